Context: an optimization exercise on an open-source flow, tuned for a short achievable clock period and few clock cycles per item. The choices shown serve that exercise and are no tape-out recipe. At most, simulation tests tie the RTL to the original design; equivalence was not proved. Order is by start time. A run may have started before the one above it ended, and the first run may already hold edits. The series may have gaps, and a smaller design here may also do less where the tests do not look. Function not checked in runs 7, 9 to 14, 16, 20 to 25, 27 and 31: the RTL went through the layout flow alone. The clock cells of runs 16 to 18, 22, 24 to 33 and 35 to 37 come from the design's own scripts or RTL, not from TritonCTS. The flow treats the clock pin as an ideal source. Dropping or thinning the clock tree relies on that and would not hold on a real chip.

### flow/config.mk
export PLATFORM = sky130hd
export DESIGN_NAME = mem_arbiter_nport
export DESIGN_NICKNAME = mem_arbiter_nport
export VERILOG_FILES = /design/flow/design.v
export SDC_FILE = /design/flow/constraint.sdc
export NUM_CORES = 4
export LEC_CHECK = 0
export CAP_MARGIN = 20
export CORE_AREA = 10 10 550 550
export DIE_AREA = 0 0 560 560
export SLEW_MARGIN = 20
### flow/run.sh
#!/bin/bash
# synth_recipe.tcl (not shown) runs the flow's synth.tcl, then flattens the netlist and writes it again
# the make line also repeats each setting of config.mk as NAME=value (left out here)
make -C /OpenROAD-flow-scripts/flow DESIGN_CONFIG=/design/flow/config.mk WORK_HOME=/design/flow/orfs CLKGATE_MAP_FILE= SYNTH_SCRIPT=/design/flow/synth_recipe.tcl finish
### flow/design.v
module mem_arbiter_nport #(
    parameter int NUM_PORTS  = 4,
    parameter int BLOCK_SIZE = 32,
    parameter int ARB_MODE   = 1
) (
    input  logic                              clk,
    input  logic                              rst,
    input  logic [NUM_PORTS-1:0]              req_valid,
    input  logic [NUM_PORTS-1:0]              req_write,
    input  logic [NUM_PORTS-1:0]              req_single,
    input  logic [NUM_PORTS*32-1:0]           req_addr,
    input  logic [NUM_PORTS*BLOCK_SIZE*8-1:0] req_wdata,
    output logic [NUM_PORTS-1:0]              grant,
    output logic [NUM_PORTS-1:0]              resp_done,
    output logic [BLOCK_SIZE*8-1:0]           resp_rdata,
    output logic [31:0]                       addr,
    output logic                              write,
    output logic [31:0]                       wdata,
    output logic [1:0]                        transfer,
    input  logic [31:0]                       rdata,
    input  logic                              ready
);
    localparam int WORDS  = BLOCK_SIZE / 4;
    localparam int BEAT_W = (WORDS > 1) ? $clog2(WORDS) : 1;
    localparam int PORT_W = $clog2(NUM_PORTS);
    localparam int LINE_W = BLOCK_SIZE * 8;
    localparam logic [31:0]       BLOCK_MASK = ~(32'(BLOCK_SIZE) - 32'd1);
    localparam logic [31:0]       WORD_MASK  = ~32'd3;
    localparam logic [PORT_W-1:0] LAST_PORT  = PORT_W'(NUM_PORTS - 1);
    localparam logic [BEAT_W-1:0] LAST_WORD  = BEAT_W'(WORDS - 1);
    typedef enum logic [1:0] {IDLE, XFER, DONE} state_t;
    state_t               state, stateNext;
    logic [PORT_W-1:0]    winner, rrPtr, startPtr, pick;
    logic [NUM_PORTS-1:0] ownerOneHot;
    logic                 anyReq, lastBeat;
    logic [BEAT_W-1:0]    beat;
    logic [31:0]          baseAddr, pickAddr;
    logic                 wrLatch, singleLatch;
    logic [LINE_W-1:0]    wdLatch, lineBuf;
    always_comb begin
        startPtr = (ARB_MODE == 1) ? rrPtr : '0;
        pick     = '0;
        anyReq   = |req_valid;
        for (int i = NUM_PORTS - 1; i >= 0; i--) begin
            if (req_valid[(int'(startPtr) + i) % NUM_PORTS])
                pick = PORT_W'((int'(startPtr) + i) % NUM_PORTS);
        end
        pickAddr = req_addr[int'(pick)*32 +: 32];
    end
    assign lastBeat = singleLatch ? (beat == '0) : (beat == LAST_WORD);
    always_ff @(posedge clk or posedge rst) begin
        if (rst) state <= IDLE;
        else     state <= stateNext;
    end
    always_comb begin
        stateNext   = state;
        ownerOneHot = NUM_PORTS'(1) << winner;
        grant       = '0;
        resp_done   = '0;
        transfer    = 2'b00;
        addr        = baseAddr + (32'(beat) << 2);
        write       = wrLatch;
        wdata       = wdLatch[{beat, 5'b0} +: 32];
        resp_rdata  = lineBuf;
        case (state)
            IDLE: begin
                if (anyReq) stateNext = XFER;
            end
            XFER: begin
                grant    = ownerOneHot;
                transfer = (beat == '0) ? 2'b10 : 2'b11;
                if (ready && lastBeat) stateNext = DONE;
            end
            DONE: begin
                grant     = ownerOneHot;
                resp_done = ownerOneHot;
                stateNext = IDLE;
            end
            default: stateNext = IDLE;
        endcase
    end
    always_ff @(posedge clk or posedge rst) begin
        if (rst) begin
            winner      <= '0;
            rrPtr       <= '0;
            beat        <= '0;
            baseAddr    <= '0;
            wrLatch     <= 1'b0;
            singleLatch <= 1'b0;
            wdLatch     <= '0;
            lineBuf     <= '0;
        end else begin
            case (state)
                IDLE: begin
                    if (anyReq) begin
                        winner      <= pick;
                        wrLatch     <= req_write[pick];
                        singleLatch <= req_single[pick];
                        wdLatch     <= req_wdata[int'(pick)*LINE_W +: LINE_W];
                        baseAddr    <= pickAddr & (req_single[pick] ? WORD_MASK : BLOCK_MASK);
                        beat        <= '0;
                    end
                end
                XFER: begin
                    if (ready) begin
                        if (!wrLatch) lineBuf[{beat, 5'b0} +: 32] <= rdata;
                        if (!lastBeat) beat <= beat + 1'b1;
                    end
                end
                DONE: begin
                    rrPtr <= (winner == LAST_PORT) ? '0 : winner + 1'b1;
                end
                default: ;
            endcase
        end
    end
endmodule
### flow/constraint.sdc
create_clock -name core_clock -period 5.0 [get_ports {clk}]
set_input_delay 1.0000 -clock core_clock [delete_from_list [all_inputs] [get_ports {clk}]]
set_output_delay 1.0000 -clock core_clock [all_outputs]
set_load 0.01 [all_outputs]
==> results of run 1 <==
[cells by family after synthesis]
group	synth area share [%]
buf+inv	5.32
simple gates	31.8
other cells	0.0111
flops	41.1
fa+ha+maj	0.654
compound gates	14.9
mux	5.51
xor+xnor	0.728
[worst min path at each step]
stage                  from            to  depth (start not counted)
2_1_floorplan  wdLatch[100]  wdLatch[100]                          2
3_3_place_gp   wdLatch[106]  wdLatch[106]                          2
3_5_place_dp   wdLatch[107]  wdLatch[107]                          2
5_1_grt        wdLatch[123]  wdLatch[123]                          2
4_1_cts        wdLatch[107]  wdLatch[107]                          2
6_report        lineBuf[41]   lineBuf[41]                          2
[sequential cells by signal (all words and copies together), names as in the netlist]
name         count
wdLatch        256
state            2
winner           2
baseAddr        30
beat             3
singleLatch      1
wrLatch          1
rrPtr            2
lineBuf        256
[cells in the final DEF, fill, tap and decap left out, types with 10 or more instances in the layout]
cell             instances
xnor2_1                 20
inv_1                   15
ha_1                    15
nor2b_1                 37
o21ai_0                130
mux4_2                  64
dfrtp_1                550
clkinv_2                13
clkbuf_16               79
clkbuf_8                12
diode_2                108
buf_12                  33
nand2_1               1714
nand3_1                 20
and3_1                 573
o31ai_1                 36
o31ai_2                248
a22o_1                  96
and2_1                  10
mux2_2                  35
buf_4                  129
clkdlybuf4s50_1       1517
[per-stage QoR]
step	instances	setup slack, ns
floorplan	3983	-3.53
global placement	9229	0.501
detailed placement	9231	0.464
CTS	9367	0.0908
global route	9400	0.0809
finish	9475	0.358
[per-layer routing]
metal / vias up / track usage [%] / wire, µm
met2: 1961 / 30.0 / 139000
met3: 519 / 9.75 / 38900
met1: 18032 / 20.9 / 116000
met5: - / 0 / 1160
met4: 178 / 4.93 / 10400
li1: 16593 / - / -
[area by class of cell]
class	count	area share [%]
diodes	108	0.477
well taps	3900	8.61
flip-flops and latches	553	24.4
clock inverters	38	0.665
inverters	17	0.119
clock buffers	98	3.83
repair buffers	1681	29.8
multi-input cells	3080	32.1
[tightest hold or removal path, delay by kind of cell, from the launching register on]
kind / cells / cell delay (ns)
flops: 1 / 0.34
compound gates: 1 / 0.06
simple gates: 1 / 0.05
[repair_timing]
action                     CTS  global route
setup endpoints to repair    2             0
resized for setup            3             0
hold buffers                 0             0
setup buffers                0             0
==> flow_metrics.tcl, run 1 <==
set metrics [dict create \
    outcome "timing/DRC/antenna clean" \
    remaining_drc_errors 0 \
    die_y_um 560 \
    drive_gt1_share_pct 12.2 \
    htree_levels 3 \
    synth_edf_count 0 \
    fin_crit_sh_pct 92.8 \
    finalHoldViolCount 0 \
    maxClockFrequency_ghz 0.215 \
    start_util_pct 11.6 \
    reg2reg_slack_ns 0.76 \
    seq_area_mm2 0.0138 \
    die_area_mm2 0.314 \
    arrival_ns 3.64 \
    yosys_warnings 1 \
    yosysTopAreaCellShare_pct 41.1 \
    r2r-start "beat[0]" \
    min_path_type "flop to flop" \
    ioPinCount 1530 \
    syn-instance-count 3982 \
    period_minus_slack_ns 4.64 \
    yosysMostFrequentCell "nand2_1" \
    vias 37283 \
    syn_avg_cell_area_um2 8.46 \
    cts_root_buf "clkbuf_16" \
    async_reset_ff_share_pct 100 \
    gr-total-overflow 0 \
    setup_violations 0 \
    maxSlewViolCount 0 \
    slew_headroom_pct 27.7 \
    cp.required_ns 4.00 \
    postPlaceCellArea_mm2 0.0538 \
    crit_type "flop to output port" \
    r2r-end "lineBuf[235]" \
    ys.flop_type "dfrtp_1" \
    die_w_um 560 \
    dp_hpwl_mm 263 \
    wl_per_cell_um 32.2 \
    holdWs_ns 0.475 \
    finalInstanceArea_mm2 0.0566 \
    ctsLongestPathBuffers 4 \
    tns_ns 0 \
    ant_nets 0 \
    crit_path_end_kind "output port" \
    totalWireLength_mm 305 \
    syn_to_final_growth_pct 68.2 \
    nets 6627 \
    viasPerCell 3.93 \
    portBuffers 1519 \
    skew_ns 0.0691 \
    multi_input_area_mm2 0.0182 \
    worst_skew_pair.late_latency_ns 0.80 \
    gp_congestion 0.917 \
    grt_pass1_vias 36378 \
    grt_first_pass_wirelength_mm 383 \
    worst-path-buf-inv 2 \
    path_delay_family "simple AND/OR/NAND/NOR gates" \
    max_stage_delay_ns 0.69 \
    start_kind "flop" \
    path_clk_slew_ns 0.05 \
    num_rows 198 \
    fill_cells 32493 \
    rsz0062_at_grt "false" \
    worst_pin_slew_ns 1.08 \
    final_util_pct 19.5 \
    grt_max_degree 119 \
    path_depth 9 \
    drtIter0Drc 3537 \
    synth-seq-cells 553 \
    crit_path_end "addr[26]" \
    cp_slowest_cell "clkdlybuf4s50_1" \
    syn_area_mm2 0.0337 \
    cts_sinks 553 \
    first_pass_iters 5 \
    synthTopCellsByCount "nand2_1 (1718), and3_1 (574), dfrtp_1 (553), o31ai_2 (248), clkbuf_1 (145)" \
    grt_usage_pct 18.4 \
    grt_antenna_before_repair 273 \
    ys_seq_area_share_pct 41.1 \
    startpoint "beat[0]" \
    reg2reg_depth 8 \
    core_area_mm2 0.291 \
    crit_chain "ha_1 -> inv_1 -> fa_1 -> nor2b_1 -> or2_2 -> nor4b_4 -> nand3_1 -> xnor2_1 -> clkdlybuf4s50_1" \
    drv_cap 0 \
    crit_fanout 4 \
    cts_tree "done" \
    cts_buffers 78 \
    synth_top_cell_by_area "dfrtp_1" \
    yosys-top-cells-area "dfrtp_1 (41%), nand2_1 (19%), and3_1 (11%)" \
    ys_types 50 \
]
Testbench counts, summed over its fixed seeds: cycles 16,819, items 2,048.
Power of run 1 is not shown: the default activity estimate is doubtful for this run.
==> run 2: changes to the inputs <==
==> flow/design.v (replaced) <==
module mem_arbiter_nport #(
    parameter int NUM_PORTS  = 4,
    parameter int BLOCK_SIZE = 32,
    parameter int ARB_MODE   = 1
) (
    input  logic                              clk,
    input  logic                              rst,
    input  logic [NUM_PORTS-1:0]              req_valid,
    input  logic [NUM_PORTS-1:0]              req_write,
    input  logic [NUM_PORTS-1:0]              req_single,
    input  logic [NUM_PORTS*32-1:0]           req_addr,
    input  logic [NUM_PORTS*BLOCK_SIZE*8-1:0] req_wdata,
    output logic [NUM_PORTS-1:0]              grant,
    output logic [NUM_PORTS-1:0]              resp_done,
    output logic [BLOCK_SIZE*8-1:0]           resp_rdata,
    output logic [31:0]                       addr,
    output logic                              write,
    output logic [31:0]                       wdata,
    output logic [1:0]                        transfer,
    input  logic [31:0]                       rdata,
    input  logic                              ready
);
    localparam int NP     = NUM_PORTS;
    localparam int WORDS  = BLOCK_SIZE / 4;
    localparam int LINE_W = BLOCK_SIZE * 8;
    function automatic logic [NP-1:0] rr_pick(input logic [NP-1:0] req, input logic [NP-1:0] last);
        logic [NP-1:0] pick;
        logic          found;
        pick = '0;
        for (int s = 0; s < NP; s++) begin
            if (last[s]) begin
                found = 1'b0;
                for (int i = 1; i <= NP; i++) begin
                    if (!found && req[(s + i) % NP]) begin
                        pick[(s + i) % NP] = 1'b1;
                        found = 1'b1;
                    end
                end
            end
        end
        rr_pick = pick;
    endfunction
    function automatic logic [NP-1:0] between(input logic [NP-1:0] a, input logic [NP-1:0] b);
        logic [NP-1:0] m;
        logic          inBetween;
        m = '0;
        for (int s = 0; s < NP; s++) begin
            if (a[s]) begin
                inBetween = 1'b1;
                for (int i = 1; i < NP; i++) begin
                    if (b[(s + i) % NP]) inBetween = 1'b0;
                    if (inBetween) m[(s + i) % NP] = 1'b1;
                end
            end
        end
        between = m;
    endfunction
    logic [NP-1:0] ptr;      
    logic [NP-1:0] nxt;      
    logic          nxtV;
    logic [NP-1:0] busy;     
    logic          last;     
    logic [WORDS-1:0] beatOH;
    logic [NP-1:0] cand, pickHold, pickAfter, ok;
    logic          valid, go, selNew, commit;
    assign valid  = transfer[1];
    assign go     = !valid || ready;
    assign selNew = !valid || last;
    assign cand   = req_valid & ~busy;
    assign commit = nxtV && !(|(cand & between(ptr, nxt))) && go && selNew;
    assign pickHold  = rr_pick(cand, ptr);
    assign pickAfter = rr_pick(cand & ~nxt, nxt);
    logic [NP-1:0]    srcPort;
    logic [WORDS-1:0] srcWord;
    logic [31:0]      nextWdata, newAddr;
    logic             newWrite, newSingle;
    always_comb begin
        srcPort   = selNew ? nxt : grant;
        srcWord   = selNew ? WORDS'(1) : (beatOH << 1);
        nextWdata = '0;
        newAddr   = '0;
        newWrite  = 1'b0;
        newSingle = 1'b0;
        for (int p = 0; p < NP; p++) begin
            for (int w = 0; w < WORDS; w++)
                if (srcPort[p] && srcWord[w]) nextWdata = nextWdata | req_wdata[p*LINE_W + w*32 +: 32];
            if (nxt[p]) begin
                newAddr   = newAddr | req_addr[p*32 +: 32];
                newWrite  = newWrite | req_write[p];
                newSingle = newSingle | req_single[p];
            end
        end
        newAddr = newSingle ? {newAddr[31:2], 2'b00} : {newAddr[31:5], 5'b0};
    end
    always_ff @(posedge clk or posedge rst) begin
        if (rst) begin
            ptr  <= NP'(1) << (NP - 1);
            nxt  <= '0;
            nxtV <= 1'b0;
            busy <= '0;
        end else begin
            busy <= (busy & ~resp_done) | (commit ? nxt : '0);
            if (commit) begin
                ptr  <= nxt;
                nxt  <= pickAfter;
                nxtV <= |(cand & ~nxt);
            end else begin
                nxt  <= pickHold;
                nxtV <= |cand;
            end
        end
    end
    always_ff @(posedge clk or posedge rst) begin
        if (rst) begin
            transfer  <= 2'b00;
            resp_done <= '0;
            grant     <= '0;
            write     <= 1'b0;
            last      <= 1'b0;
            beatOH    <= '0;
            addr      <= '0;
            wdata     <= '0;
        end else begin
            resp_done <= (valid && last && ready) ? grant : '0;
            if (go) begin
                wdata <= nextWdata;
                if (selNew) begin
                    transfer <= commit ? 2'b10 : 2'b00;
                    grant    <= nxt;
                    write    <= newWrite;
                    last     <= newSingle;
                    beatOH   <= WORDS'(1);
                    addr     <= newAddr;
                end else begin
                    transfer  <= 2'b11;
                    last      <= beatOH[WORDS-2];
                    beatOH    <= beatOH << 1;
                    addr[4:2] <= addr[4:2] + 3'd1;
                end
            end
        end
    end
    always_ff @(posedge clk or posedge rst) begin
        if (rst) begin
            resp_rdata <= '0;
        end else begin
            for (int w = 0; w < WORDS; w++)
                if (valid && !write && beatOH[w]) resp_rdata[w*32 +: 32] <= rdata;
        end
    end
endmodule
==> run 2 against run 1 <==
  * Global-route usage decreased by 0.12 points
  * Non-clock buffer count decreased by 62
  * Register-to-register slack better by 0.29 ns
  * Clock-buffer cell count shrank 32
  * Clock skew shrank 0.0037 ns
  * First-iteration DRC count is 19% higher
  * Worst hold slack improved by 0.021 ns
  * Via count shrank 22%
==> flow_metrics.tcl, run 2 <==
set metrics [dict create \
    cts_sinks 351 \
    dp.cells 7125 \
    drv_cap 0 \
    setup_violations 0 \
    syn_to_final_growth_pct 112 \
    syn_area_mm2 0.0197 \
    fill_cells 32730 \
    top_register "resp_rdata" \
    cts_setup_buffers 0 \
    die_w_um 560 \
    fin_crit_sh_pct 78.9 \
    ys_seq_area_share_pct 44.6 \
    period_minus_slack_ns 3.95 \
    viasPerCell 3.94 \
    yosysTopAreaCellShare_pct 44.5 \
    synth_edf_count 0 \
    worst_skew_pair.late_latency_ns 0.69 \
    crit_type "flop to flop" \
    final_common_cell "clkdlybuf4s50_1" \
    htree_levels 2 \
    grt_usage_pct 18.3 \
    final_cell_mix "clkdlybuf4s50_1 (1519), dfrtp_1 (346), mux2_2 (260)" \
    vias 28937 \
    reg2reg_slack_ns 1.05 \
    drt-met1-wl_mm 104 \
    synthXorXnorAreaFrac_pct 0 \
    maxSlewViolCount 0 \
    die_area_mm2 0.314 \
    final_cells 7350 \
    ant_nets 0 \
    synth_comb_area_leader "compound AO/OA/AOI/OAI gates" \
    grt_first_pass_wirelength_mm 366 \
    synthAdderAreaFrac_pct 0.0635 \
    dp_hpwl_mm 267 \
    path_clk_slew_ns 0.07 \
    synthMuxAreaShare_pct 15.1 \
    dr_wl_met2_mm 136 \
    wl_per_cell_um 41.5 \
    synthTopCellsByCount "dfrtp_1 (350), mux2_2 (260), a22oi_1 (189), a221oi_1 (144), a22o_1 (132)" \
    holdWs_ns 0.496 \
    worst_pin_slew_ns 1.22 \
    syn_avg_cell_area_um2 10.9 \
    ys.flop_type "dfrtp_1" \
    dr.max_layer_used "met5" \
    synth_top_cell_by_area "dfrtp_1" \
    ys_types 49 \
    slew_headroom_pct 19.0 \
    grt_antenna_before_repair 305 \
    synthSimpleGateAreaFrac_pct 7.40 \
    grt_pass1_vias 27447 \
    tns_ns 0 \
    yosys_warnings 1 \
    outcome "timing/DRC/antenna clean" \
    crit_fanout 32 \
    async_reset_ff_share_pct 100 \
    largest_reg_flops 256 \
    gr-total-overflow 0 \
    first_pass_iters 10 \
    post_cts_resized 0 \
    maxClockFrequency_ghz 0.253 \
    drive_gt1_share_pct 14.7 \
    totalWireLength_mm 305 \
    wl_met3_mm 44.1 \
    skew_ns 0.0654 \
    start_kind "flop" \
    rsz0062_at_grt "false" \
    cts_buffers 45 \
    arrival_ns 4.48 \
    grt_max_degree 116 \
    holdBufCountCts 0 \
    start_util_pct 6.78 \
    gp_congestion 1.08 \
    remaining_drc_errors 0 \
    syn-instance-count 1804 \
    portBuffers 1519 \
    die_y_um 560 \
    min_path_type "flop to flop" \
    cp.required_ns 5.54 \
    crit_path_end_kind "flop" \
    finalHoldViolCount 0 \
    synth_compound_area_share_pct 28.1 \
    ioPinCount 1530 \
    yosys-top-cells-area "dfrtp_1 (44%), mux2_2 (15%), a22oi_1 (7.2%)" \
    cts_root_buf "clkbuf_16" \
    cts_tree "done" \
    synth-seq-cells 351 \
    yosysMostFrequentCell "dfrtp_1" \
    core_area_mm2 0.291 \
    ctsLongestPathBuffers 3 \
    reg_top3 "resp_rdata x256, wdata x32, addr x30" \
    num_rows 198 \
    drtIter0Drc 4219 \
    nets 4474 \
]
## run 2: cell types whose count changed after synthesis, sizes merged, moves of 110 or more
cell / previous run / this run
a22oi: 0 / 189
dfrtp: 553 / 350
nand2: 1718 / 50
o21ai: 135 / 25
and3: 574 / 8
a221oi: 0 / 144
o31ai: 284 / 0
mux2: 35 / 260
## run 2: worst paths after layout
check / startpoint / end / depth (start not counted)
worst max-delay path: last / wdata[8] / 6
worst min-delay path: busy[2] / busy[2] / 1
worst max register to register: last / wdata[8] / 6
worst min register to register: busy[2] / busy[2] / 1
max in group asynchronous: rst / nxt[2] / 3
min in group asynchronous: rst / resp_rdata[84] / 2
## run 2: layout make-up
type,instances,area (µm²),share of cell area (%)
Antenna cell,140,350,0.838
Multi-Input combinational cell,1240,10100,24.3
Clock inverter,17,196,0.470
Inverter,17,67.6,0.162
Clock buffer,66,1320,3.15
Tap cell,3900,4880,11.7
Timing Repair Buffer,1619,16100,38.4
Sequential cell,351,8800,21.0
## run 2: kinds of logic (layout without fill, tap and decap cells)
kind of cell    after synthesis  in the layout
fa+ha+maj                     1              1
mux                         265            265
other cells                   1            142
compound gates              696            696
simple gates                276            276
buf+inv                     214           1719
flops                       351            351
## run 2: through the flow
step           setup WS, ns  util, %  instance area [µm²]
6_report               1.05     14.4                41800
5_1_grt                1.01     14.3                41600
4_1_cts               0.808     14.3                41400
3_5_place_dp          0.757     13.7                39900
3_3_place_gp          0.840     13.7                39900
2_1_floorplan        -0.700        -                19700
## run 2: layer usage
layer  up-vias  global-route usage (%)
li1      10454                       -
met1     14248                    18.8
met2      3080                    29.0
met3       987                    11.2
met4       168                    9.26
met5         -                       0
## run 2: critical path, cell delays in order, from the launching register on
cell      delay, ns
dfrtp_1        0.97
and4b_2        0.41
buf_12         0.21
a22o_1         0.29
a221oi_1       0.94
nand4_1        0.51
o32a_1         0.43
Testbench counts for the RTL of run 2, summed over its fixed seeds: cycles 12,747, items 2,048.
Power of run 2 is not shown: the default activity estimate is doubtful for this run.
==> run 3: changes to the inputs <==
--- a/flow/design.v
+++ b/flow/design.v
@@ -114,38 +114,29 @@
         if (rst) begin
             transfer  <= 2'b00;
             resp_done <= '0;
-            grant     <= '0;
-            write     <= 1'b0;
-            last      <= 1'b0;
-            beatOH    <= '0;
-            addr      <= '0;
-            wdata     <= '0;
         end else begin
             resp_done <= (valid && last && ready) ? grant : '0;
-            if (go) begin
-                wdata <= nextWdata;
-                if (selNew) begin
-                    transfer <= commit ? 2'b10 : 2'b00;
-                    grant    <= nxt;
-                    write    <= newWrite;
-                    last     <= newSingle;
-                    beatOH   <= WORDS'(1);
-                    addr     <= newAddr;
-                end else begin
-                    transfer  <= 2'b11;
-                    last      <= beatOH[WORDS-2];
-                    beatOH    <= beatOH << 1;
-                    addr[4:2] <= addr[4:2] + 3'd1;
-                end
+            if (go) transfer <= selNew ? (commit ? 2'b10 : 2'b00) : 2'b11;
+        end
+    end
+    always_ff @(posedge clk) begin
+        if (go) begin
+            wdata <= nextWdata;
+            if (selNew) begin
+                grant  <= nxt;
+                write  <= newWrite;
+                last   <= newSingle;
+                beatOH <= WORDS'(1);
+                addr   <= newAddr;
+            end else begin
+                last      <= beatOH[WORDS-2];
+                beatOH    <= beatOH << 1;
+                addr[4:2] <= addr[4:2] + 3'd1;
             end
         end
     end
-    always_ff @(posedge clk or posedge rst) begin
-        if (rst) begin
-            resp_rdata <= '0;
-        end else begin
-            for (int w = 0; w < WORDS; w++)
-                if (valid && !write && beatOH[w]) resp_rdata[w*32 +: 32] <= rdata;
-        end
+    always_ff @(posedge clk) begin
+        for (int w = 0; w < WORDS; w++)
+            if (valid && !write && beatOH[w]) resp_rdata[w*32 +: 32] <= rdata;
     end
 endmodule
==> run 3 against run 2 <==
  * Worst setup slack worse by 0.28 ns
  * Non-clock buffer count increased by 17
  * Via count fell by 11%
  * Clock skew decreased by 0.021 ns
  * Utilization decreased by 0.60 points
  * Maximum frequency is 6.6% lower
  * Largest cell class unchanged
  * Flip-flop and latch count unchanged
  * Highest routed layer unchanged
  * Worst hold slack lost 0.025 ns
==> flow_metrics.tcl, run 3 <==
set metrics [dict create \
    ioPinCount 1530 \
    cts_setup_buffers 0 \
    first_pass_iters 8 \
    crit_chain "and4b_2 -> a222oi_1 -> nand4_1 -> or3_1" \
    yosysTopAreaCellShare_pct 56.0 \
    pre_cts_slack_ns 0.832 \
    final_common_cell "clkdlybuf4s50_1" \
    cts_buffers 45 \
    ctsLongestPathBuffers 3 \
    skew_ns 0.0448 \
    multi_input_area_mm2 0.00668 \
    worst_skew_pair.late_latency_ns 0.70 \
    async_reset_ff_share_pct 5.41 \
    dp_hpwl_mm 285 \
    syn_area_mm2 0.0178 \
    grt_first_pass_wirelength_mm 375 \
    top_register "resp_rdata" \
    yosys-top-cells-area "edfxtp_1 (56%), a22oi_1 (12%), a222oi_1 (4.4%)" \
    synth_edf_count 332 \
    grt_pass1_vias 23765 \
    syn-instance-count 1416 \
    outcome "timing/DRC/antenna clean" \
    syn_to_final_growth_pct 125 \
    fill_cells 32651 \
    cts_sinks 351 \
    ys_seq_area_share_pct 58.7 \
    yosysMostFrequentCell "edfxtp_1" \
    holdBufCountCts 0 \
    synth_top_cell_by_area "edfxtp_1" \
    wl_per_cell_um 45.5 \
    totalWireLength_mm 321 \
    synth-seq-cells 351 \
    setup_violations 0 \
    reg_top3 "resp_rdata x256, wdata x32, addr x30" \
    syn_avg_cell_area_um2 12.6 \
    portBuffers 1519 \
    period_minus_slack_ns 4.23 \
    postPlaceCellArea_mm2 0.0381 \
    path_clk_slew_ns 0.07 \
    r2r-start "last" \
    remaining_drc_errors 0 \
    crit_path_end_kind "flop" \
    start_util_pct 6.13 \
    nets 4149 \
    ant_nets 0 \
    arrival_ns 4.69 \
    gp_congestion 0.974 \
    drtIter0Drc 4249 \
    core_area_mm2 0.291 \
    finalWorstSetupSlack_ns 0.773 \
    viasPerCell 3.67 \
    vias 25880 \
    tns_ns 0 \
    largest_reg_flops 256 \
    die_w_um 560 \
    yosys_warnings 1 \
    crit_type "flop to flop" \
    maxClockFrequency_ghz 0.237 \
    grt_max_degree 36 \
    cts_root_buf "clkbuf_16" \
    num_rows 198 \
    synthTopCellsByCount "edfxtp_1 (332), a22oi_1 (279), a222oi_1 (79), a221oi_1 (77), clkbuf_1 (73)" \
    drive_gt1_share_pct 7.92 \
    final_cell_mix "clkdlybuf4s50_1 (1518), edfxtp_1 (332), a22oi_1 (279)" \
    ys.flop_type "edfxtp_1" \
    cts_tree "done" \
    finalHoldViolCount 0 \
    die_y_um 560 \
    min_path_type "flop to flop" \
    crit_fanout 29 \
    ys_types 57 \
    drv_cap 0 \
    start_kind "flop" \
    slew_headroom_pct 24.2 \
    startpoint "last" \
    min_from "resp_done[0]" \
    post_cts_resized 0 \
    fin_crit_sh_pct 84.5 \
    cp_slowest_cell "edfxtp_1" \
    seq_area_mm2 0.0105 \
    grt_usage_pct 19.3 \
    holdWs_ns 0.471 \
    worst_pin_slew_ns 1.14 \
    cp.required_ns 5.46 \
    htree_levels 2 \
    die_area_mm2 0.314 \
    max_stage_delay_ns 0.93 \
    maxSlewViolCount 0 \
    finalInstanceArea_mm2 0.0401 \
    gr-total-overflow 0 \
    rsz0062_at_grt "false" \
    grt_antenna_before_repair 374 \
]
==> run 3: changes by cell type in the layout (fill, tap and decap cells not counted), moves of 60 or more <==
cell | before | now
a22oi_1 | 189 | 279
a221oi_1 | 139 | 75
dfrtp_1 | 346 | 14
mux2_2 | 260 | 5
a22o_1 | 132 | 72
edfxtp_1 | 0 | 332
==> run 3: metal layers <==
layer  vias up  global-route usage [%]  wire [µm]
li1       9444                       -          -
met1     12861                    23.5     128000
met2      2723                    29.9     140000
met3       686                    9.96      42700
met4       166                    4.64       8940
met5         -                       0       1080
==> run 3: logic make-up after synthesis <==
family / synth area share [%]
adders and majority gates: 0.0703
DFF: 58.7
muxes: 0.541
buffers and inverters: 4.27
AOI/OAI and AO/OA: 27.0
other: 0.0211
xor gates and xnor gates: 0.0492
and+or+nand+nor: 9.34
==> run 3: worst paths after layout <==
kind,cells past startpoint,slack (ns),endpoint
max,4,0.77,wdata[8]
min,1,0.47,busy[0]
max reg2reg,4,0.77,wdata[8]
min reg2reg,1,0.47,busy[0]
max in group asynchronous,3,4.01,ptr[3]
min in group asynchronous,2,0.53,transfer[0]
==> run 3: cell type report <==
class / count / share of cell area [%]
antenna: 178 / 1.11
multi-input combinational: 905 / 16.7
clock buffer: 55 / 2.96
sequential: 351 / 26.1
timing repair buffer: 1636 / 40.2
tap: 3900 / 12.2
clock inverter: 21 / 0.640
inverter: 10 / 0.0937
==> run 3: through the flow <==
stage / std cells / utilization (%)
floorplan: 1417 / -
global placement: 6799 / 13.1
detailed placement: 6801 / 13.1
CTS: 6877 / 13.6
global route: 6925 / 13.7
finish: 7056 / 13.8
==> run 3: worst max-delay path: cells and delay by family, from the launching register on <==
kind,cells,cell delay (ns)
AOI/OAI and AO/OA,1,0.85
DFF,1,0.93
and+or+nand+nor,3,2.11
Testbench counts for the RTL of run 3, summed over its fixed seeds: cycles 12,747, items 2,048.
Power of run 3 is not shown: the default activity estimate is doubtful for this run.
==> run 4: changes to the inputs <==
--- a/flow/config.mk
+++ b/flow/config.mk
@@ -8,4 +8,5 @@
 export CAP_MARGIN = 20
 export CORE_AREA = 10 10 550 550
 export DIE_AREA = 0 0 560 560
+export SETUP_SLACK_MARGIN = 3.0
 export SLEW_MARGIN = 20
==> run 4 against run 3 <==
  * First-iteration DRC count shrank 2.5%
  * Still clean on timing, DRC and antenna
  * Cell count up 1.7%
  * Flip-flop and latch count is the same
  * Via count is 3.6% higher
  * Critical path type unchanged
==> flow_metrics.tcl, run 4 <==
set metrics [dict create \
    top_register "resp_rdata" \
    synth-seq-cells 351 \
    syn_to_final_growth_pct 135 \
    multi_input_area_mm2 0.00768 \
    yosysTopAreaCellShare_pct 56.0 \
    cts_sinks 351 \
    wl_met3_mm 50.7 \
    drv_cap 0 \
    synthTopCellsByCount "edfxtp_1 (332), a22oi_1 (279), a222oi_1 (79), a221oi_1 (77), clkbuf_1 (73)" \
    fill_cells 32580 \
    crit_fanout 8 \
    tns_ns 0 \
    ioPinCount 1530 \
    maxClockFrequency_ghz 0.289 \
    worst_skew_pair.late_latency_ns 0.70 \
    synth_top_cell_by_area "edfxtp_1" \
    cts_root_buf "clkbuf_16" \
    crit_path_end_kind "flop" \
    skew_ns 0.0703 \
    reg_top3 "resp_rdata x256, wdata x32, addr x30" \
    startpoint "transfer[1]" \
    ant_nets 0 \
    arrival_ns 3.90 \
    die_w_um 560 \
    syn_area_mm2 0.0178 \
    dp_hpwl_mm 262 \
    fin_crit_sh_pct 69.2 \
    maxSlewViolCount 0 \
    viasPerCell 3.74 \
    min_path_type "flop to flop" \
    dp.cells 6785 \
    remaining_drc_errors 0 \
    period_minus_slack_ns 3.46 \
    largest_reg_flops 256 \
    r2r-start "transfer[1]" \
    crit_type "flop to flop" \
    yosys_warnings 1 \
    ys.flop_type "edfxtp_1" \
    vias 26807 \
    num_rows 198 \
    grt_max_degree 42 \
    syn-instance-count 1416 \
    gr-total-overflow 0 \
    grt_first_pass_wirelength_mm 364 \
    syn_avg_cell_area_um2 12.6 \
    postPlaceCellArea_mm2 0.0383 \
    core_area_mm2 0.291 \
    drt-met1-wl_mm 117 \
    gp_congestion 1.10 \
    first_pass_iters 9 \
    final_cell_mix "clkdlybuf4s50_1 (1190), edfxtp_1 (332), buf_2 (268)" \
    totalWireLength_mm 315 \
    min_from "busy[0]" \
    dr.max_layer_used "met5" \
    seq_area_mm2 0.0105 \
    synth_edf_count 332 \
    worst_pin_slew_ns 1.17 \
    grt_antenna_before_repair 313 \
    yosys-top-cells-area "edfxtp_1 (56%), a22oi_1 (12%), a222oi_1 (4.4%)" \
    ys_seq_area_share_pct 58.7 \
    cts_buffers 46 \
    outcome "timing/DRC/antenna clean" \
    async_reset_ff_share_pct 5.41 \
    grt_usage_pct 18.6 \
    cts_tree "done" \
    slew_headroom_pct 22.0 \
    ctsLongestPathBuffers 3 \
    rsz0062_at_grt "true" \
    drive_gt1_share_pct 26.6 \
    path_clk_slew_ns 0.06 \
    ys_types 57 \
    start_util_pct 6.13 \
    final_cells 7175 \
    final_common_cell "clkdlybuf4s50_1" \
    dr_wl_met2_mm 134 \
    die_y_um 560 \
    finalHoldViolCount 0 \
    die_area_mm2 0.314 \
    yosysMostFrequentCell "edfxtp_1" \
    drtIter0Drc 4143 \
    cp.required_ns 5.44 \
    final_util_pct 14.4 \
    setup_violations 0 \
    wl_per_cell_um 44.0 \
    portBuffers 1519 \
    finalInstanceArea_mm2 0.0419 \
    htree_levels 2 \
    start_kind "flop" \
    grt_pass1_vias 24699 \
    nets 4307 \
]
==> run 4: cell counts after synthesis <==
No cell type changed its count.
==> run 4: logic make-up after synthesis <==
| kind of cell | count (synthesis) | synth area share [%] |
|---|---|---|
| xor+xnor | 1 | 0.0492 |
| flops | 351 | 58.7 |
| mux | 9 | 0.541 |
| compound gates | 603 | 27.0 |
| other cells | 1 | 0.0211 |
| simple gates | 289 | 9.34 |
| fa+ha+maj | 1 | 0.0703 |
| buf+inv | 161 | 4.27 |
==> run 4: through the flow <==
| step | setup WS, ns | hold WS (ns) |
|---|---|---|
| 2_1_floorplan | 2.29 | 0.487 |
| 3_3_place_gp | 1.26 | 0.548 |
| 3_5_place_dp | 1.25 | 0.556 |
| 4_1_cts | 1.81 | 0.562 |
| 5_1_grt | 1.65 | 0.581 |
| 6_report | 1.54 | 0.558 |
==> run 4: worst paths after layout <==
| check | slack, ns | cells past startpoint | to |
|---|---|---|---|
| worst max-delay path | 1.54 | 7 | wdata[16] |
| worst min-delay path | 0.56 | 2 | busy[0] |
| worst max register to register | 1.54 | 7 | wdata[16] |
| worst min register to register | 0.56 | 2 | busy[0] |
| max in group asynchronous | 3.46 | 2 | nxt[0] |
| min in group asynchronous | 0.83 | 2 | nxt[1] |
==> run 4: per-layer routing <==
layer,global-route usage [%],up-vias
met4,4.54,196
met5,1.68,-
met2,28.3,2841
met1,21.1,13114
li1,-,9765
met3,12.5,891
==> run 4: final cells by class <==
class / count / share of cell area, %
repair buffers: 1780 / 40.3
flip-flops and latches: 351 / 25.0
multi-input cells: 918 / 18.3
well taps: 3900 / 11.6
clock buffers: 55 / 2.88
clock inverters: 27 / 0.935
diodes: 134 / 0.800
inverters: 10 / 0.0896
==> run 4: critical path: stages, from the launching register on <==
cell      delay [ns]
dfrtp_2         0.52
buf_12          0.18
and4b_4         0.25
buf_4           0.20
a22o_1          0.27
a221oi_4        0.30
nand4_1         0.80
or3_1           0.64
==> run 4: repair_timing <==
item	CTS	global route
gates cloned	9	8
resized for setup	1617	104
setup buffers	107	50
setup endpoints to repair	706	601
pin swaps	67	73
hold buffers	0	0
Power of run 4 is not shown: the default activity estimate is doubtful for this run.
==> run 5: changes to the inputs <==
--- a/flow/config.mk
+++ b/flow/config.mk
@@ -5,8 +5,9 @@
 export SDC_FILE = /design/flow/constraint.sdc
 export NUM_CORES = 4
 export LEC_CHECK = 0
+export ABC_CLOCK_PERIOD_IN_PS = 1500
 export CAP_MARGIN = 20
 export CORE_AREA = 10 10 550 550
 export DIE_AREA = 0 0 560 560
-export SETUP_SLACK_MARGIN = 3.0
+export SETUP_SLACK_MARGIN = 3.3
 export SLEW_MARGIN = 20
==> run 5 against run 4 <==
  * Cell count increased by 1.9%
  * Utilization increased by 0.59 points
  * Via count increased by 4.4%
  * Highest routed layer unchanged
==> flow_metrics.tcl, run 5 <==
set metrics [dict create \
    worst-path-buf-inv 2 \
    worst_skew_pair.late_latency_ns 0.71 \
    slew_headroom_pct 9.11 \
    viasPerCell 3.83 \
    ys.flop_type "edfxtp_1" \
    postPlaceCellArea_mm2 0.0383 \
    min_path_type "flop to flop" \
    gp_congestion 1.06 \
    crit_type "primary input to flop" \
    crit_fanout 5 \
    reg_top3 "resp_rdata x256, wdata x32, addr x30" \
    syn_to_final_growth_pct 145 \
    ant_nets 0 \
    path_delay_family "simple AND/OR/NAND/NOR gates" \
    ys_types 57 \
    fill_cells 32429 \
    final_common_cell "clkdlybuf4s50_1" \
    wl_per_cell_um 43.8 \
    tns_ns 0 \
    synth-seq-cells 351 \
    maxClockFrequency_ghz 0.291 \
    htree_levels 2 \
    finalHoldViolCount 0 \
    drive_gt1_share_pct 30.1 \
    synth_edf_count 332 \
    cts_sinks 351 \
    portBuffers 1519 \
    crit_path_end_kind "flop" \
    num_rows 198 \
    holdWs_ns 0.528 \
    drv_cap 0 \
    cts_root_buf "clkbuf_16" \
    gr-total-overflow 0 \
    path_clk_slew_ns 0.07 \
    top_register "resp_rdata" \
    totalWireLength_mm 320 \
    min_from "busy[2]" \
    rsz0062_at_grt "true" \
    worst_pin_slew_ns 1.36 \
    finalInstanceArea_mm2 0.0436 \
    cp_slowest_cell "a222oi_1" \
    holdBufCountCts 0 \
    outcome "timing/DRC/antenna clean" \
    synthTopCellsByCount "edfxtp_1 (332), a22oi_1 (279), a222oi_1 (79), a221oi_1 (77), clkbuf_1 (73)" \
    hold_end "busy[2]" \
    ctsLongestPathBuffers 3 \
    grt_antenna_before_repair 357 \
    syn_avg_cell_area_um2 12.6 \
    grt_max_degree 41 \
    drtIter0Drc 4653 \
    start_util_pct 6.13 \
    reg2reg_slack_ns 1.59 \
    syn-instance-count 1416 \
    largest_reg_flops 256 \
    nets 4395 \
    dp_hpwl_mm 263 \
    start_kind "primary input" \
    arrival_ns 3.86 \
    cts_tree "done" \
    whs_path_depth 1 \
    yosys-top-cells-area "edfxtp_1 (56%), a22oi_1 (12%), a222oi_1 (4.4%)" \
    setup_violations 0 \
    first_pass_iters 9 \
    final_cell_mix "clkdlybuf4s50_1 (1187), edfxtp_1 (332), buf_2 (277)" \
    cts_buffers 45 \
    reg2reg_depth 7 \
    yosysTopAreaCellShare_pct 56.0 \
    period_minus_slack_ns 3.44 \
    die_y_um 560 \
    skew_ns 0.0798 \
    die_area_mm2 0.314 \
    vias 27983 \
    syn_area_mm2 0.0178 \
    ys_seq_area_share_pct 58.7 \
    remaining_drc_errors 0 \
    ioPinCount 1530 \
    core_area_mm2 0.291 \
    async_reset_ff_share_pct 5.41 \
    fin_crit_sh_pct 68.8 \
    synth_top_cell_by_area "edfxtp_1" \
    die_w_um 560 \
    grt_usage_pct 19.0 \
    grt_first_pass_wirelength_mm 373 \
    grt_pass1_vias 25182 \
    maxSlewViolCount 0 \
    r2r-start "nxt[1]" \
    yosys_warnings 1 \
    crit_chain "clkdlybuf4s50_1 -> a222oi_1 -> nor2_1 -> a211oi_1 -> buf_4 -> nand4_1 -> or3_1" \
    max_stage_delay_ns 0.65 \
    final_util_pct 15.0 \
    cp.required_ns 5.42 \
    r2r-end "wdata[2]" \
    yosysMostFrequentCell "edfxtp_1" \
]
## run 5: cell counts after synthesis
Identical to the previous run, type by type.
## run 5: area by class of cell
cell class	count	area, µm²	share of cell area (%)
clock buffer	49	1170	2.69
sequential	351	10500	24.0
tap	3900	4880	11.2
timing repair buffer	1860	18200	41.7
antenna	183	458	1.05
multi-input combinational	927	8040	18.4
inverter	10	46.3	0.106
clock inverter	32	359	0.823
## run 5: logic make-up (layout without fill, tap and decap cells)
family | Yosys count | in the layout | share of synthesized area [%]
fa+ha+maj | 1 | 1 | 0.0703
mux | 9 | 9 | 0.541
flops | 351 | 351 | 58.7
compound gates | 603 | 603 | 27.0
simple gates | 289 | 311 | 9.34
other cells | 1 | 185 | 0.0211
buf+inv | 161 | 1951 | 4.27
xor+xnor | 1 | 1 | 0.0492
## run 5: worst reg2reg max path, delay by kind of cell (launching register included)
family	cells	cell delay, ns
AND/OR/NAND/NOR	3	1.37
AO/OA/AOI/OAI	2	0.85
flip-flops	1	0.53
buffers and inverters	2	0.38
## run 5: how the worst max path moves through the flow
| stage | startpoint | to | slack, ns | cells past startpoint |
|---|---|---|---|---|
| 2_1_floorplan | ready | ptr[0] | 2.29 | 5 |
| 4_1_cts | nxt[1] | wdata[2] | 1.61 | 7 |
| 3_3_place_gp | req_wdata[530] | wdata[18] | 0.31 | 7 |
| 5_1_grt | nxt[1] | wdata[2] | 1.58 | 7 |
| 3_5_place_dp | req_wdata[530] | wdata[18] | 0.40 | 7 |
| 6_report | req_wdata[258] | wdata[2] | 1.56 | 7 |
## run 5: through the flow
step | setup WS, ns | instances
finish | 1.56 | 7312
global route | 1.58 | 7215
CTS | 1.61 | 7056
detailed placement | 0.405 | 6783
global placement | 0.312 | 6781
floorplan | 2.29 | 1417
## run 5: layer usage
metal  global-route usage, %  up-vias  wire, µm
li1                        -    10019         -
met3                    13.0      971     48700
met2                    29.5     3072    139000
met1                    20.7    13709    117000
met5                    1.69        -      2330
met4                    5.94      212     13400
## run 5: repair_timing
item | in CTS | in global routing
pin swaps | 124 | 74
setup buffers | 162 | 63
gates resized for setup | 1753 | 106
cloned | 30 | 10
setup endpoints to repair | 742 | 718
Power of run 5 is not shown: the default activity estimate is doubtful for this run.
==> run 6: changes to the inputs <==
==> flow/flow/run.sh (new file) <==
#!/bin/bash
# Standard ORFS flow with fast port buffers: buffer_ports uses buf_4 instead of its default
# pick, and the resizer may change a cell's footprint.
set -euo pipefail
sed -e 's|"${@:-finish}"|MATCH_CELL_FOOTPRINT=0 "BUFFER_PORTS_ARGS=-buffer_cell sky130_fd_sc_hd__buf_4" "${@:-finish}"|' standard.sh > flow_standard.sh
bash flow_standard.sh finish > make.log 2>&1
==> flow/standard.sh (new file) <==
#!/bin/bash
# synth_recipe.tcl (not shown) runs the flow's synth.tcl, then flattens the netlist and writes it again
# the make line also repeats each setting of config.mk as NAME=value (left out here)
make -C /OpenROAD-flow-scripts/flow DESIGN_CONFIG=/design/flow/config.mk WORK_HOME=/design/flow/orfs CLKGATE_MAP_FILE= SYNTH_SCRIPT=/design/flow/synth_recipe.tcl "${@:-finish}"
removed: flow/run.sh
==> run 6 against run 5 <==
  * Global-route usage increased by 0.64 points
  * Area after synthesis unchanged
  * Maximum frequency increased by 1.1%
  * Utilization decreased by 0.40 points
  * Cell count about the same
  * Synthesized cell count unchanged
  * Flip-flop and latch count unchanged
==> flow_metrics.tcl, run 6 <==
set metrics [dict create \
    outcome "timing/DRC/antenna clean" \
    gr-total-overflow 0 \
    startpoint "transfer[1]" \
    top_register "resp_rdata" \
    ioPinCount 1530 \
    syn-instance-count 1416 \
    final_common_cell "buf_4" \
    synth-seq-cells 351 \
    r2r-start "transfer[1]" \
    final_cells 7316 \
    ctsLongestPathBuffers 3 \
    slew_headroom_pct 8.41 \
    wl_per_cell_um 45.6 \
    async_reset_ff_share_pct 5.41 \
    die_area_mm2 0.314 \
    rsz0062_at_grt "true" \
    nets 4409 \
    postPlaceCellArea_mm2 0.0345 \
    tns_ns 0 \
    grt_first_pass_wirelength_mm 384 \
    cts_root_buf "clkbuf_16" \
    skew_ns 0.0643 \
    ys.flop_type "edfxtp_1" \
    cts_sinks 351 \
    start_kind "flop" \
    arrival_ns 3.86 \
    synth_top_cell_by_area "edfxtp_1" \
    fin_crit_sh_pct 68.1 \
    period_minus_slack_ns 3.40 \
    viasPerCell 3.80 \
    cp_slowest_cell "nand4_1" \
    final_util_pct 14.6 \
    ant_nets 0 \
    gp_congestion 1.09 \
    dp_hpwl_mm 270 \
    cts_buffers 46 \
    portBuffers 1519 \
    grt_antenna_before_repair 326 \
    worst_pin_slew_ns 1.37 \
    yosysTopAreaCellShare_pct 56.0 \
    core_area_mm2 0.291 \
    drive_gt1_share_pct 67.2 \
    vias 27795 \
    totalWireLength_mm 333 \
    grt_max_degree 35 \
    setup_violations 0 \
    maxSlewViolCount 0 \
    remaining_drc_errors 0 \
    dp.cells 6783 \
    yosys-top-cells-area "edfxtp_1 (56%), a22oi_1 (12%), a222oi_1 (4.4%)" \
    worst_skew_pair.late_latency_ns 0.72 \
    num_rows 198 \
    worst-path-buf-inv 3 \
    holdBufCountCts 0 \
    synthTopCellsByCount "edfxtp_1 (332), a22oi_1 (279), a222oi_1 (79), a221oi_1 (77), clkbuf_1 (73)" \
    syn_area_mm2 0.0178 \
    largest_reg_flops 256 \
    die_w_um 560 \
    synth_edf_count 332 \
    start_util_pct 6.13 \
    syn_avg_cell_area_um2 12.6 \
    syn_to_final_growth_pct 138 \
    path_clk_slew_ns 0.07 \
    min_path_type "primary input to async pin" \
    path_delay_family "simple AND/OR/NAND/NOR gates" \
    ys_types 57 \
    crit_fanout 8 \
    yosys_warnings 1 \
    finalInstanceArea_mm2 0.0424 \
    crit_chain "buf_16 -> buf_6 -> and4b_4 -> buf_12 -> a221oi_4 -> nand4_1 -> or3_1" \
    reg_top3 "resp_rdata x256, wdata x32, addr x30" \
    max_stage_delay_ns 0.89 \
    first_pass_iters 10 \
    die_y_um 560 \
    finalHoldViolCount 0 \
    drtIter0Drc 4845 \
    crit_path_end_kind "flop" \
    ys_seq_area_share_pct 58.7 \
    grt_usage_pct 19.7 \
    htree_levels 2 \
    drv_cap 0 \
    cts_tree "done" \
    crit_type "flop to flop" \
    yosysMostFrequentCell "edfxtp_1" \
    final_cell_mix "buf_4 (1392), buf_6 (370), edfxtp_1 (332)" \
    cp.required_ns 5.46 \
    maxClockFrequency_ghz 0.294 \
    grt_pass1_vias 25551 \
]
==> run 6: cell count changes in the layout (fill, tap and decap cells not counted), moves of 5 or more <==
cell	previous run	this run
buf_2	277	0
clkdlybuf4s50_1	1187	0
buf_6	118	370
a22oi_2	52	44
buf_4	159	1392
diode_2	183	169
buf_12	72	77
a22oi_1	227	235
buf_8	21	14
==> run 6: cell families after synthesis <==
group	count (synthesis)	synth area share, %
buffers and inverters	161	4.27
other	1	0.0211
AND/OR/NAND/NOR	289	9.34
XOR/XNOR	1	0.0492
multiplexers	9	0.541
AO/OA/AOI/OAI	603	27.0
flip-flops	351	58.7
adder cells (fa/ha/maj)	1	0.0703
==> run 6: layout make-up <==
cell class | count | area (µm²)
multi-input combinational | 924 | 8090
inverter | 10 | 47.5
fill | 32614 | 248000
tap | 3900 | 4880
timing repair buffer | 1876 | 17000
antenna | 169 | 423
clock inverter | 37 | 409
sequential | 351 | 10500
clock buffer | 49 | 1160
==> run 6: path summary, 6_finish.rpt <==
check	slack, ns	to	depth (start not counted)
max	1.60	wdata[5]	7
max reg2reg	1.60	wdata[5]	7
min in group core_clock	0.56	transfer[0]	1
max in group asynchronous	4.23	ptr[3]	3
min reg2reg	0.56	transfer[0]	1
min	0.26	transfer[0]	2
==> run 6: repair_timing <==
action / CTS / global route
pin swaps: 90 / 93
cloned: 30 / 7
hold endpoints to repair: 0 / 0
setup buffers: 179 / 61
resized for setup: 563 / 139
endpoints found under the setup margin: 743 / 742
==> run 6: stage by stage <==
stage	hold slack (ns)	setup slack (ns)
floorplan	0.487	2.29
global placement	0.495	0.900
detailed placement	0.513	0.873
CTS	0.522	1.80
global route	0.252	1.58
finish	0.257	1.60
==> run 6: routing by layer <==
metal	up-vias	GRT usage (%)	share of wire, %
met3	900	12.5	15
met1	13686	21.9	37
met2	3009	30.6	43
met5	-	4.33	0.62
met4	160	5.35	4.0
li1	10040	-	-
Power of run 6 is not shown: the default activity estimate is doubtful for this run.
==> run 7: changes to the inputs <==
==> flow/design.v (replaced) <==
module mem_arbiter_nport #(
    parameter int NUM_PORTS  = 4,
    parameter int BLOCK_SIZE = 32,
    parameter int ARB_MODE   = 1
) (
    input  logic                              clk,
    input  logic                              rst,
    input  logic [NUM_PORTS-1:0]              req_valid,
    input  logic [NUM_PORTS-1:0]              req_write,
    input  logic [NUM_PORTS-1:0]              req_single,
    input  logic [NUM_PORTS*32-1:0]           req_addr,
    input  logic [NUM_PORTS*BLOCK_SIZE*8-1:0] req_wdata,
    output logic [NUM_PORTS-1:0]              grant,
    output logic [NUM_PORTS-1:0]              resp_done,
    output logic [BLOCK_SIZE*8-1:0]           resp_rdata,
    output logic [31:0]                       addr,
    output logic                              write,
    output logic [31:0]                       wdata,
    output logic [1:0]                        transfer,
    input  logic [31:0]                       rdata,
    input  logic                              ready
);
    localparam int NP     = NUM_PORTS;
    localparam int WORDS  = BLOCK_SIZE / 4;
    localparam int LINE_W = BLOCK_SIZE * 8;
    localparam int NSEL   = NP * WORDS;
    function automatic logic [NP-1:0] rr_pick(input logic [NP-1:0] req, input logic [NP-1:0] after);
        logic [NP-1:0] pick;
        logic          found;
        pick = '0;
        for (int s = 0; s < NP; s++) begin
            if (after[s]) begin
                found = 1'b0;
                for (int i = 1; i <= NP; i++) begin
                    if (!found && req[(s + i) % NP]) begin
                        pick[(s + i) % NP] = 1'b1;
                        found = 1'b1;
                    end
                end
            end
        end
        rr_pick = pick;
    endfunction
    function automatic logic [NP-1:0] between(input logic [NP-1:0] a, input logic [NP-1:0] b);
        logic [NP-1:0] m;
        logic          inRange;
        m = '0;
        for (int s = 0; s < NP; s++) begin
            if (a[s]) begin
                inRange = 1'b1;
                for (int i = 1; i < NP; i++) begin
                    if (b[(s + i) % NP]) inRange = 1'b0;
                    if (inRange) m[(s + i) % NP] = 1'b1;
                end
            end
        end
        between = m;
    endfunction
    function automatic logic [NSEL-1:0] word_sel(input logic [NP-1:0] port, input int w);
        logic [NSEL-1:0] s;
        s = '0;
        for (int p = 0; p < NP; p++) s[p*WORDS + w] = port[p];
        word_sel = s;
    endfunction
    logic [NP-1:0] ptr;      
    logic [NP-1:0] nxt;      
    logic          nxtV;
    logic [NP-1:0] busy;     
    logic             idle;       
    logic             selNew;     
    logic             last;       
    logic [NP-1:0]    owner;      
    logic [WORDS-1:0] beatOH;     
    logic [WORDS-1:0] capture;    
    logic [NSEL-1:0]  contSel;    
    logic [NP-1:0] cand;
    logic          go, commit;
    assign go     = idle || ready;
    assign cand   = req_valid & ~busy;
    assign commit = nxtV && !(|(cand & between(ptr, nxt))) && go && selNew;
    logic [NSEL-1:0] wsel;
    logic [31:0]     nextWdata, newAddr;
    logic            newWrite, newSingle;
    always_comb begin
        wsel      = selNew ? word_sel(nxt, 0) : contSel;
        nextWdata = '0;
        newAddr   = '0;
        newWrite  = 1'b0;
        newSingle = 1'b0;
        for (int i = 0; i < NSEL; i++)
            nextWdata = nextWdata | (req_wdata[i*32 +: 32] & {32{wsel[i]}});
        for (int p = 0; p < NP; p++) begin
            newAddr   = newAddr | (req_addr[p*32 +: 32] & {32{nxt[p]}});
            newWrite  = newWrite | (req_write[p] & nxt[p]);
            newSingle = newSingle | (req_single[p] & nxt[p]);
        end
        newAddr = newSingle ? {newAddr[31:2], 2'b00} : {newAddr[31:5], 5'b0};
    end
    always_ff @(posedge clk or posedge rst) begin
        if (rst) begin
            ptr  <= NP'(1) << (NP - 1);
            nxt  <= '0;
            nxtV <= 1'b0;
            busy <= '0;
        end else begin
            busy <= (busy & ~resp_done) | (commit ? nxt : '0);
            if (commit) begin
                ptr  <= nxt;
                nxt  <= rr_pick(cand & ~nxt, nxt);
                nxtV <= |(cand & ~nxt);
            end else begin
                nxt  <= rr_pick(cand, ptr);
                nxtV <= |cand;
            end
        end
    end
    always_ff @(posedge clk or posedge rst) begin
        if (rst) begin
            transfer  <= 2'b00;
            idle      <= 1'b1;
            selNew    <= 1'b1;
            capture   <= '0;
            owner     <= '0;
            resp_done <= '0;
        end else begin
            resp_done <= (!idle && last && ready) ? owner : '0;
            if (go) begin
                if (selNew) begin
                    transfer <= commit ? 2'b10 : 2'b00;
                    idle     <= !commit;
                    selNew   <= !commit || newSingle;
                    capture  <= (commit && !newWrite) ? WORDS'(1) : '0;
                    owner    <= nxt;
                end else begin
                    transfer <= 2'b11;
                    selNew   <= beatOH[WORDS-2];
                    capture  <= capture << 1;
                end
            end
        end
    end
    always_ff @(posedge clk) begin
        if (go) begin
            wdata <= nextWdata;
            if (selNew) begin
                grant   <= nxt;
                write   <= newWrite;
                last    <= newSingle;
                beatOH  <= WORDS'(1);
                contSel <= word_sel(nxt, 1);
                addr    <= newAddr;
            end else begin
                last      <= beatOH[WORDS-2];
                beatOH    <= beatOH << 1;
                contSel   <= contSel << 1;
                addr[4:2] <= addr[4:2] + 3'd1;
            end
        end
    end
    always_ff @(posedge clk) begin
        for (int w = 0; w < WORDS; w++)
            if (capture[w]) resp_rdata[w*32 +: 32] <= rdata;
    end
endmodule
==> run 7 against run 6 <==
  * Global-route usage fell by 0.44 points
  * Die area did not move
  * Highest routed layer unchanged
  * Wire length fell by 3.3%
  * Maximum frequency rose by 24%
  * Area after synthesis rose by 7.4%
  * Clock-buffer cell count rose by 11
  * Register-to-register slack improved by 0.66 ns
  * Critical path depth rose by 3
  * Worst hold slack improved by 0.22 ns
  * Still clean on timing, DRC and antenna
  * Sequential share of layout area rose by 2.8 points
==> flow_metrics.tcl, run 7 <==
set metrics [dict create \
    outcome "timing/DRC/antenna clean" \
    min_from "owner[3]" \
    crit_path_end_kind "flop" \
    top_register "resp_rdata" \
    yosys-top-cells-area "edfxtp_1 (57%), a22o_1 (7.8%), a221oi_1 (7.4%)" \
    remaining_drc_errors 0 \
    holdBufCountCts 0 \
    gp_congestion 0.940 \
    ys_types 49 \
    first_pass_iters 10 \
    synth_edf_count 362 \
    totalWireLength_mm 322 \
    finalHoldViolCount 0 \
    cts_sinks 395 \
    ant_nets 0 \
    synth-seq-cells 395 \
    setup_violations 0 \
    cts_tree "done" \
    whs_path_depth 2 \
    drtIter0Drc 2906 \
    synth_compound_area_share_pct 27.2 \
    reg2reg_slack_ns 2.26 \
    ys.flop_type "edfxtp_1" \
    synthSimpleGateAreaFrac_pct 7.58 \
    fin_crit_sh_pct 54.8 \
    tns_ns 0 \
    min_path_type "flop to flop" \
    reg_top3 "resp_rdata x256, wdata x32, contSel x31" \
    die_y_um 560 \
    syn_avg_cell_area_um2 12.8 \
    final_common_cell "buf_4" \
    yosysTopAreaCellShare_pct 56.9 \
    largest_reg_flops 256 \
    cts_buffers 50 \
    ioPinCount 1530 \
    start_kind "flop" \
    drt-met1-wl_mm 118 \
    htree_levels 2 \
    maxSlewViolCount 0 \
    syn_to_final_growth_pct 124 \
    grt_usage_pct 19.2 \
    gr-total-overflow 0 \
    nets 4366 \
    grt_max_degree 43 \
    crit_fanout 6 \
    reg2reg_depth 10 \
    path_clk_slew_ns 0.07 \
    viasPerCell 3.59 \
    yosys_warnings 1 \
    ctsLongestPathBuffers 3 \
    period_minus_slack_ns 2.74 \
    dp_hpwl_mm 271 \
    portBuffers 1519 \
    slew_headroom_pct 30.1 \
    skew_ns 0.0607 \
    fill_cells 32794 \
    drive_gt1_share_pct 65.6 \
    dr.max_layer_used "met5" \
    wl_per_cell_um 44.6 \
    num_rows 198 \
    r2r-end "wdata[9]" \
    dr_wl_met2_mm 147 \
    wl_met3_mm 42.2 \
    die_w_um 560 \
    r2r-start "contSel[22]" \
    synthMuxAreaShare_pct 0.792 \
    syn-instance-count 1488 \
    grt_pass1_vias 25051 \
    start_util_pct 6.58 \
    drv_cap 0 \
    cp.required_ns 5.43 \
    vias 25913 \
    crit_type "flop to flop" \
    ys_seq_area_share_pct 61.2 \
    grt_antenna_before_repair 361 \
    synth_comb_area_leader "compound AO/OA/AOI/OAI gates" \
    hold_end "owner[3]" \
    worst_skew_pair.late_latency_ns 0.71 \
    synthAdderAreaFrac_pct 0.0655 \
    syn_area_mm2 0.0191 \
    synthXorXnorAreaFrac_pct 0.0458 \
    die_area_mm2 0.314 \
    synthTopCellsByCount "edfxtp_1 (362), a22o_1 (170), a221oi_1 (161), a22oi_1 (155), nand2_1 (125)" \
    startpoint "contSel[22]" \
    core_area_mm2 0.291 \
    final_cell_mix "buf_4 (1338), edfxtp_1 (362), buf_6 (353)" \
    maxClockFrequency_ghz 0.365 \
    grt_first_pass_wirelength_mm 375 \
    rsz0062_at_grt "true" \
    async_reset_ff_share_pct 8.35 \
    arrival_ns 3.17 \
    worst_pin_slew_ns 1.05 \
    synth_top_cell_by_area "edfxtp_1" \
    cts_root_buf "clkbuf_16" \
    yosysMostFrequentCell "edfxtp_1" \
]
[run 7: how the worst max path moves through the flow]
stage	depth (start not counted)	endpoint	slack (ns)
6_report	10	wdata[9]	2.26
5_1_grt	8	wdata[31]	2.30
4_1_cts	6	wdata[28]	2.27
3_5_place_dp	6	wdata[28]	1.49
3_3_place_gp	5	wdata[28]	1.44
2_1_floorplan	4	addr[10]	1.52
[run 7: cells by family after synthesis]
| logic type | Yosys count |
|---|---|
| other | 1 |
| AO/OA/AOI/OAI | 642 |
| XOR/XNOR | 1 |
| flip-flops | 395 |
| multiplexers | 14 |
| adder cells (fa/ha/maj) | 1 |
| buffers and inverters | 153 |
| AND/OR/NAND/NOR | 281 |
[run 7: metrics by stage]
| stage | worst slack, ns | utilization [%] | hold WS (ns) | area, µm² | std cells |
|---|---|---|---|---|---|
| global placement | 1.44 | 12.6 | 0.453 | 36600 | 6844 |
| detailed placement | 1.49 | 12.6 | 0.461 | 36600 | 6846 |
| global route | 2.30 | 14.7 | 0.500 | 42600 | 7150 |
| finish | 2.26 | 14.7 | 0.474 | 42800 | 7222 |
| CTS | 2.27 | 14.3 | 0.429 | 41500 | 7065 |
| floorplan | 1.52 | - | 0.442 | 20100 | 1489 |
[run 7: area by class of cell]
cell class / instances / area [µm²] / share of cell area (%)
clock buffers: 60 / 1310 / 3.06
repair buffers: 1764 / 15600 / 36.4
flip-flops and latches: 395 / 11700 / 27.4
diodes: 120 / 300 / 0.702
repair inverters: 1 / 7.51 / 0.0175
inverters: 10 / 56.3 / 0.132
well taps: 3900 / 4880 / 11.4
multi-input cells: 944 / 8620 / 20.1
clock inverters: 28 / 313 / 0.731
[run 7: worst max-delay path, stage by stage (launching register included)]
cell      delay [ns]
edfxtp_1        0.40
buf_6           0.15
buf_16          0.14
buf_4           0.19
buf_8           0.15
buf_12          0.14
a22o_1          0.21
a221oi_2        0.17
nand4_1         0.35
o21ai_2         0.38
nand4_1         0.14
[run 7: repair_timing]
item	CTS	global route
gates cloned	16	3
pin swaps	82	67
setup endpoints to repair	540	438
gates resized for setup	453	134
setup buffers	115	34
[run 7: per-layer routing]
metal | vias up | global-route usage (%)
li1 | 9941 | -
met4 | 186 | 6.97
met1 | 12903 | 21.3
met5 | - | 0
met3 | 677 | 10.5
met2 | 2206 | 31.0
Power of run 7 is not shown: the default activity estimate is doubtful for this run.
==> run 8: changes to the inputs <==
--- a/flow/design.v
+++ b/flow/design.v
@@ -23,7 +23,6 @@
     localparam int NP     = NUM_PORTS;
     localparam int WORDS  = BLOCK_SIZE / 4;
     localparam int LINE_W = BLOCK_SIZE * 8;
-    localparam int NSEL   = NP * WORDS;
     function automatic logic [NP-1:0] rr_pick(input logic [NP-1:0] req, input logic [NP-1:0] after);
         logic [NP-1:0] pick;
         logic          found;
@@ -56,12 +55,6 @@
         end
         between = m;
     endfunction
-    function automatic logic [NSEL-1:0] word_sel(input logic [NP-1:0] port, input int w);
-        logic [NSEL-1:0] s;
-        s = '0;
-        for (int p = 0; p < NP; p++) s[p*WORDS + w] = port[p];
-        word_sel = s;
-    endfunction
     logic [NP-1:0] ptr;      
     logic [NP-1:0] nxt;      
     logic          nxtV;
@@ -72,24 +65,22 @@
     logic [NP-1:0]    owner;      
     logic [WORDS-1:0] beatOH;     
     logic [WORDS-1:0] capture;    
-    logic [NSEL-1:0]  contSel;    
+    logic [LINE_W-1:0] line;      
     logic [NP-1:0] cand;
     logic          go, commit;
     assign go     = idle || ready;
     assign cand   = req_valid & ~busy;
     assign commit = nxtV && !(|(cand & between(ptr, nxt))) && go && selNew;
-    logic [NSEL-1:0] wsel;
-    logic [31:0]     nextWdata, newAddr;
-    logic            newWrite, newSingle;
+    logic [LINE_W-1:0] newLine;
+    logic [31:0]       newAddr;
+    logic              newWrite, newSingle;
     always_comb begin
-        wsel      = selNew ? word_sel(nxt, 0) : contSel;
-        nextWdata = '0;
+        newLine   = '0;
         newAddr   = '0;
         newWrite  = 1'b0;
         newSingle = 1'b0;
-        for (int i = 0; i < NSEL; i++)
-            nextWdata = nextWdata | (req_wdata[i*32 +: 32] & {32{wsel[i]}});
         for (int p = 0; p < NP; p++) begin
+            newLine   = newLine | (req_wdata[p*LINE_W +: LINE_W] & {LINE_W{nxt[p]}});
             newAddr   = newAddr | (req_addr[p*32 +: 32] & {32{nxt[p]}});
             newWrite  = newWrite | (req_write[p] & nxt[p]);
             newSingle = newSingle | (req_single[p] & nxt[p]);
@@ -141,22 +132,22 @@
     end
     always_ff @(posedge clk) begin
         if (go) begin
-            wdata <= nextWdata;
             if (selNew) begin
                 grant   <= nxt;
                 write   <= newWrite;
                 last    <= newSingle;
                 beatOH  <= WORDS'(1);
-                contSel <= word_sel(nxt, 1);
+                line    <= newLine;
                 addr    <= newAddr;
             end else begin
                 last      <= beatOH[WORDS-2];
                 beatOH    <= beatOH << 1;
-                contSel   <= contSel << 1;
+                line      <= {line[LINE_W-1 -: 32], line[LINE_W-1:32]};
                 addr[4:2] <= addr[4:2] + 3'd1;
             end
         end
     end
+    assign wdata = line[31:0];
     always_ff @(posedge clk) begin
         for (int w = 0; w < WORDS; w++)
             if (capture[w]) resp_rdata[w*32 +: 32] <= rdata;
==> flow/flow/run.sh (replaced) <==
#!/bin/bash
# Standard ORFS flow with fast port buffers (buffer_ports uses buf_4, and the resizer may
# change a cell's footprint) and I/O pins allowed one routing track apart.
set -euo pipefail
sed -e 's|"${@:-finish}"|MATCH_CELL_FOOTPRINT=0 "BUFFER_PORTS_ARGS=-buffer_cell sky130_fd_sc_hd__buf_4" "PLACE_PINS_ARGS=-min_distance 1 -min_distance_in_tracks" "${@:-finish}"|' standard.sh > flow_standard.sh
bash flow_standard.sh finish > make.log 2>&1
--- a/flow/config.mk
+++ b/flow/config.mk
@@ -7,7 +7,7 @@
 export LEC_CHECK = 0
 export ABC_CLOCK_PERIOD_IN_PS = 1500
 export CAP_MARGIN = 20
-export CORE_AREA = 10 10 550 550
-export DIE_AREA = 0 0 560 560
+export CORE_AREA = 5 5 315 315
+export DIE_AREA = 0 0 320 320
 export SETUP_SLACK_MARGIN = 3.3
 export SLEW_MARGIN = 20
==> run 8 against run 7 <==
  * Synthesized cell count increased by 36%
  * First-iteration DRC count increased by 6.8%
  * Utilization increased by 36 points
  * Largest cell class is now flip-flops and latches
  * Non-clock buffer count increased by 3
  * Global-route usage increased by 16 points
==> flow_metrics.tcl, run 8 <==
set metrics [dict create \
    skew_ns 0.0438 \
    grt_max_degree 77 \
    slew_headroom_pct 51.0 \
    syn-instance-count 2022 \
    syn_area_mm2 0.0261 \
    yosysTopAreaCellShare_pct 63.9 \
    gp_congestion 1.02 \
    nets 4843 \
    cts_tree "done" \
    ys.flop_type "edfxtp_1" \
    yosys-top-cells-area "edfxtp_1 (64%), a22oi_1 (16%), a31oi_1 (5.4%)" \
    totalWireLength_mm 198 \
    path_delay_family "flip-flops" \
    syn_avg_cell_area_um2 12.9 \
    holdBufCountCts 0 \
    first_pass_iters 6 \
    start_kind "flop" \
    crit_chain "buf_6" \
    drv_cap 0 \
    synth_top_cell_by_area "edfxtp_1" \
    ys_seq_area_share_pct 67.1 \
    rsz0062_at_grt "true" \
    ctsLongestPathBuffers 3 \
    crit_fanout 1 \
    die_y_um 320 \
    grt_usage_pct 35.0 \
    ioPinCount 1530 \
    core_area_mm2 0.0952 \
    cp_slowest_cell "edfxtp_1" \
    holdWs_ns 0.468 \
    vias 29237 \
    cp.required_ns 4.00 \
    path_clk_slew_ns 0.06 \
    gr-total-overflow 0 \
    synth-seq-cells 588 \
    remaining_drc_errors 0 \
    viasPerCell 5.73 \
    worst_pin_slew_ns 0.734 \
    final_cells 5103 \
    grt_antenna_before_repair 138 \
    pre_cts_slack_ns 1.52 \
    cts_sinks 588 \
    synthTopCellsByCount "a22oi_1 (568), edfxtp_1 (555), nor2_1 (238), a31oi_1 (224), clkbuf_1 (169)" \
    ys_types 39 \
    grt_first_pass_wirelength_mm 247 \
    setup_violations 0 \
    portBuffers 1519 \
    yosysMostFrequentCell "a22oi_1" \
    wl_per_cell_um 38.8 \
    drive_gt1_share_pct 60.2 \
    finalWorstSetupSlack_ns 2.72 \
    period_minus_slack_ns 2.28 \
    cts_root_buf "clkbuf_16" \
    crit_path_end_kind "output port" \
    die_area_mm2 0.102 \
    min_path_type "flop to flop" \
    die_w_um 320 \
    dp.cells 4617 \
    finalHoldViolCount 0 \
    dp_hpwl_mm 127 \
    fin_crit_sh_pct 45.6 \
    max_stage_delay_ns 0.47 \
    maxSlewViolCount 0 \
    htree_levels 3 \
    crit_type "flop to output port" \
    reg_top3 "line x256, resp_rdata x256, addr x30" \
    cts_buffers 70 \
    final_cell_mix "buf_4 (1263), edfxtp_1 (555), buf_6 (352)" \
    maxClockFrequency_ghz 0.438 \
    async_reset_ff_share_pct 5.61 \
    worst-path-buf-inv 1 \
    syn_to_final_growth_pct 84.7 \
    outcome "timing/DRC/antenna clean" \
    drtIter0Drc 3105 \
    yosys_warnings 1 \
    final_common_cell "buf_4" \
    start_util_pct 27.4 \
    num_rows 113 \
    synth_edf_count 555 \
    final_util_pct 50.6 \
    arrival_ns 1.28 \
    grt_pass1_vias 28201 \
    ant_nets 0 \
    worst_skew_pair.late_latency_ns 0.64 \
]
-- run 8: path summary, 6_finish.rpt --
path | start | end | slack [ns] | depth (start not counted)
min in group asynchronous | rst | capture[0] | 0.49 | 2
worst min register to register | owner[3] | resp_done[3] | 0.47 | 1
worst max register to register | nxt[1] | capture[0] | 2.99 | 8
max in group asynchronous | rst | nxt[3] | 4.00 | 2
worst min-delay path | owner[3] | resp_done[3] | 0.47 | 1
worst max-delay path | resp_rdata[97] | resp_rdata[97] | 2.72 | 1
-- run 8: worst register-to-register path, delay by kind of cell, from the launching register on --
family	cells	cell delay [ns]
simple gates	2	0.34
buf+inv	3	0.43
flops	1	0.49
compound gates	3	0.64
-- run 8: metrics by stage --
step                      TNS [ns]  instance area [µm²]
after detailed placement         0                38500
after global routing             0                48100
final                            0                48100
after CTS                        0                45700
after floorplan            -146.80                26200
after global placement           0                38500
-- run 8: layout make-up --
type	count	area, µm²
fillers	8460	47000
flip-flops and latches	588	17500
repair buffers	1767	17000
multi-input cells	1205	9360
clock buffers	89	1870
well taps	1265	1580
clock inverters	40	427
diodes	138	345
inverters	11	56.3
-- run 8: layer usage --
metal  track usage [%]  vias up  part of all wire [%]
met1              38.1    14149                    33
met5                 0        -                 0.057
li1                  -    11621                     -
met4              33.8       14                    12
met3              12.4      871                    11
met2              52.6     2582                    44
-- run 8: timing repair --
item | in CTS | in global routing
setup buffers | 77 | 30
endpoints found under the setup margin | 932 | 714
gates cloned | 79 | 33
pin swaps | 145 | 169
gates resized for setup | 586 | 260
-- run 8: cell families after synthesis --
logic type / Yosys count / share of synthesized area [%]
muxes: 13 / 0.538
and+or+nand+nor: 344 / 5.28
adders and majority gates: 1 / 0.0480
DFF: 588 / 67.1
xor gates and xnor gates: 1 / 0.0336
AOI/OAI and AO/OA: 844 / 23.1
buffers and inverters: 230 / 3.87
other: 1 / 0.0144
Testbench counts for the RTL of run 8, summed over its fixed seeds: cycles 12,747, items 2,048.
Power of run 8 is not shown: the default activity estimate is doubtful for this run.
==> run 9: changes to the inputs <==
--- a/flow/design.v
+++ b/flow/design.v
@@ -105,6 +105,26 @@
             end
         end
     end
+    logic [1:0]        transferN;
+    logic [NP-1:0]     grantN;
+    logic              writeN;
+    logic [31:0]       addrN;
+    logic [LINE_W-1:0] lineN;
+    always_comb begin
+        if (selNew) begin
+            transferN = commit ? 2'b10 : 2'b00;
+            grantN    = nxt;
+            writeN    = newWrite;
+            addrN     = newAddr;
+            lineN     = newLine;
+        end else begin
+            transferN = 2'b11;
+            grantN    = grant;
+            writeN    = write;
+            addrN     = {addr[31:5], addr[4:2] + 3'd1, addr[1:0]};
+            lineN     = {line[LINE_W-1 -: 32], line[LINE_W-1:32]};
+        end
+    end
     always_ff @(posedge clk or posedge rst) begin
         if (rst) begin
             transfer  <= 2'b00;
@@ -115,41 +135,39 @@
             resp_done <= '0;
         end else begin
             resp_done <= (!idle && last && ready) ? owner : '0;
+            transfer  <= (transferN & {2{go}}) | (transfer & {2{!go}});
             if (go) begin
                 if (selNew) begin
-                    transfer <= commit ? 2'b10 : 2'b00;
-                    idle     <= !commit;
-                    selNew   <= !commit || newSingle;
-                    capture  <= (commit && !newWrite) ? WORDS'(1) : '0;
-                    owner    <= nxt;
+                    idle    <= !commit;
+                    selNew  <= !commit || newSingle;
+                    capture <= (commit && !newWrite) ? WORDS'(1) : '0;
+                    owner   <= nxt;
                 end else begin
-                    transfer <= 2'b11;
-                    selNew   <= beatOH[WORDS-2];
-                    capture  <= capture << 1;
+                    selNew  <= beatOH[WORDS-2];
+                    capture <= capture << 1;
                 end
             end
         end
     end
     always_ff @(posedge clk) begin
+        grant       <= (grantN & {NP{go}}) | (grant & {NP{!go}});
+        write       <= (writeN & go) | (write & !go);
+        addr        <= (addrN & {32{go}}) | (addr & {32{!go}});
+        line[31:0]  <= (lineN[31:0] & {32{go}}) | (line[31:0] & {32{!go}});
         if (go) begin
+            line[LINE_W-1:32] <= lineN[LINE_W-1:32];
             if (selNew) begin
-                grant   <= nxt;
-                write   <= newWrite;
-                last    <= newSingle;
-                beatOH  <= WORDS'(1);
-                line    <= newLine;
-                addr    <= newAddr;
+                last   <= newSingle;
+                beatOH <= WORDS'(1);
             end else begin
-                last      <= beatOH[WORDS-2];
-                beatOH    <= beatOH << 1;
-                line      <= {line[LINE_W-1 -: 32], line[LINE_W-1:32]};
-                addr[4:2] <= addr[4:2] + 3'd1;
+                last   <= beatOH[WORDS-2];
+                beatOH <= beatOH << 1;
             end
         end
     end
     assign wdata = line[31:0];
     always_ff @(posedge clk) begin
         for (int w = 0; w < WORDS; w++)
-            if (capture[w]) resp_rdata[w*32 +: 32] <= rdata;
+            resp_rdata[w*32 +: 32] <= (rdata & {32{capture[w]}}) | (resp_rdata[w*32 +: 32] & {32{!capture[w]}});
     end
 endmodule
==> flow/flow/run.sh (replaced) <==
#!/bin/bash
# Standard ORFS flow with fast port buffers (buffer_ports uses buf_4, and the resizer may
# change a cell's footprint), I/O pins allowed one routing track apart, and the clock pin
# alone in the middle of the left edge.
set -euo pipefail
die=$(grep -o 'DIE_AREA=0 0 [0-9.]* [0-9.]*' standard.sh | awk '{print $4}')
lo=$(awk -v h="$die" 'BEGIN{print int(h/2-10)}'); hi=$(awk -v h="$die" 'BEGIN{print int(h/2+10)}')
sed -e "s|\"\${@:-finish}\"|MATCH_CELL_FOOTPRINT=0 'BUFFER_PORTS_ARGS=-buffer_cell sky130_fd_sc_hd__buf_4' 'PLACE_PINS_ARGS=-min_distance 1 -min_distance_in_tracks -exclude left:$lo-$hi' PRE_IO_PLACEMENT_TCL=$PWD/flow/pins.tcl \"\${@:-finish}\"|" standard.sh > flow_standard.sh
bash flow_standard.sh finish > make.log 2>&1
==> flow/flow/pins.tcl (new file) <==
# Put the clock pin in the middle of the left edge, with no other pin within 10 um of it
# (io placement keeps the other pins out of the region PLACE_PINS_ARGS excludes).
set die [[ord::get_db_block] getDieArea]
set mid [expr {($die yMin + $die yMax) / 2.0 / [[ord::get_db_tech] getDbUnitsPerMicron]}]
place_pin -pin_name clk -layer met3 -location [list 0 $mid] -pin_size {0.8 0.3} -force_to_die_boundary
==> run 9 against run 8 <==
  * The run now fails in 3_2_place_iop
  * Area after synthesis up 0.33%
  * Synthesized cell count increased by 0.74%
==> flow_metrics.tcl, run 9 <==
set metrics [dict create \
    ys_seq_area_share_pct 67.1 \
    yosys-top-cells-area "edfxtp_1 (64%), a22oi_1 (16%), a31oi_1 (5.4%)" \
    syn-instance-count 2037 \
    error "Error: io_placement.tcl, 21 invalid bareword \"yMin\"" \
    start_util_pct 27.5 \
    outcome "stopped before the end" \
    haltStage "3_2_place_iop" \
    synth-seq-cells 590 \
    ys.flop_type "edfxtp_1" \
    syn_area_mm2 0.0261 \
    synth_top_cell_by_area "edfxtp_1" \
    yosysTopAreaCellShare_pct 64.0 \
    num_rows 113 \
    synthTopCellsByCount "a22oi_1 (574), edfxtp_1 (557), nor2_1 (234), a31oi_1 (224), clkbuf_1 (161)" \
    yosysMostFrequentCell "a22oi_1" \
    synth_edf_count 557 \
    syn_avg_cell_area_um2 12.8 \
    yosys_warnings 1 \
    async_reset_ff_share_pct 5.59 \
    die_y_um 320 \
    die_w_um 320 \
    ys_types 41 \
]
-- run 9: changes by cell type after synthesis, moves of 3 or more --
cell	change
a22oi_1	+6
a22o_1	-5
a21oi_1	+3
inv_1	-3
nor3b_1	+5
nand2_1	+15
mux2_2	-3
buf_1	+8
nor2_1	-4
clkbuf_1	-8
-- run 9: cell families after synthesis --
family	synth area share [%]
adder cells (fa/ha/maj)	0.0478
XOR/XNOR	0.0335
buffers and inverters	3.80
AO/OA/AOI/OAI	22.9
AND/OR/NAND/NOR	5.67
multiplexers	0.407
flip-flops	67.1
==> run 10: changes to the inputs <==
--- a/flow/config.mk
+++ b/flow/config.mk
@@ -8,6 +8,8 @@
 export ABC_CLOCK_PERIOD_IN_PS = 1500
 export CAP_MARGIN = 20
 export CORE_AREA = 5 5 315 315
+export CTS_CLUSTER_DIAMETER = 100
+export CTS_CLUSTER_SIZE = 30
 export DIE_AREA = 0 0 320 320
 export SETUP_SLACK_MARGIN = 3.3
 export SLEW_MARGIN = 20
==> run 10 against run 9 <==
  * The flow again stops in 3_2_place_iop
  * Synthesized cell count did not move
  * Area after synthesis unchanged
==> flow_metrics.tcl, run 10 <==
set metrics [dict create \
    synth-seq-cells 590 \
    die_y_um 320 \
    ys_seq_area_share_pct 67.1 \
    yosys_warnings 1 \
    syn_area_mm2 0.0261 \
    synthTopCellsByCount "a22oi_1 (574), edfxtp_1 (557), nor2_1 (234), a31oi_1 (224), clkbuf_1 (161)" \
    start_util_pct 27.5 \
    ys_types 41 \
    synthXorXnorAreaFrac_pct 0.0335 \
    synth_edf_count 557 \
    outcome "stopped before the end" \
    synth_compound_area_share_pct 22.9 \
    ys.flop_type "edfxtp_1" \
    syn-instance-count 2037 \
    yosysMostFrequentCell "a22oi_1" \
    synthMuxAreaShare_pct 0.407 \
    num_rows 113 \
    error "Error: io_placement.tcl, 21 invalid bareword \"yMin\"" \
    synthAdderAreaFrac_pct 0.0478 \
    async_reset_ff_share_pct 5.59 \
    yosys-top-cells-area "edfxtp_1 (64%), a22oi_1 (16%), a31oi_1 (5.4%)" \
    synthSimpleGateAreaFrac_pct 5.67 \
    haltStage "3_2_place_iop" \
    syn_avg_cell_area_um2 12.8 \
    synth_top_cell_by_area "edfxtp_1" \
    die_w_um 320 \
    yosysTopAreaCellShare_pct 64.0 \
    synth_comb_area_leader "compound AO/OA/AOI/OAI gates" \
]
run 10: cell counts after synthesis:
No cell type changed its count.
run 10: kinds of logic after synthesis:
| group | Yosys count |
|---|---|
| DFF | 590 |
| and+or+nand+nor | 365 |
| muxes | 10 |
| adders and majority gates | 1 |
| AOI/OAI and AO/OA | 843 |
| buffers and inverters | 227 |
| xor gates and xnor gates | 1 |
==> run 11: changes to the inputs <==
==> flow/flow/pins.tcl (replaced) <==
# Put the clock pin in the middle of the left edge; PLACE_PINS_ARGS keeps the other pins
# out of the 20 um around it.
set die [[ord::get_db_block] getDieArea]
set mid [expr {([$die yMin] + [$die yMax]) / 2.0 / [[ord::get_db_tech] getDbUnitsPerMicron]}]
place_pin -pin_name clk -layer met3 -location [list 0 $mid] -pin_size {0.8 0.3} -force_to_die_boundary
--- a/flow/config.mk
+++ b/flow/config.mk
@@ -8,8 +8,6 @@
 export ABC_CLOCK_PERIOD_IN_PS = 1500
 export CAP_MARGIN = 20
 export CORE_AREA = 5 5 315 315
-export CTS_CLUSTER_DIAMETER = 100
-export CTS_CLUSTER_SIZE = 30
 export DIE_AREA = 0 0 320 320
 export SETUP_SLACK_MARGIN = 3.3
 export SLEW_MARGIN = 20
==> run 11 against run 10 <==
  * The run now finishes clean
  * Synthesized cell count stayed put
  * Area after synthesis stayed put
==> flow_metrics.tcl, run 11 <==
set metrics [dict create \
    setup_violations 0 \
    tns_ns 0 \
    cts_sinks 590 \
    ctsLongestPathBuffers 3 \
    max_stage_delay_ns 0.46 \
    ant_nets 0 \
    grt_pass1_vias 27516 \
    cp_slowest_cell "edfxtp_1" \
    ys_types 41 \
    drive_gt1_share_pct 57.2 \
    grt_usage_pct 33.9 \
    maxClockFrequency_ghz 0.437 \
    ys_seq_area_share_pct 67.1 \
    die_w_um 320 \
    gr-total-overflow 0 \
    crit_type "flop to output port" \
    arrival_ns 1.29 \
    worst_skew_pair.late_latency_ns 0.67 \
    fin_crit_sh_pct 45.8 \
    async_reset_ff_share_pct 5.59 \
    path_delay_family "flip-flops" \
    min_path_type "flop to flop" \
    cts_root_buf "clkbuf_16" \
    ioPinCount 1530 \
    fill_cells 8585 \
    die_y_um 320 \
    crit_path_end_kind "output port" \
    num_rows 113 \
    yosys_warnings 1 \
    synth_edf_count 557 \
    syn_to_final_growth_pct 81.6 \
    gp_congestion 0.996 \
    outcome "timing/DRC/antenna clean" \
    portBuffers 1521 \
    yosysTopAreaCellShare_pct 64.0 \
    totalWireLength_mm 204 \
    ys.flop_type "edfxtp_1" \
    syn_avg_cell_area_um2 12.8 \
    drtIter0Drc 3425 \
    period_minus_slack_ns 2.29 \
    htree_levels 3 \
    start_kind "flop" \
    cts_buffers 72 \
    rsz0062_at_grt "true" \
    die_area_mm2 0.102 \
    finalHoldViolCount 0 \
    cts_tree "done" \
    syn-instance-count 2037 \
    dp_hpwl_mm 133 \
    drv_cap 0 \
    grt_antenna_before_repair 188 \
    start_util_pct 27.5 \
    worst_pin_slew_ns 0.890 \
    wl_per_cell_um 39.7 \
    grt_first_pass_wirelength_mm 239 \
    worst-path-buf-inv 1 \
    yosysMostFrequentCell "a22oi_1" \
    maxSlewViolCount 0 \
    yosys-top-cells-area "edfxtp_1 (64%), a22oi_1 (16%), a31oi_1 (5.4%)" \
    crit_fanout 1 \
    path_clk_slew_ns 0.06 \
    first_pass_iters 9 \
    slew_headroom_pct 40.7 \
    vias 29809 \
    nets 4836 \
    viasPerCell 5.80 \
    final_common_cell "buf_4" \
    synth-seq-cells 590 \
    syn_area_mm2 0.0261 \
    grt_max_degree 66 \
    cp.required_ns 4.00 \
    final_cell_mix "buf_4 (1258), edfxtp_1 (557), a22oi_1 (367)" \
    synthTopCellsByCount "a22oi_1 (574), edfxtp_1 (557), nor2_1 (234), a31oi_1 (224), clkbuf_1 (161)" \
    crit_chain "buf_6" \
    core_area_mm2 0.0952 \
    remaining_drc_errors 0 \
    skew_ns 0.0281 \
    synth_top_cell_by_area "edfxtp_1" \
]
## run 11: cell counts after synthesis
Identical to the previous run, type by type.
## run 11: cells by family (layout without fill, tap and decap cells)
kind of cell | Yosys count | after routing | synth area share (%)
AOI/OAI and AO/OA | 843 | 843 | 22.9
DFF | 590 | 590 | 67.1
muxes | 10 | 10 | 0.407
xor gates and xnor gates | 1 | 1 | 0.0335
buffers and inverters | 227 | 1883 | 3.80
adders and majority gates | 1 | 1 | 0.0478
and+or+nand+nor | 365 | 365 | 5.67
other | 0 | 180 | 0
## run 11: layout make-up
type,instances,area (µm²),share of cell area [%]
antenna,180,450,0.949
timing repair buffer,1738,16500,34.6
tap,1265,1580,3.33
timing repair inverter,5,57.6,0.121
clock buffer,88,1900,4.01
multi-input combinational,1220,8940,18.8
sequential,590,17600,37.0
inverter,9,75.1,0.158
clock inverter,43,447,0.941
## run 11: path summary, 6_finish.rpt
check | startpoint | cells past startpoint | slack [ns] | endpoint
min in group asynchronous | rst | 2 | 0.50 | capture[0]
hold reg to reg | owner[3] | 2 | 0.47 | owner[3]
setup / recovery | flop | 1 | 2.71 | wdata[12]
hold / removal | owner[3] | 2 | 0.47 | owner[3]
max in group asynchronous | rst | 2 | 3.97 | nxt[0]
setup reg to reg | nxt[2] | 5 | 2.77 | line[134]
## run 11: routing by layer
metal / part of all wire, % / vias up / GRT usage (%)
li1: - / 11655 / -
met1: 33 / 14458 / 35.6
met2: 44 / 2688 / 50.4
met3: 11 / 980 / 12.0
met4: 13 / 28 / 36.6
met5: 0.088 / - / 0.0463
## run 11: metrics by stage
stage,cell area [µm²],instances,worst slack [ns],hold WS [ns],utilization [%]
detailed placement,38600,4633,1.58,0.461,40.5
floorplan,26200,2037,2.19,0.420,-
CTS,43900,4862,2.69,0.472,46.1
global route,47400,5112,2.69,0.507,49.8
global placement,38600,4633,1.60,0.457,40.5
finish,47500,5138,2.71,0.467,49.9
## run 11: repair_timing
| action | in CTS | in global routing |
|---|---|---|
| endpoints found under the hold margin | 0 | 0 |
| hold buffers | 0 | 0 |
| gates resized for setup | 390 | 335 |
| pin swaps | 15 | 77 |
| setup buffers | 69 | 26 |
| setup endpoints to repair | 832 | 641 |
| gates cloned | 29 | 70 |
Power of run 11 is not shown: the default activity estimate is doubtful for this run.
==> run 12: changes to the inputs <==
--- a/flow/config.mk
+++ b/flow/config.mk
@@ -8,6 +8,8 @@
 export ABC_CLOCK_PERIOD_IN_PS = 1500
 export CAP_MARGIN = 20
 export CORE_AREA = 5 5 315 315
+export CTS_CLUSTER_DIAMETER = 100
+export CTS_CLUSTER_SIZE = 30
 export DIE_AREA = 0 0 320 320
 export SETUP_SLACK_MARGIN = 3.3
 export SLEW_MARGIN = 20
==> run 12 against run 11 <==
  * Critical path depth is the same
  * Die area is the same
  * Maximum frequency grew 2.2%
  * Cell count grew 0.86%
  * Register-to-register slack gained 0.29 ns
  * Largest cell class is now buffers
==> flow_metrics.tcl, run 12 <==
set metrics [dict create \
    outcome "timing/DRC/antenna clean" \
    start_util_pct 27.5 \
    drtIter0Drc 3640 \
    r2r-start "nxt[3]" \
    drv_cap 0 \
    grt_antenna_before_repair 199 \
    final_util_pct 52.4 \
    yosysTopAreaCellShare_pct 64.0 \
    worst_pin_slew_ns 0.805 \
    tns_ns 0 \
    synthMuxAreaShare_pct 0.407 \
    syn_area_mm2 0.0261 \
    grt_first_pass_wirelength_mm 258 \
    drive_gt1_share_pct 64.4 \
    final_cell_mix "buf_4 (1261), edfxtp_1 (557), buf_6 (357)" \
    r2r-end "ptr[1]" \
    syn_avg_cell_area_um2 12.8 \
    vias 30694 \
    max_stage_delay_ns 0.47 \
    viasPerCell 5.92 \
    cp_slowest_cell "edfxtp_1" \
    crit_fanout 1 \
    grt_pass1_vias 28459 \
    syn-instance-count 2037 \
    crit_path_end_kind "output port" \
    cts_root_buf "clkbuf_16" \
    grt_max_degree 66 \
    num_rows 113 \
    setup_violations 0 \
    crit_type "flop to output port" \
    ys.flop_type "edfxtp_1" \
    ctsLongestPathBuffers 3 \
    cts_sinks 590 \
    final_cells 5182 \
    fin_crit_sh_pct 44.8 \
    first_pass_iters 5 \
    gp_congestion 0.996 \
    synth_edf_count 557 \
    remaining_drc_errors 0 \
    yosysMostFrequentCell "a22oi_1" \
    die_w_um 320 \
    portBuffers 1521 \
    synthXorXnorAreaFrac_pct 0.0335 \
    yosys-top-cells-area "edfxtp_1 (64%), a22oi_1 (16%), a31oi_1 (5.4%)" \
    synth-seq-cells 590 \
    reg2reg_slack_ns 3.06 \
    period_minus_slack_ns 2.24 \
    finalHoldViolCount 0 \
    worst_skew_pair.late_latency_ns 0.60 \
    ys_types 41 \
    rsz0062_at_grt "true" \
    die_area_mm2 0.102 \
    cp.required_ns 4.00 \
    path_delay_family "flip-flops" \
    holdBufCountCts 0 \
    die_y_um 320 \
    hold_end "owner[2]" \
    synth_top_cell_by_area "edfxtp_1" \
    synth_compound_area_share_pct 22.9 \
    synthTopCellsByCount "a22oi_1 (574), edfxtp_1 (557), nor2_1 (234), a31oi_1 (224), clkbuf_1 (161)" \
    dp_hpwl_mm 133 \
    arrival_ns 1.24 \
    ys_seq_area_share_pct 67.1 \
    ant_nets 0 \
    maxClockFrequency_ghz 0.447 \
    min_from "owner[2]" \
    path_clk_slew_ns 0.11 \
    start_kind "flop" \
    async_reset_ff_share_pct 5.59 \
    maxSlewViolCount 0 \
    skew_ns 0.0454 \
    yosys_warnings 1 \
    final_common_cell "buf_4" \
    core_area_mm2 0.0952 \
    slew_headroom_pct 46.2 \
    synthAdderAreaFrac_pct 0.0478 \
    wl_per_cell_um 41.1 \
    crit_chain "buf_6" \
    syn_to_final_growth_pct 90.8 \
    htree_levels 2 \
    ioPinCount 1530 \
    synthSimpleGateAreaFrac_pct 5.67 \
    whs_path_depth 2 \
    cts_buffers 37 \
    dp.cells 4633 \
    grt_usage_pct 36.9 \
    totalWireLength_mm 213 \
    synth_comb_area_leader "compound AO/OA/AOI/OAI gates" \
    cts_tree "done" \
    reg2reg_depth 8 \
    nets 4894 \
    gr-total-overflow 0 \
    min_path_type "flop to flop" \
    worst-path-buf-inv 1 \
]
run 12: cell counts after synthesis:
No cell type changed its count.
run 12: what timing repair did:
action                                  4_1_cts  5_1_grt
setup buffers                                79       45
cloned                                      112       51
pin swaps                                    73      250
resized for setup                           657      506
endpoints found under the setup margin      832      724
run 12: per-layer routing:
layer | global-route usage, % | part of all wire [%] | routed length (µm) | vias up
met5 | 0.648 | 0.036 | 76 | -
met4 | 40.5 | 14 | 28800 | 12
met3 | 12.1 | 11 | 23800 | 1026
met2 | 53.9 | 43 | 90600 | 2920
met1 | 39.9 | 33 | 69800 | 14936
li1 | - | - | - | 11800
run 12: worst max path at each step:
stage          slack [ns]  cells past startpoint  start        end
6_report             2.76                      1   flop  wdata[12]
5_1_grt              2.74                      1   flop  wdata[12]
2_1_floorplan        2.19                      6  ready     ptr[0]
4_1_cts              2.75                      1   flop    addr[7]
3_5_place_dp         1.58                      5  ready  line[229]
3_3_place_gp         1.60                      5  ready  line[224]
run 12: kinds of logic (layout without fill, tap and decap cells):
family | count (synthesis) | in the layout
AO/OA/AOI/OAI | 843 | 843
other | 0 | 200
flip-flops | 590 | 590
multiplexers | 10 | 10
buffers and inverters | 227 | 1907
AND/OR/NAND/NOR | 365 | 365
XOR/XNOR | 1 | 1
adder cells (fa/ha/maj) | 1 | 1
run 12: through the flow:
stage	hold slack, ns	instance area, µm²	setup WS, ns
2_1_floorplan	0.420	26200	2.19
3_3_place_gp	0.457	38600	1.60
3_5_place_dp	0.461	38600	1.58
4_1_cts	0.491	45700	2.75
5_1_grt	0.522	49800	2.74
6_report	0.487	49900	2.76
run 12: layout make-up:
class	count	area, µm²
antenna	200	500
clock buffer	41	983
clock inverter	21	313
fill	8325	45300
inverter	9	71.3
multi-input combinational	1220	10500
sequential	590	17600
tap	1265	1580
timing repair buffer	1831	18300
timing repair inverter	5	57.6
Power of run 12 is not shown: the default activity estimate is doubtful for this run.
==> run 13: changes to the inputs <==
--- a/flow/design.v
+++ b/flow/design.v
@@ -58,6 +58,9 @@
     logic [NP-1:0] ptr;      
     logic [NP-1:0] nxt;      
     logic          nxtV;
+    logic [NP-1:0] nxtLo;    
+    logic [NP-1:0] nxtHi;    
+    logic [NP-1:0] btw;      
     logic [NP-1:0] busy;     
     logic             idle;       
     logic             selNew;     
@@ -70,7 +73,7 @@
     logic          go, commit;
     assign go     = idle || ready;
     assign cand   = req_valid & ~busy;
-    assign commit = nxtV && !(|(cand & between(ptr, nxt))) && go && selNew;
+    assign commit = nxtV && !(|(cand & btw)) && go && selNew;
     logic [LINE_W-1:0] newLine;
     logic [31:0]       newAddr;
     logic              newWrite, newSingle;
@@ -80,12 +83,24 @@
         newWrite  = 1'b0;
         newSingle = 1'b0;
         for (int p = 0; p < NP; p++) begin
-            newLine   = newLine | (req_wdata[p*LINE_W +: LINE_W] & {LINE_W{nxt[p]}});
-            newAddr   = newAddr | (req_addr[p*32 +: 32] & {32{nxt[p]}});
-            newWrite  = newWrite | (req_write[p] & nxt[p]);
-            newSingle = newSingle | (req_single[p] & nxt[p]);
+            newLine[LINE_W/2-1:0] = newLine[LINE_W/2-1:0] | (req_wdata[p*LINE_W +: LINE_W/2] & {(LINE_W/2){nxtLo[p]}});
+            newLine[LINE_W-1:LINE_W/2] = newLine[LINE_W-1:LINE_W/2] | (req_wdata[p*LINE_W + LINE_W/2 +: LINE_W/2] & {(LINE_W/2){nxtHi[p]}});
+            newAddr   = newAddr | (req_addr[p*32 +: 32] & {32{nxtLo[p]}});
+            newWrite  = newWrite | (req_write[p] & nxtLo[p]);
+            newSingle = newSingle | (req_single[p] & nxtLo[p]);
         end
         newAddr = newSingle ? {newAddr[31:2], 2'b00} : {newAddr[31:5], 5'b0};
+    end
+    logic [NP-1:0] nxtN;
+    logic          nxtVN;
+    always_comb begin
+        if (commit) begin
+            nxtN  = rr_pick(cand & ~nxt, nxt);
+            nxtVN = |(cand & ~nxt);
+        end else begin
+            nxtN  = rr_pick(cand, ptr);
+            nxtVN = |cand;
+        end
     end
     always_ff @(posedge clk or posedge rst) begin
         if (rst) begin
@@ -93,17 +108,23 @@
             nxt  <= '0;
             nxtV <= 1'b0;
             busy <= '0;
+            btw  <= between(NP'(1) << (NP - 1), '0);
         end else begin
             busy <= (busy & ~resp_done) | (commit ? nxt : '0);
+            nxt  <= nxtN;
+            nxtV <= nxtVN;
             if (commit) begin
-                ptr  <= nxt;
-                nxt  <= rr_pick(cand & ~nxt, nxt);
-                nxtV <= |(cand & ~nxt);
+                ptr <= nxt;
+                btw <= between(nxt, nxtN);
             end else begin
-                nxt  <= rr_pick(cand, ptr);
-                nxtV <= |cand;
+                btw <= between(ptr, nxtN);
             end
         end
+    end
+    always_ff @(posedge clk) nxtLo <= nxtN;
+    always_ff @(posedge clk or posedge rst) begin
+        if (rst) nxtHi <= '1;
+        else     nxtHi <= nxtN;
     end
     logic [1:0]        transferN;
     logic [NP-1:0]     grantN;
@@ -113,7 +134,7 @@
     always_comb begin
         if (selNew) begin
             transferN = commit ? 2'b10 : 2'b00;
-            grantN    = nxt;
+            grantN    = nxtLo;
             writeN    = newWrite;
             addrN     = newAddr;
             lineN     = newLine;
--- a/flow/config.mk
+++ b/flow/config.mk
@@ -8,8 +8,6 @@
 export ABC_CLOCK_PERIOD_IN_PS = 1500
 export CAP_MARGIN = 20
 export CORE_AREA = 5 5 315 315
-export CTS_CLUSTER_DIAMETER = 100
-export CTS_CLUSTER_SIZE = 30
 export DIE_AREA = 0 0 320 320
 export SETUP_SLACK_MARGIN = 3.3
 export SLEW_MARGIN = 20
==> run 13 against run 12 <==
  * Wire length decreased by 19%
  * Worst hold slack got worse by 0.020 ns
  * Flip-flop and latch count increased by 12
  * Via count decreased by 9.8%
  * Clock-buffer cell count increased by 48
  * Non-clock buffer count decreased by 176
  * Register-to-register slack improved by 0.12 ns
  * Critical path depth unchanged
  * Sequential share of layout area increased by 4.7 points
  * Global-route usage decreased by 5.9 points
  * Synthesized cell count increased by 0.98%
==> flow_metrics.tcl, run 13 <==
set metrics [dict create \
    gp_congestion 1.04 \
    synth-seq-cells 602 \
    nets 4771 \
    cts_tree "done" \
    htree_levels 3 \
    drv_cap 0 \
    r2r-end "btw[3]" \
    final_util_pct 47.1 \
    yosys-top-cells-area "edfxtp_1 (63%), a22oi_1 (16%), a31oi_1 (5.3%)" \
    dp_hpwl_mm 120 \
    async_reset_ff_share_pct 6.81 \
    ant_nets 0 \
    syn_avg_cell_area_um2 12.9 \
    rsz0062_at_grt "true" \
    reg2reg_slack_ns 3.18 \
    crit_type "flop to output port" \
    cp_slowest_cell "edfxtp_1" \
    worst-path-buf-inv 1 \
    die_area_mm2 0.102 \
    yosys_warnings 1 \
    vias 27701 \
    path_clk_slew_ns 0.06 \
    crit_path_end_kind "output port" \
    syn-instance-count 2057 \
    drtIter0Drc 2669 \
    num_rows 113 \
    whs_path_depth 2 \
    worst_pin_slew_ns 0.945 \
    drive_gt1_share_pct 50.4 \
    syn_to_final_growth_pct 68.9 \
    path_delay_family "flip-flops" \
    maxClockFrequency_ghz 0.451 \
    viasPerCell 5.52 \
    totalWireLength_mm 172 \
    cts_root_buf "clkbuf_16" \
    r2r-start "selNew" \
    syn_area_mm2 0.0265 \
    holdWs_ns 0.467 \
    crit_fanout 1 \
    first_pass_iters 8 \
    start_util_pct 27.9 \
    cts_buffers 72 \
    skew_ns 0.0569 \
    setup_violations 0 \
    grt_pass1_vias 27373 \
    core_area_mm2 0.0952 \
    yosysMostFrequentCell "a22oi_1" \
    ioPinCount 1530 \
    outcome "timing/DRC/antenna clean" \
    remaining_drc_errors 0 \
    fin_crit_sh_pct 44.4 \
    reg2reg_depth 9 \
    synth_edf_count 557 \
    min_path_type "flop to flop" \
    finalHoldViolCount 0 \
    period_minus_slack_ns 2.22 \
    ys_seq_area_share_pct 67.2 \
    max_stage_delay_ns 0.44 \
    die_y_um 320 \
    die_w_um 320 \
    wl_per_cell_um 34.3 \
    final_common_cell "buf_4" \
    cp.required_ns 4.00 \
    ys.flop_type "edfxtp_1" \
    synth_top_cell_by_area "edfxtp_1" \
    grt_antenna_before_repair 129 \
    grt_first_pass_wirelength_mm 224 \
    ctsLongestPathBuffers 3 \
    start_kind "flop" \
    worst_skew_pair.late_latency_ns 0.64 \
    grt_max_degree 74 \
    maxSlewViolCount 0 \
    portBuffers 1521 \
    final_cell_mix "buf_4 (1252), a22oi_1 (563), edfxtp_1 (557)" \
    arrival_ns 1.22 \
    ys_types 51 \
    hold_end "owner[3]" \
    yosysTopAreaCellShare_pct 63.0 \
    cts_sinks 602 \
    crit_chain "buf_6" \
    min_from "owner[3]" \
    grt_usage_pct 30.9 \
    synthTopCellsByCount "a22oi_1 (568), edfxtp_1 (557), nor2_1 (229), a31oi_1 (225), clkbuf_1 (128)" \
    slew_headroom_pct 36.9 \
    gr-total-overflow 0 \
]
## run 13: worst max-delay path by stage
stage / end / slack [ns] / cells after the start
6_report: resp_rdata[171] / 2.78 / 1
3_3_place_gp: line[96] / 1.82 / 5
5_1_grt: resp_rdata[171] / 2.73 / 1
2_1_floorplan: flop / -0.12 / 2
3_5_place_dp: line[60] / 1.78 / 5
4_1_cts: resp_rdata[171] / 2.73 / 1
## run 13: repair_timing
action | in CTS | in global routing
pin swaps | 8 | 7
endpoints found under the setup margin | 952 | 458
resized for setup | 325 | 102
gates cloned | 17 | 10
hold buffers | 0 | 0
setup buffers | 66 | 13
## run 13: through the flow
step	instance area (µm²)	setup slack [ns]	instances	TNS, ns
after floorplan	26700	-0.120	2057	-28.40
after global placement	39000	1.82	4656	0
after detailed placement	39000	1.78	4656	0
after CTS	43800	2.73	4873	0
after global routing	44800	2.73	5013	0
final	44800	2.78	5019	0
## run 13: logic make-up after synthesis
family	count (synthesis)	share of synthesized area, %
compound gates	859	23.1
flops	602	67.2
simple gates	362	5.63
buf+inv	231	3.95
xor+xnor	1	0.0330
mux	1	0.0424
fa+ha+maj	1	0.0471
## run 13: cell type report
| type | instances | area (µm²) |
|---|---|---|
| clock inverters | 45 | 470 |
| clock buffers | 89 | 1870 |
| inverters | 14 | 67.6 |
| well taps | 1265 | 1580 |
| repair buffers | 1655 | 14700 |
| flip-flops and latches | 602 | 17900 |
| fillers | 8907 | 50300 |
| repair inverters | 2 | 15.0 |
| multi-input cells | 1224 | 7970 |
| diodes | 123 | 308 |
## run 13: worst reg2reg max path, stage by stage, from the launching register on
cell and delay (ns):
dfstp_4 0.65, o21ai_4 0.07, buf_12 0.13, a21o_4 0.20, nor2_4 0.10, buf_12 0.13, buf_6 0.10, a211oi_4 0.03
o22ai_2 0.17, a31oi_1 0.10
## run 13: layer usage
layer	wire length (µm)	track usage, %
met3	15400	9.48
met4	19100	30.5
met5	62	0
met1	61000	34.7
met2	76900	46.1
Power of run 13 is not shown: the default activity estimate is doubtful for this run.
==> run 14: changes to the inputs <==
--- a/flow/design.v
+++ b/flow/design.v
@@ -23,6 +23,7 @@
     localparam int NP     = NUM_PORTS;
     localparam int WORDS  = BLOCK_SIZE / 4;
     localparam int LINE_W = BLOCK_SIZE * 8;
+    localparam int NSEL   = NP * WORDS;
     function automatic logic [NP-1:0] rr_pick(input logic [NP-1:0] req, input logic [NP-1:0] after);
         logic [NP-1:0] pick;
         logic          found;
@@ -54,6 +55,12 @@
             end
         end
         between = m;
+    endfunction
+    function automatic logic [NSEL-1:0] word_sel(input logic [NP-1:0] port, input int w);
+        logic [NSEL-1:0] s;
+        s = '0;
+        for (int p = 0; p < NP; p++) s[p*WORDS + w] = port[p];
+        word_sel = s;
     endfunction
     logic [NP-1:0] ptr;      
     logic [NP-1:0] nxt;      
@@ -68,23 +75,25 @@
     logic [NP-1:0]    owner;      
     logic [WORDS-1:0] beatOH;     
     logic [WORDS-1:0] capture;    
-    logic [LINE_W-1:0] line;      
+    logic [NSEL-1:0]  contSel;    
     logic [NP-1:0] cand;
     logic          go, commit;
     assign go     = idle || ready;
     assign cand   = req_valid & ~busy;
     assign commit = nxtV && !(|(cand & btw)) && go && selNew;
-    logic [LINE_W-1:0] newLine;
+    logic [NSEL-1:0]   wsel;
+    logic [31:0]       nextWdata;
     logic [31:0]       newAddr;
     logic              newWrite, newSingle;
     always_comb begin
-        newLine   = '0;
+        wsel      = selNew ? word_sel(nxtHi, 0) : contSel;
+        nextWdata = '0;
+        for (int i = 0; i < NSEL; i++)
+            nextWdata = nextWdata | (req_wdata[i*32 +: 32] & {32{wsel[i]}});
         newAddr   = '0;
         newWrite  = 1'b0;
         newSingle = 1'b0;
         for (int p = 0; p < NP; p++) begin
-            newLine[LINE_W/2-1:0] = newLine[LINE_W/2-1:0] | (req_wdata[p*LINE_W +: LINE_W/2] & {(LINE_W/2){nxtLo[p]}});
-            newLine[LINE_W-1:LINE_W/2] = newLine[LINE_W-1:LINE_W/2] | (req_wdata[p*LINE_W + LINE_W/2 +: LINE_W/2] & {(LINE_W/2){nxtHi[p]}});
             newAddr   = newAddr | (req_addr[p*32 +: 32] & {32{nxtLo[p]}});
             newWrite  = newWrite | (req_write[p] & nxtLo[p]);
             newSingle = newSingle | (req_single[p] & nxtLo[p]);
@@ -130,20 +139,17 @@
     logic [NP-1:0]     grantN;
     logic              writeN;
     logic [31:0]       addrN;
-    logic [LINE_W-1:0] lineN;
     always_comb begin
         if (selNew) begin
             transferN = commit ? 2'b10 : 2'b00;
             grantN    = nxtLo;
             writeN    = newWrite;
             addrN     = newAddr;
-            lineN     = newLine;
         end else begin
             transferN = 2'b11;
             grantN    = grant;
             writeN    = write;
             addrN     = {addr[31:5], addr[4:2] + 3'd1, addr[1:0]};
-            lineN     = {line[LINE_W-1 -: 32], line[LINE_W-1:32]};
         end
     end
     always_ff @(posedge clk or posedge rst) begin
@@ -154,10 +160,18 @@
             capture   <= '0;
             owner     <= '0;
             resp_done <= '0;
+            grant     <= '0;
+            write     <= 1'b0;
+            addr      <= '0;
+            wdata     <= '0;
         end else begin
             resp_done <= (!idle && last && ready) ? owner : '0;
-            transfer  <= (transferN & {2{go}}) | (transfer & {2{!go}});
             if (go) begin
+                transfer <= transferN;
+                grant    <= grantN;
+                write    <= writeN;
+                addr     <= addrN;
+                wdata    <= nextWdata;
                 if (selNew) begin
                     idle    <= !commit;
                     selNew  <= !commit || newSingle;
@@ -171,24 +185,24 @@
         end
     end
     always_ff @(posedge clk) begin
-        grant       <= (grantN & {NP{go}}) | (grant & {NP{!go}});
-        write       <= (writeN & go) | (write & !go);
-        addr        <= (addrN & {32{go}}) | (addr & {32{!go}});
-        line[31:0]  <= (lineN[31:0] & {32{go}}) | (line[31:0] & {32{!go}});
         if (go) begin
-            line[LINE_W-1:32] <= lineN[LINE_W-1:32];
             if (selNew) begin
                 last   <= newSingle;
-                beatOH <= WORDS'(1);
+                beatOH  <= WORDS'(1);
+                contSel <= word_sel(nxtHi, 1);
             end else begin
                 last   <= beatOH[WORDS-2];
-                beatOH <= beatOH << 1;
-            end
-        end
-    end
-    assign wdata = line[31:0];
-    always_ff @(posedge clk) begin
-        for (int w = 0; w < WORDS; w++)
-            resp_rdata[w*32 +: 32] <= (rdata & {32{capture[w]}}) | (resp_rdata[w*32 +: 32] & {32{!capture[w]}});
+                beatOH  <= beatOH << 1;
+                contSel <= contSel << 1;
+            end
+        end
+    end
+    always_ff @(posedge clk or posedge rst) begin
+        if (rst) begin
+            resp_rdata <= '0;
+        end else begin
+            for (int w = 0; w < WORDS; w++)
+                if (capture[w]) resp_rdata[w*32 +: 32] <= rdata;
+        end
     end
 endmodule
==> run 14 against run 13 <==
  * Still clean
  * First-iteration DRC count is 82% higher
  * Worst setup slack worse by 0.36 ns
  * Critical path depth is 6 higher
  * Flip-flop and latch count is 195 lower
  * Global-route usage is 15 points higher
  * Cell count is 1.7% higher
  * Largest cell class is now buffers
==> flow_metrics.tcl, run 14 <==
set metrics [dict create \
    ys.flop_type "dfrtp_1" \
    async_reset_ff_share_pct 89.4 \
    worst_skew_pair.late_latency_ns 0.59 \
    ctsLongestPathBuffers 3 \
    worst-path-buf-inv 2 \
    crit_path_end_kind "flop" \
    synth-seq-cells 407 \
    die_y_um 320 \
    final_util_pct 44.2 \
    rsz0062_at_grt "true" \
    finalHoldViolCount 0 \
    ant_nets 0 \
    holdBufCountCts 0 \
    syn-instance-count 1862 \
    path_clk_slew_ns 0.07 \
    min_path_type "flop to flop" \
    cts_tree "done" \
    drv_cap 0 \
    ioPinCount 1530 \
    reg_top3 "resp_rdata x256, wdata x32, contSel x31" \
    portBuffers 1519 \
    crit_type "flop to flop" \
    nets 4783 \
    outcome "timing/DRC/antenna clean" \
    arrival_ns 3.06 \
    ys_types 59 \
    cts_buffers 45 \
    die_area_mm2 0.102 \
    viasPerCell 6.08 \
    cp_common_cell "buf_6" \
    wl_per_cell_um 48.6 \
    grt_pass1_vias 28714 \
    top_register "resp_rdata" \
    yosys-top-cells-area "dfrtp_1 (42%), mux2_2 (14%), a22oi_1 (8.9%)" \
    totalWireLength_mm 248 \
    ys_seq_area_share_pct 49.0 \
    start_kind "flop" \
    vias 30999 \
    setup_violations 0 \
    htree_levels 2 \
    grt_max_degree 95 \
    gr-total-overflow 0 \
    cts_sinks 407 \
    synthTopCellsByCount "dfrtp_1 (354), mux2_2 (268), a22oi_1 (252), a221oi_1 (136), clkbuf_1 (128)" \
    yosys_warnings 1 \
    syn_area_mm2 0.0212 \
    synth_edf_count 39 \
    crit_chain "buf_6 -> buf_6 -> a222oi_1 -> nand3_2 -> o21ai_2 -> nand3_1 -> o22a_1" \
    maxSlewViolCount 0 \
    remaining_drc_errors 0 \
    slew_headroom_pct 27.6 \
    largest_reg_flops 256 \
    max_stage_delay_ns 0.78 \
    worst_pin_slew_ns 1.09 \
    cp_slowest_cell "a222oi_1" \
    maxClockFrequency_ghz 0.388 \
    yosysTopAreaCellShare_pct 41.8 \
    core_area_mm2 0.0952 \
    final_common_cell "buf_4" \
    syn_avg_cell_area_um2 11.4 \
    gp_congestion 1.22 \
    crit_fanout 7 \
    synth_top_cell_by_area "dfrtp_1" \
    first_pass_iters 8 \
    syn_to_final_growth_pct 98.6 \
    drive_gt1_share_pct 67.2 \
    die_w_um 320 \
    cp.required_ns 5.48 \
    grt_first_pass_wirelength_mm 309 \
    final_cell_mix "buf_4 (1395), buf_6 (381), dfrtp_1 (344)" \
    drtIter0Drc 4858 \
    yosysMostFrequentCell "dfrtp_1" \
    grt_antenna_before_repair 231 \
    num_rows 113 \
    skew_ns 0.0286 \
    path_delay_family "compound AO/OA/AOI/OAI gates" \
    dp_hpwl_mm 192 \
    grt_usage_pct 45.6 \
    start_util_pct 22.3 \
    cts_root_buf "clkbuf_16" \
    fin_crit_sh_pct 51.6 \
    period_minus_slack_ns 2.58 \
]
## run 14: routing by layer
layer / global-route usage, % / wire [µm]
met1: 50.5 / 88000
met2: 64.9 / 102000
met3: 21.5 / 30100
met4: 39.2 / 27500
met5: 7.04 / 347
## run 14: area by class of cell
| class | instances | area [µm²] |
|---|---|---|
| Antenna cell | 221 | 553 |
| Clock buffer | 64 | 1330 |
| Clock inverter | 16 | 188 |
| Fill cell | 9305 | 53100 |
| Inverter | 15 | 71.3 |
| Multi-Input combinational cell | 1267 | 11700 |
| Sequential cell | 407 | 10400 |
| Tap cell | 1265 | 1580 |
| Timing Repair Buffer | 1847 | 16200 |
## run 14: per-stage QoR
step                      worst slack, ns  setup TNS, ns  cells  area [µm²]  hold WS (ns)
after floorplan                    -0.874        -309.42   1863       21900         0.454
after global placement               1.75              0   4542       34700         0.425
after detailed placement             1.75              0   4542       34700         0.451
after CTS                            2.65              0   4813       40700         0.472
after global routing                 2.57              0   5061       42000         0.498
final                                2.42              0   5102       42100         0.471
## run 14: logic make-up after synthesis
group	count (synthesis)	synth area share, %
DFF	407	49.0
muxes	274	14.5
adders and majority gates	1	0.0590
buffers and inverters	197	3.68
AOI/OAI and AO/OA	712	26.3
and+or+nand+nor	270	6.43
other	1	0.0177
## run 14: what timing repair did
action,4_1_cts,5_1_grt
gates resized for setup,577,61
pin swaps,107,62
gates cloned,21,2
setup endpoints to repair,493,451
hold endpoints to repair,0,0
setup buffers,170,66
## run 14: worst register-to-register path, stage by stage (launching register included)
cell	delay, ns
edfxtp_1	0.50
buf_6	0.18
buf_6	0.15
a222oi_1	0.79
nand3_2	0.33
o21ai_2	0.27
nand3_1	0.10
o22a_1	0.17
## run 14: path summary, 6_finish.rpt
path	from	endpoint	slack (ns)	depth (start not counted)
max in group asynchronous	rst	capture[2]	3.55	3
setup reg to reg	contSel[14]	wdata[21]	2.42	7
hold / removal	resp_done[2]	busy[2]	0.47	1
min in group asynchronous	rst	wdata[19]	0.48	2
hold reg to reg	resp_done[2]	busy[2]	0.47	1
setup / recovery	contSel[14]	wdata[21]	2.42	7
Power of run 14 is not shown: the default activity estimate is doubtful for this run.
==> run 15: changes to the inputs <==
--- a/flow/design.v
+++ b/flow/design.v
@@ -23,7 +23,6 @@
     localparam int NP     = NUM_PORTS;
     localparam int WORDS  = BLOCK_SIZE / 4;
     localparam int LINE_W = BLOCK_SIZE * 8;
-    localparam int NSEL   = NP * WORDS;
     function automatic logic [NP-1:0] rr_pick(input logic [NP-1:0] req, input logic [NP-1:0] after);
         logic [NP-1:0] pick;
         logic          found;
@@ -55,12 +54,6 @@
             end
         end
         between = m;
-    endfunction
-    function automatic logic [NSEL-1:0] word_sel(input logic [NP-1:0] port, input int w);
-        logic [NSEL-1:0] s;
-        s = '0;
-        for (int p = 0; p < NP; p++) s[p*WORDS + w] = port[p];
-        word_sel = s;
     endfunction
     logic [NP-1:0] ptr;      
     logic [NP-1:0] nxt;      
@@ -75,25 +68,23 @@
     logic [NP-1:0]    owner;      
     logic [WORDS-1:0] beatOH;     
     logic [WORDS-1:0] capture;    
-    logic [NSEL-1:0]  contSel;    
+    logic [LINE_W-1:32] lineHi;   
     logic [NP-1:0] cand;
     logic          go, commit;
     assign go     = idle || ready;
     assign cand   = req_valid & ~busy;
     assign commit = nxtV && !(|(cand & btw)) && go && selNew;
-    logic [NSEL-1:0]   wsel;
-    logic [31:0]       nextWdata;
+    logic [LINE_W-1:0] newLine;
     logic [31:0]       newAddr;
     logic              newWrite, newSingle;
     always_comb begin
-        wsel      = selNew ? word_sel(nxtHi, 0) : contSel;
-        nextWdata = '0;
-        for (int i = 0; i < NSEL; i++)
-            nextWdata = nextWdata | (req_wdata[i*32 +: 32] & {32{wsel[i]}});
+        newLine   = '0;
         newAddr   = '0;
         newWrite  = 1'b0;
         newSingle = 1'b0;
         for (int p = 0; p < NP; p++) begin
+            newLine[LINE_W/2-1:0] = newLine[LINE_W/2-1:0] | (req_wdata[p*LINE_W +: LINE_W/2] & {(LINE_W/2){nxtLo[p]}});
+            newLine[LINE_W-1:LINE_W/2] = newLine[LINE_W-1:LINE_W/2] | (req_wdata[p*LINE_W + LINE_W/2 +: LINE_W/2] & {(LINE_W/2){nxtHi[p]}});
             newAddr   = newAddr | (req_addr[p*32 +: 32] & {32{nxtLo[p]}});
             newWrite  = newWrite | (req_write[p] & nxtLo[p]);
             newSingle = newSingle | (req_single[p] & nxtLo[p]);
@@ -139,17 +130,20 @@
     logic [NP-1:0]     grantN;
     logic              writeN;
     logic [31:0]       addrN;
+    logic [LINE_W-1:0] lineN;
     always_comb begin
         if (selNew) begin
             transferN = commit ? 2'b10 : 2'b00;
             grantN    = nxtLo;
             writeN    = newWrite;
             addrN     = newAddr;
+            lineN     = newLine;
         end else begin
             transferN = 2'b11;
             grantN    = grant;
             writeN    = write;
             addrN     = {addr[31:5], addr[4:2] + 3'd1, addr[1:0]};
+            lineN     = {lineHi[LINE_W-1 -: 32], lineHi};
         end
     end
     always_ff @(posedge clk or posedge rst) begin
@@ -171,7 +165,7 @@
                 grant    <= grantN;
                 write    <= writeN;
                 addr     <= addrN;
-                wdata    <= nextWdata;
+                wdata    <= lineN[31:0];
                 if (selNew) begin
                     idle    <= !commit;
                     selNew  <= !commit || newSingle;
@@ -186,14 +180,13 @@
     end
     always_ff @(posedge clk) begin
         if (go) begin
+            lineHi <= lineN[LINE_W-1:32];
             if (selNew) begin
                 last   <= newSingle;
-                beatOH  <= WORDS'(1);
-                contSel <= word_sel(nxtHi, 1);
+                beatOH <= WORDS'(1);
             end else begin
                 last   <= beatOH[WORDS-2];
-                beatOH  <= beatOH << 1;
-                contSel <= contSel << 1;
+                beatOH <= beatOH << 1;
             end
         end
     end
==> run 15 against run 14 <==
  * Worst hold slack worse by 0.097 ns
  * Flip-flop and latch count up 193
  * Worst setup slack improved by 0.39 ns
  * Non-clock buffer count down 36
  * Register-to-register slack improved by 0.60 ns
  * Maximum frequency grew 18%
==> flow_metrics.tcl, run 15 <==
set metrics [dict create \
    outcome "timing/DRC/antenna clean" \
    cp_slowest_cell "dfrtp_1" \
    die_area_mm2 0.102 \
    portBuffers 1519 \
    core_area_mm2 0.0952 \
    yosys-top-cells-area "dfrtp_1 (31%), edfxtp_1 (25%), a22oi_1 (14%)" \
    synth_edf_count 232 \
    rsz0062_at_grt "true" \
    cts_tree "done" \
    start_kind "flop" \
    ys.flop_type "dfrtp_1" \
    syn_area_mm2 0.0283 \
    grt_usage_pct 34.7 \
    cts_sinks 600 \
    worst_skew_pair.late_latency_ns 0.64 \
    viasPerCell 5.69 \
    fin_crit_sh_pct 43.9 \
    crit_fanout 2 \
    final_cell_mix "buf_4 (1331), a22oi_1 (493), buf_6 (364)" \
    drv_cap 0 \
    syn_avg_cell_area_um2 11.7 \
    synthTopCellsByCount "a22oi_1 (514), dfrtp_1 (354), mux2_2 (266), edfxtp_1 (232), nor2_1 (204)" \
    first_pass_iters 5 \
    synth-seq-cells 600 \
    nets 5276 \
    worst_pin_slew_ns 0.721 \
    path_clk_slew_ns 0.06 \
    synth_top_cell_by_area "dfrtp_1" \
    gr-total-overflow 0 \
    start_util_pct 29.7 \
    path_delay_family "flip-flops" \
    finalHoldViolCount 0 \
    yosysTopAreaCellShare_pct 31.3 \
    vias 31319 \
    dp_hpwl_mm 136 \
    drtIter0Drc 2692 \
    grt_antenna_before_repair 116 \
    worst-path-buf-inv 1 \
    grt_first_pass_wirelength_mm 251 \
    holdWs_ns 0.374 \
    cts_buffers 71 \
    yosys_warnings 1 \
    cts_root_buf "clkbuf_16" \
    die_w_um 320 \
    grt_max_degree 121 \
    ys_seq_area_share_pct 57.2 \
    reg_top3 "resp_rdata x256, lineHi x224, wdata x32" \
    async_reset_ff_share_pct 60.7 \
    remaining_drc_errors 0 \
    pre_cts_slack_ns 0.957 \
    maxSlewViolCount 0 \
    crit_type "flop to output port" \
    grt_pass1_vias 30635 \
    skew_ns 0.0418 \
    arrival_ns 1.19 \
    drive_gt1_share_pct 57.3 \
    ctsLongestPathBuffers 3 \
    crit_chain "buf_6" \
    min_path_type "primary input to async pin" \
    cp.required_ns 4.00 \
    top_register "resp_rdata" \
    yosysMostFrequentCell "a22oi_1" \
    gp_congestion 1.03 \
    ant_nets 0 \
    maxClockFrequency_ghz 0.456 \
    slew_headroom_pct 51.9 \
    htree_levels 3 \
    syn-instance-count 2413 \
    die_y_um 320 \
    final_cells 5502 \
    ys_types 55 \
    max_stage_delay_ns 0.41 \
    finalWorstSetupSlack_ns 2.81 \
    setup_violations 0 \
    largest_reg_flops 256 \
    final_util_pct 51.9 \
    syn_to_final_growth_pct 74.7 \
    wl_per_cell_um 35.8 \
    num_rows 113 \
    crit_path_end_kind "output port" \
    period_minus_slack_ns 2.19 \
    ioPinCount 1530 \
    final_common_cell "buf_4" \
    totalWireLength_mm 197 \
    dp.cells 5004 \
]
## run 15: cell types whose count changed after synthesis, sizes merged, moves of 36 or more
cell,delta
a31oi,+168
edfxtp,+193
nor2,+178
a221oi,-106
a222oi,-42
nand4,-53
a22oi,+262
a21oi,+42
clkbuf,+56
nand3,-36
a22o,-74
## run 15: kinds of logic (layout without fill, tap and decap cells)
kind of cell	Yosys count	count (layout)	share of synthesized area, %
DFF	600	600	57.2
other	1	109	0.0133
adders and majority gates	1	1	0.0443
muxes	272	272	10.9
buffers and inverters	247	1957	3.47
AOI/OAI and AO/OA	946	946	23.4
and+or+nand+nor	346	352	4.98
## run 15: repair_timing
| action | in CTS | in global routing |
|---|---|---|
| cloned | 29 | 47 |
| setup endpoints to repair | 818 | 727 |
| resized for setup | 458 | 195 |
| setup buffers | 137 | 51 |
| hold buffers | 0 | 0 |
| pin swaps | 16 | 33 |
| hold endpoints to repair | 0 | 0 |
## run 15: stage by stage
stage,cell area [µm²],TNS [ns]
4_1_cts,46900,0
6_report,49400,0
2_1_floorplan,28400,-309.42
5_1_grt,49300,0
3_3_place_gp,40800,0
3_5_place_dp,40800,0
## run 15: layout make-up
type,instances,area (µm²)
Timing Repair inverter,4,51.3
Inverter,15,97.6
Multi-Input combinational cell,1573,12200
Fill cell,8613,45800
Clock buffer,102,2040
Tap cell,1265,1580
Timing Repair Buffer,1811,16600
Sequential cell,600,16200
Antenna cell,107,268
Clock inverter,25,335
## run 15: path summary, 6_finish.rpt
check,slack (ns),to,cells after the start,start
worst max register to register,3.02,btw[2],8,idle
worst min-delay path,0.37,addr[24],2,rst
min in group core_clock,0.47,resp_done[2],1,owner[2]
worst min register to register,0.47,resp_done[2],1,owner[2]
max in group asynchronous,3.60,resp_rdata[244],3,rst
worst max-delay path,2.81,grant[3],1,grant[3]
## run 15: per-layer routing
metal,up-vias,part of all wire (%),track usage [%]
met4,16,9.7,28.2
met2,2251,47,55.7
li1,12908,-,-
met1,15402,34,36.8
met5,-,0.047,0
met3,742,9.8,12.4
Testbench counts for the RTL of run 15, summed over its fixed seeds: cycles 12,747, items 2,048.
Power of run 15 is not shown: the default activity estimate is doubtful for this run.
==> run 16: changes to the inputs <==
--- a/flow/design.v
+++ b/flow/design.v
@@ -61,6 +61,7 @@
     logic [NP-1:0] nxtLo;    
     logic [NP-1:0] nxtHi;    
     logic [NP-1:0] btw;      
+    logic [NP-1:0] btwFree;  
     logic [NP-1:0] busy;     
     logic             idle;       
     logic             selNew;     
@@ -73,7 +74,7 @@
     logic          go, commit;
     assign go     = idle || ready;
     assign cand   = req_valid & ~busy;
-    assign commit = nxtV && !(|(cand & btw)) && go && selNew;
+    assign commit = nxtV && !(|(req_valid & btwFree)) && go && selNew;
     logic [LINE_W-1:0] newLine;
     logic [31:0]       newAddr;
     logic              newWrite, newSingle;
@@ -102,23 +103,26 @@
             nxtVN = |cand;
         end
     end
+    logic [NP-1:0] busyN, btwN;
+    always_comb begin
+        busyN = (busy & ~resp_done) | (commit ? nxt : '0);
+        btwN  = commit ? between(nxt, nxtN) : between(ptr, nxtN);
+    end
     always_ff @(posedge clk or posedge rst) begin
         if (rst) begin
-            ptr  <= NP'(1) << (NP - 1);
-            nxt  <= '0;
-            nxtV <= 1'b0;
-            busy <= '0;
-            btw  <= between(NP'(1) << (NP - 1), '0);
-        end else begin
-            busy <= (busy & ~resp_done) | (commit ? nxt : '0);
-            nxt  <= nxtN;
-            nxtV <= nxtVN;
-            if (commit) begin
-                ptr <= nxt;
-                btw <= between(nxt, nxtN);
-            end else begin
-                btw <= between(ptr, nxtN);
-            end
+            ptr     <= NP'(1) << (NP - 1);
+            nxt     <= '0;
+            nxtV    <= 1'b0;
+            busy    <= '0;
+            btw     <= between(NP'(1) << (NP - 1), '0);
+            btwFree <= between(NP'(1) << (NP - 1), '0);
+        end else begin
+            busy    <= busyN;
+            nxt     <= nxtN;
+            nxtV    <= nxtVN;
+            btw     <= btwN;
+            btwFree <= btwN & ~busyN;
+            if (commit) ptr <= nxt;
         end
     end
     always_ff @(posedge clk) nxtLo <= nxtN;
@@ -130,20 +134,22 @@
     logic [NP-1:0]     grantN;
     logic              writeN;
     logic [31:0]       addrN;
-    logic [LINE_W-1:0] lineN;
+    logic [31:0]       wdataN;
     always_comb begin
         if (selNew) begin
             transferN = commit ? 2'b10 : 2'b00;
             grantN    = nxtLo;
             writeN    = newWrite;
             addrN     = newAddr;
-            lineN     = newLine;
+            wdataN    = newLine[31:0];
         end else begin
             transferN = 2'b11;
             grantN    = grant;
             writeN    = write;
             addrN     = {addr[31:5], addr[4:2] + 3'd1, addr[1:0]};
-            lineN     = {lineHi[LINE_W-1 -: 32], lineHi};
+            wdataN    = '0;
+            for (int w = 1; w < WORDS; w++)
+                wdataN = wdataN | (lineHi[w*32 +: 32] & {32{beatOH[w-1]}});
         end
     end
     always_ff @(posedge clk or posedge rst) begin
@@ -165,7 +171,7 @@
                 grant    <= grantN;
                 write    <= writeN;
                 addr     <= addrN;
-                wdata    <= lineN[31:0];
+                wdata    <= wdataN;
                 if (selNew) begin
                     idle    <= !commit;
                     selNew  <= !commit || newSingle;
@@ -179,8 +185,8 @@
         end
     end
     always_ff @(posedge clk) begin
+        if (selNew) lineHi <= newLine[LINE_W-1:32];
         if (go) begin
-            lineHi <= lineN[LINE_W-1:32];
             if (selNew) begin
                 last   <= newSingle;
                 beatOH <= WORDS'(1);
==> flow/flow/run.sh (replaced) <==
#!/bin/bash
# Standard ORFS flow with: fast port buffers (buffer_ports uses buf_4, and the resizer may
# change a cell's footprint); I/O pins allowed one routing track apart, with the clock pin
# alone in the middle of the left edge; and a two-level clock tree built by cts_tree.tcl in
# place of TritonCTS (the clock port drives four buffers, each driving the leaf buffers of
# one region of flip-flops). ORFS writes each step's log under orfs/logs; make's own output
# goes to make.log.
set -euo pipefail
die=$(grep -o 'DIE_AREA=0 0 [0-9.]* [0-9.]*' standard.sh | awk '{print $4}')
lo=$(awk -v h="$die" 'BEGIN{print int(h/2-10)}'); hi=$(awk -v h="$die" 'BEGIN{print int(h/2+10)}')
sed -e "s|\"\${@:-finish}\"|MATCH_CELL_FOOTPRINT=0 'BUFFER_PORTS_ARGS=-buffer_cell sky130_fd_sc_hd__buf_4' 'PLACE_PINS_ARGS=-min_distance 1 -min_distance_in_tracks -exclude left:$lo-$hi' PRE_IO_PLACEMENT_TCL=$PWD/flow/pins.tcl PRE_CTS_TCL=$PWD/flow/cts_tree.tcl \"\${@:-finish}\"|" standard.sh > flow_standard.sh
bash flow_standard.sh finish > make.log 2>&1
==> flow/flow/cts_tree.tcl (new file) <==
# Manual clock tree: the clock port drives NG first-level clkbufs, each driving an equal share
# of the leaf clkbufs; each leaf clkbuf drives one k-means cluster of at most cap flip-flops.
proc mt_kmeans {pts K} {
  # pts: list of {x y}; returns {centers assign}
  set n [llength $pts]
  set sorted [lsort -real -index 0 $pts]
  set cx {}; set cy {}
  for {set k 0} {$k < $K} {incr k} {
    set s [lindex $sorted [expr {int(($k + 0.5) * $n / $K)}]]
    lappend cx [lindex $s 0]; lappend cy [lindex $s 1]
  }
  for {set iter 0} {$iter < 40} {incr iter} {
    set sx [lrepeat $K 0.0]; set sy [lrepeat $K 0.0]; set cnt [lrepeat $K 0]
    set assign {}
    foreach p $pts {
      set x [lindex $p 0]; set y [lindex $p 1]
      set best 0; set bd 1e30
      for {set k 0} {$k < $K} {incr k} {
        set d [expr {hypot($x-[lindex $cx $k], $y-[lindex $cy $k])}]
        if {$d < $bd} {set bd $d; set best $k}
      }
      lappend assign $best
      lset sx $best [expr {[lindex $sx $best]+$x}]
      lset sy $best [expr {[lindex $sy $best]+$y}]
      lset cnt $best [expr {[lindex $cnt $best]+1}]
    }
    for {set k 0} {$k < $K} {incr k} {
      if {[lindex $cnt $k] > 0} {
        lset cx $k [expr {[lindex $sx $k]/[lindex $cnt $k]}]
        lset cy $k [expr {[lindex $sy $k]/[lindex $cnt $k]}]
      }
    }
  }
  return [list $cx $cy $assign $cnt]
}

proc mt_buf {block master name x y inNet outNetName} {
  set inst [odb::dbInst_create $block $master $name]
  $inst setLocation [expr {int($x)}] [expr {int($y)}]
  $inst setPlacementStatus PLACED
  set net [odb::dbNet_create $block $outNetName]
  $net setSigType CLOCK
  [$inst findITerm A] connect $inNet
  [$inst findITerm X] connect $net
  return $net
}

proc mytree_build {K NG cap {leafMaster sky130_fd_sc_hd__clkbuf_16} {l1Master sky130_fd_sc_hd__clkbuf_16}} {
  set db [ord::get_db]
  set block [ord::get_db_block]
  set clkNet [$block findNet clk]
  set its {}; set pts {}
  foreach it [$clkNet getITerms] {
    set b [[$it getInst] getBBox]
    lappend its $it
    lappend pts [list [expr {([$b xMin]+[$b xMax])/2.0}] [expr {([$b yMin]+[$b yMax])/2.0}]]
  }
  lassign [mt_kmeans $pts $K] cx cy assign cnt
  # split clusters bigger than cap in two until none is
  while {1} {
    set big -1; set bigc $cap
    for {set k 0} {$k < [llength $cnt]} {incr k} { if {[lindex $cnt $k] > $bigc} { set big $k; set bigc [lindex $cnt $k] } }
    if {$big < 0} break
    set sub {}; set subi {}
    set i 0
    foreach p $pts a $assign { if {$a == $big} { lappend sub $p; lappend subi $i }; incr i }
    lassign [mt_kmeans $sub 2] scx scy sassign scnt
    set newk [llength $cnt]
    lset cx $big [lindex $scx 0]; lset cy $big [lindex $scy 0]; lset cnt $big [lindex $scnt 0]
    lappend cx [lindex $scx 1]; lappend cy [lindex $scy 1]; lappend cnt [lindex $scnt 1]
    foreach i $subi a $sassign { if {$a == 1} { lset assign $i $newk } }
  }
  set K [llength $cnt]
  set lpts {}; set lidx {}
  for {set k 0} {$k < $K} {incr k} {
    if {[lindex $cnt $k] > 0} { lappend lpts [list [lindex $cx $k] [lindex $cy $k]]; lappend lidx $k }
  }
  # balanced groups: leaves sorted by angle around their mean, cut into NG equal runs
  set mx 0.0; set my 0.0
  foreach p $lpts { set mx [expr {$mx + [lindex $p 0]}]; set my [expr {$my + [lindex $p 1]}] }
  set nl [llength $lpts]
  set mx [expr {$mx / $nl}]; set my [expr {$my / $nl}]
  set ang {}
  set i 0
  foreach p $lpts { lappend ang [list $i [expr {atan2([lindex $p 1] - $my, [lindex $p 0] - $mx)}]]; incr i }
  set ang [lsort -real -index 1 $ang]
  set gassign [lrepeat $nl 0]
  set gcnt [lrepeat $NG 0]; set gx [lrepeat $NG 0.0]; set gy [lrepeat $NG 0.0]
  set r 0
  foreach a $ang {
    set g [expr {$r * $NG / $nl}]
    set i [lindex $a 0]
    lset gassign $i $g
    lset gcnt $g [expr {[lindex $gcnt $g] + 1}]
    lset gx $g [expr {[lindex $gx $g] + [lindex $lpts $i 0]}]
    lset gy $g [expr {[lindex $gy $g] + [lindex $lpts $i 1]}]
    incr r
  }
  for {set g 0} {$g < $NG} {incr g} {
    lset gx $g [expr {[lindex $gx $g] / [lindex $gcnt $g]}]
    lset gy $g [expr {[lindex $gy $g] / [lindex $gcnt $g]}]
  }
  set leafM [$db findMaster $leafMaster]
  set l1M [$db findMaster $l1Master]
  set l1nets {}
  for {set g 0} {$g < $NG} {incr g} {
    if {[lindex $gcnt $g] == 0} { lappend l1nets {}; continue }
    lappend l1nets [mt_buf $block $l1M "mcts_l1_$g" [lindex $gx $g] [lindex $gy $g] $clkNet "mcts_l1_net_$g"]
  }
  set leafnet [dict create]
  foreach k $lidx g $gassign {
    dict set leafnet $k [mt_buf $block $leafM "mcts_leaf_$k" [lindex $cx $k] [lindex $cy $k] [lindex $l1nets $g] "mcts_leaf_net_$k"]
  }
  foreach it $its k $assign {
    $it disconnect
    $it connect [dict get $leafnet $k]
  }
  puts "mytree: [llength $its] sinks, [llength $lidx] leaves in $NG groups (sizes $gcnt), leaf sizes $cnt"
}
# Sourced by ORFS's cts.tcl before its clock_tree_synthesis call (PRE_CTS_TCL): build the
# tree here, then stand in for clock_tree_synthesis so that it only switches the clock to
# propagated, as clock_tree_synthesis does after building its own tree.
mytree_build 24 4 22
rename clock_tree_synthesis orfs_clock_tree_synthesis
proc clock_tree_synthesis {args} {
  set_propagated_clock [all_clocks]
  puts "clock tree built by cts_tree.tcl"
}
==> run 16 against run 15 <==
  * Sequential share of layout area up 1.2 points
  * Wire length up 6.1%
  * Critical path depth up 7
  * Flip-flop and latch count unchanged
  * Via count down 0.46%
  * Maximum frequency up 5.9%
  * Design area down 3.7%
  * Register-to-register slack better by 0.07 ns
  * Cell count down 1.4%
  * Global-route usage up 3.0 points
  * Worst hold slack better by 0.088 ns
  * Area after synthesis down 1.2%
==> flow_metrics.tcl, run 16 <==
set metrics [dict create \
    grt_max_degree 123 \
    path_depth 8 \
    gr-total-overflow 0 \
    ys_seq_area_share_pct 57.9 \
    crit_type "primary input to flop" \
    vias 31174 \
    die_y_um 320 \
    maxSlewViolCount 0 \
    crit_path_end_kind "flop" \
    crit_chain "buf_8 -> a22o_4 -> nor3_4 -> nand3_4 -> o21ai_1 -> nand4_1 -> buf_4 -> a21oi_2" \
    use_met2_pct 59.6 \
    grt_util_met3_pct 14.7 \
    yosysTopAreaCellShare_pct 31.7 \
    path_delay_family "simple AND/OR/NAND/NOR gates" \
    yosys-top-cells-area "dfrtp_1 (32%), edfxtp_1 (25%), a22oi_1 (16%)" \
    top_register "resp_rdata" \
    setup_violations 0 \
    whs_path_depth 1 \
    ys_types 54 \
    largest_reg_flops 256 \
    start_kind "primary input" \
    wl_per_cell_um 38.6 \
    r2r-end "wdata[18]" \
    synth_top_cell_by_area "dfrtp_1" \
    worst-path-buf-inv 2 \
    core_area_mm2 0.0952 \
    remaining_drc_errors 0 \
    totalWireLength_mm 209 \
    first_pass_iters 7 \
    start_util_pct 29.3 \
    min_path_type "flop to flop" \
    cp_slowest_cell "a22o_4" \
    maxClockFrequency_ghz 0.483 \
    synth-seq-cells 600 \
    finalWorstSetupSlack_ns 2.93 \
    nets 5210 \
    die_w_um 320 \
    ant_nets 0 \
    r2r-start "beatOH[1]" \
    gp_congestion 1.15 \
    dp_hpwl_mm 158 \
    async_reset_ff_share_pct 60.7 \
    worst_skew_pair.late_latency_ns 0.42 \
    cp.required_ns 5.32 \
    crit_path_end "btwFree[0]" \
    ys.flop_type "dfrtp_1" \
    period_minus_slack_ns 2.07 \
    final_util_pct 50.0 \
    grt_first_pass_wirelength_mm 267 \
    yosysMostFrequentCell "a22oi_1" \
    synth_edf_count 232 \
    drive_gt1_share_pct 58.0 \
    syn_to_final_growth_pct 70.4 \
    reg2reg_depth 5 \
    fin_crit_sh_pct 41.4 \
    skew_ns 0.0429 \
    drv_cap 0 \
    max_stage_delay_ns 0.27 \
    syn-instance-count 2350 \
    yosys_warnings 1 \
    outcome "timing/DRC/antenna clean" \
    met1_usage_pct 38.9 \
    grt_usage_pct 37.7 \
    syn_avg_cell_area_um2 11.9 \
    synthTopCellsByCount "a22oi_1 (579), dfrtp_1 (354), nand2_1 (284), mux2_2 (263), edfxtp_1 (232)" \
    crit_fanout 5 \
    ioPinCount 1530 \
    slew_headroom_pct 27.0 \
    arrival_ns 2.39 \
    final_cell_mix "buf_4 (1355), a22oi_1 (554), buf_6 (391)" \
    num_rows 113 \
    grt_antenna_before_repair 170 \
    finalHoldViolCount 0 \
    worst_pin_slew_ns 1.09 \
    reg2reg_slack_ns 3.09 \
    startpoint "req_valid[2]" \
    die_area_mm2 0.102 \
    portBuffers 1519 \
    rsz0062_at_grt "true" \
    drtIter0Drc 3148 \
    grt_pass1_vias 30299 \
    busiest_layer "met2" \
    pre_cts_slack_ns 1.54 \
    path_clk_slew_ns 0.06 \
    syn_area_mm2 0.0279 \
    viasPerCell 5.74 \
    reg_top3 "resp_rdata x256, lineHi x224, wdata x32" \
    final_common_cell "buf_4" \
]
run 16: cell count changes in the layout (fill, tap and decap cells not counted), sizes merged, moves of 8 or more:
cell,previous run,this run
a21oi,76,43
a222oi,0,32
a22oi,514,579
a31oi,192,2
buf,1775,1806
clkbuf,138,66
clkinv,21,1
diode,107,154
nand2,120,286
nand3,3,72
nor2,205,45
o21ai,77,85
run 16: how the worst min path moves through the flow:
stage	from	end	slack, ns
floorplan	owner[0]	resp_done[0]	0.45
global placement	owner[0]	resp_done[0]	0.46
detailed placement	resp_done[1]	busy[1]	0.46
CTS	owner[1]	resp_done[1]	0.47
global route	owner[1]	resp_done[1]	0.48
finish	owner[1]	resp_done[1]	0.46
run 16: area by class of cell:
type / instances / area [µm²]
inverter: 10 / 80.1
sequential: 600 / 16200
antenna: 154 / 385
buffer: 44 / 1100
timing repair buffer: 1828 / 16400
timing repair inverter: 4 / 38.8
multi-input combinational: 1522 / 11800
fill: 8765 / 47600
tap: 1265 / 1580
run 16: kinds of logic (layout without fill, tap and decap cells):
kind of cell | after synthesis | after routing | synth area share, %
AO/OA/AOI/OAI | 826 | 827 | 21.7
flip-flops | 600 | 600 | 57.9
other | 1 | 156 | 0.0134
multiplexers | 264 | 264 | 10.6
adder cells (fa/ha/maj) | 1 | 1 | 0.0448
AND/OR/NAND/NOR | 427 | 428 | 6.40
buffers and inverters | 231 | 1886 | 3.24
run 16: repair_timing:
| action | CTS | global route |
|---|---|---|
| setup buffers | 155 | 80 |
| cloned | 16 | 16 |
| hold buffers | 0 | 0 |
| pin swaps | 59 | 66 |
| setup endpoints to repair | 1222 | 565 |
| resized for setup | 518 | 97 |
run 16: routing by layer:
metal	routed length, µm	share of wire [%]
met4	23100	11
met5	320	0.15
met3	22000	10
met1	68100	33
met2	95800	46
run 16: worst reg2reg max path, delay by kind of cell (launching register included):
family	cells	cell delay, ns
DFF	1	0.47
buffers and inverters	1	0.19
and+or+nand+nor	1	0.20
AOI/OAI and AO/OA	3	0.92
run 16: metrics by stage:
stage | instances | cell area [µm²] | TNS (ns) | hold slack (ns)
final | 5427 | 47600 | 0 | 0.461
after global routing | 5394 | 47500 | 0 | 0.484
after CTS | 5177 | 45800 | 0 | 0.468
after detailed placement | 4962 | 40800 | 0 | 0.465
after global placement | 4962 | 40800 | 0 | 0.457
after floorplan | 2351 | 28300 | -309.42 | 0.447
Power of run 16 is not shown: the default activity estimate is doubtful for this run.
==> run 17: changes to the inputs <==
--- a/flow/design.v
+++ b/flow/design.v
@@ -92,21 +92,20 @@
         end
         newAddr = newSingle ? {newAddr[31:2], 2'b00} : {newAddr[31:5], 5'b0};
     end
-    logic [NP-1:0] nxtN;
+    logic [NP-1:0] pickA, pickH, btwA, btwH, freeA, freeH;
+    logic [NP-1:0] nxtN, busyN, btwN;
     logic          nxtVN;
     always_comb begin
-        if (commit) begin
-            nxtN  = rr_pick(cand & ~nxt, nxt);
-            nxtVN = |(cand & ~nxt);
-        end else begin
-            nxtN  = rr_pick(cand, ptr);
-            nxtVN = |cand;
-        end
-    end
-    logic [NP-1:0] busyN, btwN;
-    always_comb begin
-        busyN = (busy & ~resp_done) | (commit ? nxt : '0);
-        btwN  = commit ? between(nxt, nxtN) : between(ptr, nxtN);
+        pickA = rr_pick(cand & ~nxt, nxt);        
+        pickH = rr_pick(cand, ptr);               
+        btwA  = between(nxt, pickA);
+        btwH  = between(ptr, pickH);
+        freeA = ~((busy & ~resp_done) | nxt);
+        freeH = ~(busy & ~resp_done);
+        nxtN  = commit ? pickA : pickH;
+        nxtVN = commit ? |(cand & ~nxt) : |cand;
+        busyN = commit ? ~freeA : ~freeH;
+        btwN  = commit ? btwA : btwH;
     end
     always_ff @(posedge clk or posedge rst) begin
         if (rst) begin
@@ -121,7 +120,7 @@
             nxt     <= nxtN;
             nxtV    <= nxtVN;
             btw     <= btwN;
-            btwFree <= btwN & ~busyN;
+            btwFree <= commit ? (btwA & freeA) : (btwH & freeH);
             if (commit) ptr <= nxt;
         end
     end
==> run 17 against run 16 <==
  * Still clean
  * Wire length fell by 7.8%
  * First-iteration DRC count increased by 1.3%
  * Worst setup slack better by 0.051 ns
  * Die area unchanged
  * Utilization is 1.8 points lower
  * Design area is 3.7% lower
  * Flip-flop and latch count is the same
  * Critical path type unchanged
  * Largest cell class unchanged
==> flow_metrics.tcl, run 17 <==
set metrics [dict create \
    min_path_type "flop to flop" \
    start_kind "primary input" \
    r2r-end "wdata[23]" \
    remaining_drc_errors 0 \
    top_register "resp_rdata" \
    seq_area_mm2 0.0162 \
    dp_hpwl_mm 143 \
    gp_congestion 1.17 \
    largest_reg_flops 256 \
    grt_max_degree 118 \
    worst_pin_slew_ns 1.06 \
    totalWireLength_mm 193 \
    fin_crit_sh_pct 40.4 \
    ys.flop_type "dfrtp_1" \
    slew_headroom_pct 29.0 \
    synthTopCellsByCount "a22oi_1 (484), nand2_1 (371), dfrtp_1 (354), mux2_2 (267), edfxtp_1 (232)" \
    worst_skew_pair.late_latency_ns 0.43 \
    syn-instance-count 2363 \
    vias 30395 \
    path_delay_family "buffers and inverters" \
    synth_edf_count 232 \
    tns_ns 0 \
    final_util_pct 48.1 \
    async_reset_ff_share_pct 60.7 \
    skew_ns 0.0556 \
    path_clk_slew_ns 0.08 \
    holdBufCountCts 0 \
    setup_violations 0 \
    cp_slowest_cell "a222oi_1" \
    drtIter0Drc 3188 \
    maxClockFrequency_ghz 0.495 \
    die_y_um 320 \
    dp.cells 4964 \
    rsz0062_at_grt "true" \
    crit_chain "buf_6 -> a222oi_1 -> nand3_1 -> buf_6 -> nor2_4 -> buf_6 -> mux2_4" \
    whs_path_depth 1 \
    outcome "timing/DRC/antenna clean" \
    portBuffers 1519 \
    reg2reg_depth 5 \
    synth-seq-cells 600 \
    syn_area_mm2 0.0279 \
    first_pass_iters 9 \
    grt_first_pass_wirelength_mm 251 \
    yosysMostFrequentCell "a22oi_1" \
    final_cell_mix "buf_4 (1343), a22oi_1 (478), nand2_1 (367)" \
    multi_input_area_mm2 0.0113 \
    die_area_mm2 0.102 \
    crit_fanout 5 \
    finalHoldViolCount 0 \
    fill_cells 8772 \
    gr-total-overflow 0 \
    cp.required_ns 5.34 \
    grt_pass1_vias 30289 \
    cp_common_cell "buf_6" \
    period_minus_slack_ns 2.02 \
    crit_path_end_kind "flop" \
    final_common_cell "buf_4" \
    viasPerCell 5.70 \
    min_from "owner[1]" \
    die_w_um 320 \
    num_rows 113 \
    yosys-top-cells-area "dfrtp_1 (32%), edfxtp_1 (25%), a22oi_1 (13%)" \
    crit_type "primary input to flop" \
    r2r-start "nxtLo[0]" \
    ioPinCount 1530 \
    arrival_ns 2.36 \
    ant_nets 0 \
    worst-path-buf-inv 3 \
    syn_avg_cell_area_um2 11.8 \
    max_stage_delay_ns 0.31 \
    syn_to_final_growth_pct 64.0 \
    start_util_pct 29.4 \
    core_area_mm2 0.0952 \
    maxSlewViolCount 0 \
    synth_top_cell_by_area "dfrtp_1" \
    drive_gt1_share_pct 54.8 \
    grt_usage_pct 34.8 \
    hold_end "resp_done[1]" \
    drv_cap 0 \
    reg_top3 "resp_rdata x256, lineHi x224, wdata x32" \
    yosys_warnings 1 \
    yosysTopAreaCellShare_pct 31.7 \
    wl_per_cell_um 36.2 \
    grt_antenna_before_repair 138 \
    final_cells 5331 \
    ys_types 48 \
    reg2reg_slack_ns 3.21 \
    ys_seq_area_share_pct 57.9 \
    nets 5143 \
]
==> run 17: how the worst max path moves through the flow <==
stage | startpoint | endpoint | slack, ns | depth (start not counted)
after floorplan | rst | addr[10] | -0.87 | 1
after global placement | ready | grant[1] | 2.14 | 6
after detailed placement | ready | grant[2] | 2.13 | 6
after CTS | wdata[7] | wdata[7] | 3.01 | 1
after global routing | req_valid[0] | ptr[3] | 2.95 | 7
final | req_valid[0] | ptr[3] | 2.98 | 7
==> run 17: logic make-up (layout without fill, tap and decap cells) <==
| family | after synthesis | count (layout) | share of synthesized area (%) |
|---|---|---|---|
| mux | 269 | 269 | 10.8 |
| compound gates | 747 | 747 | 20.3 |
| buf+inv | 221 | 1797 | 3.06 |
| flops | 600 | 600 | 57.9 |
| fa+ha+maj | 1 | 1 | 0.0448 |
| simple gates | 524 | 525 | 7.88 |
| other cells | 1 | 127 | 0.0134 |
==> run 17: routing by layer <==
| metal | wire length [µm] | GRT usage, % | share of wire (%) | vias to the layer above |
|---|---|---|---|---|
| met1 | 64300 | 36.5 | 33 | 14997 |
| met2 | 87700 | 54.5 | 45 | 2165 |
| li1 | - | - | - | 12387 |
| met4 | 20400 | 29.4 | 11 | 42 |
| met5 | 313 | 1.57 | 0.16 | - |
| met3 | 20300 | 13.9 | 11 | 804 |
==> run 17: timing repair <==
| action | 4_1_cts | 5_1_grt |
|---|---|---|
| pin swaps | 17 | 24 |
| setup buffers | 119 | 60 |
| hold endpoints to repair | 0 | 0 |
| cloned | 9 | 9 |
| setup endpoints to repair | 821 | 632 |
| gates resized for setup | 388 | 34 |
==> run 17: cell type report <==
cell class | count | share of cell area (%)
multi-input combinational | 1544 | 24.7
inverter | 3 | 0.0382
tap | 1265 | 3.45
buffer | 45 | 2.46
antenna | 125 | 0.683
timing repair buffer | 1749 | 33.3
sequential | 600 | 35.4
==> run 17: metrics by stage <==
step                worst slack (ns)  instance area, µm²  hold slack [ns]
CTS                             3.01               44700            0.485
global placement                2.14               40700            0.454
global route                    2.95               45800            0.506
floorplan                     -0.874               28300            0.447
detailed placement              2.13               40700            0.458
finish                          2.98               45800            0.491
==> run 17: worst reg2reg max path, cell delays in order, from the launching register on <==
cell and delay [ns]:
dfxtp_4 0.41, buf_12 0.17, a222oi_1 0.63, nand3_2 0.28
nand3_2 0.13, nand2_1 0.05
Testbench counts for the RTL of run 17, summed over its fixed seeds: cycles 12,747, items 2,048.
Power of run 17 is not shown: the default activity estimate is doubtful for this run.
==> run 18: changes to the inputs <==
--- a/flow/config.mk
+++ b/flow/config.mk
@@ -9,5 +9,5 @@
 export CAP_MARGIN = 20
 export CORE_AREA = 5 5 315 315
 export DIE_AREA = 0 0 320 320
-export SETUP_SLACK_MARGIN = 3.3
+export SETUP_SLACK_MARGIN = 3.1
 export SLEW_MARGIN = 20
==> run 18 against run 17 <==
  * Sequential share of layout area up 0.51 points
  * Worst hold slack got worse by 0.018 ns
  * Register-to-register slack got worse by 0.21 ns
  * Clock skew up 0.0071 ns
  * Critical path type unchanged
  * Worst setup slack got worse by 0.015 ns
  * Maximum frequency decreased by 0.72%
==> flow_metrics.tcl, run 18 <==
set metrics [dict create \
    multi_input_area_mm2 0.0112 \
    hold_end "resp_done[1]" \
    crit_type "primary input to flop" \
    remaining_drc_errors 0 \
    dr.max_layer_used "met5" \
    arrival_ns 2.35 \
    worst_pin_slew_ns 1.11 \
    core_area_mm2 0.0952 \
    cp_slowest_cell "a222oi_1" \
    grt_pass1_vias 29574 \
    finalHoldViolCount 0 \
    syn-instance-count 2363 \
    reg_top3 "resp_rdata x256, lineHi x224, wdata x32" \
    gp_congestion 1.08 \
    final_cell_mix "buf_4 (1322), a22oi_1 (482), nand2_1 (369)" \
    tns_ns 0 \
    synth_edf_count 232 \
    die_w_um 320 \
    yosysTopAreaCellShare_pct 31.7 \
    cp.required_ns 5.31 \
    async_reset_ff_share_pct 60.7 \
    num_rows 113 \
    drtIter0Drc 3279 \
    worst-path-buf-inv 3 \
    maxClockFrequency_ghz 0.491 \
    final_util_pct 47.4 \
    dr_wl_met2_mm 87.0 \
    syn_area_mm2 0.0279 \
    path_depth 8 \
    ys_seq_area_share_pct 57.9 \
    portBuffers 1519 \
    syn_avg_cell_area_um2 11.8 \
    drive_gt1_share_pct 53.9 \
    startpoint "req_valid[0]" \
    cp_common_cell "buf_6" \
    reg2reg_slack_ns 3.00 \
    grt_antenna_before_repair 151 \
    grt_max_degree 140 \
    ioPinCount 1530 \
    r2r-end "lineHi[108]" \
    first_pass_iters 10 \
    fin_crit_sh_pct 40.7 \
    start_util_pct 29.4 \
    wl_per_cell_um 36.3 \
    die_y_um 320 \
    path_delay_family "simple AND/OR/NAND/NOR gates" \
    crit_fanout 7 \
    die_area_mm2 0.102 \
    totalWireLength_mm 192 \
    min_from "owner[1]" \
    path_clk_slew_ns 0.06 \
    fill_cells 8916 \
    skew_ns 0.0627 \
    ys_types 48 \
    grt_first_pass_wirelength_mm 248 \
    synth_top_cell_by_area "dfrtp_1" \
    max_stage_delay_ns 0.34 \
    worst_skew_pair.late_latency_ns 0.43 \
    synthTopCellsByCount "a22oi_1 (484), nand2_1 (371), dfrtp_1 (354), mux2_2 (267), edfxtp_1 (232)" \
    finalInstanceArea_mm2 0.0451 \
    crit_chain "buf_6 -> a222oi_1 -> nand3_2 -> buf_6 -> nor2_4 -> buf_12 -> a211oi_1 -> nor3_2" \
    maxSlewViolCount 0 \
    syn_to_final_growth_pct 61.7 \
    final_common_cell "buf_4" \
    synth-seq-cells 600 \
    viasPerCell 5.70 \
    ys.flop_type "dfrtp_1" \
    period_minus_slack_ns 2.04 \
    whs_path_depth 1 \
    setup_violations 0 \
    postPlaceCellArea_mm2 0.0407 \
    reg2reg_depth 3 \
    gr-total-overflow 0 \
    outcome "timing/DRC/antenna clean" \
    slew_headroom_pct 25.9 \
    r2r-start "nxtLo[0]" \
    largest_reg_flops 256 \
    seq_area_mm2 0.0162 \
    ant_nets 0 \
    holdBufCountCts 0 \
    top_register "resp_rdata" \
    wl_met3_mm 20.2 \
    yosys_warnings 1 \
    yosysMostFrequentCell "a22oi_1" \
    yosys-top-cells-area "dfrtp_1 (32%), edfxtp_1 (25%), a22oi_1 (13%)" \
    min_path_type "flop to flop" \
    drt-met1-wl_mm 63.7 \
    rsz0062_at_grt "true" \
    nets 5096 \
    crit_path_end_kind "flop" \
    dp_hpwl_mm 145 \
    vias 30159 \
    drv_cap 0 \
    grt_usage_pct 34.5 \
    start_kind "primary input" \
]
-- run 18: final cells by class --
class	instances	share of cell area (%)
multi-input cells	1543	24.9
flip-flops and latches	600	35.9
repair buffers	1701	32.3
plain buffers	47	2.61
inverters	3	0.0360
diodes	129	0.715
well taps	1265	3.51
-- run 18: metal layers --
metal  vias up  GRT usage [%]
li1      12314              -
met5         -          0.972
met3       779           13.7
met1     14893           35.7
met2      2143           54.4
met4        30           30.0
-- run 18: kinds of logic after synthesis --
| kind of cell | count (synthesis) | synth area share, % |
|---|---|---|
| AO/OA/AOI/OAI | 747 | 20.3 |
| adder cells (fa/ha/maj) | 1 | 0.0448 |
| buffers and inverters | 221 | 3.06 |
| flip-flops | 600 | 57.9 |
| multiplexers | 269 | 10.8 |
| other | 1 | 0.0134 |
| AND/OR/NAND/NOR | 524 | 7.88 |
-- run 18: worst max-delay path by stage --
stage | to | slack (ns)
after floorplan | addr[10] | -0.87
after global placement | nxt[1] | 2.32
after detailed placement | nxt[1] | 2.33
after CTS | addr[15] | 2.99
after global routing | nxtLo[0] | 2.87
final | nxtLo[0] | 2.96
-- run 18: repair_timing --
action / CTS / global route
pin swaps: 13 / 3
setup buffers: 97 / 44
cloned: 4 / 2
gates resized for setup: 362 / 19
endpoints found under the setup margin: 804 / 424
-- run 18: stage by stage --
stage                     hold WS, ns  worst slack [ns]  instances
final                           0.473              2.96       5288
after global routing            0.498              2.87       5268
after CTS                       0.474              2.99       5113
after detailed placement        0.459              2.33       4965
after global placement          0.451              2.32       4965
after floorplan                 0.447            -0.874       2364
Power of run 18 is not shown: the default activity estimate is doubtful for this run.
==> run 19: changes to the inputs <==
==> flow/flow/run.sh (replaced) <==
#!/bin/bash
# Standard ORFS flow with: fast port buffers (buffer_ports uses buf_4, and the resizer may
# change a cell's footprint); I/O pins allowed one routing track apart, with the clock pin
# alone in the middle of the left edge; and a two-level clock tree built by cts_tree.tcl in
# place of TritonCTS (the clock port drives four buffers, each driving the leaf buffers of
# one region of flip-flops); and after CTS, one more setup repair of the paths into the
# registers (post_cts.tcl). ORFS writes each step's log under orfs/logs; make's own output
# goes to make.log.
set -euo pipefail
die=$(grep -o 'DIE_AREA=0 0 [0-9.]* [0-9.]*' standard.sh | awk '{print $4}')
lo=$(awk -v h="$die" 'BEGIN{print int(h/2-10)}'); hi=$(awk -v h="$die" 'BEGIN{print int(h/2+10)}')
sed -e "s|\"\${@:-finish}\"|MATCH_CELL_FOOTPRINT=0 'BUFFER_PORTS_ARGS=-buffer_cell sky130_fd_sc_hd__buf_4' 'PLACE_PINS_ARGS=-min_distance 1 -min_distance_in_tracks -exclude left:$lo-$hi' PRE_IO_PLACEMENT_TCL=$PWD/flow/pins.tcl PRE_CTS_TCL=$PWD/flow/cts_tree.tcl POST_CTS_TCL=$PWD/flow/post_cts.tcl \"\${@:-finish}\"|" standard.sh > flow_standard.sh
bash flow_standard.sh finish > make.log 2>&1
==> flow/flow/post_cts.tcl (new file) <==
# Sourced by ORFS's cts.tcl after its own timing repair (POST_CTS_TCL). The paths to the
# output ports cannot be sped up by sizing, and repair_timing stops at the worst path, so the
# paths into the registers were left unrepaired. One more setup repair pass runs with the
# output delay lifted; then the SDC is read again, which puts the output delay back as given.
set_output_delay 0 -clock [all_clocks] [all_outputs]
repair_timing -setup -setup_margin $::env(SETUP_SLACK_MARGIN) -repair_tns 100 -verbose
read_sdc $::env(SDC_FILE)
set_propagated_clock [all_clocks]
detailed_placement
check_placement -verbose
estimate_parasitics -placement
report_worst_slack -max
--- a/flow/config.mk
+++ b/flow/config.mk
@@ -9,5 +9,5 @@
 export CAP_MARGIN = 20
 export CORE_AREA = 5 5 315 315
 export DIE_AREA = 0 0 320 320
-export SETUP_SLACK_MARGIN = 3.1
+export SETUP_SLACK_MARGIN = 3.3
 export SLEW_MARGIN = 20
==> run 19 against run 18 <==
  * The run now fails in 4_1_cts
  * Synthesized cell count is the same
  * Area after synthesis is the same
==> flow_metrics.tcl, run 19 <==
set metrics [dict create \
    dp.cells 4964 \
    ys_seq_area_share_pct 57.9 \
    yosysMostFrequentCell "a22oi_1" \
    syn-instance-count 2363 \
    yosysTopAreaCellShare_pct 31.7 \
    syn_area_mm2 0.0279 \
    ioPinCount 1530 \
    error "Error: cts.tcl, 90 can't read \"::env(SDC_FILE)\": no such variable" \
    ys_types 48 \
    die_w_um 320 \
    syn_avg_cell_area_um2 11.8 \
    outcome "stopped before the end" \
    postPlaceCellArea_mm2 0.0407 \
    dp_hpwl_mm 143 \
    synth_edf_count 232 \
    haltStage "4_1_cts" \
    yosys_warnings 1 \
    num_rows 113 \
    portBuffers 1519 \
    die_y_um 320 \
    async_reset_ff_share_pct 60.7 \
    ys.flop_type "dfrtp_1" \
    start_util_pct 29.4 \
    gp_congestion 1.17 \
    synthTopCellsByCount "a22oi_1 (484), nand2_1 (371), dfrtp_1 (354), mux2_2 (267), edfxtp_1 (232)" \
    synth-seq-cells 600 \
    synth_top_cell_by_area "dfrtp_1" \
    yosys-top-cells-area "dfrtp_1 (32%), edfxtp_1 (25%), a22oi_1 (13%)" \
]
-- run 19: cell counts after synthesis --
Identical to the previous run, type by type.
-- run 19: kinds of logic after synthesis --
kind of cell               after synthesis  share of synthesized area (%)
and+or+nand+nor                        524                           7.88
adders and majority gates                1                         0.0448
other                                    1                         0.0134
DFF                                    600                           57.9
AOI/OAI and AO/OA                      747                           20.3
muxes                                  269                           10.8
buffers and inverters                  221                           3.06
-- run 19: how the worst max path moves through the flow --
stage / to / cells past startpoint / slack, ns / startpoint
3_5_place_dp: grant[2] / 6 / 2.13 / ready
2_1_floorplan: addr[10] / 1 / -0.87 / rst
3_3_place_gp: grant[1] / 6 / 2.14 / ready
-- run 19: per-stage QoR --
| stage | setup slack, ns | utilization, % |
|---|---|---|
| floorplan | -0.874 | - |
| global placement | 2.14 | 42.8 |
| detailed placement | 2.13 | 42.8 |
==> run 20: changes to the inputs <==
--- a/flow/design.v
+++ b/flow/design.v
@@ -55,14 +55,28 @@
         end
         between = m;
     endfunction
+    logic          commitR;
+    logic [NP-1:0] nxtA, nxtH;        
+    logic          nxtVA, nxtVH;
+    logic [NP-1:0] dataA, dataH;      
+    logic [NP-1:0] dataHiA, dataHiH;  
+    logic [NP-1:0] freeBtwA, freeBtwH;
+    logic [NP-1:0] busyA, busyH;
+    logic [NP-1:0] ptrPrev, nxtPrev;
     logic [NP-1:0] ptr;      
     logic [NP-1:0] nxt;      
     logic          nxtV;
     logic [NP-1:0] nxtLo;    
     logic [NP-1:0] nxtHi;    
-    logic [NP-1:0] btw;      
     logic [NP-1:0] btwFree;  
     logic [NP-1:0] busy;     
+    assign ptr     = commitR ? nxtPrev : ptrPrev;
+    assign nxt     = commitR ? nxtA : nxtH;
+    assign nxtV    = commitR ? nxtVA : nxtVH;
+    assign nxtLo   = commitR ? dataA : dataH;
+    assign nxtHi   = commitR ? dataHiA : dataHiH;
+    assign btwFree = commitR ? freeBtwA : freeBtwH;
+    assign busy    = commitR ? busyA : busyH;
     logic             idle;       
     logic             selNew;     
     logic             last;       
@@ -92,42 +106,52 @@
         end
         newAddr = newSingle ? {newAddr[31:2], 2'b00} : {newAddr[31:5], 5'b0};
     end
-    logic [NP-1:0] pickA, pickH, btwA, btwH, freeA, freeH;
-    logic [NP-1:0] nxtN, busyN, btwN;
-    logic          nxtVN;
+    logic [NP-1:0] pickA, pickH, freeA, freeH;
     always_comb begin
         pickA = rr_pick(cand & ~nxt, nxt);        
         pickH = rr_pick(cand, ptr);               
-        btwA  = between(nxt, pickA);
-        btwH  = between(ptr, pickH);
         freeA = ~((busy & ~resp_done) | nxt);
         freeH = ~(busy & ~resp_done);
-        nxtN  = commit ? pickA : pickH;
-        nxtVN = commit ? |(cand & ~nxt) : |cand;
-        busyN = commit ? ~freeA : ~freeH;
-        btwN  = commit ? btwA : btwH;
-    end
-    always_ff @(posedge clk or posedge rst) begin
-        if (rst) begin
-            ptr     <= NP'(1) << (NP - 1);
-            nxt     <= '0;
-            nxtV    <= 1'b0;
-            busy    <= '0;
-            btw     <= between(NP'(1) << (NP - 1), '0);
-            btwFree <= between(NP'(1) << (NP - 1), '0);
-        end else begin
-            busy    <= busyN;
-            nxt     <= nxtN;
-            nxtV    <= nxtVN;
-            btw     <= btwN;
-            btwFree <= commit ? (btwA & freeA) : (btwH & freeH);
-            if (commit) ptr <= nxt;
-        end
-    end
-    always_ff @(posedge clk) nxtLo <= nxtN;
-    always_ff @(posedge clk or posedge rst) begin
-        if (rst) nxtHi <= '1;
-        else     nxtHi <= nxtN;
+    end
+    always_ff @(posedge clk or posedge rst) begin
+        if (rst) begin
+            commitR  <= 1'b0;
+            nxtA     <= '0;
+            nxtH     <= '0;
+            nxtVA    <= 1'b0;
+            nxtVH    <= 1'b0;
+            freeBtwA <= between(NP'(1) << (NP - 1), '0);
+            freeBtwH <= between(NP'(1) << (NP - 1), '0);
+            busyA    <= '0;
+            busyH    <= '0;
+            ptrPrev  <= NP'(1) << (NP - 1);
+            nxtPrev  <= NP'(1) << (NP - 1);
+        end else begin
+            commitR  <= commit;
+            nxtA     <= pickA;
+            nxtH     <= pickH;
+            nxtVA    <= |(cand & ~nxt);
+            nxtVH    <= |cand;
+            freeBtwA <= between(nxt, pickA) & freeA;
+            freeBtwH <= between(ptr, pickH) & freeH;
+            busyA    <= ~freeA;
+            busyH    <= ~freeH;
+            ptrPrev  <= ptr;
+            nxtPrev  <= nxt;
+        end
+    end
+    always_ff @(posedge clk) begin
+        dataA <= pickA;
+        dataH <= pickH;
+    end
+    always_ff @(posedge clk or posedge rst) begin
+        if (rst) begin
+            dataHiA <= '1;
+            dataHiH <= '1;
+        end else begin
+            dataHiA <= pickA;
+            dataHiH <= pickH;
+        end
     end
     logic [1:0]        transferN;
     logic [NP-1:0]     grantN;
==> flow/flow/post_cts.tcl (replaced) <==
# Sourced by ORFS's cts.tcl after its own timing repair (POST_CTS_TCL). The paths to the
# output ports cannot be sped up by sizing, and repair_timing stops at the worst path, so the
# paths into the registers were left unrepaired. One more setup repair pass runs with the
# output delay lifted; then the output delay is put back as the SDC gives it.
set f [open $::env(RESULTS_DIR)/3_place.sdc]
set sdc [read $f]
close $f
if {![regexp {set_output_delay\s+([0-9.]+)} $sdc -> outDelay]} { error "no output delay in the SDC" }
set_output_delay 0 -clock [all_clocks] [all_outputs]
repair_timing -setup -setup_margin $::env(SETUP_SLACK_MARGIN) -repair_tns 100 -verbose
set_output_delay $outDelay -clock [all_clocks] [all_outputs]
detailed_placement
check_placement -verbose
estimate_parasitics -placement
report_worst_slack -max
==> run 20 against run 19 <==
  * The run fails in 5_1_grt
  * Synthesized cell count increased by 0.55%
  * Area after synthesis increased by 3.3%
==> flow_metrics.tcl, run 20 <==
set metrics [dict create \
    syn_area_mm2 0.0288 \
    grt_max_degree 90 \
    ioPinCount 1530 \
    synth_edf_count 232 \
    syn_avg_cell_area_um2 12.1 \
    die_w_um 320 \
    grt_first_pass_wirelength_mm 299 \
    gr-total-overflow 3 \
    synthTopCellsByCount "a22oi_1 (554), dfrtp_1 (368), nand2_1 (311), mux2_2 (272), edfxtp_1 (232)" \
    async_reset_ff_share_pct 61.7 \
    yosys_warnings 1 \
    num_rows 113 \
    yosys-top-cells-area "dfrtp_1 (32%), edfxtp_1 (24%), a22oi_1 (14%)" \
    gp_congestion 1.12 \
    error "[ERROR GRT-0116] Global routing finished with congestion. Check the congestion regions in the DRC Viewer." \
    syn-instance-count 2376 \
    ys.flop_type "dfrtp_1" \
    haltStage "5_1_grt" \
    ys_seq_area_share_pct 58.3 \
    yosysTopAreaCellShare_pct 31.9 \
    die_y_um 320 \
    ys_types 47 \
    synth_top_cell_by_area "dfrtp_1" \
    start_util_pct 30.3 \
    outcome "stopped before the end" \
    yosysMostFrequentCell "a22oi_1" \
    synth-seq-cells 626 \
    dp_hpwl_mm 150 \
    grt_usage_pct 42.4 \
    portBuffers 1519 \
    grt_pass1_vias 35165 \
]
[run 20: worst max path at each step]
stage,endpoint,slack [ns],cells after the start
floorplan,addr[10],-1.18,1
global placement,wdata[21],1.66,5
detailed placement,addr[27],1.64,7
[run 20: cells by family after synthesis]
logic type                 count (synthesis)  share of synthesized area, %
AOI/OAI and AO/OA                        825                          21.6
DFF                                      626                          58.3
and+or+nand+nor                          411                          5.96
muxes                                    280                          10.9
buffers and inverters                    231                          3.15
adders and majority gates                  1                        0.0434
other                                      1                        0.0130
xor gates and xnor gates                   1                        0.0304
[run 20: layer usage]
| metal | track usage [%] | GRT overflow |
|---|---|---|
| met5 | 4.77 | 0 |
| met4 | 38.3 | 0 |
| met3 | 17.4 | 0 |
| met2 | 63.4 | 2 |
| met1 | 45.6 | 1 |
[run 20: through the flow]
step	utilization, %	instance area [µm²]	hold WS [ns]	worst slack, ns	cells
after detailed placement	43.8	41700	0.467	1.64	4988
after floorplan	-	29200	0.441	-1.18	2377
after global placement	43.8	41700	0.457	1.66	4988
==> run 21: changes to the inputs <==
--- a/flow/config.mk
+++ b/flow/config.mk
@@ -7,7 +7,7 @@
 export LEC_CHECK = 0
 export ABC_CLOCK_PERIOD_IN_PS = 1500
 export CAP_MARGIN = 20
-export CORE_AREA = 5 5 315 315
-export DIE_AREA = 0 0 320 320
+export CORE_AREA = 5 5 325 325
+export DIE_AREA = 0 0 330 330
 export SETUP_SLACK_MARGIN = 3.3
 export SLEW_MARGIN = 20
==> run 21 against run 20 <==
  * The run again fails in 5_1_grt
  * Synthesized cell count did not move
  * Area after synthesis did not move
==> flow_metrics.tcl, run 21 <==
set metrics [dict create \
    ys_seq_area_share_pct 58.3 \
    error "[ERROR GRT-0116] Global routing finished with congestion. Check the congestion regions in the DRC Viewer." \
    haltStage "5_1_grt" \
    grt_usage_pct 35.4 \
    syn-instance-count 2376 \
    ys.flop_type "dfrtp_1" \
    grt_pass1_vias 33874 \
    synthXorXnorAreaFrac_pct 0.0304 \
    synth_compound_area_share_pct 21.6 \
    die_y_um 330 \
    synth_top_cell_by_area "dfrtp_1" \
    ys_types 47 \
    synthAdderAreaFrac_pct 0.0434 \
    synth-seq-cells 626 \
    synthMuxAreaShare_pct 10.9 \
    synth_edf_count 232 \
    yosys-top-cells-area "dfrtp_1 (32%), edfxtp_1 (24%), a22oi_1 (14%)" \
    syn_avg_cell_area_um2 12.1 \
    yosysMostFrequentCell "a22oi_1" \
    syn_area_mm2 0.0288 \
    grt_max_degree 131 \
    synthSimpleGateAreaFrac_pct 5.96 \
    synth_comb_area_leader "compound AO/OA/AOI/OAI gates" \
    num_rows 117 \
    start_util_pct 28.3 \
    dp_hpwl_mm 132 \
    outcome "stopped before the end" \
    gr-total-overflow 2 \
    portBuffers 1519 \
    yosys_warnings 1 \
    gp_congestion 1.08 \
    grt_first_pass_wirelength_mm 268 \
    die_w_um 330 \
    ioPinCount 1530 \
    async_reset_ff_share_pct 61.7 \
    yosysTopAreaCellShare_pct 31.9 \
    synthTopCellsByCount "a22oi_1 (554), dfrtp_1 (368), nand2_1 (311), mux2_2 (272), edfxtp_1 (232)" \
]
-- run 21: per-stage QoR --
stage,hold slack (ns),std cells,setup slack (ns),instance area [µm²],utilization [%]
global placement,0.455,5088,1.62,41700,41.0
detailed placement,0.462,5088,1.60,41700,41.0
floorplan,0.441,2377,-1.18,29200,-
-- run 21: worst max-delay path by stage --
stage | startpoint | cells past startpoint | to
2_1_floorplan | rst | 1 | addr[10]
3_3_place_gp | commitR | 6 | wdata[24]
3_5_place_dp | commitR | 6 | wdata[24]
-- run 21: kinds of logic after synthesis --
group                      count (synthesis)
AOI/OAI and AO/OA                        825
DFF                                      626
and+or+nand+nor                          411
muxes                                    280
buffers and inverters                    231
adders and majority gates                  1
other                                      1
xor gates and xnor gates                   1
-- run 21: routing by layer --
layer | overflow | GRT usage, %
met5 | 0 | 2.26
met4 | 0 | 31.3
met3 | 0 | 14.0
met2 | 2 | 54.9
met1 | 0 | 37.0
==> run 22: changes to the inputs <==
--- a/flow/config.mk
+++ b/flow/config.mk
@@ -7,7 +7,8 @@
 export LEC_CHECK = 0
 export ABC_CLOCK_PERIOD_IN_PS = 1500
 export CAP_MARGIN = 20
-export CORE_AREA = 5 5 325 325
-export DIE_AREA = 0 0 330 330
+export CORE_AREA = 5 5 315 315
+export DIE_AREA = 0 0 320 320
+export PLACE_DENSITY = 0.5
 export SETUP_SLACK_MARGIN = 3.3
 export SLEW_MARGIN = 20
==> run 22 against run 21 <==
  * Now clean on timing, DRC and antenna
  * Synthesized cell count unchanged
  * Area after synthesis unchanged
==> flow_metrics.tcl, run 22 <==
set metrics [dict create \
    grt_pass1_vias 32307 \
    yosys_warnings 1 \
    grt_antenna_before_repair 64 \
    start_util_pct 30.3 \
    drtIter0Drc 3272 \
    die_w_um 320 \
    grt_first_pass_wirelength_mm 265 \
    yosys-top-cells-area "dfrtp_1 (32%), edfxtp_1 (24%), a22oi_1 (14%)" \
    core_area_mm2 0.0952 \
    ioPinCount 1530 \
    final_common_cell "buf_4" \
    die_area_mm2 0.102 \
    maxSlewViolCount 0 \
    setup_violations 0 \
    vias 32357 \
    finalHoldViolCount 0 \
    nets 5322 \
    portBuffers 1519 \
    final_cell_mix "buf_4 (1362), buf_6 (376), dfrtp_1 (364)" \
    viasPerCell 5.94 \
    period_minus_slack_ns 2.34 \
    startpoint "commitR" \
    worst_skew_pair.late_latency_ns 0.44 \
    reg_top3 "resp_rdata x256, lineHi x224, wdata x32" \
    gr-total-overflow 0 \
    syn_to_final_growth_pct 78.1 \
    ys_types 47 \
    postPlaceCellArea_mm2 0.0416 \
    async_reset_ff_share_pct 61.7 \
    gp_congestion 1.03 \
    die_y_um 320 \
    grt_max_degree 101 \
    largest_reg_flops 256 \
    yosysMostFrequentCell "a22oi_1" \
    cp.required_ns 5.32 \
    num_rows 113 \
    maxClockFrequency_ghz 0.427 \
    min_path_type "primary input to async pin" \
    syn-instance-count 2376 \
    crit_path_end "wdata[3]" \
    tns_ns 0 \
    seq_area_mm2 0.0168 \
    syn_avg_cell_area_um2 12.1 \
    crit_path_end_kind "flop" \
    synth_top_cell_by_area "dfrtp_1" \
    drive_gt1_share_pct 66.4 \
    crit_type "flop to flop" \
    reg2reg_depth 5 \
    ys.flop_type "dfrtp_1" \
    synth-seq-cells 626 \
    skew_ns 0.0652 \
    path_clk_slew_ns 0.09 \
    rsz0062_at_grt "true" \
    r2r-end "wdata[3]" \
    pre_cts_slack_ns 1.82 \
    crit_fanout 7 \
    synthTopCellsByCount "a22oi_1 (554), dfrtp_1 (368), nand2_1 (311), mux2_2 (272), edfxtp_1 (232)" \
    first_pass_iters 7 \
    yosysTopAreaCellShare_pct 31.9 \
    outcome "timing/DRC/antenna clean" \
    reg2reg_slack_ns 2.66 \
    drv_cap 0 \
    finalWorstSetupSlack_ns 2.66 \
    slew_headroom_pct 32.8 \
    worst_pin_slew_ns 1.01 \
    syn_area_mm2 0.0288 \
    synth_edf_count 232 \
    ys_seq_area_share_pct 58.3 \
    arrival_ns 2.66 \
    grt_usage_pct 36.6 \
    top_register "resp_rdata" \
    start_kind "flop" \
    r2r-start "commitR" \
    finalInstanceArea_mm2 0.0514 \
    fill_cells 8466 \
    dp_hpwl_mm 124 \
    multi_input_area_mm2 0.0149 \
    totalWireLength_mm 206 \
    ant_nets 0 \
    fin_crit_sh_pct 46.8 \
    wl_per_cell_um 37.8 \
    remaining_drc_errors 0 \
]
## run 22: cell counts after synthesis
Identical to the previous run, type by type.
## run 22: cell type report
cell class                      instances  area share, %
Sequential cell                       626           32.8
Timing Repair Buffer                 1839           32.5
Multi-Input combinational cell       1598           29.0
Tap cell                             1265           3.08
Buffer                                 45           2.19
Antenna cell                           62          0.302
Inverter                               11          0.119
Timing Repair inverter                  1         0.0146
## run 22: cell families after synthesis
| logic type | count (synthesis) | share of synthesized area (%) |
|---|---|---|
| AOI/OAI and AO/OA | 825 | 21.6 |
| DFF | 626 | 58.3 |
| and+or+nand+nor | 411 | 5.96 |
| muxes | 280 | 10.9 |
| buffers and inverters | 231 | 3.15 |
| adders and majority gates | 1 | 0.0434 |
| other | 1 | 0.0130 |
| xor gates and xnor gates | 1 | 0.0304 |
## run 22: worst min-delay path by stage
| stage | from | endpoint | slack, ns | cells past startpoint |
|---|---|---|---|---|
| 2_1_floorplan | owner[3] | owner[3] | 0.44 | 2 |
| 3_3_place_gp | owner[2] | resp_done[2] | 0.46 | 1 |
| 3_5_place_dp | owner[2] | resp_done[2] | 0.46 | 1 |
| 5_1_grt | rst | addr[16] | 0.45 | 2 |
| 6_report | rst | addr[16] | 0.48 | 2 |
## run 22: per-stage QoR
stage / cells / util [%] / hold slack, ns
after floorplan: 2377 / - / 0.441
after global placement: 4979 / 43.7 / 0.457
after detailed placement: 4979 / 43.7 / 0.458
after global routing: 5430 / 53.9 / 0.451
final: 5447 / 54.0 / 0.475
## run 22: worst max-delay path: stages, from the launching register on
cell	delay, ns
dfrtp_4	0.58
mux2_8	0.41
buf_12	0.18
a222oi_1	0.72
nand3_2	0.12
a22o_1	0.20
## run 22: layer usage
| layer | track usage [%] | vias to the layer above | routed length, µm |
|---|---|---|---|
| met3 | 11.6 | 810 | 19900 |
| met5 | 0.0463 | - | 83 |
| met1 | 41.7 | 16118 | 73900 |
| met2 | 58.0 | 2464 | 91900 |
| li1 | - | 12951 | - |
| met4 | 26.9 | 14 | 19900 |
Power of run 22 is not shown: the default activity estimate is doubtful for this run.
==> run 23: changes to the inputs <==
--- a/flow/config.mk
+++ b/flow/config.mk
@@ -7,8 +7,7 @@
 export LEC_CHECK = 0
 export ABC_CLOCK_PERIOD_IN_PS = 1500
 export CAP_MARGIN = 20
-export CORE_AREA = 5 5 315 315
-export DIE_AREA = 0 0 320 320
-export PLACE_DENSITY = 0.5
+export CORE_AREA = 12 12 318 318
+export DIE_AREA = 0 0 330 330
 export SETUP_SLACK_MARGIN = 3.3
 export SLEW_MARGIN = 20
==> run 23 against run 22 <==
  * The flow now stops in 5_1_grt
  * Synthesized cell count unchanged
  * Area after synthesis unchanged
==> flow_metrics.tcl, run 23 <==
set metrics [dict create \
    die_y_um 330 \
    portBuffers 1519 \
    grt_max_degree 164 \
    synth_top_cell_by_area "dfrtp_1" \
    error "[ERROR GRT-0116] Global routing finished with congestion. Check the congestion regions in the DRC Viewer." \
    grt_usage_pct 40.8 \
    grt_first_pass_wirelength_mm 304 \
    haltStage "5_1_grt" \
    synthXorXnorAreaFrac_pct 0.0304 \
    gp_congestion 1.14 \
    synth_compound_area_share_pct 21.6 \
    synthTopCellsByCount "a22oi_1 (554), dfrtp_1 (368), nand2_1 (311), mux2_2 (272), edfxtp_1 (232)" \
    syn-instance-count 2376 \
    yosysTopAreaCellShare_pct 31.9 \
    synthAdderAreaFrac_pct 0.0434 \
    pre_cts_slack_ns 1.48 \
    ys_types 47 \
    ioPinCount 1530 \
    yosys-top-cells-area "dfrtp_1 (32%), edfxtp_1 (24%), a22oi_1 (14%)" \
    yosysMostFrequentCell "a22oi_1" \
    dp.cells 4962 \
    start_util_pct 31.3 \
    synthSimpleGateAreaFrac_pct 5.96 \
    syn_avg_cell_area_um2 12.1 \
    die_w_um 330 \
    synthMuxAreaShare_pct 10.9 \
    gr-total-overflow 6 \
    synth-seq-cells 626 \
    outcome "stopped before the end" \
    ys_seq_area_share_pct 58.3 \
    syn_area_mm2 0.0288 \
    async_reset_ff_share_pct 61.7 \
    synth_edf_count 232 \
    ys.flop_type "dfrtp_1" \
    yosys_warnings 1 \
    grt_pass1_vias 34950 \
    dp_hpwl_mm 155 \
    num_rows 111 \
    synth_comb_area_leader "compound AO/OA/AOI/OAI gates" \
]
run 23: cell counts after synthesis:
Identical to the previous run, type by type.
run 23: metrics by stage:
stage                     hold slack, ns  area [µm²]
after detailed placement           0.462       41600
after global placement             0.457       41600
after floorplan                    0.441       29200
run 23: kinds of logic after synthesis:
| logic type | Yosys count |
|---|---|
| muxes | 280 |
| buffers and inverters | 231 |
| and+or+nand+nor | 411 |
| DFF | 626 |
| xor gates and xnor gates | 1 |
| other | 1 |
| adders and majority gates | 1 |
| AOI/OAI and AO/OA | 825 |
run 23: layer usage:
| layer | overflow | GRT usage (%) |
|---|---|---|
| met1 | 0 | 43.9 |
| met2 | 3 | 59.4 |
| met3 | 0 | 20.1 |
| met4 | 3 | 33.7 |
| met5 | 0 | 5.76 |
run 23: how the worst max path moves through the flow:
| stage | start | end | slack [ns] | cells past startpoint |
|---|---|---|---|---|
| 2_1_floorplan | rst | addr[10] | -1.18 | 1 |
| 3_3_place_gp | ready | addr[28] | 1.49 | 6 |
| 3_5_place_dp | ready | addr[21] | 1.48 | 6 |
==> run 24: changes to the inputs <==
--- a/flow/design.v
+++ b/flow/design.v
@@ -56,10 +56,7 @@
         between = m;
     endfunction
     logic          commitR;
-    logic [NP-1:0] nxtA, nxtH;        
     logic          nxtVA, nxtVH;
-    logic [NP-1:0] dataA, dataH;      
-    logic [NP-1:0] dataHiA, dataHiH;  
     logic [NP-1:0] freeBtwA, freeBtwH;
     logic [NP-1:0] busyA, busyH;
     logic [NP-1:0] ptrPrev, nxtPrev;
@@ -71,10 +68,7 @@
     logic [NP-1:0] btwFree;  
     logic [NP-1:0] busy;     
     assign ptr     = commitR ? nxtPrev : ptrPrev;
-    assign nxt     = commitR ? nxtA : nxtH;
     assign nxtV    = commitR ? nxtVA : nxtVH;
-    assign nxtLo   = commitR ? dataA : dataH;
-    assign nxtHi   = commitR ? dataHiA : dataHiH;
     assign btwFree = commitR ? freeBtwA : freeBtwH;
     assign busy    = commitR ? busyA : busyH;
     logic             idle;       
@@ -106,18 +100,18 @@
         end
         newAddr = newSingle ? {newAddr[31:2], 2'b00} : {newAddr[31:5], 5'b0};
     end
-    logic [NP-1:0] pickA, pickH, freeA, freeH;
+    logic [NP-1:0] pickA, pickH, freeA, freeH, nxtN;
     always_comb begin
         pickA = rr_pick(cand & ~nxt, nxt);        
         pickH = rr_pick(cand, ptr);               
         freeA = ~((busy & ~resp_done) | nxt);
         freeH = ~(busy & ~resp_done);
+        nxtN  = commit ? pickA : pickH;
     end
     always_ff @(posedge clk or posedge rst) begin
         if (rst) begin
             commitR  <= 1'b0;
-            nxtA     <= '0;
-            nxtH     <= '0;
+            nxt      <= '0;
             nxtVA    <= 1'b0;
             nxtVH    <= 1'b0;
             freeBtwA <= between(NP'(1) << (NP - 1), '0);
@@ -128,8 +122,7 @@
             nxtPrev  <= NP'(1) << (NP - 1);
         end else begin
             commitR  <= commit;
-            nxtA     <= pickA;
-            nxtH     <= pickH;
+            nxt      <= nxtN;
             nxtVA    <= |(cand & ~nxt);
             nxtVH    <= |cand;
             freeBtwA <= between(nxt, pickA) & freeA;
@@ -140,18 +133,10 @@
             nxtPrev  <= nxt;
         end
     end
-    always_ff @(posedge clk) begin
-        dataA <= pickA;
-        dataH <= pickH;
-    end
-    always_ff @(posedge clk or posedge rst) begin
-        if (rst) begin
-            dataHiA <= '1;
-            dataHiH <= '1;
-        end else begin
-            dataHiA <= pickA;
-            dataHiH <= pickH;
-        end
+    always_ff @(posedge clk) nxtLo <= nxtN;
+    always_ff @(posedge clk or posedge rst) begin
+        if (rst) nxtHi <= '1;
+        else     nxtHi <= nxtN;
     end
     logic [1:0]        transferN;
     logic [NP-1:0]     grantN;
--- a/flow/config.mk
+++ b/flow/config.mk
@@ -7,7 +7,7 @@
 export LEC_CHECK = 0
 export ABC_CLOCK_PERIOD_IN_PS = 1500
 export CAP_MARGIN = 20
-export CORE_AREA = 12 12 318 318
-export DIE_AREA = 0 0 330 330
+export CORE_AREA = 5 5 315 315
+export DIE_AREA = 0 0 320 320
 export SETUP_SLACK_MARGIN = 3.3
 export SLEW_MARGIN = 20
==> run 24 against run 23 <==
  * The run now finishes clean
  * Area after synthesis down 1.7%
  * Synthesized cell count is 1.1% lower
==> flow_metrics.tcl, run 24 <==
set metrics [dict create \
    yosys_warnings 1 \
    vias 30286 \
    nets 5207 \
    synth_edf_count 232 \
    syn_avg_cell_area_um2 12.1 \
    crit_chain "buf_12 -> a222oi_1 -> nand4_1 -> a21oi_4 -> buf_6 -> a311oi_1 -> a21o_1" \
    gr-total-overflow 0 \
    cp_slowest_cell "a222oi_1" \
    grt_max_degree 141 \
    top_register "resp_rdata" \
    gp_congestion 1.09 \
    worst_skew_pair.late_latency_ns 0.40 \
    dp.cells 4952 \
    core_area_mm2 0.0952 \
    reg_top3 "resp_rdata x256, lineHi x224, wdata x32" \
    viasPerCell 5.62 \
    totalWireLength_mm 190 \
    dp_hpwl_mm 139 \
    holdWs_ns 0.483 \
    maxClockFrequency_ghz 0.483 \
    cp.required_ns 5.28 \
    largest_reg_flops 256 \
    yosys-top-cells-area "dfrtp_1 (32%), edfxtp_1 (25%), a22oi_1 (15%)" \
    syn_to_final_growth_pct 68.0 \
    portBuffers 1519 \
    maxSlewViolCount 0 \
    die_y_um 320 \
    path_clk_slew_ns 0.08 \
    yosysMostFrequentCell "a22oi_1" \
    synthTopCellsByCount "a22oi_1 (580), dfrtp_1 (364), nand2_1 (273), mux2_2 (265), edfxtp_1 (232)" \
    die_w_um 320 \
    final_common_cell "buf_4" \
    ant_nets 0 \
    num_rows 113 \
    grt_first_pass_wirelength_mm 247 \
    syn_area_mm2 0.0284 \
    ioPinCount 1530 \
    grt_antenna_before_repair 133 \
    path_delay_family "compound AO/OA/AOI/OAI gates" \
    final_cells 5392 \
    min_path_type "flop to flop" \
    die_area_mm2 0.102 \
    period_minus_slack_ns 2.07 \
    max_stage_delay_ns 0.34 \
    crit_path_end_kind "flop" \
    async_reset_ff_share_pct 61.6 \
    rsz0062_at_grt "true" \
    drv_cap 0 \
    reg2reg_depth 5 \
    start_util_pct 29.8 \
    crit_type "primary input to flop" \
    reg2reg_slack_ns 3.00 \
    wl_per_cell_um 35.3 \
    ys.flop_type "dfrtp_1" \
    finalHoldViolCount 0 \
    setup_violations 0 \
    first_pass_iters 7 \
    slew_headroom_pct 29.0 \
    whs_path_depth 1 \
    synth_top_cell_by_area "dfrtp_1" \
    drive_gt1_share_pct 57.9 \
    drtIter0Drc 2996 \
    start_kind "primary input" \
    worst_pin_slew_ns 1.06 \
    outcome "timing/DRC/antenna clean" \
    fin_crit_sh_pct 41.4 \
    syn-instance-count 2349 \
    grt_usage_pct 34.1 \
    yosysTopAreaCellShare_pct 32.1 \
    skew_ns 0.0490 \
    arrival_ns 2.35 \
    crit_fanout 5 \
    path_depth 7 \
    final_cell_mix "buf_4 (1357), a22oi_1 (555), buf_6 (390)" \
    synth-seq-cells 614 \
    grt_pass1_vias 30101 \
    fill_cells 8721 \
    ys_types 62 \
    ys_seq_area_share_pct 58.3 \
    remaining_drc_errors 0 \
    worst-path-buf-inv 2 \
]
[run 24: cell types whose count changed after synthesis, moves of 20 or more]
cell     previous run  this run
nor2_1             16        49
nand3_1            35        66
a41oi_1            33         0
a22o_1             60        32
nand2_1           311       273
o21ai_0            43        63
a22oi_1           554       580
[run 24: cell type report]
class / instances / area, µm² / share of cell area (%)
Tap cell: 1265 / 1580 / 3.32
Sequential cell: 614 / 16600 / 34.8
Inverter: 5 / 35.0 / 0.0736
Multi-Input combinational cell: 1516 / 11800 / 24.7
Antenna cell: 122 / 305 / 0.641
Timing Repair Buffer: 1827 / 16300 / 34.2
Buffer: 43 / 1080 / 2.26
[run 24: per-stage QoR]
step	utilization (%)	cell area (µm²)	setup TNS, ns	setup slack [ns]
global route	50.0	47600	0	2.87
detailed placement	43.2	41100	0	1.96
finish	50.0	47600	0	2.93
floorplan	-	28600	-388.25	-1.07
global placement	43.2	41100	0	1.94
[run 24: cell families after synthesis]
group | synth area share (%)
muxes | 11.0
adders and majority gates | 0.0441
and+or+nand+nor | 6.55
buffers and inverters | 3.07
AOI/OAI and AO/OA | 21.1
DFF | 58.3
other | 0.0132
[run 24: worst paths after layout]
check / start / end
setup / recovery: req_valid[1] / nxt[2]
hold / removal: owner[2] / resp_done[2]
setup reg to reg: beatOH[3] / wdata[27]
hold reg to reg: owner[2] / resp_done[2]
max in group asynchronous: rst / capture[2]
min in group asynchronous: rst / resp_rdata[232]
[run 24: metal layers]
| metal | GRT usage, % | share of wire [%] | vias to the layer above |
|---|---|---|---|
| li1 | - | - | 12557 |
| met1 | 36.9 | 35 | 15002 |
| met4 | 27.3 | 9.7 | 14 |
| met2 | 54.5 | 46 | 2048 |
| met5 | 0 | 0.057 | - |
| met3 | 11.8 | 9.3 | 665 |
Power of run 24 is not shown: the default activity estimate is doubtful for this run.
==> run 25: changes to the inputs <==
--- a/flow/config.mk
+++ b/flow/config.mk
@@ -9,5 +9,6 @@
 export CAP_MARGIN = 20
 export CORE_AREA = 5 5 315 315
 export DIE_AREA = 0 0 320 320
+export PLACE_DENSITY = 0.5
 export SETUP_SLACK_MARGIN = 3.3
 export SLEW_MARGIN = 20
==> run 25 against run 24 <==
  * First-iteration DRC count is 26% lower
  * Sequential share of layout area up 1.1 points
  * Worst setup slack gained 0.022 ns
  * Area after synthesis stayed put
  * Highest routed layer unchanged
  * Register-to-register slack improved by 0.06 ns
  * Global-route usage down 2.6 points
  * Largest cell class is now flip-flops and latches
  * Design area is 3.0% lower
  * Still clean on timing, DRC and antenna
  * Critical path depth unchanged
  * Worst hold slack worse by 0.0043 ns
  * Wire length fell by 8.1%
  * Flip-flop and latch count unchanged
==> flow_metrics.tcl, run 25 <==
set metrics [dict create \
    outcome "timing/DRC/antenna clean" \
    crit_path_end_kind "flop" \
    start_kind "primary input" \
    maxSlewViolCount 0 \
    path_delay_family "compound AO/OA/AOI/OAI gates" \
    die_y_um 320 \
    arrival_ns 2.30 \
    vias 29007 \
    syn_avg_cell_area_um2 12.1 \
    worst-path-buf-inv 2 \
    yosys_warnings 1 \
    top_register "resp_rdata" \
    fill_cells 8874 \
    die_area_mm2 0.102 \
    path_clk_slew_ns 0.06 \
    finalHoldViolCount 0 \
    synthTopCellsByCount "a22oi_1 (580), dfrtp_1 (364), nand2_1 (273), mux2_2 (265), edfxtp_1 (232)" \
    synth_top_cell_by_area "dfrtp_1" \
    grt_first_pass_wirelength_mm 233 \
    ys_seq_area_share_pct 58.3 \
    core_area_mm2 0.0952 \
    num_rows 113 \
    ant_nets 0 \
    min_from "owner[3]" \
    largest_reg_flops 256 \
    drive_gt1_share_pct 55.6 \
    grt_usage_pct 31.6 \
    viasPerCell 5.54 \
    final_common_cell "buf_4" \
    ys.flop_type "dfrtp_1" \
    yosysMostFrequentCell "a22oi_1" \
    period_minus_slack_ns 2.05 \
    ys_types 62 \
    first_pass_iters 8 \
    synth_edf_count 232 \
    tns_ns 0 \
    final_util_pct 48.6 \
    min_path_type "flop to flop" \
    crit_type "primary input to flop" \
    wl_per_cell_um 33.4 \
    dp_hpwl_mm 130 \
    postPlaceCellArea_mm2 0.0412 \
    worst_pin_slew_ns 0.693 \
    async_reset_ff_share_pct 61.6 \
    die_w_um 320 \
    yosys-top-cells-area "dfrtp_1 (32%), edfxtp_1 (25%), a22oi_1 (15%)" \
    fin_crit_sh_pct 41.0 \
    gr-total-overflow 0 \
    totalWireLength_mm 175 \
    finalInstanceArea_mm2 0.0462 \
    crit_fanout 5 \
    cp.required_ns 5.25 \
    r2r-start "commitR" \
    max_stage_delay_ns 0.37 \
    portBuffers 1519 \
    slew_headroom_pct 53.8 \
    startpoint "req_valid[1]" \
    worst_skew_pair.late_latency_ns 0.41 \
    syn_area_mm2 0.0284 \
    grt_pass1_vias 29430 \
    gp_congestion 0.989 \
    skew_ns 0.0479 \
    yosysTopAreaCellShare_pct 32.1 \
    reg_top3 "resp_rdata x256, lineHi x224, wdata x32" \
    cp_slowest_cell "a222oi_1" \
    synth-seq-cells 614 \
    remaining_drc_errors 0 \
    drv_cap 0 \
    rsz0062_at_grt "true" \
    grt_max_degree 115 \
    ioPinCount 1530 \
    syn_to_final_growth_pct 62.9 \
    crit_chain "buf_12 -> a222oi_1 -> nand4_1 -> buf_4 -> a21oi_4 -> nor2_1 -> a22o_1" \
    start_util_pct 29.8 \
    maxClockFrequency_ghz 0.488 \
    syn-instance-count 2349 \
    nets 5122 \
    setup_violations 0 \
    grt_antenna_before_repair 66 \
    final_cell_mix "buf_4 (1322), a22oi_1 (564), dfrtp_1 (358)" \
    drtIter0Drc 2219 \
]
==> run 25: cell counts after synthesis <==
Identical to the previous run, type by type.
==> run 25: path summary, 6_finish.rpt <==
kind                                        end  slack (ns)  depth (start not counted)
worst min-delay path               resp_done[3]        0.48                          1
worst min register to register     resp_done[3]        0.48                          1
worst max register to register           nxt[1]        3.06                          5
min in group asynchronous       resp_rdata[101]        0.62                          2
worst max-delay path                     nxt[1]        2.95                          7
max in group asynchronous       resp_rdata[153]        3.41                          3
==> run 25: logic make-up after synthesis <==
logic type	Yosys count	synth area share, %
AO/OA/AOI/OAI	803	21.1
flip-flops	614	58.3
AND/OR/NAND/NOR	435	6.55
multiplexers	273	11.0
buffers and inverters	222	3.07
adder cells (fa/ha/maj)	1	0.0441
other	1	0.0132
==> run 25: worst reg2reg max path, cell delays in order (launching register included) <==
cell and delay [ns]:
dfrtp_4 0.54, buf_12 0.17, mux2_4 0.33, a211oi_1 0.40, o21bai_1 0.13, a22o_1 0.25
==> run 25: metrics by stage <==
| stage | setup slack, ns | cells | hold slack (ns) |
|---|---|---|---|
| after floorplan | -1.07 | 2350 | 0.427 |
| after global placement | 2.25 | 4958 | 0.457 |
| after detailed placement | 2.27 | 4958 | 0.463 |
| after global routing | 2.84 | 5226 | 0.482 |
| final | 2.95 | 5233 | 0.479 |
==> run 25: cell type report <==
type	count	area, µm²	share of cell area (%)
Multi-Input combinational cell	1515	11500	24.8
Tap cell	1265	1580	3.43
Buffer	47	1180	2.55
Inverter	5	30.0	0.0650
Sequential cell	614	16600	35.9
Antenna cell	48	120	0.260
Timing Repair Buffer	1739	15300	33.0
==> run 25: metal layers <==
metal  vias up  global-route usage, %  share of wire, %
li1      12318                      -                 -
met1     14205                   35.3                36
met2      1816                   51.9                47
met3       638                   10.2               9.1
met4        30                   20.5               8.0
met5         -                      0              0.10
Power of run 25 is not shown: the default activity estimate is doubtful for this run.
==> run 26: changes to the inputs <==
==> flow/design.v: back to that of run 17 <==
--- a/flow/config.mk
+++ b/flow/config.mk
@@ -9,6 +9,5 @@
 export CAP_MARGIN = 20
 export CORE_AREA = 5 5 315 315
 export DIE_AREA = 0 0 320 320
-export PLACE_DENSITY = 0.5
 export SETUP_SLACK_MARGIN = 3.3
 export SLEW_MARGIN = 20
==> run 26 against run 25 <==
  * Critical endpoint is now ptr[3]
  * Design area is 0.69% lower
  * Still clean on timing, DRC and antenna
  * Area after synthesis is 1.5% lower
  * Clock skew grew 0.0015 ns
  * Synthesized cell count is 0.60% higher
  * Flip-flop and latch count fell by 14
  * Register-to-register slack gained 0.10 ns
  * Cell count rose by 1.9%
  * Worst setup slack improved by 0.055 ns
  * Global-route usage grew 3.3 points
  * Sequential share of layout area down 0.54 points
==> flow_metrics.tcl, run 26 <==
set metrics [dict create \
    outcome "timing/DRC/antenna clean" \
    rsz0062_at_grt "true" \
    final_cell_mix "buf_4 (1344), a22oi_1 (478), nand2_1 (367)" \
    skew_ns 0.0494 \
    min_from "owner[0]" \
    syn-instance-count 2363 \
    gr-total-overflow 0 \
    arrival_ns 2.34 \
    fin_crit_sh_pct 39.9 \
    final_common_cell "buf_4" \
    ant_nets 0 \
    path_delay_family "buffers and inverters" \
    ys_seq_area_share_pct 57.9 \
    maxClockFrequency_ghz 0.501 \
    synth_edf_count 232 \
    grt_antenna_before_repair 136 \
    maxSlewViolCount 0 \
    worst_skew_pair.late_latency_ns 0.43 \
    largest_reg_flops 256 \
    async_reset_ff_share_pct 60.7 \
    num_rows 113 \
    top_register "resp_rdata" \
    synth_top_cell_by_area "dfrtp_1" \
    grt_max_degree 118 \
    final_cells 5334 \
    slew_headroom_pct 28.1 \
    gp_congestion 1.17 \
    synthTopCellsByCount "a22oi_1 (484), nand2_1 (371), dfrtp_1 (354), mux2_2 (267), edfxtp_1 (232)" \
    ioPinCount 1530 \
    holdWs_ns 0.491 \
    remaining_drc_errors 0 \
    drv_cap 0 \
    pre_cts_slack_ns 2.13 \
    crit_type "primary input to flop" \
    fill_cells 8759 \
    die_y_um 320 \
    grt_usage_pct 34.9 \
    worst_pin_slew_ns 1.08 \
    die_w_um 320 \
    hold_end "resp_done[0]" \
    postPlaceCellArea_mm2 0.0407 \
    synth-seq-cells 600 \
    setup_violations 0 \
    whs_path_depth 1 \
    start_util_pct 29.4 \
    path_clk_slew_ns 0.06 \
    ys.flop_type "dfrtp_1" \
    totalWireLength_mm 193 \
    syn_area_mm2 0.0279 \
    nets 5148 \
    first_pass_iters 7 \
    cp.required_ns 5.34 \
    grt_first_pass_wirelength_mm 252 \
    crit_chain "buf_6 -> a222oi_1 -> nand3_1 -> buf_6 -> nor2_4 -> buf_6 -> mux2_4" \
    cp_common_cell "buf_6" \
    reg2reg_slack_ns 3.16 \
    vias 30582 \
    r2r-end "wdata[27]" \
    ys_types 48 \
    syn_avg_cell_area_um2 11.8 \
    finalHoldViolCount 0 \
    crit_path_end_kind "flop" \
    start_kind "primary input" \
    die_area_mm2 0.102 \
    grt_pass1_vias 30339 \
    worst-path-buf-inv 3 \
    portBuffers 1519 \
    yosysTopAreaCellShare_pct 31.7 \
    drive_gt1_share_pct 54.8 \
    cp_slowest_cell "a222oi_1" \
    core_area_mm2 0.0952 \
    max_stage_delay_ns 0.31 \
    drtIter0Drc 3045 \
    r2r-start "nxtLo[0]" \
    reg2reg_depth 5 \
    yosys-top-cells-area "dfrtp_1 (32%), edfxtp_1 (25%), a22oi_1 (13%)" \
    min_path_type "flop to flop" \
    yosys_warnings 1 \
    finalInstanceArea_mm2 0.0459 \
    dp_hpwl_mm 143 \
    viasPerCell 5.73 \
    period_minus_slack_ns 2.00 \
    dp.cells 4964 \
    syn_to_final_growth_pct 64.3 \
    wl_per_cell_um 36.2 \
    reg_top3 "resp_rdata x256, lineHi x224, wdata x32" \
    yosysMostFrequentCell "a22oi_1" \
    finalWorstSetupSlack_ns 3.00 \
    crit_fanout 5 \
]
-- run 26: worst max path at each step --
stage | end | slack [ns] | startpoint | depth (start not counted)
final | ptr[3] | 3.00 | req_valid[0] | 7
after detailed placement | grant[2] | 2.13 | ready | 6
after global placement | grant[1] | 2.14 | ready | 6
after floorplan | addr[10] | -0.87 | rst | 1
after global routing | nxt[3] | 2.95 | req_valid[0] | 8
-- run 26: stage by stage --
stage / utilization (%) / setup TNS (ns)
global route: 48.2 / 0
floorplan: - / -309.42
global placement: 42.8 / 0
detailed placement: 42.8 / 0
finish: 48.2 / 0
-- run 26: cell type report --
type,instances,area (µm²),area share [%]
sequential,600,16200,35.3
inverter,3,20.0,0.0436
timing repair buffer,1754,15300,33.4
buffer,45,1130,2.45
antenna,123,308,0.671
multi-input combinational,1544,11300,24.7
tap,1265,1580,3.45
-- run 26: logic make-up after synthesis --
logic type | after synthesis | synth area share (%)
AOI/OAI and AO/OA | 747 | 20.3
adders and majority gates | 1 | 0.0448
buffers and inverters | 221 | 3.06
DFF | 600 | 57.9
muxes | 269 | 10.8
other | 1 | 0.0134
and+or+nand+nor | 524 | 7.88
-- run 26: routing by layer --
metal | GRT usage [%] | wire, µm | up-vias
li1 | - | - | 12404
met1 | 36.6 | 63500 | 15035
met2 | 54.7 | 87800 | 2253
met3 | 13.9 | 20800 | 846
met4 | 29.6 | 20800 | 44
met5 | 1.57 | 285 | -
Testbench counts for the RTL of run 26, summed over its fixed seeds: cycles 12,747, items 2,048.
Power of run 26 is not shown: the default activity estimate is doubtful for this run.
==> run 27: changes to the inputs <==
--- a/flow/design.v
+++ b/flow/design.v
@@ -69,13 +69,13 @@
     logic [NP-1:0]    owner;      
     logic [WORDS-1:0] beatOH;     
     logic [WORDS-1:0] capture;    
-    logic [LINE_W-1:32] lineHi;   
+    logic [NP*(WORDS-1)-1:0] wsel;  
     logic [NP-1:0] cand;
     logic          go, commit;
     assign go     = idle || ready;
     assign cand   = req_valid & ~busy;
     assign commit = nxtV && !(|(req_valid & btwFree)) && go && selNew;
-    logic [LINE_W-1:0] newLine;
+    logic [31:0]       newLine;    
     logic [31:0]       newAddr;
     logic              newWrite, newSingle;
     always_comb begin
@@ -84,8 +84,7 @@
         newWrite  = 1'b0;
         newSingle = 1'b0;
         for (int p = 0; p < NP; p++) begin
-            newLine[LINE_W/2-1:0] = newLine[LINE_W/2-1:0] | (req_wdata[p*LINE_W +: LINE_W/2] & {(LINE_W/2){nxtLo[p]}});
-            newLine[LINE_W-1:LINE_W/2] = newLine[LINE_W-1:LINE_W/2] | (req_wdata[p*LINE_W + LINE_W/2 +: LINE_W/2] & {(LINE_W/2){nxtHi[p]}});
+            newLine[31:0] = newLine[31:0] | (req_wdata[p*LINE_W +: 32] & {32{nxtHi[p]}});
             newAddr   = newAddr | (req_addr[p*32 +: 32] & {32{nxtLo[p]}});
             newWrite  = newWrite | (req_write[p] & nxtLo[p]);
             newSingle = newSingle | (req_single[p] & nxtLo[p]);
@@ -140,15 +139,16 @@
             grantN    = nxtLo;
             writeN    = newWrite;
             addrN     = newAddr;
-            wdataN    = newLine[31:0];
+            wdataN    = newLine;
         end else begin
             transferN = 2'b11;
             grantN    = grant;
             writeN    = write;
             addrN     = {addr[31:5], addr[4:2] + 3'd1, addr[1:0]};
             wdataN    = '0;
-            for (int w = 1; w < WORDS; w++)
-                wdataN = wdataN | (lineHi[w*32 +: 32] & {32{beatOH[w-1]}});
+            for (int p = 0; p < NP; p++)
+                for (int w = 1; w < WORDS; w++)
+                    wdataN = wdataN | (req_wdata[p*LINE_W + w*32 +: 32] & {32{wsel[p*(WORDS-1) + w-1]}});
         end
     end
     always_ff @(posedge clk or posedge rst) begin
@@ -184,14 +184,16 @@
         end
     end
     always_ff @(posedge clk) begin
-        if (selNew) lineHi <= newLine[LINE_W-1:32];
         if (go) begin
             if (selNew) begin
                 last   <= newSingle;
                 beatOH <= WORDS'(1);
+                for (int p = 0; p < NP; p++)
+                    wsel[p*(WORDS-1) +: WORDS-1] <= (WORDS-1)'(nxtLo[p]);
             end else begin
                 last   <= beatOH[WORDS-2];
                 beatOH <= beatOH << 1;
+                wsel   <= wsel << 1;
             end
         end
     end
==> flow/flow/run.sh (replaced) <==
#!/bin/bash
# Standard ORFS flow with: fast port buffers (buffer_ports uses buf_4, and the resizer may
# change a cell's footprint); I/O pins allowed one routing track apart, with the clock pin
# alone in the middle of the left edge; a two-level clock tree built by cts_tree.tcl in
# place of TritonCTS (the clock port drives four buffers, each driving the leaf buffers of
# one region of flip-flops); after CTS, one more setup repair of the paths into the
# registers (post_cts.tcl); and the slow complex gates a222oi_1 and a2111oi_0 added to the
# platform's don't-use cells (synthesis keeps the same registers). ORFS writes each step's
# log under orfs/logs; make's own output goes to make.log.
set -euo pipefail
die=$(grep -o 'DIE_AREA=0 0 [0-9.]* [0-9.]*' standard.sh | awk '{print $4}')
lo=$(awk -v h="$die" 'BEGIN{print int(h/2-10)}'); hi=$(awk -v h="$die" 'BEGIN{print int(h/2+10)}')
dontuse=$(make -s -C "$FLOW_HOME" DESIGN_CONFIG="$PWD/config.mk" WORK_HOME="$PWD/orfs" print-DONT_USE_CELLS 2> dontuse.log | sed -n 's/^DONT_USE_CELLS: //p')
[[ -n "$dontuse" ]] || { echo "could not read DONT_USE_CELLS" >&2; exit 1; }
dontuse="$dontuse sky130_fd_sc_hd__a222oi_1 sky130_fd_sc_hd__a2111oi_0"
sed -e "s|\"\${@:-finish}\"|MATCH_CELL_FOOTPRINT=0 'BUFFER_PORTS_ARGS=-buffer_cell sky130_fd_sc_hd__buf_4' 'PLACE_PINS_ARGS=-min_distance 1 -min_distance_in_tracks -exclude left:$lo-$hi' PRE_IO_PLACEMENT_TCL=$PWD/flow/pins.tcl PRE_CTS_TCL=$PWD/flow/cts_tree.tcl POST_CTS_TCL=$PWD/flow/post_cts.tcl 'DONT_USE_CELLS=$dontuse' \"\${@:-finish}\"|" standard.sh > flow_standard.sh
bash flow_standard.sh finish > make.log 2>&1
==> run 27 against run 26 <==
  * Clock skew down 0.0023 ns
  * First-iteration DRC count rose by 12%
  * Largest cell class unchanged
  * Highest routed layer unchanged
  * Utilization is 6.4 points lower
  * Via count decreased by 4.5%
==> flow_metrics.tcl, run 27 <==
set metrics [dict create \
    start_kind "flop" \
    final_cell_mix "buf_4 (1285), buf_6 (406), a22oi_1 (369)" \
    syn_to_final_growth_pct 86.7 \
    die_w_um 320 \
    start_util_pct 22.4 \
    outcome "timing/DRC/antenna clean" \
    grt_max_degree 128 \
    synthTopCellsByCount "a22oi_1 (389), dfrtp_1 (354), mux2_2 (267), nand4_1 (97), a22o_1 (95)" \
    finalWorstSetupSlack_ns 2.63 \
    viasPerCell 5.90 \
    worst-path-buf-inv 3 \
    yosysTopAreaCellShare_pct 41.5 \
    grt_util_met3_pct 21.4 \
    synth-seq-cells 404 \
    largest_reg_flops 256 \
    period_minus_slack_ns 2.37 \
    busiest_layer "met2" \
    crit_chain "buf_6 -> buf_6 -> clkbuf_16 -> a22oi_2 -> nand4_1 -> nor3_4 -> o21ai_1" \
    grt_antenna_before_repair 227 \
    met1_usage_pct 42.3 \
    reg_top3 "resp_rdata x256, wdata x32, addr x30" \
    cp_common_cell "buf_6" \
    portBuffers 1519 \
    synth_edf_count 36 \
    ys.flop_type "dfrtp_1" \
    yosys_warnings 1 \
    fin_crit_sh_pct 47.4 \
    maxClockFrequency_ghz 0.422 \
    ioPinCount 1530 \
    crit_type "flop to flop" \
    crit_path_end_kind "flop" \
    finalInstanceArea_mm2 0.0398 \
    synth_top_cell_by_area "dfrtp_1" \
    grt_pass1_vias 27562 \
    first_pass_iters 6 \
    remaining_drc_errors 0 \
    min_path_type "flop to flop" \
    worst_skew_pair.late_latency_ns 0.37 \
    gp_congestion 1.14 \
    ant_nets 0 \
    rsz0062_at_grt "true" \
    ys_seq_area_share_pct 48.2 \
    cp_slowest_cell "nand4_1" \
    setup_violations 0 \
    dp_hpwl_mm 173 \
    path_clk_slew_ns 0.07 \
    pre_cts_slack_ns 1.94 \
    totalWireLength_mm 224 \
    syn_area_mm2 0.0213 \
    arrival_ns 2.59 \
    holdWs_ns 0.499 \
    gr-total-overflow 0 \
    wl_per_cell_um 45.3 \
    nets 4680 \
    syn-instance-count 1883 \
    slew_headroom_pct 27.5 \
    drive_gt1_share_pct 64.3 \
    yosys-top-cells-area "dfrtp_1 (42%), mux2_2 (14%), a22oi_1 (14%)" \
    num_rows 113 \
    final_common_cell "buf_4" \
    drv_cap 0 \
    syn_avg_cell_area_um2 11.3 \
    finalHoldViolCount 0 \
    die_y_um 320 \
    core_area_mm2 0.0952 \
    ys_types 48 \
    skew_ns 0.0471 \
    tns_ns 0 \
    grt_usage_pct 41.1 \
    yosysMostFrequentCell "a22oi_1" \
    cp.required_ns 5.21 \
    async_reset_ff_share_pct 90.1 \
    die_area_mm2 0.102 \
    top_register "resp_rdata" \
    use_met2_pct 57.9 \
    max_stage_delay_ns 0.71 \
    vias 29193 \
    maxSlewViolCount 0 \
    crit_fanout 4 \
    worst_pin_slew_ns 1.09 \
    drtIter0Drc 3414 \
    postPlaceCellArea_mm2 0.0342 \
    path_delay_family "simple AND/OR/NAND/NOR gates" \
    grt_first_pass_wirelength_mm 283 \
]
==> run 27: per-layer routing <==
layer / routed length, µm / vias up
met5: 678 / -
met1: 73800 / 14366
met3: 28900 / 1174
met4: 29700 / 56
met2: 91300 / 2620
li1: - / 10977
==> run 27: cell families (layout without fill, tap and decap cells) <==
kind of cell,count (synthesis),count (layout),synth area share (%)
buffers and inverters,191,1781,4.43
AO/OA/AOI/OAI,742,742,26.2
flip-flops,404,404,48.2
multiplexers,268,268,14.1
adder cells (fa/ha/maj),1,1,0.0587
AND/OR/NAND/NOR,276,280,6.96
other,1,209,0.0176
==> run 27: area by class of cell <==
type	instances	area (µm²)
fillers	9396	55300
repair buffers	1745	15300
multi-input cells	1293	11300
flip-flops and latches	404	10300
well taps	1265	1580
plain buffers	30	751
diodes	207	518
inverters	6	33.8
==> run 27: per-stage QoR <==
| step | instances | util (%) |
|---|---|---|
| global placement | 4534 | 36.0 |
| global route | 4905 | 41.7 |
| finish | 4950 | 41.8 |
| floorplan | 1884 | - |
| detailed placement | 4534 | 36.0 |
==> run 27: path summary, 6_finish.rpt <==
check	from	end	slack, ns	cells after the start
worst max-delay path	wsel[16]	wdata[6]	2.63	7
worst min-delay path	owner[3]	resp_done[3]	0.50	1
worst max register to register	wsel[16]	wdata[6]	2.63	7
worst min register to register	owner[3]	resp_done[3]	0.50	1
max in group asynchronous	rst	wdata[9]	3.42	3
min in group asynchronous	rst	resp_rdata[61]	0.81	3
Power of run 27 is not shown: the default activity estimate is doubtful for this run.
==> run 28: changes to the inputs <==
==> flow/design.v: back to that of run 17 <==
==> run 28 against run 27 <==
  * Die area is the same
  * Via count is 4.1% higher
  * Design area is 15% higher
  * Register-to-register slack gained 0.63 ns
  * Clock skew down 0.00051 ns
  * Sequential share of layout area rose by 9.5 points
  * Flip-flop and latch count is 196 higher
  * Largest cell class is now flip-flops and latches
  * Critical path depth fell by 6
  * Wire length is 17% lower
  * Global-route usage fell by 7.6 points
  * Still clean
  * Worst setup slack improved by 0.37 ns
==> flow_metrics.tcl, run 28 <==
set metrics [dict create \
    grt_usage_pct 33.6 \
    worst_pin_slew_ns 1.02 \
    yosysTopAreaCellShare_pct 31.6 \
    totalWireLength_mm 185 \
    viasPerCell 5.70 \
    num_rows 113 \
    core_area_mm2 0.0952 \
    skew_ns 0.0466 \
    dp_hpwl_mm 135 \
    first_pass_iters 6 \
    path_delay_family "flip-flops" \
    grt_max_degree 88 \
    worst-path-buf-inv 1 \
    final_cell_mix "buf_4 (1317), a22oi_1 (505), nand2_1 (409)" \
    remaining_drc_errors 0 \
    ys_seq_area_share_pct 57.6 \
    nets 5159 \
    cp_slowest_cell "dfrtp_1" \
    gr-total-overflow 0 \
    grt_antenna_before_repair 121 \
    slew_headroom_pct 31.8 \
    wl_per_cell_um 34.8 \
    postPlaceCellArea_mm2 0.0406 \
    drtIter0Drc 3237 \
    yosysMostFrequentCell "a22oi_1" \
    grt_first_pass_wirelength_mm 244 \
    fin_crit_sh_pct 40.1 \
    outcome "timing/DRC/antenna clean" \
    max_stage_delay_ns 0.45 \
    crit_chain "buf_6" \
    syn_to_final_growth_pct 63.0 \
    portBuffers 1519 \
    die_area_mm2 0.102 \
    finalInstanceArea_mm2 0.0458 \
    ioPinCount 1530 \
    pre_cts_slack_ns 2.03 \
    r2r-end "lineHi[136]" \
    whs_path_depth 1 \
    ys_types 52 \
    drv_cap 0 \
    crit_path_end_kind "output port" \
    top_register "resp_rdata" \
    yosys-top-cells-area "dfrtp_1 (32%), edfxtp_1 (25%), a22oi_1 (14%)" \
    die_w_um 320 \
    synthTopCellsByCount "a22oi_1 (516), nand2_1 (416), dfrtp_1 (354), mux2_2 (264), edfxtp_1 (232)" \
    finalHoldViolCount 0 \
    period_minus_slack_ns 2.00 \
    finalWorstSetupSlack_ns 3.00 \
    crit_fanout 2 \
    final_util_pct 48.1 \
    ant_nets 0 \
    path_clk_slew_ns 0.07 \
    hold_end "resp_done[2]" \
    cp.required_ns 4.00 \
    largest_reg_flops 256 \
    arrival_ns 1.00 \
    min_path_type "flop to flop" \
    rsz0062_at_grt "true" \
    synth_edf_count 232 \
    gp_congestion 1.11 \
    yosys_warnings 1 \
    async_reset_ff_share_pct 60.7 \
    syn_avg_cell_area_um2 11.7 \
    min_from "owner[2]" \
    ys.flop_type "dfrtp_1" \
    die_y_um 320 \
    crit_type "flop to output port" \
    r2r-start "nxtHi[3]" \
    grt_pass1_vias 29760 \
    synth_top_cell_by_area "dfrtp_1" \
    start_kind "flop" \
    syn_area_mm2 0.0281 \
    start_util_pct 29.5 \
    synth-seq-cells 600 \
    final_common_cell "buf_4" \
    maxClockFrequency_ghz 0.499 \
    worst_skew_pair.late_latency_ns 0.41 \
    syn-instance-count 2403 \
    drive_gt1_share_pct 53.9 \
    vias 30386 \
    reg2reg_depth 4 \
    reg_top3 "resp_rdata x256, lineHi x224, wdata x32" \
    fill_cells 8852 \
    setup_violations 0 \
    reg2reg_slack_ns 3.26 \
    maxSlewViolCount 0 \
]
[run 28: layer usage]
metal / up-vias / GRT usage, % / part of all wire, %
li1: 12422 / - / -
met1: 14845 / 36.5 / 34
met2: 2295 / 51.9 / 45
met3: 800 / 12.7 / 11
met4: 24 / 28.1 / 10
met5: - / 0.880 / 0.10
[run 28: final cells by class]
cell class              instances  area (µm²)  area share [%]
flip-flops and latches        600       16200            35.4
repair buffers               1727       15200            33.1
multi-input cells            1585       11500            25.0
well taps                    1265        1580            3.46
plain buffers                  42        1050            2.30
diodes                        112         280           0.613
inverters                       2        13.8          0.0301
repair inverters                1        5.00          0.0109
[run 28: cells by family (layout without fill, tap and decap cells)]
group,count (synthesis),in the layout,share of synthesized area (%)
compound gates,745,745,19.9
fa+ha+maj,1,1,0.0446
buf+inv,221,1772,3.16
flops,600,600,57.6
mux,266,266,10.7
other cells,1,114,0.0134
simple gates,569,571,8.62
[run 28: worst max-delay path by stage]
stage,start,endpoint,slack [ns],cells after the start
finish,addr[22],addr[22],3.00,1
global route,addr[2],addr[2],2.98,1
detailed placement,selNew,nxt[1],2.03,4
global placement,selNew,btwFree[2],2.09,4
floorplan,rst,addr[10],-0.87,1
[run 28: through the flow]
step                hold slack [ns]  instances  setup TNS [ns]
floorplan                     0.447       2404         -309.42
global placement              0.454       4999               0
detailed placement            0.464       5000               0
global route                  0.516       5318               0
finish                        0.479       5334               0
Testbench counts for the RTL of run 28, summed over its fixed seeds: cycles 12,747, items 2,048.
Power of run 28 is not shown: the default activity estimate is doubtful for this run.
==> run 29: changes to the inputs <==
--- a/flow/design.v
+++ b/flow/design.v
@@ -70,6 +70,10 @@
     logic [WORDS-1:0] beatOH;     
     logic [WORDS-1:0] capture;    
     logic [LINE_W-1:32] lineHi;   
+    logic [31:0]      addrI;      
+    logic             writeI;
+    logic [31:0]      wdataI;
+    logic [LINE_W-1:0] rdataI;
     logic [NP-1:0] cand;
     logic          go, commit;
     assign go     = idle || ready;
@@ -143,9 +147,9 @@
             wdataN    = newLine[31:0];
         end else begin
             transferN = 2'b11;
-            grantN    = grant;
-            writeN    = write;
-            addrN     = {addr[31:5], addr[4:2] + 3'd1, addr[1:0]};
+            grantN    = owner;
+            writeN    = writeI;
+            addrN     = {addrI[31:5], addrI[4:2] + 3'd1, addrI[1:0]};
             wdataN    = '0;
             for (int w = 1; w < WORDS; w++)
                 wdataN = wdataN | (lineHi[w*32 +: 32] & {32{beatOH[w-1]}});
@@ -159,18 +163,16 @@
             capture   <= '0;
             owner     <= '0;
             resp_done <= '0;
-            grant     <= '0;
-            write     <= 1'b0;
-            addr      <= '0;
-            wdata     <= '0;
+            writeI    <= 1'b0;
+            addrI     <= '0;
+            wdataI    <= '0;
         end else begin
             resp_done <= (!idle && last && ready) ? owner : '0;
             if (go) begin
                 transfer <= transferN;
-                grant    <= grantN;
-                write    <= writeN;
-                addr     <= addrN;
-                wdata    <= wdataN;
+                writeI   <= writeN;
+                addrI    <= addrN;
+                wdataI   <= wdataN;
                 if (selNew) begin
                     idle    <= !commit;
                     selNew  <= !commit || newSingle;
@@ -184,6 +186,12 @@
         end
     end
     always_ff @(posedge clk) begin
+        grant <= go ? grantN : owner;
+        write <= go ? writeN : writeI;
+        addr  <= go ? addrN : addrI;
+        wdata <= go ? wdataN : wdataI;
+    end
+    always_ff @(posedge clk) begin
         if (selNew) lineHi <= newLine[LINE_W-1:32];
         if (go) begin
             if (selNew) begin
@@ -197,10 +205,14 @@
     end
     always_ff @(posedge clk or posedge rst) begin
         if (rst) begin
-            resp_rdata <= '0;
+            rdataI <= '0;
         end else begin
             for (int w = 0; w < WORDS; w++)
-                if (capture[w]) resp_rdata[w*32 +: 32] <= rdata;
-        end
+                if (capture[w]) rdataI[w*32 +: 32] <= rdata;
+        end
+    end
+    always_ff @(posedge clk) begin
+        for (int w = 0; w < WORDS; w++)
+            resp_rdata[w*32 +: 32] <= capture[w] ? rdata : rdataI[w*32 +: 32];
     end
 endmodule
==> run 29 against run 28 <==
  * Still clean on timing, DRC and antenna
  * Critical path depth unchanged
  * Cell count up 5.1%
  * Global-route usage up 0.62 points
  * Sequential share of layout area increased by 8.4 points
  * Area after synthesis grew 23%
  * First-iteration DRC count decreased by 7.7%
  * Wire length is 2.2% higher
  * Clock skew is 0.0041 ns lower
  * Flip-flop and latch count grew 323
==> flow_metrics.tcl, run 29 <==
set metrics [dict create \
    outcome "timing/DRC/antenna clean" \
    grt_pass1_vias 31817 \
    syn-instance-count 2715 \
    grt_first_pass_wirelength_mm 249 \
    crit_chain "buf_6" \
    vias 31995 \
    grt_antenna_before_repair 126 \
    postPlaceCellArea_mm2 0.0472 \
    gr-total-overflow 0 \
    yosysTopAreaCellShare_pct 25.6 \
    crit_path_end_kind "output port" \
    synth_edf_count 232 \
    fin_crit_sh_pct 40.4 \
    die_y_um 320 \
    num_rows 113 \
    yosys-top-cells-area "dfrtp_1 (26%), edfxtp_1 (20%), dfxtp_1 (19%)" \
    synthTopCellsByCount "a22oi_1 (667), dfrtp_1 (352), dfxtp_1 (329), nand2_1 (312), mux2_2 (256)" \
    path_delay_family "flip-flops" \
    start_kind "flop" \
    gp_congestion 1.08 \
    yosysMostFrequentCell "a22oi_1" \
    die_w_um 320 \
    drv_cap 0 \
    die_area_mm2 0.102 \
    synth_top_cell_by_area "dfrtp_1" \
    core_area_mm2 0.0952 \
    cp_slowest_cell "dfrtp_1" \
    crit_type "flop to output port" \
    ys_types 54 \
    grt_max_degree 95 \
    viasPerCell 5.71 \
    worst_skew_pair.late_latency_ns 0.48 \
    syn_avg_cell_area_um2 12.7 \
    remaining_drc_errors 0 \
    crit_fanout 2 \
    ioPinCount 1530 \
    synth-seq-cells 923 \
    worst-path-buf-inv 1 \
    multi_input_area_mm2 0.0115 \
    dp_hpwl_mm 139 \
    first_pass_iters 8 \
    nets 5423 \
    fill_cells 8256 \
    syn_area_mm2 0.0344 \
    path_clk_slew_ns 0.09 \
    slew_headroom_pct 46.5 \
    yosys_warnings 1 \
    max_stage_delay_ns 0.40 \
    grt_usage_pct 34.2 \
    start_util_pct 36.2 \
    min_path_type "flop to flop" \
    final_cell_mix "buf_4 (1246), a22oi_1 (624), buf_6 (356)" \
    cp.required_ns 4.00 \
    seq_area_mm2 0.0231 \
    period_minus_slack_ns 2.02 \
    maxClockFrequency_ghz 0.495 \
    totalWireLength_mm 189 \
    final_common_cell "buf_4" \
    reg_top3 "rdataI x256, resp_rdata x256, lineHi x224" \
    finalHoldViolCount 0 \
    skew_ns 0.0425 \
    ys.flop_type "dfrtp_1" \
    drive_gt1_share_pct 58.1 \
    final_util_pct 55.4 \
    worst_pin_slew_ns 0.798 \
    rsz0062_at_grt "true" \
    arrival_ns 1.02 \
    maxSlewViolCount 0 \
    drtIter0Drc 2987 \
    setup_violations 0 \
    portBuffers 1521 \
    ant_nets 0 \
    async_reset_ff_share_pct 39.2 \
    finalInstanceArea_mm2 0.0527 \
    wl_per_cell_um 33.8 \
    ys_seq_area_share_pct 65.7 \
    syn_to_final_growth_pct 53.0 \
]
-- run 29: changes by cell type in the layout (fill, tap and decap cells not counted), moves of 10 or more --
cell       previous run  this run
a221oi_1             41         0
dfxtp_2               0       324
diode_2             112       122
nand2_1             409       306
nand3_2               5        30
a22o_1               61         4
a22oi_2              13        43
nand3_1              59         3
a31oi_1               1        28
clkbuf_16            58        76
nor2_1               13        72
a221oi_2             20         2
buf_4              1317      1246
a22oi_1             505       624
-- run 29: metal layers --
metal  GRT usage (%)  share of wire (%)  wire [µm]
met5           0.972              0.048         91
met1            37.1                 35      65500
met4            31.4                 11      21200
met3            9.73                8.3      15700
met2            54.0                 46      87000
-- run 29: per-stage QoR --
| stage | worst slack [ns] | setup TNS, ns | hold slack [ns] | cells |
|---|---|---|---|---|
| 2_1_floorplan | -0.846 | -297.82 | 0.446 | 2715 |
| 3_3_place_gp | 1.94 | 0 | 0.469 | 5317 |
| 3_5_place_dp | 1.90 | 0 | 0.466 | 5317 |
| 5_1_grt | 2.94 | 0 | 0.484 | 5594 |
| 6_report | 2.98 | 0 | 0.465 | 5608 |
-- run 29: final timing paths --
check,depth (start not counted),slack (ns),start,endpoint
max,1,2.98,resp_done[1],resp_done[1]
min,1,0.46,rdataI[19],resp_rdata[19]
min reg2reg,1,0.46,rdataI[19],resp_rdata[19]
max reg2reg,6,3.15,beatOH[4],wdata[19]
min in group asynchronous,2,0.64,rst,rdataI[96]
max in group asynchronous,3,3.47,rst,wdataI[25]
-- run 29: cell type report --
cell class                 instances  area share (%)
sequential                       923            43.8
timing repair buffer            1661            27.7
multi-input combinational       1565            21.8
buffer                            64            3.04
tap                             1265            3.00
antenna                          122           0.579
inverter                           7          0.0712
timing repair inverter             1         0.00950
-- run 29: cell families after synthesis --
kind of cell	share of synthesized area (%)
AO/OA/AOI/OAI	17.1
adder cells (fa/ha/maj)	0.0363
buffers and inverters	2.70
flip-flops	65.7
multiplexers	8.40
AND/OR/NAND/NOR	6.13
Testbench counts for the RTL of run 29, summed over its fixed seeds: cycles 12,747, items 2,048.
Power of run 29 is not shown: the default activity estimate is doubtful for this run.
==> run 30: changes to the inputs <==
--- a/flow/config.mk
+++ b/flow/config.mk
@@ -9,5 +9,6 @@
 export CAP_MARGIN = 20
 export CORE_AREA = 5 5 315 315
 export DIE_AREA = 0 0 320 320
+export PLACE_DENSITY = 0.5
 export SETUP_SLACK_MARGIN = 3.3
 export SLEW_MARGIN = 20
==> run 30 against run 29 <==
  * Synthesized cell count unchanged
  * Flip-flop and latch count unchanged
  * Register-to-register slack improved by 0.03 ns
  * Worst setup slack improved by 0.030 ns
  * Worst hold slack improved by 0.0017 ns
  * Wire length decreased by 7.1%
  * Critical path depth unchanged
  * Utilization decreased by 0.40 points
  * Design area decreased by 0.71%
  * Critical endpoint is now transfer[1]
  * Highest routed layer unchanged
==> flow_metrics.tcl, run 30 <==
set metrics [dict create \
    outcome "timing/DRC/antenna clean" \
    drv_cap 0 \
    num_rows 113 \
    rsz0062_at_grt "true" \
    final_util_pct 55.0 \
    worst_pin_slew_ns 0.832 \
    synthTopCellsByCount "a22oi_1 (667), dfrtp_1 (352), dfxtp_1 (329), nand2_1 (312), mux2_2 (256)" \
    fill_cells 8374 \
    fin_crit_sh_pct 39.8 \
    pre_cts_slack_ns 2.06 \
    first_pass_iters 8 \
    ys_types 54 \
    finalHoldViolCount 0 \
    nets 5400 \
    grt_pass1_vias 31592 \
    yosysMostFrequentCell "a22oi_1" \
    gp_congestion 1.02 \
    reg_top3 "rdataI x256, resp_rdata x256, lineHi x224" \
    final_common_cell "buf_4" \
    die_area_mm2 0.102 \
    grt_first_pass_wirelength_mm 236 \
    synth_edf_count 232 \
    path_clk_slew_ns 0.08 \
    crit_path_end_kind "output port" \
    dr_wl_met2_mm 81.1 \
    finalInstanceArea_mm2 0.0523 \
    synth_top_cell_by_area "dfrtp_1" \
    drive_gt1_share_pct 57.2 \
    wl_met3_mm 13.7 \
    drt-met1-wl_mm 62.2 \
    path_delay_family "flip-flops" \
    crit_chain "buf_6" \
    period_minus_slack_ns 1.99 \
    arrival_ns 0.99 \
    ys.flop_type "dfrtp_1" \
    die_w_um 320 \
    final_cell_mix "buf_4 (1235), a22oi_1 (659), buf_6 (346)" \
    crit_type "flop to output port" \
    vias 30904 \
    ant_nets 0 \
    yosys-top-cells-area "dfrtp_1 (26%), edfxtp_1 (20%), dfxtp_1 (19%)" \
    finalWorstSetupSlack_ns 3.01 \
    min_path_type "flop to flop" \
    dr.max_layer_used "met5" \
    start_util_pct 36.2 \
    maxClockFrequency_ghz 0.502 \
    ioPinCount 1530 \
    remaining_drc_errors 0 \
    max_stage_delay_ns 0.40 \
    cp.required_ns 4.00 \
    slew_headroom_pct 44.2 \
    skew_ns 0.0443 \
    gr-total-overflow 0 \
    syn_avg_cell_area_um2 12.7 \
    syn_area_mm2 0.0344 \
    postPlaceCellArea_mm2 0.0472 \
    ys_seq_area_share_pct 65.7 \
    dp_hpwl_mm 125 \
    totalWireLength_mm 176 \
    start_kind "flop" \
    holdWs_ns 0.466 \
    syn_to_final_growth_pct 51.9 \
    worst_skew_pair.late_latency_ns 0.45 \
    die_y_um 320 \
    cp_slowest_cell "dfrtp_1" \
    setup_violations 0 \
    maxSlewViolCount 0 \
    syn-instance-count 2715 \
    grt_antenna_before_repair 64 \
    yosys_warnings 1 \
    async_reset_ff_share_pct 39.2 \
    wl_per_cell_um 31.9 \
    grt_usage_pct 32.0 \
    core_area_mm2 0.0952 \
    drtIter0Drc 2468 \
    synth-seq-cells 923 \
    worst-path-buf-inv 1 \
    yosysTopAreaCellShare_pct 25.6 \
    crit_fanout 2 \
    grt_max_degree 92 \
    viasPerCell 5.59 \
    portBuffers 1521 \
]
==> run 30: changes by cell type in the layout (fill, tap and decap cells not counted), moves of 4 or more <==
| cell | delta |
|---|---|
| a21oi_1 | -4 |
| a21oi_2 | +4 |
| a22oi_1 | +35 |
| a22oi_2 | -35 |
| buf_16 | +9 |
| buf_4 | -11 |
| buf_6 | -10 |
| clkbuf_16 | -5 |
| diode_2 | -60 |
==> run 30: logic make-up after synthesis <==
group	Yosys count	synth area share, %
compound gates	810	17.1
fa+ha+maj	1	0.0363
buf+inv	228	2.70
flops	923	65.7
mux	257	8.40
simple gates	496	6.13
==> run 30: worst reg2reg max path: stages (launching register included) <==
cell,delay (ns)
dfstp_4,0.59
buf_12,0.20
a22oi_1,0.45
nand2_1,0.28
==> run 30: worst paths after layout <==
path,to,cells past startpoint,slack (ns),start
worst max-delay path,transfer[1],1,3.01,transfer[1]
worst max register to register,lineHi[145],3,3.18,nxtHi[2]
worst min register to register,resp_rdata[151],1,0.47,rdataI[151]
worst min-delay path,resp_rdata[151],1,0.47,rdataI[151]
min in group asynchronous,rdataI[4],2,0.62,rst
max in group asynchronous,rdataI[93],3,3.54,rst
==> run 30: through the flow <==
stage               setup TNS, ns  std cells
floorplan                 -297.82       2715
global placement                0       5315
detailed placement              0       5315
global route                    0       5520
finish                          0       5525
==> run 30: per-layer routing <==
layer | vias up | GRT usage, %
li1 | 13153 | -
met1 | 15119 | 36.1
met2 | 1904 | 50.7
met3 | 724 | 7.82
met4 | 4 | 28.1
met5 | - | 0
==> run 30: cell type report <==
cell class	count	area, µm²	share of cell area, %
well taps	1265	1580	3.03
repair inverters	1	5.00	0.00957
diodes	62	155	0.297
repair buffers	1643	14600	27.8
flip-flops and latches	923	23100	44.1
multi-input cells	1565	11400	21.8
inverters	7	35.0	0.0670
plain buffers	59	1480	2.82
Power of run 30 is not shown: the default activity estimate is doubtful for this run.
==> run 31: changes to the inputs <==
--- a/flow/design.v
+++ b/flow/design.v
@@ -64,6 +64,8 @@
     logic [NP-1:0] btwFree;  
     logic [NP-1:0] busy;     
     logic             idle;       
+    logic             laterN;     
+    logic [NP-1:0]    doneN;      
     logic             selNew;     
     logic             last;       
     logic [NP-1:0]    owner;      
@@ -104,8 +106,8 @@
         pickH = rr_pick(cand, ptr);               
         btwA  = between(nxt, pickA);
         btwH  = between(ptr, pickH);
-        freeA = ~((busy & ~resp_done) | nxt);
-        freeH = ~(busy & ~resp_done);
+        freeA = ~((busy & doneN) | nxt);
+        freeH = ~(busy & doneN);
         nxtN  = commit ? pickA : pickH;
         nxtVN = commit ? |(cand & ~nxt) : |cand;
         busyN = commit ? ~freeA : ~freeH;
@@ -157,19 +159,19 @@
     end
     always_ff @(posedge clk or posedge rst) begin
         if (rst) begin
-            transfer  <= 2'b00;
             idle      <= 1'b1;
+            laterN    <= 1'b1;
+            doneN     <= '1;
             selNew    <= 1'b1;
             capture   <= '0;
             owner     <= '0;
-            resp_done <= '0;
             writeI    <= 1'b0;
             addrI     <= '0;
             wdataI    <= '0;
         end else begin
-            resp_done <= (!idle && last && ready) ? owner : '0;
+            doneN <= ~((!idle && last && ready) ? owner : '0);
             if (go) begin
-                transfer <= transferN;
+                laterN   <= !transferN[0];
                 writeI   <= writeN;
                 addrI    <= addrN;
                 wdataI   <= wdataN;
@@ -185,6 +187,15 @@
             end
         end
     end
+    always_ff @(posedge clk or posedge rst) begin
+        if (rst) begin
+            transfer  <= 2'b00;
+            resp_done <= '0;
+        end else begin
+            transfer  <= go ? transferN : {!idle, !laterN};
+            resp_done <= (!idle && last && ready) ? owner : '0;
+        end
+    end
     always_ff @(posedge clk) begin
         grant <= go ? grantN : owner;
         write <= go ? writeN : writeI;
==> run 31 against run 30 <==
  * Die area unchanged
  * Register-to-register slack about the same
  * Largest cell class unchanged
  * Flip-flop and latch count up 5
  * Critical path type unchanged
  * Still clean on timing, DRC and antenna
  * First-iteration DRC count rose by 12%
  * Critical endpoint is now resp_done[0]
  * Highest routed layer unchanged
==> flow_metrics.tcl, run 31 <==
set metrics [dict create \
    outcome "timing/DRC/antenna clean" \
    yosysTopAreaCellShare_pct 25.5 \
    cp.required_ns 4.00 \
    whs_path_depth 1 \
    path_depth 1 \
    nets 5446 \
    ant_nets 0 \
    crit_chain "buf_6" \
    drtIter0Drc 2758 \
    min_path_type "flop to flop" \
    ioPinCount 1530 \
    synth-seq-cells 928 \
    synthTopCellsByCount "a22oi_1 (668), dfrtp_1 (352), dfxtp_1 (329), nand2_1 (329), mux2_2 (256)" \
    synth_edf_count 232 \
    wl_per_cell_um 34.2 \
    path_clk_slew_ns 0.09 \
    crit_type "flop to output port" \
    yosys_warnings 1 \
    die_y_um 320 \
    ys_types 50 \
    worst_pin_slew_ns 0.925 \
    worst_skew_pair.late_latency_ns 0.47 \
    maxClockFrequency_ghz 0.494 \
    finalInstanceArea_mm2 0.0531 \
    crit_path_end_kind "output port" \
    final_common_cell "buf_4" \
    postPlaceCellArea_mm2 0.0473 \
    fin_crit_sh_pct 40.5 \
    period_minus_slack_ns 2.02 \
    die_area_mm2 0.102 \
    grt_antenna_before_repair 118 \
    core_area_mm2 0.0952 \
    remaining_drc_errors 0 \
    syn_area_mm2 0.0345 \
    yosysMostFrequentCell "a22oi_1" \
    ys.flop_type "dfrtp_1" \
    gr-total-overflow 0 \
    reg2reg_depth 6 \
    worst-path-buf-inv 1 \
    final_cell_mix "buf_4 (1243), a22oi_1 (635), buf_6 (360)" \
    async_reset_ff_share_pct 39.5 \
    synth_top_cell_by_area "dfrtp_1" \
    reg_top3 "rdataI x256, resp_rdata x256, lineHi x224" \
    grt_pass1_vias 31919 \
    grt_first_pass_wirelength_mm 252 \
    slew_headroom_pct 38.0 \
    holdWs_ns 0.423 \
    path_delay_family "flip-flops" \
    first_pass_iters 5 \
    setup_violations 0 \
    syn_to_final_growth_pct 53.8 \
    ys_seq_area_share_pct 65.9 \
    num_rows 113 \
    gp_congestion 1.06 \
    skew_ns 0.0647 \
    grt_max_degree 104 \
    dp.cells 5334 \
    max_stage_delay_ns 0.39 \
    finalHoldViolCount 0 \
    arrival_ns 1.02 \
    crit_fanout 1 \
    grt_usage_pct 34.5 \
    syn_avg_cell_area_um2 12.7 \
    finalWorstSetupSlack_ns 2.98 \
    start_util_pct 36.3 \
    drv_cap 0 \
    drive_gt1_share_pct 58.5 \
    rsz0062_at_grt "true" \
    totalWireLength_mm 192 \
    dp_hpwl_mm 142 \
    vias 31680 \
    start_kind "flop" \
    die_w_um 320 \
    cp_slowest_cell "dfrtp_1" \
    maxSlewViolCount 0 \
    viasPerCell 5.64 \
    pre_cts_slack_ns 2.10 \
    syn-instance-count 2729 \
    final_cells 5618 \
    portBuffers 1521 \
    yosys-top-cells-area "dfrtp_1 (25%), edfxtp_1 (20%), dfxtp_1 (19%)" \
]
==> run 31: changes by cell type after synthesis, sizes merged, moves of 3 or more <==
cell and delta:
nand2 +17, a21oi +6, nor3 -6, dfstp +5, o21ai -5, buf -4, clkbuf +3, nor2b -3
o21a -3, or3 +3
==> run 31: final timing paths <==
check                             start  slack, ns      endpoint
max                        resp_done[0]       2.98  resp_done[0]
min                            owner[1]       0.42      doneN[1]
max reg2reg                   beatOH[5]       3.19    wdataI[27]
min reg2reg                    owner[1]       0.42      doneN[1]
max in group asynchronous           rst       3.43   rdataI[178]
min in group asynchronous           rst       0.68    rdataI[43]
==> run 31: layout make-up <==
class,instances,area [µm²]
timing repair inverter,1,5.00
inverter,7,32.5
timing repair buffer,1672,14800
tap,1265,1580
multi-input combinational,1575,11700
antenna,109,273
sequential,928,23200
fill,8294,42000
buffer,61,1530
==> run 31: routing by layer <==
metal | GRT usage [%] | wire length [µm]
met4 | 31.8 | 21200
met3 | 10.2 | 15700
met2 | 53.6 | 87700
met1 | 38.1 | 67300
met5 | 0.324 | 86
==> run 31: kinds of logic after synthesis <==
family / after synthesis / share of synthesized area [%]
DFF: 928 / 65.9
AOI/OAI and AO/OA: 808 / 16.9
and+or+nand+nor: 507 / 6.19
muxes: 258 / 8.40
buffers and inverters: 227 / 2.56
adders and majority gates: 1 / 0.0362
==> run 31: stage by stage <==
stage	setup TNS, ns	util (%)
2_1_floorplan	-321.00	-
3_5_place_dp	0	49.8
6_report	0	55.8
3_3_place_gp	0	49.8
5_1_grt	0	55.8
Power of run 31 is not shown: the default activity estimate is doubtful for this run.
==> run 32: changes to the inputs <==
--- a/flow/design.v
+++ b/flow/design.v
@@ -75,7 +75,6 @@
     logic [31:0]      addrI;      
     logic             writeI;
     logic [31:0]      wdataI;
-    logic [LINE_W-1:0] rdataI;
     logic [NP-1:0] cand;
     logic          go, commit;
     assign go     = idle || ready;
@@ -216,14 +215,10 @@
     end
     always_ff @(posedge clk or posedge rst) begin
         if (rst) begin
-            rdataI <= '0;
+            resp_rdata <= '0;
         end else begin
             for (int w = 0; w < WORDS; w++)
-                if (capture[w]) rdataI[w*32 +: 32] <= rdata;
-        end
-    end
-    always_ff @(posedge clk) begin
-        for (int w = 0; w < WORDS; w++)
-            resp_rdata[w*32 +: 32] <= capture[w] ? rdata : rdataI[w*32 +: 32];
+                if (capture[w]) resp_rdata[w*32 +: 32] <= rdata;
+        end
     end
 endmodule
--- a/flow/config.mk
+++ b/flow/config.mk
@@ -9,6 +9,5 @@
 export CAP_MARGIN = 20
 export CORE_AREA = 5 5 315 315
 export DIE_AREA = 0 0 320 320
-export PLACE_DENSITY = 0.5
 export SETUP_SLACK_MARGIN = 3.3
 export SLEW_MARGIN = 20
==> run 32 against run 31 <==
  * Still clean
  * Clock skew is 0.012 ns lower
  * Global-route usage is 5.0 points higher
  * Wire length is 14% higher
  * Synthesized cell count is 7.9% lower
  * Critical path depth stayed put
  * Area after synthesis is 15% lower
  * Design area is 9.2% lower
  * Critical path type unchanged
  * Largest cell class unchanged
==> flow_metrics.tcl, run 32 <==
set metrics [dict create \
    dr_wl_met2_mm 93.3 \
    dr.max_layer_used "met5" \
    grt_first_pass_wirelength_mm 279 \
    syn_to_final_growth_pct 63.8 \
    drt-met1-wl_mm 77.9 \
    gp_congestion 1.16 \
    path_delay_family "flip-flops" \
    hold_end "doneN[2]" \
    fin_crit_sh_pct 40.4 \
    reg2reg_slack_ns 3.10 \
    crit_type "flop to output port" \
    yosys-top-cells-area "dfrtp_1 (30%), edfxtp_1 (24%), a22oi_1 (16%)" \
    crit_path_end_kind "output port" \
    maxClockFrequency_ghz 0.495 \
    syn-instance-count 2513 \
    crit_fanout 1 \
    final_util_pct 50.7 \
    cp.required_ns 4.00 \
    arrival_ns 1.02 \
    finalInstanceArea_mm2 0.0482 \
    drive_gt1_share_pct 56.4 \
    crit_chain "buf_6" \
    r2r-start "selNew" \
    wl_met3_mm 24.4 \
    yosysMostFrequentCell "a22oi_1" \
    postPlaceCellArea_mm2 0.0423 \
    viasPerCell 5.77 \
    largest_reg_flops 256 \
    yosys_warnings 1 \
    min_from "owner[2]" \
    final_cell_mix "buf_4 (1301), a22oi_1 (625), nand2_1 (430)" \
    first_pass_iters 7 \
    dp_hpwl_mm 164 \
    worst-path-buf-inv 1 \
    setup_violations 0 \
    die_area_mm2 0.102 \
    period_minus_slack_ns 2.02 \
    reg2reg_depth 7 \
    synth_top_cell_by_area "dfrtp_1" \
    synthTopCellsByCount "a22oi_1 (634), nand2_1 (442), dfrtp_1 (352), mux2_2 (257), edfxtp_1 (232)" \
    async_reset_ff_share_pct 54.6 \
    totalWireLength_mm 219 \
    ioPinCount 1530 \
    num_rows 113 \
    ys_types 45 \
    whs_path_depth 1 \
    holdWs_ns 0.414 \
    slew_headroom_pct 29.8 \
    synth_edf_count 232 \
    skew_ns 0.0531 \
    grt_usage_pct 39.5 \
    portBuffers 1521 \
    synth-seq-cells 672 \
    maxSlewViolCount 0 \
    grt_max_degree 141 \
    yosysTopAreaCellShare_pct 29.9 \
    grt_antenna_before_repair 171 \
    die_y_um 320 \
    ys.flop_type "dfrtp_1" \
    syn_avg_cell_area_um2 11.7 \
    start_util_pct 31.0 \
    drtIter0Drc 3336 \
    max_stage_delay_ns 0.46 \
    reg_top3 "resp_rdata x256, lineHi x224" \
    top_register "resp_rdata" \
    core_area_mm2 0.0952 \
    gr-total-overflow 0 \
    ant_nets 0 \
    grt_pass1_vias 30941 \
    ys_seq_area_share_pct 59.9 \
    wl_per_cell_um 39.8 \
    vias 31798 \
    worst_skew_pair.late_latency_ns 0.45 \
    path_clk_slew_ns 0.08 \
    outcome "timing/DRC/antenna clean" \
    r2r-end "nxt[2]" \
    die_w_um 320 \
    final_common_cell "buf_4" \
    pre_cts_slack_ns 1.91 \
    start_kind "flop" \
    remaining_drc_errors 0 \
    finalHoldViolCount 0 \
    min_path_type "flop to flop" \
    worst_pin_slew_ns 1.05 \
    nets 5283 \
    rsz0062_at_grt "true" \
    drv_cap 0 \
    syn_area_mm2 0.0295 \
    fill_cells 8674 \
    cp_slowest_cell "dfrtp_2" \
    finalWorstSetupSlack_ns 2.98 \
]
## run 32: changes by cell type in the layout (fill, tap and decap cells not counted), moves of 20 or more
| cell | before | now |
|---|---|---|
| nand2_1 | 312 | 430 |
| buf_4 | 1243 | 1301 |
| nand3_2 | 32 | 7 |
| nor2_1 | 68 | 17 |
| o21ai_2 | 7 | 29 |
| diode_2 | 109 | 162 |
| a21oi_1 | 37 | 5 |
| dfxtp_2 | 322 | 65 |
| nor2_4 | 4 | 24 |
| a22oi_2 | 34 | 9 |
| a21oi_2 | 11 | 32 |
## run 32: worst max path at each step
stage | from | to | slack (ns) | cells past startpoint
floorplan | rst | addrI[0] | -0.91 | 1
global placement | ready | addrI[2] | 1.95 | 4
detailed placement | ready | addrI[2] | 1.91 | 4
global route | transfer[1] | transfer[1] | 2.99 | 1
finish | transfer[1] | transfer[1] | 2.98 | 1
## run 32: cell families after synthesis
family / Yosys count / share of synthesized area, %
AOI/OAI and AO/OA: 804 / 19.5
buffers and inverters: 230 / 3.12
DFF: 672 / 59.9
and+or+nand+nor: 549 / 7.60
muxes: 257 / 9.83
adders and majority gates: 1 / 0.0425
## run 32: through the flow
step | cells | TNS, ns
floorplan | 2513 | -321.00
global placement | 5124 | 0
detailed placement | 5124 | 0
global route | 5447 | 0
finish | 5508 | 0
## run 32: worst reg2reg max path, cell delays in order (launching register included)
cell     delay (ns)
dfstp_4        0.66
o21ai_4        0.08
buf_6          0.12
nor4_4         0.31
buf_4          0.22
buf_6          0.14
o31ai_4        0.07
nor3b_4        0.17
## run 32: area by class of cell
cell class	instances	area, µm²	area share [%]
repair buffers	1733	15300	31.8
diodes	162	405	0.840
plain buffers	48	1200	2.49
well taps	1265	1580	3.28
multi-input cells	1616	11900	24.6
flip-flops and latches	672	17800	36.8
inverters	12	56.3	0.117
## run 32: layer usage
layer	track usage, %	up-vias
met5	3.15	-
met3	17.9	912
li1	-	12831
met1	43.5	15697
met4	32.2	44
met2	58.4	2314
Testbench counts for the RTL of run 32, summed over its fixed seeds: cycles 12,747, items 2,048.
Power of run 32 is not shown: the default activity estimate is doubtful for this run.
==> run 33: changes to the inputs <==
--- a/flow/config.mk
+++ b/flow/config.mk
@@ -9,5 +9,6 @@
 export CAP_MARGIN = 20
 export CORE_AREA = 5 5 315 315
 export DIE_AREA = 0 0 320 320
+export PLACE_DENSITY = 0.5
 export SETUP_SLACK_MARGIN = 3.3
 export SLEW_MARGIN = 20
==> run 33 against run 32 <==
  * Maximum frequency increased by 2.4%
  * Sequential share of layout area increased by 0.23 points
  * Utilization decreased by 0.32 points
  * Wire length decreased by 16%
  * Via count decreased by 5.4%
  * Global-route usage decreased by 6.4 points
  * Worst hold slack improved by 0.021 ns
  * Still clean on timing, DRC and antenna
  * Cell count decreased by 1.4%
  * Design area decreased by 0.63%
  * Worst setup slack improved by 0.047 ns
  * Highest routed layer unchanged
  * Flip-flop and latch count unchanged
  * Die area unchanged
==> flow_metrics.tcl, run 33 <==
set metrics [dict create \
    ant_nets 0 \
    grt_usage_pct 33.2 \
    synth_top_cell_by_area "dfrtp_1" \
    period_minus_slack_ns 1.97 \
    num_rows 113 \
    core_area_mm2 0.0952 \
    min_from "owner[3]" \
    start_util_pct 31.0 \
    portBuffers 1521 \
    min_path_type "flop to flop" \
    maxClockFrequency_ghz 0.507 \
    yosys-top-cells-area "dfrtp_1 (30%), edfxtp_1 (24%), a22oi_1 (16%)" \
    totalWireLength_mm 184 \
    final_util_pct 50.4 \
    final_cells 5431 \
    syn_to_final_growth_pct 62.7 \
    dp.cells 5124 \
    final_common_cell "buf_4" \
    skew_ns 0.0410 \
    grt_antenna_before_repair 95 \
    synth_comb_area_leader "compound AO/OA/AOI/OAI gates" \
    grt_pass1_vias 30347 \
    syn_area_mm2 0.0295 \
    ys_types 45 \
    synthXorXnorAreaFrac_pct 0 \
    yosysMostFrequentCell "a22oi_1" \
    die_y_um 320 \
    setup_violations 0 \
    top_register "resp_rdata" \
    dp_hpwl_mm 133 \
    drive_gt1_share_pct 55.7 \
    final_cell_mix "buf_4 (1314), a22oi_1 (617), nand2_1 (431)" \
    outcome "timing/DRC/antenna clean" \
    synth_edf_count 232 \
    arrival_ns 0.97 \
    ys.flop_type "dfrtp_1" \
    startpoint "resp_rdata[189]" \
    worst_pin_slew_ns 1.03 \
    maxSlewViolCount 0 \
    vias 30093 \
    drtIter0Drc 2500 \
    largest_reg_flops 256 \
    drv_cap 0 \
    worst-path-buf-inv 1 \
    synthAdderAreaFrac_pct 0.0425 \
    grt_max_degree 152 \
    crit_type "flop to output port" \
    die_area_mm2 0.102 \
    yosysTopAreaCellShare_pct 29.9 \
    ys_seq_area_share_pct 59.9 \
    ioPinCount 1530 \
    async_reset_ff_share_pct 54.6 \
    viasPerCell 5.54 \
    syn-instance-count 2513 \
    path_delay_family "flip-flops" \
    grt_first_pass_wirelength_mm 242 \
    nets 5287 \
    fin_crit_sh_pct 39.4 \
    syn_avg_cell_area_um2 11.7 \
    crit_path_end_kind "output port" \
    holdWs_ns 0.436 \
    start_kind "flop" \
    gr-total-overflow 0 \
    cp.required_ns 4.00 \
    synthMuxAreaShare_pct 9.83 \
    tns_ns 0 \
    crit_chain "buf_6" \
    remaining_drc_errors 0 \
    synth_compound_area_share_pct 19.5 \
    fill_cells 8861 \
    finalHoldViolCount 0 \
    gp_congestion 1.10 \
    r2r-start "selNew" \
    slew_headroom_pct 31.1 \
    synth-seq-cells 672 \
    wl_per_cell_um 34.0 \
    die_w_um 320 \
    cp_slowest_cell "dfrtp_1" \
    first_pass_iters 6 \
    path_clk_slew_ns 0.09 \
    synthTopCellsByCount "a22oi_1 (634), nand2_1 (442), dfrtp_1 (352), mux2_2 (257), edfxtp_1 (232)" \
    max_stage_delay_ns 0.40 \
    crit_fanout 2 \
    synthSimpleGateAreaFrac_pct 7.60 \
    rsz0062_at_grt "true" \
    worst_skew_pair.late_latency_ns 0.42 \
    reg_top3 "resp_rdata x256, lineHi x224" \
    yosys_warnings 1 \
]
run 33: cell counts after synthesis:
No cell type changed its count.
run 33: final timing paths:
kind	end	slack [ns]	depth (start not counted)
min in group asynchronous	capture[1]	0.99	3
setup reg to reg	addrI[21]	3.23	7
hold / removal	doneN[3]	0.44	1
max in group asynchronous	resp_rdata[222]	3.51	3
hold reg to reg	doneN[3]	0.44	1
setup / recovery	resp_rdata[189]	3.03	1
run 33: layout make-up:
class                           instances  area (µm²)  share of cell area (%)
Sequential cell                       672       17800                    37.1
Multi-Input combinational cell       1612       11700                    24.3
Inverter                               12        56.3                   0.117
Buffer                                 48        1200                    2.51
Antenna cell                           81         203                   0.423
Tap cell                             1265        1580                    3.30
Timing Repair Buffer                 1741       15500                    32.2
run 33: kinds of logic after synthesis:
| family | Yosys count |
|---|---|
| buffers and inverters | 230 |
| DFF | 672 |
| AOI/OAI and AO/OA | 804 |
| muxes | 257 |
| and+or+nand+nor | 549 |
| adders and majority gates | 1 |
run 33: through the flow:
stage          instance area (µm²)  worst slack (ns)
2_1_floorplan                29800            -0.912
3_3_place_gp                 42200              1.84
3_5_place_dp                 42200              1.79
5_1_grt                      47900              2.99
6_report                     47900              3.03
run 33: routing by layer:
layer  vias to the layer above  wire [µm]  global-route usage [%]
li1                      12720          -                       -
met1                     14736      66800                    38.0
met2                      1977      84100                    52.5
met3                       648      16800                    10.2
met4                        12      16700                    24.3
met5                         -         77                       0
Power of run 33 is not shown: the default activity estimate is doubtful for this run.
==> run 34: changes to the inputs <==
--- a/flow/config.mk
+++ b/flow/config.mk
@@ -7,8 +7,8 @@
 export LEC_CHECK = 0
 export ABC_CLOCK_PERIOD_IN_PS = 1500
 export CAP_MARGIN = 20
-export CORE_AREA = 5 5 315 315
-export DIE_AREA = 0 0 320 320
-export PLACE_DENSITY = 0.5
+export CORE_AREA = 5 5 295 295
+export DIE_AREA = 0 0 300 300
+export PLACE_DENSITY = 0.7
 export SETUP_SLACK_MARGIN = 3.3
 export SLEW_MARGIN = 20
==> run 34 against run 33 <==
  * The flow now stops in 5_1_grt
  * Synthesized cell count unchanged
  * Area after synthesis unchanged
==> flow_metrics.tcl, run 34 <==
set metrics [dict create \
    grt_max_degree 171 \
    pre_cts_slack_ns 1.84 \
    ys_seq_area_share_pct 59.9 \
    grt_usage_pct 40.6 \
    syn-instance-count 2513 \
    dp_hpwl_mm 141 \
    portBuffers 1521 \
    synth_comb_area_leader "compound AO/OA/AOI/OAI gates" \
    synthSimpleGateAreaFrac_pct 7.60 \
    ys.flop_type "dfrtp_1" \
    synth_edf_count 232 \
    synthXorXnorAreaFrac_pct 0 \
    synthAdderAreaFrac_pct 0.0425 \
    num_rows 106 \
    synth-seq-cells 672 \
    die_w_um 300 \
    async_reset_ff_share_pct 54.6 \
    start_util_pct 35.3 \
    gr-total-overflow 14 \
    yosysTopAreaCellShare_pct 29.9 \
    synthMuxAreaShare_pct 9.83 \
    haltStage "5_1_grt" \
    ioPinCount 1530 \
    yosys_warnings 1 \
    grt_pass1_vias 33026 \
    synth_top_cell_by_area "dfrtp_1" \
    synth_compound_area_share_pct 19.5 \
    postPlaceCellArea_mm2 0.0420 \
    synthTopCellsByCount "a22oi_1 (634), nand2_1 (442), dfrtp_1 (352), mux2_2 (257), edfxtp_1 (232)" \
    die_y_um 300 \
    yosysMostFrequentCell "a22oi_1" \
    error "[ERROR GRT-0116] Global routing finished with congestion. Check the congestion regions in the DRC Viewer." \
    syn_area_mm2 0.0295 \
    gp_congestion 1.12 \
    outcome "stopped before the end" \
    grt_first_pass_wirelength_mm 254 \
    syn_avg_cell_area_um2 11.7 \
    yosys-top-cells-area "dfrtp_1 (30%), edfxtp_1 (24%), a22oi_1 (16%)" \
    dp.cells 4939 \
    ys_types 45 \
]
## run 34: logic make-up after synthesis
family	count (synthesis)
AOI/OAI and AO/OA	804
adders and majority gates	1
buffers and inverters	230
and+or+nand+nor	549
DFF	672
muxes	257
## run 34: worst max-delay path by stage
| stage | from | to | slack [ns] | cells after the start |
|---|---|---|---|---|
| detailed placement | ready | addrI[2] | 1.84 | 4 |
| floorplan | rst | addrI[0] | -0.91 | 1 |
| global placement | ready | addrI[2] | 1.89 | 4 |
## run 34: metrics by stage
| stage | utilization [%] | hold slack (ns) |
|---|---|---|
| after global placement | 50.3 | 0.404 |
| after floorplan | - | 0.388 |
| after detailed placement | 50.3 | 0.414 |
## run 34: routing by layer
layer  overflow  GRT usage (%)
met5          0           2.00
met4          7           36.6
met3          0           17.6
met2          7           59.3
met1          0           44.4
==> run 35: changes to the inputs <==
--- a/flow/config.mk
+++ b/flow/config.mk
@@ -9,6 +9,5 @@
 export CAP_MARGIN = 20
 export CORE_AREA = 5 5 295 295
 export DIE_AREA = 0 0 300 300
-export PLACE_DENSITY = 0.7
 export SETUP_SLACK_MARGIN = 3.3
 export SLEW_MARGIN = 20
==> run 35 against run 34 <==
  * Now clean on timing, DRC and antenna
  * Synthesized cell count unchanged
  * Area after synthesis unchanged
==> flow_metrics.tcl, run 35 <==
set metrics [dict create \
    vias 30511 \
    grt_util_met3_pct 13.7 \
    remaining_drc_errors 0 \
    largest_reg_flops 256 \
    syn_avg_cell_area_um2 11.7 \
    slew_headroom_pct 35.9 \
    tns_ns 0 \
    synth_edf_count 232 \
    ant_nets 0 \
    synth_compound_area_share_pct 19.5 \
    synthSimpleGateAreaFrac_pct 7.60 \
    grt_usage_pct 35.6 \
    die_area_mm2 0.0900 \
    viasPerCell 5.84 \
    grt_pass1_vias 30041 \
    crit_fanout 2 \
    max_stage_delay_ns 0.42 \
    syn-instance-count 2513 \
    wl_per_cell_um 33.5 \
    cp.required_ns 4.00 \
    final_common_cell "buf_4" \
    reg_top3 "resp_rdata x256, lineHi x224" \
    drtIter0Drc 3161 \
    gp_congestion 1.11 \
    path_delay_family "flip-flops" \
    arrival_ns 0.99 \
    crit_path_end_kind "output port" \
    grt_antenna_before_repair 105 \
    grt_first_pass_wirelength_mm 229 \
    setup_violations 0 \
    skew_ns 0.0468 \
    syn_to_final_growth_pct 61.0 \
    maxClockFrequency_ghz 0.502 \
    top_register "resp_rdata" \
    r2r-end "nxt[2]" \
    met1_usage_pct 41.9 \
    drv_cap 0 \
    yosysMostFrequentCell "a22oi_1" \
    final_cell_mix "buf_4 (1290), a22oi_1 (621), nand2_1 (434)" \
    pre_cts_slack_ns 2.36 \
    outcome "timing/DRC/antenna clean" \
    fin_crit_sh_pct 39.8 \
    worst-path-buf-inv 1 \
    rsz0062_at_grt "true" \
    maxSlewViolCount 0 \
    synthMuxAreaShare_pct 9.83 \
    num_rows 106 \
    crit_type "flop to output port" \
    synth_comb_area_leader "compound AO/OA/AOI/OAI gates" \
    reg2reg_slack_ns 3.20 \
    synthXorXnorAreaFrac_pct 0 \
    synthTopCellsByCount "a22oi_1 (634), nand2_1 (442), dfrtp_1 (352), mux2_2 (257), edfxtp_1 (232)" \
    yosysTopAreaCellShare_pct 29.9 \
    dp_hpwl_mm 124 \
    drive_gt1_share_pct 55.3 \
    startpoint "resp_rdata[70]" \
    use_met2_pct 53.2 \
    synthAdderAreaFrac_pct 0.0425 \
    r2r-start "selNew" \
    ys_seq_area_share_pct 59.9 \
    synth-seq-cells 672 \
    worst_pin_slew_ns 0.956 \
    busiest_layer "met2" \
    period_minus_slack_ns 1.99 \
    portBuffers 1521 \
    crit_chain "buf_6" \
    async_reset_ff_share_pct 54.6 \
    core_area_mm2 0.0836 \
    worst_skew_pair.late_latency_ns 0.42 \
    crit_path_end "resp_rdata[70]" \
    reg2reg_depth 7 \
    die_w_um 300 \
    path_depth 1 \
    cp_slowest_cell "dfrtp_1" \
    syn_area_mm2 0.0295 \
    path_clk_slew_ns 0.08 \
    start_kind "flop" \
    gr-total-overflow 0 \
    start_util_pct 35.3 \
    final_util_pct 56.8 \
    first_pass_iters 6 \
    finalHoldViolCount 0 \
    ys_types 45 \
    yosys_warnings 1 \
    totalWireLength_mm 175 \
    nets 5255 \
    finalWorstSetupSlack_ns 3.01 \
    ioPinCount 1530 \
    grt_max_degree 91 \
    yosys-top-cells-area "dfrtp_1 (30%), edfxtp_1 (24%), a22oi_1 (16%)" \
    ys.flop_type "dfrtp_1" \
    min_path_type "flop to flop" \
    synth_top_cell_by_area "dfrtp_1" \
    die_y_um 300 \
]
## run 35: worst min-delay path by stage
stage	start	to	slack, ns	depth (start not counted)
6_report	owner[1]	doneN[1]	0.41	1
5_1_grt	owner[1]	doneN[1]	0.45	1
3_3_place_gp	owner[3]	doneN[3]	0.40	1
3_5_place_dp	owner[2]	doneN[2]	0.41	1
2_1_floorplan	owner[0]	doneN[0]	0.39	1
## run 35: cell families (layout without fill, tap and decap cells)
| group | after synthesis | in the layout |
|---|---|---|
| AOI/OAI and AO/OA | 804 | 804 |
| adders and majority gates | 1 | 1 |
| buffers and inverters | 230 | 1769 |
| DFF | 672 | 672 |
| muxes | 257 | 257 |
| other | 0 | 95 |
| and+or+nand+nor | 549 | 550 |
## run 35: final cells by class
type,instances,area [µm²]
Antenna cell,95,238
Tap cell,1080,1350
Sequential cell,672,17800
Timing Repair inverter,1,5.00
Multi-Input combinational cell,1612,11700
Inverter,12,56.3
Fill cell,7243,36100
Timing Repair Buffer,1706,15100
Buffer,50,1250
## run 35: stage by stage
stage	hold WS [ns]	cells	area, µm²
after floorplan	0.388	2513	29800
after global placement	0.398	4936	42000
after detailed placement	0.409	4936	42000
after global routing	0.448	5207	47400
final	0.413	5228	47400
## run 35: routing by layer
| layer | part of all wire (%) | wire, µm | up-vias |
|---|---|---|---|
| li1 | - | - | 12667 |
| met3 | 11 | 19400 | 648 |
| met4 | 9.3 | 16300 | 24 |
| met2 | 43 | 75400 | 2178 |
| met5 | 0.075 | 131 | - |
| met1 | 36 | 63600 | 14994 |
Power of run 35 is not shown: the default activity estimate is doubtful for this run.
==> run 36: changes to the inputs <==
--- a/flow/flow/cts_tree.tcl
+++ b/flow/flow/cts_tree.tcl
@@ -120,7 +120,7 @@
 # Sourced by ORFS's cts.tcl before its clock_tree_synthesis call (PRE_CTS_TCL): build the
 # tree here, then stand in for clock_tree_synthesis so that it only switches the clock to
 # propagated, as clock_tree_synthesis does after building its own tree.
-mytree_build 24 4 22
+mytree_build 24 4 18
 rename clock_tree_synthesis orfs_clock_tree_synthesis
 proc clock_tree_synthesis {args} {
   set_propagated_clock [all_clocks]
--- a/flow/config.mk
+++ b/flow/config.mk
@@ -7,7 +7,8 @@
 export LEC_CHECK = 0
 export ABC_CLOCK_PERIOD_IN_PS = 1500
 export CAP_MARGIN = 20
-export CORE_AREA = 5 5 295 295
-export DIE_AREA = 0 0 300 300
+export CORE_AREA = 5 5 315 315
+export DIE_AREA = 0 0 320 320
+export PLACE_DENSITY = 0.5
 export SETUP_SLACK_MARGIN = 3.3
 export SLEW_MARGIN = 20
==> run 36 against run 35 <==
  * Still clean
  * Via count is 0.98% lower
  * Cell count is 4.5% higher
  * Register-to-register slack got worse by 0.05 ns
  * Area after synthesis stayed put
  * Wire length is 5.6% higher
  * Clock skew down 0.013 ns
  * Maximum frequency increased by 0.13%
  * Worst hold slack improved by 0.0024 ns
  * Worst setup slack better by 0.0027 ns
  * Critical endpoint is now nxtLo[0]
==> flow_metrics.tcl, run 36 <==
set metrics [dict create \
    dp_hpwl_mm 133 \
    synthTopCellsByCount "a22oi_1 (634), nand2_1 (442), dfrtp_1 (352), mux2_2 (257), edfxtp_1 (232)" \
    ioPinCount 1530 \
    dp.cells 5124 \
    setup_violations 0 \
    drv_cap 0 \
    synth_top_cell_by_area "dfrtp_1" \
    start_util_pct 31.0 \
    ys_types 45 \
    finalHoldViolCount 0 \
    async_reset_ff_share_pct 54.6 \
    worst-path-buf-inv 3 \
    die_y_um 320 \
    grt_pass1_vias 30727 \
    gr-total-overflow 0 \
    crit_fanout 6 \
    reg_top3 "resp_rdata x256, lineHi x224" \
    fill_cells 8792 \
    totalWireLength_mm 185 \
    syn-instance-count 2513 \
    die_w_um 320 \
    path_clk_slew_ns 0.07 \
    syn_area_mm2 0.0295 \
    top_register "resp_rdata" \
    num_rows 113 \
    path_delay_family "compound AO/OA/AOI/OAI gates" \
    crit_chain "buf_6 -> a21bo_4 -> nor4_4 -> clkbuf_16 -> buf_12 -> nor2_4 -> a211oi_4" \
    yosysMostFrequentCell "a22oi_1" \
    yosys-top-cells-area "dfrtp_1 (30%), edfxtp_1 (24%), a22oi_1 (16%)" \
    min_path_type "flop to flop" \
    worst_skew_pair.late_latency_ns 0.44 \
    grt_antenna_before_repair 97 \
    slew_headroom_pct 26.2 \
    cp.required_ns 5.31 \
    max_stage_delay_ns 0.34 \
    rsz0062_at_grt "true" \
    start_kind "primary input" \
    yosys_warnings 1 \
    grt_first_pass_wirelength_mm 244 \
    ant_nets 0 \
    period_minus_slack_ns 1.99 \
    skew_ns 0.0335 \
    die_area_mm2 0.102 \
    arrival_ns 2.29 \
    final_cells 5463 \
    final_util_pct 51.0 \
    synth-seq-cells 672 \
    synth_edf_count 232 \
    outcome "timing/DRC/antenna clean" \
    crit_path_end_kind "flop" \
    maxSlewViolCount 0 \
    cp_slowest_cell "nor4_4" \
    maxClockFrequency_ghz 0.503 \
    grt_max_degree 152 \
    ys_seq_area_share_pct 59.9 \
    drive_gt1_share_pct 56.0 \
    postPlaceCellArea_mm2 0.0422 \
    syn_avg_cell_area_um2 11.7 \
    fin_crit_sh_pct 39.8 \
    drtIter0Drc 2486 \
    finalInstanceArea_mm2 0.0485 \
    crit_type "primary input to flop" \
    syn_to_final_growth_pct 64.7 \
    wl_per_cell_um 33.8 \
    largest_reg_flops 256 \
    gp_congestion 1.10 \
    remaining_drc_errors 0 \
    final_cell_mix "buf_4 (1315), a22oi_1 (622), nand2_1 (430)" \
    ys.flop_type "dfrtp_1" \
    worst_pin_slew_ns 1.11 \
    nets 5306 \
    grt_usage_pct 33.4 \
    portBuffers 1521 \
    final_common_cell "buf_4" \
    viasPerCell 5.53 \
    yosysTopAreaCellShare_pct 29.9 \
    first_pass_iters 6 \
    holdWs_ns 0.416 \
    core_area_mm2 0.0952 \
    vias 30212 \
]
run 36: cell count changes in the layout (fill, tap and decap cells not counted), sizes merged:
| cell | change |
|---|---|
| buf | +39 |
| diode | -1 |
| clkinvlp | -1 |
| clkbuf | +13 |
run 36: cells by family after synthesis:
group	after synthesis	share of synthesized area [%]
AO/OA/AOI/OAI	804	19.5
multiplexers	257	9.83
flip-flops	672	59.9
AND/OR/NAND/NOR	549	7.60
buffers and inverters	230	3.12
adder cells (fa/ha/maj)	1	0.0425
run 36: per-stage QoR:
step                      setup slack (ns)  setup TNS (ns)
after floorplan                     -0.912         -321.00
after global placement                1.84               0
after detailed placement              1.79               0
after global routing                  2.97               0
final                                 3.01               0
run 36: layer usage:
layer	GRT usage (%)	up-vias	part of all wire [%]
met5	0.139	-	0.037
met4	25.2	10	9.3
met3	10.5	688	9.1
met2	52.8	1945	45
met1	37.8	14805	36
li1	-	12764	-
run 36: path summary, 6_finish.rpt:
path / start / slack, ns / endpoint / depth (start not counted)
max: req_valid[0] / 3.01 / nxtLo[0] / 7
min: owner[3] / 0.42 / doneN[3] / 1
max reg2reg: selNew / 3.15 / wdataI[31] / 6
min reg2reg: owner[3] / 0.42 / doneN[3] / 1
max in group asynchronous: rst / 3.34 / resp_rdata[218] / 3
min in group asynchronous: rst / 0.94 / capture[0] / 3
run 36: layout make-up:
class                           count  area [µm²]  share of cell area, %
Antenna cell                       94         235                  0.485
Buffer                             59        1480                   3.04
Inverter                           12        56.3                  0.116
Multi-Input combinational cell   1612       11800                   24.4
Sequential cell                   672       17800                   36.6
Tap cell                         1265        1580                   3.26
Timing Repair Buffer             1749       15600                   32.1
run 36: worst register-to-register path: stages (launching register included):
cell and delay, ns:
dfstp_4 0.67, buf_12 0.13, buf_12 0.15, buf_12 0.15
nand4_1 0.32, o21ai_1 0.22, o21ai_1 0.09
Power of run 36 is not shown: the default activity estimate is doubtful for this run.
==> run 37: changes to the inputs <==
--- a/flow/flow/cts_tree.tcl
+++ b/flow/flow/cts_tree.tcl
@@ -120,7 +120,7 @@
 # Sourced by ORFS's cts.tcl before its clock_tree_synthesis call (PRE_CTS_TCL): build the
 # tree here, then stand in for clock_tree_synthesis so that it only switches the clock to
 # propagated, as clock_tree_synthesis does after building its own tree.
-mytree_build 24 4 18
+mytree_build 24 4 28
 rename clock_tree_synthesis orfs_clock_tree_synthesis
 proc clock_tree_synthesis {args} {
   set_propagated_clock [all_clocks]
==> run 37 against run 36 <==
  * Cell count is 0.84% lower
  * Area after synthesis is the same
  * Utilization fell by 1.2 points
  * Sequential share of layout area grew 0.85 points
  * Global-route usage shrank 0.32 points
  * Register-to-register slack gained 0.09 ns
  * Clock skew up 0.016 ns
  * Worst setup slack better by 0.032 ns
  * Via count shrank 0.60%
  * Synthesized cell count unchanged
  * Critical path depth is 6 lower
  * Wire length down 0.35%
==> flow_metrics.tcl, run 37 <==
set metrics [dict create \
    nets 5267 \
    ys_types 45 \
    r2r-end "wdataI[31]" \
    cp_slowest_cell "dfrtp_1" \
    yosys-top-cells-area "dfrtp_1 (30%), edfxtp_1 (24%), a22oi_1 (16%)" \
    holdWs_ns 0.424 \
    first_pass_iters 6 \
    path_clk_slew_ns 0.10 \
    die_area_mm2 0.102 \
    grt_antenna_before_repair 95 \
    syn_avg_cell_area_um2 11.7 \
    grt_first_pass_wirelength_mm 241 \
    start_util_pct 31.0 \
    ys_seq_area_share_pct 59.9 \
    maxClockFrequency_ghz 0.511 \
    crit_type "flop to output port" \
    yosysTopAreaCellShare_pct 29.9 \
    viasPerCell 5.54 \
    syn_to_final_growth_pct 61.0 \
    maxSlewViolCount 0 \
    core_area_mm2 0.0952 \
    reg_top3 "resp_rdata x256, lineHi x224" \
    gr-total-overflow 0 \
    cp.required_ns 4.00 \
    async_reset_ff_share_pct 54.6 \
    vias 30030 \
    worst-path-buf-inv 1 \
    fin_crit_sh_pct 39.1 \
    r2r-start "selNew" \
    fill_cells 8898 \
    portBuffers 1521 \
    reg2reg_depth 5 \
    skew_ns 0.0499 \
    rsz0062_at_grt "true" \
    crit_fanout 2 \
    ant_nets 0 \
    die_w_um 320 \
    drtIter0Drc 2573 \
    ioPinCount 1530 \
    multi_input_area_mm2 0.0116 \
    synth-seq-cells 672 \
    top_register "resp_rdata" \
    yosys_warnings 1 \
    num_rows 113 \
    final_common_cell "buf_4" \
    max_stage_delay_ns 0.42 \
    synth_top_cell_by_area "dfrtp_1" \
    wl_per_cell_um 34.0 \
    period_minus_slack_ns 1.96 \
    syn_area_mm2 0.0295 \
    arrival_ns 0.96 \
    pre_cts_slack_ns 1.79 \
    gp_congestion 1.10 \
    crit_chain "buf_6" \
    worst_skew_pair.late_latency_ns 0.42 \
    seq_area_mm2 0.0178 \
    drv_cap 0 \
    largest_reg_flops 256 \
    yosysMostFrequentCell "a22oi_1" \
    drive_gt1_share_pct 55.3 \
    crit_path_end_kind "output port" \
    grt_pass1_vias 30236 \
    min_from "owner[3]" \
    worst_pin_slew_ns 1.04 \
    die_y_um 320 \
    reg2reg_slack_ns 3.24 \
    path_delay_family "flip-flops" \
    slew_headroom_pct 30.7 \
    totalWireLength_mm 184 \
    synthTopCellsByCount "a22oi_1 (634), nand2_1 (442), dfrtp_1 (352), mux2_2 (257), edfxtp_1 (232)" \
    min_path_type "flop to flop" \
    syn-instance-count 2513 \
    setup_violations 0 \
    synth_edf_count 232 \
    grt_max_degree 152 \
    final_util_pct 49.8 \
    ys.flop_type "dfrtp_1" \
    tns_ns 0 \
    remaining_drc_errors 0 \
    finalHoldViolCount 0 \
    outcome "timing/DRC/antenna clean" \
    start_kind "flop" \
    whs_path_depth 1 \
    final_cell_mix "buf_4 (1312), a22oi_1 (613), nand2_1 (430)" \
    finalWorstSetupSlack_ns 3.04 \
    dp_hpwl_mm 133 \
    grt_usage_pct 33.1 \
    hold_end "doneN[3]" \
]
run 37: cell counts after synthesis:
Identical to the previous run, type by type.
run 37: final cells by class:
| class | count | area share, % |
|---|---|---|
| plain buffers | 39 | 2.06 |
| repair buffers | 1730 | 32.1 |
| well taps | 1265 | 3.34 |
| inverters | 12 | 0.119 |
| diodes | 87 | 0.459 |
| multi-input cells | 1612 | 24.4 |
| flip-flops and latches | 672 | 37.5 |
run 37: per-stage QoR:
step	instance area, µm²	cells
global route	47400	5405
detailed placement	42200	5124
finish	47400	5417
global placement	42200	5124
floorplan	29800	2513
run 37: kinds of logic (layout without fill, tap and decap cells):
kind of cell,count (synthesis),count (layout),share of synthesized area [%]
simple gates,549,550,7.60
mux,257,257,9.83
buf+inv,230,1781,3.12
other cells,0,87,0
compound gates,804,804,19.5
flops,672,672,59.9
fa+ha+maj,1,1,0.0425
run 37: worst register-to-register path, cell delays in order (launching register included):
cell and delay, ns:
dfstp_4 0.65, buf_12 0.13, buf_6 0.18, nand4_1 0.36
o21ai_1 0.23, o21ai_1 0.11
run 37: worst max-delay path by stage:
| stage | startpoint | end | slack (ns) | cells past startpoint |
|---|---|---|---|---|
| floorplan | rst | addrI[0] | -0.91 | 1 |
| global route | resp_rdata[74] | resp_rdata[74] | 3.00 | 1 |
| detailed placement | ready | addrI[2] | 1.79 | 5 |
| global placement | ready | addrI[2] | 1.84 | 5 |
| finish | resp_rdata[74] | resp_rdata[74] | 3.04 | 1 |
run 37: per-layer routing:
metal	wire length [µm]	global-route usage, %
met5	63	0
met4	16600	24.7
met3	16500	10.2
met2	83300	52.1
met1	67500	37.9
Power of run 37 is not shown: the default activity estimate is doubtful for this run.

==> separate check: timing with driven ports <==
How much do the figures lean on ideal ports? The routed layouts below were timed once more, with nothing changed but the port constraints.
Step 1: set_driving_cell puts a clkbuf_16 on clk and a buf_2 on each other input, an assumption about the parent block.
Step 2 moves the port delays by t, midway between the first and last clock arrival at a register: inputs arrive t later, outputs are due t later. That takes back most of the time a late clock gives input paths.
a / b / c = no drivers / after step 1 / after step 2; a / b = the first two.
| run | t (ns) | setup WS [ns] | clock arrival spread, ns | slew at the worst register clock pin (ns) |
|---|---|---|---|---|
| run 1 | 0.845 | 0.358 / 0.275 / 0.758 | 0.074 / 0.074 | 0.07 / 0.07 |
| run 2 | 0.748 | 1.054 / 1.054 / 1.046 | 0.077 / 0.076 | 0.07 / 0.07 |
| run 3 | 0.768 | 0.773 / 0.773 / 0.773 | 0.061 / 0.061 | 0.07 / 0.07 |
| run 4 | 0.740 | 1.539 / 1.539 / 1.004 | 0.077 / 0.077 | 0.07 / 0.07 |
| run 5 | 0.742 | 1.559 / 1.546 / 0.803 | 0.083 / 0.083 | 0.09 / 0.09 |
| run 6 | 0.770 | 1.596 / 1.596 / 1.069 | 0.069 / 0.068 | 0.08 / 0.08 |
| run 7 | 0.773 | 2.258 / 2.258 / 1.764 | 0.076 / 0.076 | 0.07 / 0.07 |
| run 8 | 0.682 | 2.719 / 2.654 / 2.362 | 0.047 / 0.046 | 0.07 / 0.07 |
| run 11 | 0.702 | 2.711 / 2.662 / 2.401 | 0.028 / 0.029 | 0.06 / 0.06 |
| run 12 | 0.635 | 2.761 / 2.711 / 2.476 | 0.051 / 0.051 | 0.12 / 0.12 |
| run 13 | 0.657 | 2.781 / 2.732 / 2.537 | 0.058 / 0.058 | 0.07 / 0.07 |
| run 14 | 0.634 | 2.420 / 2.420 / 1.931 | 0.029 / 0.030 | 0.07 / 0.07 |
| run 15 | 0.668 | 2.807 / 2.754 / 2.312 | 0.045 / 0.045 | 0.06 / 0.06 |
| run 16 | 0.536 | 2.929 / 2.862 / 2.472 | 0.054 / 0.055 | 0.09 / 0.09 |
| run 17 | 0.529 | 2.979 / 2.885 / 2.505 | 0.072 / 0.073 | 0.09 / 0.09 |
| run 18 | 0.540 | 2.965 / 2.860 / 2.492 | 0.079 / 0.079 | 0.10 / 0.10 |
| run 22 | 0.545 | 2.659 / 2.659 / 2.546 | 0.075 / 0.076 | 0.09 / 0.09 |
| run 24 | 0.522 | 2.928 / 2.892 / 2.464 | 0.060 / 0.060 | 0.10 / 0.10 |
| run 25 | 0.528 | 2.949 / 2.886 / 2.469 | 0.054 / 0.054 | 0.10 / 0.10 |
| run 26 | 0.528 | 3.004 / 2.885 / 2.532 | 0.070 / 0.070 | 0.09 / 0.09 |
| run 27 | 0.475 | 2.628 / 2.628 / 2.205 | 0.048 / 0.048 | 0.09 / 0.09 |
| run 28 | 0.524 | 2.997 / 2.862 / 2.694 | 0.060 / 0.060 | 0.09 / 0.09 |
| run 29 | 0.581 | 2.978 / 2.846 / 2.753 | 0.070 / 0.071 | 0.10 / 0.10 |
| run 30 | 0.573 | 3.008 / 2.864 / 2.707 | 0.054 / 0.054 | 0.09 / 0.09 |
| run 31 | 0.583 | 2.976 / 2.832 / 2.637 | 0.071 / 0.071 | 0.09 / 0.09 |
| run 32 | 0.559 | 2.981 / 2.838 / 2.526 | 0.068 / 0.068 | 0.09 / 0.09 |
| run 33 | 0.549 | 3.029 / 2.884 / 2.552 | 0.045 / 0.046 | 0.09 / 0.09 |
| run 35 | 0.544 | 3.008 / 2.867 / 2.634 | 0.059 / 0.059 | 0.09 / 0.09 |
| run 36 | 0.571 | 3.011 / 2.885 / 2.498 | 0.042 / 0.042 | 0.08 / 0.08 |
| run 37 | 0.537 | 3.043 / 2.899 / 2.572 | 0.051 / 0.051 | 0.11 / 0.11 |
After both steps every run listed still meets setup and hold. The setup slack of run 5, which loses most, moves by -0.013 ns with the drivers and by -0.756 ns with both steps.
